Background: an optimization exercise with open tools, aiming at small area, a short achievable clock period and few clock cycles per item. Do not read the settings as production practice.
At most, simulation tests tie the RTL to the original design; equivalence was not proved.
The runs stand in the order in which they began. Some may have run side by side, so a run need not build on the results above it, and the first need not be the original design.
Some runs may be left out. An edit can pass the tests and still lose a function that they never use.
No functional check of the RTL was part of runs 2 to 9, 11, 12, 20, 21 and 32 to 34.

File: design/flow/design.v
package ece571f23_g5_aes_pkg;
  localparam int AES_STATE_BYTES = 16;
  typedef logic [127:0] aes_state_t;
  typedef logic [7:0]   aes_byte_t;
  typedef enum logic [1:0] {
    IDLE,
    RUN,
    DONE
  } subbytes_state_e;
  function automatic logic [7:0] gf_mul(input logic [7:0] a, input logic [7:0] b);
    logic [7:0] p;
    logic [7:0] x;
    integer i;
    p = 8'h00;
    x = a;
    for (i = 0; i < 8; i = i + 1) begin
      if (b[i]) p = p ^ x;
      x = {x[6:0], 1'b0} ^ (x[7] ? 8'h1b : 8'h00);
    end
    gf_mul = p;
  endfunction
  function automatic logic [7:0] gf_inv(input logic [7:0] a);
    logic [7:0] r;
    logic [7:0] s;
    integer i;
    r = 8'h01;
    s = a;
    for (i = 1; i < 8; i = i + 1) begin
      s = gf_mul(s, s);
      r = gf_mul(r, s);
    end
    gf_inv = r;
  endfunction
  function automatic logic [7:0] sbox_fwd(input logic [7:0] a);
    logic [7:0] b;
    b = gf_inv(a);
    sbox_fwd = b ^ {b[6:0], b[7]} ^ {b[5:0], b[7:6]}
             ^ {b[4:0], b[7:5]} ^ {b[3:0], b[7:4]} ^ 8'h63;
  endfunction
  function automatic logic [7:0] sbox_inv(input logic [7:0] a);
    logic [7:0] b;
    b = {a[6:0], a[7]} ^ {a[4:0], a[7:5]}
      ^ {a[1:0], a[7:2]} ^ 8'h05;
    sbox_inv = gf_inv(b);
  endfunction
endpackage
module ece571f23_g5_aes_sbox
(
  output logic [7:0] out,
  input  logic [7:0] in
);
  assign out = ece571f23_g5_aes_pkg::sbox_fwd(in);
endmodule
module ece571f23_g5_aes_inv_sbox
(
  output logic [7:0] out,
  input  logic [7:0] in
);
  assign out = ece571f23_g5_aes_pkg::sbox_inv(in);
endmodule
module ece571f23_g5_aes_subbytes_seq
#(
  parameter int LANES = 4
) (
  input  logic         clk,
  input  logic         rst,
  input  logic         in_valid,
  output logic         in_ready,
  input  logic         in_inverse,
  input  logic [127:0] datain,
  output logic         out_valid,
  input  logic         out_ready,
  output logic [127:0] dataout,
  output logic         busy
);
  localparam int BEATS = ece571f23_g5_aes_pkg::AES_STATE_BYTES / LANES;
  localparam int BW    = (BEATS > 1) ? $clog2(BEATS) : 1;
  if (!(LANES == 1 || LANES == 2 || LANES == 4 ||
        LANES == 8 || LANES == 16)) begin : g_bad_lanes
    $fatal(1, "LANES must be 1, 2, 4, 8 or 16");
  end
  ece571f23_g5_aes_pkg::subbytes_state_e state_q, state_d;
  logic [BW-1:0]   beat_q, beat_d;
  ece571f23_g5_aes_pkg::aes_state_t      work_q, work_d;
  ece571f23_g5_aes_pkg::aes_byte_t lane_in  [LANES];
  ece571f23_g5_aes_pkg::aes_byte_t fwd_out  [LANES];
  ece571f23_g5_aes_pkg::aes_byte_t lane_out [LANES];
  logic      inv_q, inv_d;
  ece571f23_g5_aes_pkg::aes_byte_t inv_out [LANES];
  for (genvar l = 0; l < LANES; l++) begin : g_lane
    assign lane_in[l] =
      work_q[8*(int'(beat_q)*LANES + l) +: 8];
    ece571f23_g5_aes_sbox u_sbox (
      .out (fwd_out[l]),
      .in  (lane_in[l])
    );
    ece571f23_g5_aes_inv_sbox u_inv_sbox (
      .out (inv_out[l]),
      .in  (lane_in[l])
    );
    assign lane_out[l] = inv_q ? inv_out[l] : fwd_out[l];
  end
  always_comb begin
    state_d = state_q;
    beat_d  = beat_q;
    work_d  = work_q;
    inv_d   = inv_q;
    unique case (state_q)
      ece571f23_g5_aes_pkg::IDLE: begin
        if (in_valid) begin
          state_d = ece571f23_g5_aes_pkg::RUN;
          work_d  = datain;
          beat_d  = '0;
          inv_d   = in_inverse;
        end
      end
      ece571f23_g5_aes_pkg::RUN: begin
        for (int b = 0; b < ece571f23_g5_aes_pkg::AES_STATE_BYTES; b++) begin
          if (BW'(b / LANES) == beat_q)
            work_d[8*b +: 8] = lane_out[b % LANES];
        end
        if (beat_q == BW'(BEATS - 1)) state_d = ece571f23_g5_aes_pkg::DONE;
        else beat_d = beat_q + 1'b1;
      end
      ece571f23_g5_aes_pkg::DONE: begin
        if (out_ready) state_d = ece571f23_g5_aes_pkg::IDLE;
      end
      default: state_d = ece571f23_g5_aes_pkg::IDLE;
    endcase
  end
  always_ff @(posedge clk) begin
    if (rst) begin
      state_q <= ece571f23_g5_aes_pkg::IDLE;
      beat_q  <= '0;
      work_q  <= '0;
      inv_q   <= 1'b0;
    end else begin
      state_q <= state_d;
      beat_q  <= beat_d;
      work_q  <= work_d;
      inv_q   <= inv_d;
    end
  end
  assign in_ready  = (state_q == ece571f23_g5_aes_pkg::IDLE);
  assign out_valid = (state_q == ece571f23_g5_aes_pkg::DONE);
  assign busy      = (state_q != ece571f23_g5_aes_pkg::IDLE);
  assign dataout   = work_q;
endmodule
File: design/flow/run.sh
#!/bin/bash
# synth_recipe.tcl (not shown) runs the flow's synth.tcl, then flattens the netlist and writes it again
# the make line also repeats each setting of config.mk as NAME=value (left out here)
make -C /OpenROAD-flow-scripts/flow DESIGN_CONFIG=/design/flow/config.mk WORK_HOME=/design/flow/orfs CLKGATE_MAP_FILE= SYNTH_SCRIPT=/design/flow/synth_recipe.tcl finish
File: design/flow/config.mk
export PLATFORM = sky130hd
export DESIGN_NAME = ece571f23_g5_aes_subbytes_seq
export DESIGN_NICKNAME = ece571f23_g5_aes_subbytes_seq
export VERILOG_FILES = /design/flow/design.v
export SDC_FILE = /design/flow/constraint.sdc
export NUM_CORES = 4
export LEC_CHECK = 0
export CAP_MARGIN = 20
export CORE_MARGIN = 2
export CORE_UTILIZATION = 40
export SETUP_SLACK_MARGIN = 1.0
export SLEW_MARGIN = 20
File: design/flow/constraint.sdc
create_clock -name core_clock -period 17.5 [get_ports {clk}]
set_input_delay 3.5000 -clock core_clock [delete_from_list [all_inputs] [get_ports {clk}]]
set_output_delay 3.5000 -clock core_clock [all_outputs]
set_load 0.01 [all_outputs]
==> results.toml, run 1 <==
[run_status]
status = "finished clean"

[placed_design]
gp_congestion = 0.928
port_buffers = 263
preCtsSetupSlack_ns = -0.458
placed_cell_area_mm2 = 0.128
hpwlAfterDp_um = 294000

[logic_synthesis]
synth_seq_cells = 133
yosysUniqueCellTypes = 125
synthesis.nets = 16400
syn_area_mm2 = 0.117
synthTopCellsByArea = "xnor2_1 25%, xnor3_1 10%, nor2_1 7.6%"
yosys_warnings = 9
yosysTopAreaCellShare_pct = 25.2
synth-edff-count = 0
avgSynthCellArea_um2 = 7.24
netlist_instances = 16200
seq_area_frac_synth_pct = 2.27
synthFlopType = "dfxtp_1"
synthArstFlopShare_pct = 0
yosysTopAreaCell = "xnor2_1"

[clock_network]
numCtsBuffers = 25
htreeDepth = 4
insertion_delay_ns = 0.55
clkTransAtPathRegs_ns = 0.06
cts.sinks = 133
cts_tree = "built"
cts-root-buf = "clkbuf_16"
ctsLongestPathBuffers = 3

[critical_path]
cp_slowest_cell = "mux4_2"
cp_max_fo = 21
max_stage_delay_ns = 0.67
crit_top_cell = "buf_4"
worstPathArrival_ns = 16.34
worstPathRequired_ns = 17.93
end_kind = "register"
start_kind = "register"
critical_path_class = "reg -> reg"

[layout]
layout_commonest_cell = "xnor2_1"
drive_gt1_share_pct = 14.9
final_area_mm2 = 0.136
fin_nets = 16800
syn2layout_area_growth_pct = 15.9
final_cell_mix = "3070 x xnor2_1, 2360 x nor2_1, 1638 x nand2_1"

[timing]
period_share_pct = 90.9
drv_slew = 0
slew_headroom_pct = 21.4
tightest_slew_ns = 1.18
fmax_ghz = 0.0628
report.final.hold_viol_count = 0
setup_viol = 0
period_minus_slack_ns = 15.91
rsz0062_at_grt = "true"
finClkSkew_ns = 0.0371
setup_ws_ns = 1.59

[floorplanning]
rows = 198
io_pins = 264
dieArea_mm2 = 0.297
dieHeight_um = 545
coreArea_mm2 = 0.291
die_w_um = 545
start_util_pct = 40.2

[detailed_routing]
drtPass1Iterations = 6
routed-via-count = 116000
drc = 0
viasPerCell = 5.67
drt_iter0_markers = 10900
final_antenna_net_count = 0
wl_um = 400000
routedWlPerCell_um = 19.5

[min_path]
hp-class = "reg -> reg"

[grt]
grt_pass1_wl_um = 622000
grt_pass1_vias = 107000
antenna_found_initial = 8
grt_max_degree = 81
grt_overflow = 0
grt_util_all_layers_pct = 25.4

[job]
max_cap_violations = 0
## layer usage
metal / routed length, µm / vias to the layer above / share of wire [%] / GRT usage, %
met5: 0 / - / 0 / 0
met4: 16900 / 0 / 4.2 / 10.4
met3: 20300 / 587 / 5.1 / 1.58
met2: 188000 / 3774 / 47 / 41.8
met1: 175000 / 55300 / 44 / 34.5
li1: - / 56500 / - / -
## cell type report
cell class	count	area [µm²]
Antenna cell	11	27.5
Clock buffer	31	668
Clock inverter	2	60.1
Fill cell	29100	155000
Inverter	180	688
Multi-Input combinational cell	14700	115000
Sequential cell	133	2670
Tap cell	3900	4880
Timing Repair Buffer	1484	12100
## cells in the mapped netlist, drive strengths merged (237+ instances only)
| master | count |
|---|---|
| a21oi | 955 |
| nand3 | 328 |
| xor2 | 952 |
| a211oi | 237 |
| nor3 | 429 |
| nand2 | 1651 |
| o22ai | 238 |
| xnor2 | 3554 |
| clkbuf | 737 |
| nor2 | 2384 |
| o21ai | 808 |
| xnor3 | 562 |
| buf | 397 |
| mux2i | 412 |
## worst paths after layout
kind               from    endpoint  slack (ns)  depth (start not counted)
min reg2reg  work_q[98]  work_q[98]        0.47                          2
max           beat_q[0]  work_q[78]        1.59                         60
min          work_q[98]  work_q[98]        0.47                          2
max reg2reg   beat_q[0]  work_q[78]        1.59                         60
## stage by stage
stage	hold WS (ns)	cells	TNS [ns]	util (%)
floorplan	0.485	16200	0	-
global placement	0.460	20200	-12.21	44.1
global route	0.503	20500	0	46.6
finish	0.474	20500	0	46.6
detailed placement	0.468	20200	-18.43	44.1
CTS	0.475	20300	0	45.0
## registers in the layout (all words and copies together) (netlist names)
signal / cells
state_q: 2
work_q: 128
beat_q: 2
inv_q: 1
## kinds of logic after synthesis
family,Yosys count,share of synthesized area (%)
compound gates,3455,18.9
xor+xnor,5138,48.0
fa+ha+maj,64,0.667
buf+inv,1314,4.76
flops,133,2.27
mux,525,4.97
simple gates,5550,20.4
## critical path, delay by kind of cell, from the launching register on
kind / cells / cell delay (ns)
xor gates and xnor gates: 25 / 7.96
DFF: 1 / 0.44
buffers and inverters: 12 / 2.50
AOI/OAI and AO/OA: 9 / 1.99
muxes: 2 / 0.95
and+or+nand+nor: 12 / 1.92
## what timing repair did
item	in CTS	in global routing
resized for setup	226	470
setup buffers	58	192
setup endpoints to repair	128	128
gates cloned	1	7
hold buffers	0	0
pin swaps	28	121
Testbench counts, summed over its fixed seeds: cycles 6,144, items 1,024.
Power of run 1 is left out: the tool's default activity adds up to more than one toggle a clock period on the data nets, which glitch-free logic cannot reach.
==> run 2: changes to the inputs <==
==> design/flow/design.v (replaced) <==
package ece571f23_g5_aes_pkg;
  localparam int AES_STATE_BYTES = 16;
endpackage
module ece571f23_g5_aes_sbox_in (
  input  logic [7:0] a,
  input  logic       inv,
  output logic [7:0] x
);
  wire t0 = a[0] ^ a[6];
  wire t1 = a[1] ^ t0;
  wire t2 = a[4] ^ a[7];
  wire t3 = a[5] ^ a[7];
  wire t4 = a[0] ^ a[3];
  wire t5 = a[2] ^ t1;
  wire t6 = a[4] ^ a[5];
  assign x[0] = inv ? (a[4] ^ a[6] ^ 1'b1) : (a[5] ^ t1);
  assign x[1] = inv ? (a[3] ^ t1 ^ 1'b1) : (t0 ^ t3);
  assign x[2] = inv ? (t2) : (t3 ^ t5);
  assign x[3] = inv ? (a[4] ^ t1 ^ 1'b1) : (t0 ^ t6);
  assign x[4] = inv ? (a[4] ^ t4 ^ 1'b1) : (a[5] ^ t0);
  assign x[5] = inv ? (t1 ^ t6) : (a[3] ^ t5);
  assign x[6] = inv ? (a[6] ^ t2 ^ 1'b1) : (a[1] ^ t2 ^ t4);
  assign x[7] = inv ? (a[2] ^ t3 ^ 1'b1) : (a[0]);
endmodule
module ece571f23_g5_aes_gf_inv (
  input  logic [7:0] x,
  output logic [7:0] y
);
  function automatic logic [1:0] m4(input logic [1:0] a, input logic [1:0] b);
    logic e;
    e  = (a[1] ^ a[0]) & (b[1] ^ b[0]);
    m4 = {(a[1] & b[1]) ^ e, (a[0] & b[0]) ^ e};
  endfunction
  function automatic logic [1:0] k4(input logic [1:0] a);
    k4 = {a[1] ^ a[0], a[1]};
  endfunction
  function automatic logic [3:0] m16(input logic [3:0] a, input logic [3:0] b);
    logic [1:0] e;
    e   = k4(m4(a[3:2] ^ a[1:0], b[3:2] ^ b[1:0]));
    m16 = {m4(a[3:2], b[3:2]) ^ e, m4(a[1:0], b[1:0]) ^ e};
  endfunction
  function automatic logic [3:0] sqnu(input logic [3:0] v);
    sqnu = {v[0] ^ v[2], v[1] ^ v[3], v[1], v[0] ^ v[1]};
  endfunction
  function automatic logic [3:0] inv16(input logic [3:0] a);
    logic [1:0] s, d, di;
    s     = a[3:2] ^ a[1:0];
    d     = m4(a[3:2], a[1:0]) ^ k4({s[0], s[1]});
    di    = {d[0], d[1]};
    inv16 = {m4(a[1:0], di), m4(a[3:2], di)};
  endfunction
  logic [3:0] d, di;
  assign d  = m16(x[7:4], x[3:0]) ^ sqnu(x[7:4] ^ x[3:0]);
  assign di = inv16(d);
  assign y  = {m16(x[3:0], di), m16(x[7:4], di)};
endmodule
module ece571f23_g5_aes_sbox_out (
  input  logic [7:0] y,
  input  logic       inv,
  output logic [7:0] s
);
  wire t0 = y[0] ^ y[6];
  wire t1 = y[1] ^ y[4];
  wire t2 = y[3] ^ t0;
  wire t3 = y[2] ^ t2;
  wire t4 = y[0] ^ t1;
  wire t5 = y[5] ^ y[7];
  assign s[0] = inv ? (y[7]) : (y[3] ^ t1 ^ 1'b1);
  assign s[1] = inv ? (y[0] ^ y[4]) : (t4 ^ 1'b1);
  assign s[2] = inv ? (y[2] ^ t4) : (t2 ^ t5);
  assign s[3] = inv ? (y[7] ^ t1 ^ t2) : (y[1] ^ t3);
  assign s[4] = inv ? (y[3] ^ y[4]) : (y[2] ^ t0);
  assign s[5] = inv ? (t3 ^ t5) : (y[3] ^ y[5] ^ 1'b1);
  assign s[6] = inv ? (y[4] ^ y[5] ^ t3) : (y[2] ^ y[6] ^ 1'b1);
  assign s[7] = inv ? (t1) : (t0);
endmodule
module ece571f23_g5_aes_sbox (
  output logic [7:0] out,
  input  logic [7:0] in,
  input  logic       inv
);
  logic [7:0] x, y;
  ece571f23_g5_aes_sbox_in  u_in  (.a(in), .inv(inv), .x(x));
  ece571f23_g5_aes_gf_inv   u_inv (.x(x), .y(y));
  ece571f23_g5_aes_sbox_out u_out (.y(y), .inv(inv), .s(out));
endmodule
module ece571f23_g5_aes_subbytes_seq (
  input  logic         clk,
  input  logic         rst,
  input  logic         in_valid,
  output logic         in_ready,
  input  logic         in_inverse,
  input  logic [127:0] datain,
  output logic         out_valid,
  input  logic         out_ready,
  output logic [127:0] dataout,
  output logic         busy
);
  logic         valid_q;
  logic         inv_q;
  logic [127:0] x_d, x_q, y;
  logic         adv;
  for (genvar k = 0; k < 16; k++) begin : g_lane
    ece571f23_g5_aes_sbox_in u_in (
      .a   (datain[8*k +: 8]),
      .inv (in_inverse),
      .x   (x_d[8*k +: 8])
    );
    ece571f23_g5_aes_gf_inv u_inv (
      .x (x_q[8*k +: 8]),
      .y (y[8*k +: 8])
    );
    ece571f23_g5_aes_sbox_out u_out (
      .y   (y[8*k +: 8]),
      .inv (inv_q),
      .s   (dataout[8*k +: 8])
    );
  end
  assign adv = !valid_q || out_ready;
  always_ff @(posedge clk) begin
    if (rst) valid_q <= 1'b0;
    else if (adv) valid_q <= in_valid;
  end
  always_ff @(posedge clk) begin
    if (adv && in_valid) begin
      x_q   <= x_d;
      inv_q <= in_inverse;
    end
  end
  assign in_ready  = adv;
  assign out_valid = valid_q;
  assign busy      = valid_q;
endmodule
==> design/flow/flow/run.sh (new file) <==
#!/bin/bash
# Layout flow: the standard flow (standard.sh), with one change to synthesis:
# ABC maps the logic with an area-recovering script (flow/abc_area.script)
# instead of ORFS's delay script. Registers are mapped before ABC, so they are
# the standard synthesis's registers, with the same names and cells.
set -euo pipefail
W=$(pwd)
cat > "$W/area_synth.tcl" <<TCL
proc abc {args} {
  set i [lsearch -exact \$args -script]
  if {\$i >= 0} {
    set args [lreplace \$args \$i [expr {\$i + 1}] -script $W/flow/abc_area.script]
  }
  yosys abc {*}\$args
}
source $W/synth_recipe.tcl
TCL
bash "$W/standard.sh" SYNTH_SCRIPT="$W/area_synth.tcl" finish > "$W/standard_flow.log" 2>&1
==> design/flow/flow/abc_area.script (new file) <==
strash
&get -n
&dch -f
&nf -R 1000
&put
topo
stime -c
==> design/flow/standard.sh (new file) <==
#!/bin/bash
# synth_recipe.tcl (not shown) runs the flow's synth.tcl, then flattens the netlist and writes it again
# the make line also repeats each setting of config.mk as NAME=value (left out here)
make -C /OpenROAD-flow-scripts/flow DESIGN_CONFIG=/design/flow/config.mk WORK_HOME=/design/flow/orfs CLKGATE_MAP_FILE= SYNTH_SCRIPT=/design/flow/synth_recipe.tcl "${@:-finish}"
removed: design/flow/run.sh
==> results.toml, run 2 <==
[run_status]
status = "finished clean"

[placed_design]
port_buffers = 263
hpwlAfterDp_um = 43000
place_inst = 3964
gp_congestion = 0.868
preCtsSetupSlack_ns = 7.70

[floorplanning]
start_util_pct = 40.2
io_pins = 264
dieArea_mm2 = 0.0625
die_w_um = 250
dieHeight_um = 250
rows = 90
coreArea_mm2 = 0.0601

[layout]
drive_gt1_share_pct = 1.15
layout_commonest_cell = "xnor2_1"
largest_register_ffs = 128
instances_no_fill = 3999
regMostFlops = "x_q"
syn2layout_area_growth_pct = 17.8
final_cell_mix = "1171 x xnor2_1, 478 x xor2_1, 327 x nand2_1"
fin_nets = 3430
reg_top3 = "x_q (128), inv_q (1), valid_q (1)"

[detailed_routing]
final_antenna_net_count = 0
drt_iter0_markers = 604
wl_um = 51600
drtPass1Iterations = 5
viasPerCell = 4.59
routed-via-count = 18300
routedWlPerCell_um = 12.9
drc = 0

[critical_path]
critical_path_class = "reg -> out"
max_stage_delay_ns = 0.66
crit_family = "XOR/XNOR gates"
crit_top_cell = "xnor2_1"
path_buf_inv = 2
worstPathArrival_ns = 6.81
start_kind = "register"
path_cells = "xnor2_1 -> nor2_1 -> xnor2_1 -> xnor2_1 -> xnor2_1 -> clkinv_1 -> ha_1 -> xor2_1 -> xnor2_1 -> xor2_1 -> nor2_1 -> xnor2_1 -> xor2_1 -> xnor2_1 -> nand2_1 -> xor2_1 -> xor2_1 -> xnor2_1 -> xnor2_1 -> xnor2_1 -> xnor2_1 -> o21ai_0 -> clkdlybuf4s50_1"
end_kind = "output port"
cp_max_fo = 4
cp_slowest_cell = "clkdlybuf4s50_1"
worstPathRequired_ns = 14.00

[clock_network]
ctsResizeCount = 0
clkTransAtPathRegs_ns = 0.06
insertion_delay_ns = 0.48
cts.sinks = 130
cts_setup_buffers = 0
ctsHoldBuffers = 0
numCtsBuffers = 17
cts-root-buf = "clkbuf_16"
ctsLongestPathBuffers = 2
cts_tree = "built"
htreeDepth = 4

[grt]
grt_pass1_vias = 17900
grt_pass1_wl_um = 86300
grt_util_all_layers_pct = 16.7
grt_max_degree = 107
antenna_found_initial = 13
grt_overflow = 0

[timing]
tightest_slew_ns = 0.930
report.final.hold_viol_count = 0
period_share_pct = 58.9
fmax_ghz = 0.0970
rsz0062_at_grt = "false"
setup_viol = 0
drv_slew = 0
slew_headroom_pct = 38.0
setup_ws_ns = 7.19
tns_ns = 0
finClkSkew_ns = 0.0173
period_minus_slack_ns = 10.31

[min_path]
hp-class = "reg -> reg"

[logic_synthesis]
yosysUniqueCellTypes = 21
yosysTopAreaCell = "xnor2_1"
synthTopCellsByArea = "xnor2_1 42%, xor2_1 17%, edfxtp_1 16%"
synthMostInstantiatedCell = "xnor2_1"
synthesis.nets = 3143
seq_area_frac_synth_pct = 16.1
synth-edff-count = 129
ys_top_cells_by_count = "1171 x xnor2_1, 478 x xor2_1, 327 x nand2_1"
synth_seq_cells = 130
synthArstFlopShare_pct = 0
yosys_warnings = 2
avgSynthCellArea_um2 = 8.30
yosysTopAreaCellShare_pct = 42.4
synthFlopType = "edfxtp_1"
syn_area_mm2 = 0.0242
netlist_instances = 2914

[job]
max_cap_violations = 0
## run 2: routing by layer
metal	GRT usage, %	up-vias	wire (µm)
li1	-	9878	-
met1	21.2	8168	24500
met2	28.2	226	23800
met3	4.01	52	2440
met4	4.21	18	679
met5	0	-	95
## run 2: final timing paths
kind / start / end / slack, ns / cells after the start
setup reg to reg: valid_q / x_q[64] / 15.05 / 3
hold reg to reg: valid_q / valid_q / 0.55 / 2
setup / recovery: x_q[123] / dataout[123] / 7.19 / 23
hold / removal: valid_q / valid_q / 0.55 / 2
## run 2: cell type report
cell class / count / area, µm²
antenna: 3 / 7.51
clock buffer: 18 / 429
clock inverter: 14 / 209
fill: 6006 / 31600
inverter: 44 / 165
multi-input combinational: 2739 / 20100
sequential: 130 / 3890
tap: 782 / 978
timing repair buffer: 269 / 2680
## run 2: stage by stage
stage	hold slack [ns]	instance area (µm²)	util (%)
final	0.554	28500	47.4
after detailed placement	0.545	27900	46.3
after CTS	0.554	28500	47.4
after global placement	0.542	27900	46.3
after floorplan	0.606	24200	-
after global routing	0.597	28500	47.4
## run 2: worst min-delay path: cells and delay by family (launching register included)
family | cells | cell delay [ns]
AOI/OAI and AO/OA | 1 | 0.08
DFF | 1 | 0.32
and+or+nand+nor | 1 | 0.12
## run 2: kinds of logic after synthesis
| family | Yosys count | share of synthesized area [%] |
|---|---|---|
| multiplexers | 20 | 0.848 |
| buffers and inverters | 45 | 0.714 |
| XOR/XNOR | 1649 | 59.7 |
| adder cells (fa/ha/maj) | 96 | 4.96 |
| AO/OA/AOI/OAI | 244 | 5.48 |
| flip-flops | 130 | 16.1 |
| AND/OR/NAND/NOR | 730 | 12.2 |
Power of run 2 is left out for the same reason.
==> run 3: changes to the inputs <==
==> design/flow/run.sh (new file) <==
#!/bin/bash
# synth_recipe.tcl (not shown) runs the flow's synth.tcl, then flattens the netlist and writes it again
# the make line also repeats each setting of config.mk as NAME=value (left out here)
make -C /OpenROAD-flow-scripts/flow DESIGN_CONFIG=/design/flow/config.mk WORK_HOME=/design/flow/orfs CLKGATE_MAP_FILE= SYNTH_SCRIPT=/design/flow/synth_recipe.tcl finish
removed: design/flow/flow/run.sh
removed: design/flow/flow/abc_area.script
removed: design/flow/standard.sh
==> results.toml, run 3 <==
[floorplanning]
dieArea_mm2 = 0.0923
start_util_pct = 40.5
dieHeight_um = 304
coreArea_mm2 = 0.0888
die_w_um = 304
io_pins = 264
rows = 109

[logic_synthesis]
seq_area_frac_synth_pct = 10.8
yosysUniqueCellTypes = 113
synth_xor_area_share_pct = 41.7
synthFlopType = "edfxtp_1"
ys_top_cells_by_count = "949 x xnor2_1, 450 x xor2_1, 406 x nor2_1"
muxShareOfSynthArea_pct = 2.67
yosysTopAreaCellShare_pct = 23.1
synthArstFlopShare_pct = 0
yosys_warnings = 2
syn_area_mm2 = 0.0360
synthesis.nets = 4844
yosysTopAreaCell = "xnor2_1"
synth-simple-area-share_pct = 15.5
synth_seq_cells = 130
synthMostInstantiatedCell = "xnor2_1"
synth-edff-count = 129
synth_fa_ha_area_share_pct = 3.37
netlist_instances = 4615
synthTopCellsByArea = "xnor2_1 23%, xor2_1 11%, edfxtp_1 11%"
synth_compound_gate_area_share_pct = 21.2
synth_comb_area_leader = "XOR/XNOR gates"
avgSynthCellArea_um2 = 7.79

[placed_design]
hpwlAfterDp_um = 70800
place_inst = 5763
gp_congestion = 0.883
port_buffers = 263

[grt]
grt_pass1_vias = 29500
antenna_found_initial = 1
grt_overflow = 0
grt_pass1_wl_um = 151000
grt_max_degree = 137
grt_util_all_layers_pct = 19.3

[detailed_routing]
routed-via-count = 31900
final_antenna_net_count = 0
wl_um = 92000
routedWlPerCell_um = 15.9
viasPerCell = 5.49
drt_iter0_markers = 2558
drtPass1Iterations = 6
drc = 0

[clock_network]
cts-root-buf = "clkbuf_16"
cts_setup_buffers = 0
cts.sinks = 130
cts_tree = "built"
clkTransAtPathRegs_ns = 0.07
insertion_delay_ns = 0.48
ctsHoldBuffers = 0
ctsLongestPathBuffers = 2
ctsResizeCount = 0
numCtsBuffers = 17
htreeDepth = 4

[layout]
instances_no_fill = 5798
final_cell_mix = "948 x xnor2_1, 450 x xor2_1, 406 x nor2_1"
fin_nets = 4846
drive_gt1_share_pct = 4.13
syn2layout_area_growth_pct = 9.81
layout_commonest_cell = "xnor2_1"
reg_top3 = "x_q (128), inv_q (1), valid_q (1)"
fin_util_pct = 44.5
largest_register_ffs = 128
regMostFlops = "x_q"

[critical_path]
start_kind = "register"
cp_max_fo = 18
critical_path_class = "reg -> out"
end_kind = "output port"
worstPathArrival_ns = 8.44
worstPathRequired_ns = 14.00

[timing]
report.final.hold_viol_count = 0
finClkSkew_ns = 0.0135
tns_ns = 0
period_minus_slack_ns = 11.94
rsz0062_at_grt = "false"
drv_slew = 0
fmax_ghz = 0.0837
setup_viol = 0
period_share_pct = 68.2
slew_headroom_pct = 27.9
tightest_slew_ns = 1.07

[min_path]
hp-class = "reg -> reg"

[run_status]
status = "finished clean"

[job]
max_cap_violations = 0
[run 3: changes by cell type after synthesis, moves of 79 or more]
cell / previous run / this run
o21ai_0: 133 / 326
a21oi_1: 77 / 241
xnor2_1: 1171 / 949
buf_2: 0 / 93
nor2_1: 316 / 406
nor3_1: 0 / 79
nand3_1: 0 / 84
clkbuf_1: 0 / 168
[run 3: worst max-delay path, cell delays in order (launching register included)]
cell and delay [ns]:
edfxtp_1 0.56, xnor2_1 0.79, a222oi_1 0.29, xor3_1 0.96, clkinv_1 0.65, ha_1 0.66, xor2_1 0.25, xnor2_1 0.90
nor2_1 0.34, a21oi_1 0.22, o211ai_1 0.10, a221oi_1 0.42, xnor2_1 0.23, xnor2_1 0.46, xnor2_1 0.24, xnor2_1 0.18
xnor2_1 0.15, clkdlybuf4s50_1 0.56
[run 3: kinds of logic (layout without fill, tap and decap cells)]
kind of cell               after synthesis  after routing
DFF                                    130            130
adders and majority gates               97             97
other                                    0              4
buffers and inverters                  390            404
muxes                                   93             93
and+or+nand+nor                       1222           1222
AOI/OAI and AO/OA                     1156           1156
xor gates and xnor gates              1527           1527
[run 3: area by class of cell]
class                      instances  area, µm²
fill                            8766      49300
multi-input combinational       4095      30400
sequential                       130       3890
timing repair buffer             285       2800
tap                             1165       1460
clock buffer                      18        429
inverter                          88        330
clock inverter                    13        161
antenna                            4       10.0
[run 3: worst paths after layout]
| kind | start | end | slack, ns | cells past startpoint |
|---|---|---|---|---|
| setup reg to reg | valid_q | x_q[66] | 15.50 | 3 |
| setup / recovery | x_q[93] | dataout[91] | 5.56 | 17 |
| hold / removal | valid_q | valid_q | 0.56 | 2 |
| hold reg to reg | valid_q | valid_q | 0.56 | 2 |
[run 3: per-layer routing]
metal	track usage [%]	vias up	part of all wire (%)
li1	-	16300	-
met2	32.2	683	47
met3	2.17	82	3.8
met4	4.49	0	1.5
met5	0	-	0
met1	26.6	14800	48
[run 3: stage by stage]
stage	cell area, µm²	hold WS (ns)	worst slack, ns
after floorplan	36000	0.605	8.21
after global placement	38900	0.534	6.40
after detailed placement	38900	0.554	6.26
after CTS	39500	0.562	5.72
after global routing	39500	0.605	5.02
final	39500	0.559	5.56
Power of run 3 is left out for the same reason.
==> run 4: changes to the inputs <==
--- a/design/flow/design.v
+++ b/design/flow/design.v
@@ -23,7 +23,7 @@
   assign x[7] = inv ? (a[2] ^ t3 ^ 1'b1) : (a[0]);
 endmodule
-module ece571f23_g5_aes_gf_inv (
-  input  logic [7:0] x,
-  output logic [7:0] y
+module ece571f23_g5_aes_gf_inv_pre (
+  input  logic [7:0]  x,
+  output logic [11:0] p
 );
   function automatic logic [1:0] m4(input logic [1:0] a, input logic [1:0] b);
@@ -43,4 +43,23 @@
     sqnu = {v[0] ^ v[2], v[1] ^ v[3], v[1], v[0] ^ v[1]};
   endfunction
+  assign p = {x, m16(x[7:4], x[3:0]) ^ sqnu(x[7:4] ^ x[3:0])};
+endmodule
+module ece571f23_g5_aes_gf_inv_post (
+  input  logic [11:0] p,
+  output logic [7:0]  y
+);
+  function automatic logic [1:0] m4(input logic [1:0] a, input logic [1:0] b);
+    logic e;
+    e  = (a[1] ^ a[0]) & (b[1] ^ b[0]);
+    m4 = {(a[1] & b[1]) ^ e, (a[0] & b[0]) ^ e};
+  endfunction
+  function automatic logic [1:0] k4(input logic [1:0] a);
+    k4 = {a[1] ^ a[0], a[1]};
+  endfunction
+  function automatic logic [3:0] m16(input logic [3:0] a, input logic [3:0] b);
+    logic [1:0] e;
+    e   = k4(m4(a[3:2] ^ a[1:0], b[3:2] ^ b[1:0]));
+    m16 = {m4(a[3:2], b[3:2]) ^ e, m4(a[1:0], b[1:0]) ^ e};
+  endfunction
   function automatic logic [3:0] inv16(input logic [3:0] a);
     logic [1:0] s, d, di;
@@ -50,8 +69,15 @@
     inv16 = {m4(a[1:0], di), m4(a[3:2], di)};
   endfunction
-  logic [3:0] d, di;
-  assign d  = m16(x[7:4], x[3:0]) ^ sqnu(x[7:4] ^ x[3:0]);
-  assign di = inv16(d);
-  assign y  = {m16(x[3:0], di), m16(x[7:4], di)};
+  logic [3:0] di;
+  assign di = inv16(p[3:0]);
+  assign y  = {m16(p[7:4], di), m16(p[11:8], di)};
+endmodule
+module ece571f23_g5_aes_gf_inv (
+  input  logic [7:0] x,
+  output logic [7:0] y
+);
+  logic [11:0] p;
+  ece571f23_g5_aes_gf_inv_pre  u_pre  (.x(x), .p(p));
+  ece571f23_g5_aes_gf_inv_post u_post (.p(p), .y(y));
 endmodule
 module ece571f23_g5_aes_sbox_out (
@@ -97,7 +123,8 @@
   output logic         busy
 );
-  logic         valid_q;
-  logic         inv_q;
+  logic         v1_q, v2_q;
+  logic         inv1_q, inv2_q;
   logic [127:0] x_d, x_q, y;
+  logic [191:0] p_d, p_q;
   logic         adv;
   for (genvar k = 0; k < 16; k++) begin : g_lane
@@ -107,27 +134,42 @@
       .x   (x_d[8*k +: 8])
     );
-    ece571f23_g5_aes_gf_inv u_inv (
+    ece571f23_g5_aes_gf_inv_pre u_pre (
       .x (x_q[8*k +: 8]),
+      .p (p_d[12*k +: 12])
+    );
+    ece571f23_g5_aes_gf_inv_post u_post (
+      .p (p_q[12*k +: 12]),
       .y (y[8*k +: 8])
     );
     ece571f23_g5_aes_sbox_out u_out (
       .y   (y[8*k +: 8]),
-      .inv (inv_q),
+      .inv (inv2_q),
       .s   (dataout[8*k +: 8])
     );
   end
-  assign adv = !valid_q || out_ready;
+  assign adv = !v2_q || out_ready;
   always_ff @(posedge clk) begin
-    if (rst) valid_q <= 1'b0;
-    else if (adv) valid_q <= in_valid;
+    if (rst) begin
+      v1_q <= 1'b0;
+      v2_q <= 1'b0;
+    end else if (adv) begin
+      v1_q <= in_valid;
+      v2_q <= v1_q;
+    end
   end
   always_ff @(posedge clk) begin
     if (adv && in_valid) begin
-      x_q   <= x_d;
-      inv_q <= in_inverse;
+      x_q    <= x_d;
+      inv1_q <= in_inverse;
+    end
+  end
+  always_ff @(posedge clk) begin
+    if (adv && v1_q) begin
+      p_q    <= p_d;
+      inv2_q <= inv1_q;
     end
   end
   assign in_ready  = adv;
-  assign out_valid = valid_q;
-  assign busy      = valid_q;
+  assign out_valid = v2_q;
+  assign busy      = v1_q || v2_q;
 endmodule
==> design/flow/flow/run.sh (new file) <==
#!/bin/bash
# Layout flow: the standard flow (standard.sh), with one change to synthesis:
# ABC maps the logic with an area-recovering script (flow/abc_area.script)
# instead of ORFS's delay script. Registers are mapped before ABC, so they are
# the standard synthesis's registers, with the same names and cells.
set -euo pipefail
W=$(pwd)
cat > "$W/area_synth.tcl" <<TCL
proc abc {args} {
  set i [lsearch -exact \$args -script]
  if {\$i >= 0} {
    set args [lreplace \$args \$i [expr {\$i + 1}] -script $W/flow/abc_area.script]
  }
  yosys abc {*}\$args
}
source $W/synth_recipe.tcl
TCL
bash "$W/standard.sh" SYNTH_SCRIPT="$W/area_synth.tcl" finish > "$W/standard_flow.log" 2>&1
==> design/flow/flow/abc_area.script (new file) <==
strash
&get -n
&dch -f
&nf -R 1000
&put
topo
stime -c
==> design/flow/standard.sh (new file) <==
#!/bin/bash
# synth_recipe.tcl (not shown) runs the flow's synth.tcl, then flattens the netlist and writes it again
# the make line also repeats each setting of config.mk as NAME=value (left out here)
make -C /OpenROAD-flow-scripts/flow DESIGN_CONFIG=/design/flow/config.mk WORK_HOME=/design/flow/orfs CLKGATE_MAP_FILE= SYNTH_SCRIPT=/design/flow/synth_recipe.tcl "${@:-finish}"
removed: design/flow/run.sh
==> results.toml, run 4 <==
[clock_network]
numCtsBuffers = 39
htreeDepth = 2
cts.sinks = 324
cts_setup_buffers = 0
clkTransAtPathRegs_ns = 0.06
ctsHoldBuffers = 0
cts-root-buf = "clkbuf_16"
ctsResizeCount = 0
cts_tree = "built"
ctsLongestPathBuffers = 3
insertion_delay_ns = 0.55

[grt]
grt_pass1_wl_um = 99600
antenna_found_initial = 2
grt_pass1_vias = 20800
grt_overflow = 0
grt_util_all_layers_pct = 15.0
grt_max_degree = 92

[logic_synthesis]
syn_area_mm2 = 0.0311
synthFlopType = "edfxtp_1"
ys_top_cells_by_count = "1166 x xnor2_1, 594 x xor2_1, 454 x nand2_1"
synth_xor_area_share_pct = 49.6
avgSynthCellArea_um2 = 9.58
synth_fa_ha_area_share_pct = 3.87
yosysTopAreaCellShare_pct = 32.9
synth_comb_area_leader = "XOR/XNOR gates"
synth-simple-area-share_pct = 9.57
synthesis.nets = 3470
synthArstFlopShare_pct = 0
seq_area_frac_synth_pct = 31.3
synth_compound_gate_area_share_pct = 4.87
synthMostInstantiatedCell = "xnor2_1"
muxShareOfSynthArea_pct = 0.798
synth-edff-count = 322
synthTopCellsByArea = "xnor2_1 33%, edfxtp_1 31%, xor2_1 17%"
yosysUniqueCellTypes = 26
yosysTopAreaCell = "xnor2_1"
netlist_instances = 3241
synth_seq_cells = 324
yosys_warnings = 3

[layout]
final_cell_mix = "1166 x xnor2_1, 594 x xor2_1, 454 x nand2_1"
regMostFlops = "p_q"
reg_top3 = "p_q (192), x_q (128)"
fin_nets = 3782
final_area_mm2 = 0.0363
layout_commonest_cell = "xnor2_1"
drive_gt1_share_pct = 1.90
syn2layout_area_growth_pct = 17.0
fill_cells = 7318
largest_register_ffs = 192

[critical_path]
reg2reg_depth = 3
worstPathArrival_ns = 5.37
worstPathRequired_ns = 14.00
cp_max_fo = 7
timing.critical_path.from = "p_q[84]"
critical_path_class = "reg -> out"
reg2reg_slack_ns = 14.92
end_kind = "output port"
start_kind = "register"
endpoint = "dataout[62]"
r2r_end = "x_q[92]"
r2r_start = "v2_q"

[floorplanning]
die_w_um = 283
dieHeight_um = 283
rows = 102
io_pins = 264
start_util_pct = 40.2
dieArea_mm2 = 0.0799
coreArea_mm2 = 0.0772

[timing]
fmax_ghz = 0.113
slew_headroom_pct = 30.7
tns_ns = 0
setup_ws_ns = 8.63
setup_viol = 0
period_minus_slack_ns = 8.87
period_share_pct = 50.7
tightest_slew_ns = 1.04
drv_slew = 0
rsz0062_at_grt = "false"
report.final.hold_viol_count = 0
finClkSkew_ns = 0.0144

[run_status]
status = "finished clean"

[min_path]
hp-class = "reg -> reg"

[placed_design]
port_buffers = 263
preCtsSetupSlack_ns = 9.15
gp_congestion = 0.792
placed_cell_area_mm2 = 0.0351
hpwlAfterDp_um = 48300

[detailed_routing]
routedWlPerCell_um = 13.0
dr_wl_met2_um = 28400
wl_um = 60300
drt_iter0_markers = 713
drc = 0
met1Wirelength_um = 28500
drtPass1Iterations = 7
highest_layer = "met5"
routed-via-count = 21200
met3_length_um = 2210
final_antenna_net_count = 0
viasPerCell = 4.58

[job]
max_cap_violations = 0
[run 4: cell types whose count changed in the layout (fill, tap and decap cells not counted), sizes merged, moves of 131 or more]
cell    change
o21ai     -197
edfxtp    +193
xnor2     +190
a21oi     -157
nor2      -152
xor2      +131
[run 4: metrics by stage]
step           utilization [%]  instances  hold slack, ns
4_1_cts                   47.1       4621           0.433
3_5_place_dp              45.4       4552           0.417
2_1_floorplan                -       3241           0.400
6_report                  47.1       4623           0.434
5_1_grt                   47.1       4621           0.440
3_3_place_gp              45.4       4552           0.402
[run 4: per-layer routing]
layer  global-route usage (%)  vias up
met5                        0        -
met2                     25.9      256
li1                         -    11200
met4                     3.83        4
met3                     2.30       80
met1                     19.6     9613
[run 4: cell type report]
type                       count  area, µm²  area share (%)
clock inverter                17        205           0.565
clock buffer                  52       1070            2.94
timing repair buffer         271       2690            7.41
inverter                       1       3.75          0.0103
tap                         1040       1300            3.58
multi-input combinational   2916      21400            58.8
sequential                   324       9710            26.7
antenna                        2       5.00          0.0138
[run 4: worst max-delay path: stages, from the launching register on]
cell and delay (ns):
edfxtp_1 0.42, ha_1 0.36, xor2_1 0.17, xnor2_1 0.27, xnor2_1 0.19, nand2_1 0.14, xnor2_1 0.21, xnor2_1 0.50
o22ai_1 0.14, a21oi_1 0.14, nor2_1 0.08, xnor2_1 0.35, xor2_1 0.35, xnor2_1 0.21, xnor2_1 0.38, xnor2_1 0.17
nand2_1 0.07, o21ai_0 0.11, clkdlybuf4s50_1 0.57
[run 4: how the worst min path moves through the flow]
stage | startpoint | to | slack [ns] | cells after the start
2_1_floorplan | inv1_q | inv2_q | 0.40 | 0
3_3_place_gp | inv1_q | inv2_q | 0.40 | 0
3_5_place_dp | inv1_q | inv2_q | 0.42 | 0
4_1_cts | inv1_q | inv2_q | 0.43 | 0
5_1_grt | inv1_q | inv2_q | 0.44 | 0
6_report | inv1_q | inv2_q | 0.43 | 0
[run 4: cells by family after synthesis]
group,Yosys count
flops,324
xor+xnor,1760
compound gates,276
buf+inv,1
fa+ha+maj,96
mux,24
simple gates,760
Power of run 4 is left out for the same reason.
==> run 5: changes to the inputs <==
--- a/design/flow/design.v
+++ b/design/flow/design.v
@@ -123,7 +123,7 @@
   output logic         busy
 );
-  logic         v1_q, v2_q;
-  logic         inv1_q, inv2_q;
-  logic [127:0] x_d, x_q, y;
+  logic         valid_q;
+  logic         inv_q;
+  logic [127:0] x, y;
   logic [191:0] p_d, p_q;
   logic         adv;
@@ -132,8 +132,8 @@
       .a   (datain[8*k +: 8]),
       .inv (in_inverse),
-      .x   (x_d[8*k +: 8])
+      .x   (x[8*k +: 8])
     );
     ece571f23_g5_aes_gf_inv_pre u_pre (
-      .x (x_q[8*k +: 8]),
+      .x (x[8*k +: 8]),
       .p (p_d[12*k +: 12])
     );
@@ -144,32 +144,21 @@
     ece571f23_g5_aes_sbox_out u_out (
       .y   (y[8*k +: 8]),
-      .inv (inv2_q),
+      .inv (inv_q),
       .s   (dataout[8*k +: 8])
     );
   end
-  assign adv = !v2_q || out_ready;
+  assign adv = !valid_q || out_ready;
   always_ff @(posedge clk) begin
-    if (rst) begin
-      v1_q <= 1'b0;
-      v2_q <= 1'b0;
-    end else if (adv) begin
-      v1_q <= in_valid;
-      v2_q <= v1_q;
-    end
+    if (rst) valid_q <= 1'b0;
+    else if (adv) valid_q <= in_valid;
   end
   always_ff @(posedge clk) begin
     if (adv && in_valid) begin
-      x_q    <= x_d;
-      inv1_q <= in_inverse;
-    end
-  end
-  always_ff @(posedge clk) begin
-    if (adv && v1_q) begin
-      p_q    <= p_d;
-      inv2_q <= inv1_q;
+      p_q   <= p_d;
+      inv_q <= in_inverse;
     end
   end
   assign in_ready  = adv;
-  assign out_valid = v2_q;
-  assign busy      = v1_q || v2_q;
+  assign out_valid = valid_q;
+  assign busy      = valid_q;
 endmodule
==> results.toml, run 5 <==
[run_status]
status = "finished clean"

[floorplanning]
start_util_pct = 40.3
die_w_um = 266
dieArea_mm2 = 0.0710
io_pins = 264
dieHeight_um = 266
rows = 96
coreArea_mm2 = 0.0683

[clock_network]
clkTransAtPathRegs_ns = 0.08
insertion_delay_ns = 0.48
ctsHoldBuffers = 0
htreeDepth = 4
ctsLongestPathBuffers = 2
cts_setup_buffers = 0
cts.sinks = 194
cts_tree = "built"
cts-root-buf = "clkbuf_16"
numCtsBuffers = 17
ctsResizeCount = 0

[logic_synthesis]
yosysUniqueCellTypes = 25
yosys_warnings = 3
synthesis.nets = 3444
synthArstFlopShare_pct = 0
synthTopCellsByArea = "xnor2_1 35%, xor2_1 21%, edfxtp_1 21%"
yosysTopAreaCellShare_pct = 34.9
netlist_instances = 3215
synth_seq_cells = 194
seq_area_frac_synth_pct = 21.1
ys_top_cells_by_count = "1099 x xnor2_1, 668 x xor2_1, 504 x nand2_1"
synth-edff-count = 193
synthMostInstantiatedCell = "xnor2_1"
synthFlopType = "edfxtp_1"
yosysTopAreaCell = "xnor2_1"
avgSynthCellArea_um2 = 8.57
syn_area_mm2 = 0.0276

[layout]
drive_gt1_share_pct = 1.14
fin_nets = 3731
syn2layout_area_growth_pct = 16.0
largest_register_ffs = 192
layout_commonest_cell = "xnor2_1"
multi_input_area_mm2 = 0.0214
regMostFlops = "p_q"
diodes = 0
fill_cells = 6658
final_cell_mix = "1099 x xnor2_1, 668 x xor2_1, 504 x nand2_1"
reg_top3 = "p_q (192), inv_q (1), valid_q (1)"
seq_area_mm2 = 0.00582

[critical_path]
end_kind = "output port"
reg2reg_slack_ns = 15.04
r2r_start = "valid_q"
critical_path_class = "reg -> out"
worstPathRequired_ns = 14.00
r2r_end = "p_q[72]"
worstPathArrival_ns = 5.30
reg2reg_depth = 3
cp_max_fo = 7
start_kind = "register"

[grt]
grt_pass1_vias = 19600
grt_util_all_layers_pct = 15.8
antenna_found_initial = 8
grt_max_degree = 152
grt_pass1_wl_um = 93300
grt_overflow = 0

[timing]
period_share_pct = 50.3
rsz0062_at_grt = "false"
finClkSkew_ns = 0.00788
tightest_slew_ns = 1.02
report.final.hold_viol_count = 0
period_minus_slack_ns = 8.80
drv_slew = 0
tns_ns = 0
setup_viol = 0
fmax_ghz = 0.114
slew_headroom_pct = 31.7

[detailed_routing]
drtPass1Iterations = 5
viasPerCell = 4.61
final_antenna_net_count = 0
wl_um = 55800
routedWlPerCell_um = 12.7
routed-via-count = 20300
drc = 0
drt_iter0_markers = 635

[placed_design]
hpwlAfterDp_um = 47000
port_buffers = 263
gp_congestion = 0.826

[min_path]
hold_path_depth = 2
hp-start = "valid_q"
hp-class = "reg -> reg"
min_to = "valid_q"

[job]
max_cap_violations = 0
-- run 5: layout make-up --
type | count | area share (%)
Timing Repair Buffer | 269 | 8.38
Clock inverter | 15 | 0.619
Tap cell | 882 | 3.45
Clock buffer | 17 | 1.33
Multi-Input combinational cell | 2939 | 67.1
Inverter | 81 | 0.952
Sequential cell | 194 | 18.2
-- run 5: how the worst max path moves through the flow --
stage                    from      endpoint  slack, ns  cells past startpoint
floorplan           out_ready         inv_q       6.86                      2
global placement      p_q[60]   dataout[43]       9.26                     17
detailed placement    p_q[60]   dataout[43]       9.20                     17
CTS                   p_q[60]   dataout[43]       8.63                     17
global route           p_q[0]    dataout[6]       8.13                     18
finish               p_q[168]  dataout[118]       8.70                     18
-- run 5: layer usage --
metal	track usage (%)	share of wire (%)	wire length (µm)
met5	0	0.18	99
met1	20.4	47	26500
met3	2.99	3.4	1900
met2	27.3	48	26600
met4	3.72	1.3	720
-- run 5: cells by family after synthesis --
logic type / Yosys count / synth area share, %
fa+ha+maj: 96 / 4.36
compound gates: 312 / 5.77
mux: 24 / 0.908
flops: 194 / 21.1
buf+inv: 82 / 1.13
simple gates: 740 / 10.6
xor+xnor: 1767 / 56.2
-- run 5: through the flow --
stage / utilization (%) / cell area [µm²] / hold slack (ns) / instances / worst slack [ns]
finish: 46.8 / 32000 / 0.603 / 4397 / 8.70
detailed placement: 45.8 / 31300 / 0.616 / 4365 / 9.20
global placement: 45.8 / 31300 / 0.619 / 4365 / 9.26
global route: 46.8 / 32000 / 0.646 / 4397 / 8.13
floorplan: - / 27600 / 0.606 / 3215 / 6.86
CTS: 46.8 / 32000 / 0.633 / 4397 / 8.63
-- run 5: critical path, stage by stage, from the launching register on --
cell             delay (ns)
edfxtp_1               0.44
ha_1                   0.36
xor2_1                 0.16
xnor2_1                0.25
xnor2_1                0.18
nand2_1                0.12
xnor2_1                0.19
xnor2_1                0.50
mux2i_1                0.15
nand2_1                0.08
o21ai_0                0.14
xnor2_1                0.39
xor2_1                 0.33
xnor2_1                0.26
xor2_1                 0.36
xnor2_1                0.17
nand2_1                0.06
o21ai_0                0.11
clkdlybuf4s50_1        0.57
Power of run 5 is left out for the same reason.
==> run 6: changes to the inputs <==
==> design/flow/design.v: back to that of run 2 <==
--- a/design/flow/flow/run.sh
+++ b/design/flow/flow/run.sh
@@ -16,3 +16,3 @@
 source $W/synth_recipe.tcl
 TCL
-bash "$W/standard.sh" SYNTH_SCRIPT="$W/area_synth.tcl" finish > "$W/standard_flow.log" 2>&1
+bash "$W/standard.sh" SYNTH_SCRIPT="$W/area_synth.tcl" SETUP_SLACK_MARGIN=8 TNS_END_PERCENT=100 CORE_UTILIZATION=60 finish > "$W/standard_flow.log" 2>&1
==> results.toml, run 6 <==
[critical_path]
cp_max_fo = 4
critical_path_class = "reg -> out"
worstPathArrival_ns = 6.88
end_kind = "output port"
worstPathRequired_ns = 14.00
start_kind = "register"

[timing]
report.final.hold_viol_count = 0
tns_ns = 0
drv_slew = 0
hold_ws_ns = 0.645
slew_headroom_pct = 15.6
tightest_slew_ns = 1.27
setup_viol = 0
finClkSkew_ns = 0.00877
fmax_ghz = 0.0964
period_share_pct = 59.3
rsz0062_at_grt = "true"
setup_ws_ns = 7.12
period_minus_slack_ns = 10.38

[layout]
regMostFlops = "x_q"
multi_input_area_mm2 = 0.0259
layout_commonest_cell = "xnor2_1"
syn2layout_area_growth_pct = 53.8
reg_top3 = "x_q (128), inv_q (1), valid_q (1)"
fill_cells = 1162
instances_no_fill = 4177
largest_register_ffs = 128
final_cell_mix = "780 x xnor2_1, 437 x buf_4, 335 x xnor2_2"
fin_nets = 3865
drive_gt1_share_pct = 32.9
seq_area_mm2 = 0.00389

[logic_synthesis]
ys_top_cells_by_count = "1171 x xnor2_1, 478 x xor2_1, 327 x nand2_1"
synthMostInstantiatedCell = "xnor2_1"
synthesis.nets = 3143
synthFlopType = "edfxtp_1"
yosysTopAreaCellShare_pct = 42.4
synthTopCellsByArea = "xnor2_1 42%, xor2_1 17%, edfxtp_1 16%"
avgSynthCellArea_um2 = 8.30
seq_area_frac_synth_pct = 16.1
netlist_instances = 2914
synthArstFlopShare_pct = 0
syn_area_mm2 = 0.0242
yosysTopAreaCell = "xnor2_1"
synth-edff-count = 129
yosys_warnings = 2
synth_seq_cells = 130
yosysUniqueCellTypes = 21

[grt]
grt_overflow = 0
grt_max_degree = 115
grt_pass1_wl_um = 101000
grt_util_all_layers_pct = 29.4
grt_pass1_vias = 21400
antenna_found_initial = 7

[floorplanning]
coreArea_mm2 = 0.0397
dieHeight_um = 205
die_w_um = 205
io_pins = 264
rows = 73
dieArea_mm2 = 0.0420
start_util_pct = 60.9

[detailed_routing]
routedWlPerCell_um = 23.5
drtPass1Iterations = 7
drt_iter0_markers = 2445
routed-via-count = 25400
drc = 0
final_antenna_net_count = 0
viasPerCell = 6.07
wl_um = 98300

[placed_design]
place_inst = 3707
port_buffers = 263
hpwlAfterDp_um = 43600
preCtsSetupSlack_ns = 7.58
gp_congestion = 0.908

[clock_network]
cts-root-buf = "clkbuf_16"
cts.sinks = 130
clkTransAtPathRegs_ns = 0.06
ctsLongestPathBuffers = 2
ctsHoldBuffers = 0
htreeDepth = 4
cts_tree = "built"
numCtsBuffers = 17
insertion_delay_ns = 0.49

[job]
max_cap_violations = 0

[run_status]
status = "finished clean"

[min_path]
hp-class = "reg -> reg"
[run 6: changes by cell type after synthesis, moves of 15 or more]
| cell | change |
|---|---|
| clkinv_1 | -37 |
| edfxtp_1 | -64 |
| a22o_1 | +15 |
| xnor2_1 | +72 |
| o21ai_0 | -74 |
| xor2_1 | -190 |
| a21o_1 | +15 |
| nand2_1 | -177 |
| nand2b_1 | +38 |
| nor2_1 | +132 |
[run 6: repair_timing]
item,in CTS,in global routing
endpoints found under the hold margin,0,0
resized for setup,433,567
pin swaps,181,308
setup endpoints to repair,123,123
setup buffers,180,255
[run 6: critical path: stages, from the launching register on]
cell,delay (ns)
edfxtp_1,0.51
xor2_2,0.29
buf_4,0.16
xor2_1,0.23
nor2_1,0.15
xnor2_2,0.34
xnor2_2,0.21
clkinv_1,0.22
ha_4,0.34
xnor2_1,0.09
xnor2_1,0.30
nand2_1,0.23
xnor2_1,0.56
nand2b_1,0.22
xnor2_1,0.54
xnor2_4,0.18
xor2_4,0.23
xnor2_1,0.16
o21ai_1,0.71
clkdlybuf4s50_1,0.69
[run 6: metal layers]
layer  up-vias  part of all wire [%]  global-route usage [%]
met5         -                 0.041                       0
met4         6                   8.0                    9.58
met3       741                   8.5                    4.72
met2      1890                    50                    54.9
met1     12100                    34                    33.8
li1      10600                     -                       -
[run 6: cell type report]
class                   count  share of cell area [%]
clock buffers              23                    1.20
well taps                 525                    1.76
multi-input cells        2739                    69.7
inverters                  44                   0.444
clock inverters             9                   0.303
flip-flops and latches    130                    10.5
repair buffers            704                    16.1
diodes                      3                  0.0202
[run 6: cells by family after synthesis]
kind of cell / after synthesis / synth area share, %
AO/OA/AOI/OAI: 244 / 5.48
XOR/XNOR: 1649 / 59.7
adder cells (fa/ha/maj): 96 / 4.96
buffers and inverters: 45 / 0.714
flip-flops: 130 / 16.1
multiplexers: 20 / 0.848
AND/OR/NAND/NOR: 730 / 12.2
[run 6: stage by stage]
step           utilization (%)  instance area [µm²]
6_report                  93.7                37200
5_1_grt                   93.7                37200
4_1_cts                   81.1                32200
3_5_place_dp              69.3                27500
3_3_place_gp              69.3                27500
2_1_floorplan                -                24200
[run 6: worst paths after layout]
path | start | to | slack, ns | cells after the start
max | x_q[78] | dataout[72] | 7.12 | 19
min | valid_q | valid_q | 0.65 | 2
max reg2reg | valid_q | x_q[62] | 14.86 | 3
min reg2reg | valid_q | valid_q | 0.65 | 2
Power of run 6 is left out for the same reason.
==> run 7: changes to the inputs <==
--- a/design/flow/design.v
+++ b/design/flow/design.v
@@ -23,7 +23,7 @@
   assign x[7] = inv ? (a[2] ^ t3 ^ 1'b1) : (a[0]);
 endmodule
-module ece571f23_g5_aes_gf_inv (
-  input  logic [7:0] x,
-  output logic [7:0] y
+module ece571f23_g5_aes_gf_inv_pre (
+  input  logic [7:0]  x,
+  output logic [11:0] p
 );
   function automatic logic [1:0] m4(input logic [1:0] a, input logic [1:0] b);
@@ -43,4 +43,23 @@
     sqnu = {v[0] ^ v[2], v[1] ^ v[3], v[1], v[0] ^ v[1]};
   endfunction
+  assign p = {x, m16(x[7:4], x[3:0]) ^ sqnu(x[7:4] ^ x[3:0])};
+endmodule
+module ece571f23_g5_aes_gf_inv_post (
+  input  logic [11:0] p,
+  output logic [7:0]  y
+);
+  function automatic logic [1:0] m4(input logic [1:0] a, input logic [1:0] b);
+    logic e;
+    e  = (a[1] ^ a[0]) & (b[1] ^ b[0]);
+    m4 = {(a[1] & b[1]) ^ e, (a[0] & b[0]) ^ e};
+  endfunction
+  function automatic logic [1:0] k4(input logic [1:0] a);
+    k4 = {a[1] ^ a[0], a[1]};
+  endfunction
+  function automatic logic [3:0] m16(input logic [3:0] a, input logic [3:0] b);
+    logic [1:0] e;
+    e   = k4(m4(a[3:2] ^ a[1:0], b[3:2] ^ b[1:0]));
+    m16 = {m4(a[3:2], b[3:2]) ^ e, m4(a[1:0], b[1:0]) ^ e};
+  endfunction
   function automatic logic [3:0] inv16(input logic [3:0] a);
     logic [1:0] s, d, di;
@@ -50,8 +69,15 @@
     inv16 = {m4(a[1:0], di), m4(a[3:2], di)};
   endfunction
-  logic [3:0] d, di;
-  assign d  = m16(x[7:4], x[3:0]) ^ sqnu(x[7:4] ^ x[3:0]);
-  assign di = inv16(d);
-  assign y  = {m16(x[3:0], di), m16(x[7:4], di)};
+  logic [3:0] di;
+  assign di = inv16(p[3:0]);
+  assign y  = {m16(p[7:4], di), m16(p[11:8], di)};
+endmodule
+module ece571f23_g5_aes_gf_inv (
+  input  logic [7:0] x,
+  output logic [7:0] y
+);
+  logic [11:0] p;
+  ece571f23_g5_aes_gf_inv_pre  u_pre  (.x(x), .p(p));
+  ece571f23_g5_aes_gf_inv_post u_post (.p(p), .y(y));
 endmodule
 module ece571f23_g5_aes_sbox_out (
@@ -97,7 +123,7 @@
   output logic         busy
 );
-  logic         valid_q;
-  logic         inv_q;
-  logic [127:0] x_d, x_q, y;
+  logic         v1_q, v2_q;
+  logic         inv1_q, inv2_q;
+  logic [127:0] x_d, x_q, y_d, y_q;
   logic         adv;
   for (genvar k = 0; k < 16; k++) begin : g_lane
@@ -109,25 +135,36 @@
     ece571f23_g5_aes_gf_inv u_inv (
       .x (x_q[8*k +: 8]),
-      .y (y[8*k +: 8])
+      .y (y_d[8*k +: 8])
     );
     ece571f23_g5_aes_sbox_out u_out (
-      .y   (y[8*k +: 8]),
-      .inv (inv_q),
+      .y   (y_q[8*k +: 8]),
+      .inv (inv2_q),
       .s   (dataout[8*k +: 8])
     );
   end
-  assign adv = !valid_q || out_ready;
+  assign adv = !v2_q || out_ready;
   always_ff @(posedge clk) begin
-    if (rst) valid_q <= 1'b0;
-    else if (adv) valid_q <= in_valid;
+    if (rst) begin
+      v1_q <= 1'b0;
+      v2_q <= 1'b0;
+    end else if (adv) begin
+      v1_q <= in_valid;
+      v2_q <= v1_q;
+    end
   end
   always_ff @(posedge clk) begin
     if (adv && in_valid) begin
-      x_q   <= x_d;
-      inv_q <= in_inverse;
+      x_q    <= x_d;
+      inv1_q <= in_inverse;
+    end
+  end
+  always_ff @(posedge clk) begin
+    if (adv && v1_q) begin
+      y_q    <= y_d;
+      inv2_q <= inv1_q;
     end
   end
   assign in_ready  = adv;
-  assign out_valid = valid_q;
-  assign busy      = valid_q;
+  assign out_valid = v2_q;
+  assign busy      = v1_q || v2_q;
 endmodule
--- a/design/flow/flow/run.sh
+++ b/design/flow/flow/run.sh
@@ -16,3 +16,3 @@
 source $W/synth_recipe.tcl
 TCL
-bash "$W/standard.sh" SYNTH_SCRIPT="$W/area_synth.tcl" SETUP_SLACK_MARGIN=8 TNS_END_PERCENT=100 CORE_UTILIZATION=60 finish > "$W/standard_flow.log" 2>&1
+bash "$W/standard.sh" SYNTH_SCRIPT="$W/area_synth.tcl" finish > "$W/standard_flow.log" 2>&1
==> results.toml, run 7 <==
[min_path]
hp-start = "inv1_q"
min_to = "inv2_q"
hold_path_depth = 0
hp-class = "reg -> reg"

[timing]
slew_headroom_pct = 40.9
finClkSkew_ns = 0.0181
drv_slew = 0
report.final.hold_viol_count = 0
period_share_pct = 47.0
rsz0062_at_grt = "false"
fmax_ghz = 0.122
setup_viol = 0
tightest_slew_ns = 0.886
period_minus_slack_ns = 8.22
tns_ns = 0

[critical_path]
end_kind = "output port"
worstPathArrival_ns = 4.72
r2r_end = "y_q[102]"
critical_path_class = "in -> out"
start_kind = "input pin"
path_buf_inv = 2
crit_top_cell = "clkdlybuf4s50_1"
reg2reg_slack_ns = 13.17
r2r_start = "x_q[96]"
path_cells = "clkdlybuf4s50_1 -> nand2b_1 -> clkdlybuf4s50_1"
reg2reg_depth = 16
max_stage_delay_ns = 0.57
cp_max_fo = 5
worstPathRequired_ns = 14.00
cp_slowest_cell = "clkdlybuf4s50_1"
crit_family = "buffers and inverters"

[grt]
top_usage_layer = "met2"
grt_pass1_vias = 19000
grt_util_all_layers_pct = 15.9
grtUsageMet3_pct = 3.25
grt_use_met1_pct = 20.5
grt_max_degree = 195
grt_overflow = 0
antenna_found_initial = 7
grt_pass1_wl_um = 93200
grtUsageMet2_pct = 27.5

[placed_design]
hpwlAfterDp_um = 45300
gp_congestion = 0.836
port_buffers = 263
placed_cell_area_mm2 = 0.0314

[clock_network]
cts_setup_buffers = 0
htreeDepth = 2
insertion_delay_ns = 0.54
numCtsBuffers = 35
clkTransAtPathRegs_ns = 0.05
ctsResizeCount = 0
cts-root-buf = "clkbuf_16"
cts_tree = "built"
ctsHoldBuffers = 0
cts.sinks = 260
ctsLongestPathBuffers = 3

[logic_synthesis]
synthFlopType = "edfxtp_1"
avgSynthCellArea_um2 = 9.17
seq_area_frac_synth_pct = 28.2
netlist_instances = 3007
synth_seq_cells = 260
synthMostInstantiatedCell = "xnor2_1"
synthesis.nets = 3220
ys_top_cells_by_count = "1226 x xnor2_1, 408 x xor2_1, 367 x nor2_1"
yosysUniqueCellTypes = 18
synth-edff-count = 258
yosys_warnings = 3
synthArstFlopShare_pct = 0
yosysTopAreaCellShare_pct = 38.9
yosysTopAreaCell = "xnor2_1"
synthTopCellsByArea = "xnor2_1 39%, edfxtp_1 28%, xor2_1 13%"
syn_area_mm2 = 0.0276

[detailed_routing]
routed-via-count = 19400
wl_um = 56600
routedWlPerCell_um = 13.4
drc = 0
drt_iter0_markers = 714
drtPass1Iterations = 5
final_antenna_net_count = 0
viasPerCell = 4.58

[floorplanning]
die_w_um = 267
dieArea_mm2 = 0.0711
dieHeight_um = 267
coreArea_mm2 = 0.0685
rows = 96
start_util_pct = 40.3
io_pins = 264

[layout]
layout_commonest_cell = "xnor2_1"
reg_top3 = "x_q (128), y_q (128)"
syn2layout_area_growth_pct = 17.8
final_cell_mix = "1226 x xnor2_1, 408 x xor2_1, 367 x nor2_1"
final_area_mm2 = 0.0325
fin_nets = 3528
drive_gt1_share_pct = 1.86

[run_status]
status = "finished clean"

[job]
max_cap_violations = 0
[run 7: worst max-delay path by stage]
stage	start	endpoint	cells after the start
2_1_floorplan	inv2_q	dataout[105]	3
3_3_place_gp	out_ready	in_ready	3
3_5_place_dp	out_ready	in_ready	3
4_1_cts	out_ready	in_ready	3
5_1_grt	out_ready	in_ready	3
6_report	out_ready	in_ready	3
[run 7: layer usage]
| metal | vias up | part of all wire (%) |
|---|---|---|
| li1 | 10300 | - |
| met1 | 8705 | 47 |
| met2 | 231 | 47 |
| met3 | 69 | 4.3 |
| met4 | 12 | 1.6 |
| met5 | - | 0.14 |
[run 7: cells by family (layout without fill, tap and decap cells)]
kind of cell | count (synthesis) | after routing | synth area share [%]
adders and majority gates | 80 | 80 | 3.63
AOI/OAI and AO/OA | 240 | 240 | 4.70
other | 0 | 1 | 0
DFF | 260 | 260 | 28.2
and+or+nand+nor | 755 | 755 | 10.6
muxes | 18 | 18 | 0.658
xor gates and xnor gates | 1634 | 1634 | 51.9
buffers and inverters | 20 | 353 | 0.272
[run 7: through the flow]
stage,utilization (%),setup slack (ns),hold WS (ns),std cells
floorplan,-,7.97,0.400,3007
global placement,45.9,9.27,0.402,4160
detailed placement,45.9,9.27,0.406,4160
CTS,47.5,9.28,0.418,4222
global route,47.5,9.23,0.422,4222
finish,47.5,9.28,0.416,4223
[run 7: cell type report]
cell class                      count  area (µm²)
Tap cell                          882        1100
Antenna cell                        1        2.50
Sequential cell                   260        7790
Multi-Input combinational cell   2727       19700
Clock buffer                       45         966
Clock inverter                     17         138
Inverter                           20        75.1
Fill cell                        6624       36000
Timing Repair Buffer              271        2710
Power of run 7 is left out for the same reason.
==> run 8: changes to the inputs <==
--- a/design/flow/flow/run.sh
+++ b/design/flow/flow/run.sh
@@ -16,3 +16,3 @@
 source $W/synth_recipe.tcl
 TCL
-bash "$W/standard.sh" SYNTH_SCRIPT="$W/area_synth.tcl" finish > "$W/standard_flow.log" 2>&1
+bash "$W/standard.sh" SYNTH_SCRIPT="$W/area_synth.tcl" BUFFER_PORTS_ARGS="-buffer_cell sky130_fd_sc_hd__buf_1" finish > "$W/standard_flow.log" 2>&1
==> results.toml, run 8 <==
[critical_path]
worstPathRequired_ns = 14.00
start_kind = "input pin"
worstPathArrival_ns = 3.92
cp_max_fo = 5
reg2reg_slack_ns = 13.19
end_kind = "output port"
critical_path_class = "in -> out"

[clock_network]
clkTransAtPathRegs_ns = 0.05
cts.sinks = 260
cts-root-buf = "clkbuf_16"
numCtsBuffers = 36
ctsLongestPathBuffers = 3
ctsHoldBuffers = 0
cts_setup_buffers = 0
htreeDepth = 2
ctsResizeCount = 0
insertion_delay_ns = 0.55
cts_tree = "built"

[floorplanning]
dieHeight_um = 267
die_w_um = 267
coreArea_mm2 = 0.0685
dieArea_mm2 = 0.0711
rows = 96
start_util_pct = 40.3
io_pins = 264

[detailed_routing]
routed-via-count = 19500
wl_um = 56200
viasPerCell = 4.62
drtPass1Iterations = 5
routedWlPerCell_um = 13.3
final_antenna_net_count = 0
drc = 0
drt_iter0_markers = 792

[timing]
report.final.hold_viol_count = 0
fmax_ghz = 0.135
rsz0062_at_grt = "false"
drv_slew = 0
tightest_slew_ns = 1.06
finClkSkew_ns = 0.0180
period_minus_slack_ns = 7.42
slew_headroom_pct = 29.3
period_share_pct = 42.4
tns_ns = 0
setup_viol = 0

[layout]
final_cell_mix = "1226 x xnor2_1, 408 x xor2_1, 367 x nor2_1"
layout_commonest_cell = "xnor2_1"
reg_top3 = "x_q (128), y_q (128)"
final_area_mm2 = 0.0308
fin_nets = 3529
syn2layout_area_growth_pct = 11.6
drive_gt1_share_pct = 1.77

[logic_synthesis]
yosysUniqueCellTypes = 18
synthFlopType = "edfxtp_1"
synth-edff-count = 258
netlist_instances = 3007
synthTopCellsByArea = "xnor2_1 39%, edfxtp_1 28%, xor2_1 13%"
synth_seq_cells = 260
yosysTopAreaCell = "xnor2_1"
yosysTopAreaCellShare_pct = 38.9
synthesis.nets = 3220
avgSynthCellArea_um2 = 9.17
synthArstFlopShare_pct = 0
syn_area_mm2 = 0.0276
seq_area_frac_synth_pct = 28.2
ys_top_cells_by_count = "1226 x xnor2_1, 408 x xor2_1, 367 x nor2_1"
yosys_warnings = 3
synthMostInstantiatedCell = "xnor2_1"

[grt]
grt_pass1_vias = 18900
grt_max_degree = 99
grt_util_all_layers_pct = 15.6
grt_pass1_wl_um = 91600
grtUsageMet3_pct = 3.00
antenna_found_initial = 9
grt_overflow = 0
top_usage_layer = "met2"
grt_use_met1_pct = 20.7
grtUsageMet2_pct = 26.3

[placed_design]
gp_congestion = 0.867
hpwlAfterDp_um = 45700
port_buffers = 263
placed_cell_area_mm2 = 0.0297

[run_status]
status = "finished clean"

[job]
max_cap_violations = 0

[min_path]
hp-class = "reg -> reg"
[run 8: cell count changes in the layout (fill, tap and decap cells not counted), moves of 2 or more]
cell	change
buf_1	+262
bufinv_16	-2
clkdlybuf4s50_1	-262
clkinv_1	+4
clkinvlp_4	-2
inv_6	+2
[run 8: final cells by class]
| type | instances | area (µm²) |
|---|---|---|
| Multi-Input combinational cell | 2727 | 19700 |
| Fill cell | 6780 | 37700 |
| Timing Repair Buffer | 271 | 1050 |
| Inverter | 20 | 75.1 |
| Clock buffer | 45 | 956 |
| Tap cell | 882 | 1100 |
| Sequential cell | 260 | 7790 |
| Clock inverter | 19 | 91.3 |
| Antenna cell | 2 | 5.00 |
[run 8: cell families after synthesis]
| family | Yosys count | share of synthesized area [%] |
|---|---|---|
| mux | 18 | 0.658 |
| simple gates | 755 | 10.6 |
| buf+inv | 20 | 0.272 |
| xor+xnor | 1634 | 51.9 |
| flops | 260 | 28.2 |
| fa+ha+maj | 80 | 3.63 |
| compound gates | 240 | 4.70 |
[run 8: layer usage]
layer / routed length (µm) / vias up
met4: 1070 / 14
met3: 2660 / 67
met5: 91 / -
met1: 26600 / 8812
met2: 25700 / 288
li1: - / 10300
[run 8: path summary, 6_finish.rpt]
check	cells after the start	start	to
min	0	inv1_q	inv2_q
min reg2reg	0	inv1_q	inv2_q
max reg2reg	16	x_q[99]	y_q[96]
max	3	out_ready	in_ready
[run 8: through the flow]
step | instances | setup slack, ns | hold slack [ns] | util [%]
detailed placement | 4160 | 10.08 | 0.410 | 43.4
floorplan | 3007 | 7.97 | 0.400 | -
CTS | 4224 | 10.08 | 0.422 | 45.0
global route | 4226 | 10.00 | 0.422 | 45.0
global placement | 4160 | 10.08 | 0.402 | 43.4
finish | 4226 | 10.08 | 0.422 | 45.0
[run 8: critical path, cell delays in order]
cell and delay, ns:
buf_1 0.06, nand2b_1 0.20, buf_1 0.16
Power of run 8 is left out for the same reason.
==> run 9: changes to the inputs <==
--- a/design/flow/design.v
+++ b/design/flow/design.v
@@ -123,8 +123,9 @@
   output logic         busy
 );
-  logic         v1_q, v2_q;
-  logic         inv1_q, inv2_q;
-  logic [127:0] x_d, x_q, y_d, y_q;
-  logic         adv;
+  logic         sk_v_q, v1_q, v2_q;
+  logic         sk_inv_q, inv1_q, inv2_q;
+  logic [127:0] x_d, sk_x_q, x_q, y_d, y_q;
+  logic         acc, ld2, ld1, src_v, src_inv;
+  logic [127:0] src_x;
   for (genvar k = 0; k < 16; k++) begin : g_lane
     ece571f23_g5_aes_sbox_in u_in (
@@ -143,28 +144,45 @@
     );
   end
-  assign adv = !v2_q || out_ready;
+  assign acc = in_valid && !sk_v_q;    
+  assign ld2 = !v2_q || out_ready;     
+  assign ld1 = !v1_q || ld2;           
+  assign src_v   = sk_v_q || acc;
+  assign src_x   = sk_v_q ? sk_x_q   : x_d;
+  assign src_inv = sk_v_q ? sk_inv_q : in_inverse;
   always_ff @(posedge clk) begin
     if (rst) begin
-      v1_q <= 1'b0;
-      v2_q <= 1'b0;
-    end else if (adv) begin
-      v1_q <= in_valid;
-      v2_q <= v1_q;
+      sk_v_q <= 1'b0;
+      v1_q   <= 1'b0;
+      v2_q   <= 1'b0;
+    end else begin
+      if (ld2) v2_q <= v1_q;
+      if (ld1) v1_q <= src_v;
+      if (sk_v_q) begin
+        if (ld1) sk_v_q <= 1'b0;
+      end else if (acc && !ld1) begin
+        sk_v_q <= 1'b1;
+      end
     end
   end
   always_ff @(posedge clk) begin
-    if (adv && in_valid) begin
-      x_q    <= x_d;
-      inv1_q <= in_inverse;
+    if (!sk_v_q) begin
+      sk_x_q   <= x_d;
+      sk_inv_q <= in_inverse;
     end
   end
   always_ff @(posedge clk) begin
-    if (adv && v1_q) begin
+    if (ld1 && src_v) begin
+      x_q    <= src_x;
+      inv1_q <= src_inv;
+    end
+  end
+  always_ff @(posedge clk) begin
+    if (ld2 && v1_q) begin
       y_q    <= y_d;
       inv2_q <= inv1_q;
     end
   end
-  assign in_ready  = adv;
+  assign in_ready  = !sk_v_q;
   assign out_valid = v2_q;
-  assign busy      = v1_q || v2_q;
+  assign busy      = sk_v_q || v1_q || v2_q;
 endmodule
==> results.toml, run 9 <==
[clock_network]
cts.sinks = 390
ctsHoldBuffers = 0
cts_setup_buffers = 0
insertion_delay_ns = 0.59
numCtsBuffers = 48
cts-root-buf = "clkbuf_16"
ctsResizeCount = 0
clkTransAtPathRegs_ns = 0.06
htreeDepth = 2
ctsLongestPathBuffers = 3
cts_tree = "built"

[critical_path]
critical_path_class = "reg -> out"
cp_max_fo = 3
worstPathArrival_ns = 2.74
start_kind = "register"
worstPathRequired_ns = 14.00
end_kind = "output port"

[layout]
fin_nets = 3885
final_cell_mix = "1173 x xnor2_1, 472 x nand2_1, 467 x xor2_1"
layout_commonest_cell = "xnor2_1"
drive_gt1_share_pct = 2.75
syn2layout_area_growth_pct = 13.2
reg_top3 = "sk_x_q (128), x_q (128), y_q (128)"
fill_cells = 7616

[min_path]
hp-class = "reg -> reg"

[logic_synthesis]
synthArstFlopShare_pct = 0
synthMostInstantiatedCell = "xnor2_1"
muxShareOfSynthArea_pct = 0.513
yosysTopAreaCell = "xnor2_1"
synth_seq_cells = 390
yosys_warnings = 3
synth_fa_ha_area_share_pct = 3.21
yosysTopAreaCellShare_pct = 32.9
avgSynthCellArea_um2 = 9.32
synthesis.nets = 3560
synth_comb_area_leader = "XOR/XNOR gates"
synthFlopType = "edfxtp_1"
ys_top_cells_by_count = "1173 x xnor2_1, 473 x nand2_1, 467 x xor2_1"
netlist_instances = 3347
synth-edff-count = 258
seq_area_frac_synth_pct = 33.3
synth-simple-area-share_pct = 10.5
synthTopCellsByArea = "xnor2_1 33%, edfxtp_1 25%, xor2_1 13%"
syn_area_mm2 = 0.0312
yosysUniqueCellTypes = 18
synth_compound_gate_area_share_pct = 6.22
synth_xor_area_share_pct = 46.1

[floorplanning]
io_pins = 264
dieArea_mm2 = 0.0802
start_util_pct = 40.3
coreArea_mm2 = 0.0773
dieHeight_um = 283
rows = 102
die_w_um = 283

[grt]
grt_pass1_wl_um = 111000
grt_max_degree = 195
grt_overflow = 0
antenna_found_initial = 2
grt_pass1_vias = 21900
grt_util_all_layers_pct = 16.7

[detailed_routing]
routed-via-count = 22000
drt_iter0_markers = 883
drc = 0
final_antenna_net_count = 0
wl_um = 67800
met3_length_um = 2660
drtPass1Iterations = 5
highest_layer = "met4"
dr_wl_met2_um = 32300
met1Wirelength_um = 31400
viasPerCell = 4.63
routedWlPerCell_um = 14.3

[job]
max_cap_violations = 0

[placed_design]
port_buffers = 263
gp_congestion = 0.846
hpwlAfterDp_um = 51900

[timing]
period_share_pct = 35.7
report.final.hold_viol_count = 0
setup_viol = 0
tns_ns = 0
finClkSkew_ns = 0.0312
period_minus_slack_ns = 6.24
tightest_slew_ns = 0.954
fmax_ghz = 0.160
drv_slew = 0
slew_headroom_pct = 36.4
rsz0062_at_grt = "false"

[run_status]
status = "finished clean"
==> run 9: cell types whose count changed in the layout (fill, tap and decap cells not counted), sizes merged, moves of 16 or more <==
cell    delta
xor2      +59
a22oi     +16
nand2    +123
o21ai     +77
nor2      -69
a21oi     +59
nand2b    +17
dfxtp    +130
xnor2     -53
==> run 9: routing by layer <==
metal | vias to the layer above | GRT usage, %
met4 | 0 | 4.17
met1 | 10000 | 21.4
li1 | 11600 | -
met3 | 84 | 2.62
met5 | - | 0
met2 | 295 | 29.3
==> run 9: worst paths after layout <==
kind	startpoint	to	slack, ns	cells after the start
worst min-delay path	inv1_q	inv2_q	0.44	0
worst max register to register	x_q[101]	y_q[96]	13.15	16
worst min register to register	inv1_q	inv2_q	0.44	0
worst max-delay path	y_q[40]	dataout[43]	11.26	6
==> run 9: cell families after synthesis <==
family,count (synthesis)
DFF,390
buffers and inverters,14
adders and majority gates,80
xor gates and xnor gates,1640
AOI/OAI and AO/OA,372
and+or+nand+nor,835
muxes,16
==> run 9: stage by stage <==
stage / worst slack (ns) / hold WS [ns] / std cells / cell area, µm² / utilization, %
2_1_floorplan: 6.43 / 0.400 / 3347 / 31200 / -
3_3_place_gp: 11.54 / 0.405 / 4662 / 33600 / 43.5
3_5_place_dp: 11.51 / 0.406 / 4662 / 33600 / 43.5
4_1_cts: 11.22 / 0.432 / 4752 / 35300 / 45.6
5_1_grt: 11.12 / 0.440 / 4753 / 35300 / 45.6
6_report: 11.26 / 0.435 / 4754 / 35300 / 45.6
==> run 9: critical path: stages, from the launching register on <==
cell and delay, ns:
edfxtp_1 0.44, xor2_1 0.21, xnor2_1 0.35, xor2_1 0.35
xor2_1 0.10, o21ai_0 0.48, buf_1 0.23
==> run 9: area by class of cell <==
cell class / instances / area [µm²] / share of cell area [%]
multi-input combinational: 2943 / 20800 / 58.9
sequential: 390 / 10400 / 29.4
clock buffer: 57 / 1310 / 3.71
tap: 1040 / 1300 / 3.69
timing repair buffer: 275 / 1090 / 3.10
clock inverter: 33 / 368 / 1.04
inverter: 14 / 53.8 / 0.152
antenna: 2 / 5.00 / 0.0142
Power of run 9 is left out for the same reason.
==> run 10: changes to the inputs <==
--- a/design/flow/design.v
+++ b/design/flow/design.v
@@ -124,6 +124,6 @@
 );
   logic         sk_v_q, v1_q, v2_q;
-  logic         sk_inv_q, inv1_q, inv2_q;
-  logic [127:0] x_d, sk_x_q, x_q, y_d, y_q;
+  logic         sk_inv_q, inv1_q;
+  logic [127:0] x_d, sk_x_q, x_q, y, res_d, res_q;
   logic         acc, ld2, ld1, src_v, src_inv;
   logic [127:0] src_x;
@@ -136,10 +136,10 @@
     ece571f23_g5_aes_gf_inv u_inv (
       .x (x_q[8*k +: 8]),
-      .y (y_d[8*k +: 8])
+      .y (y[8*k +: 8])
     );
     ece571f23_g5_aes_sbox_out u_out (
-      .y   (y_q[8*k +: 8]),
-      .inv (inv2_q),
-      .s   (dataout[8*k +: 8])
+      .y   (y[8*k +: 8]),
+      .inv (inv1_q),
+      .s   (res_d[8*k +: 8])
     );
   end
@@ -179,10 +179,10 @@
   always_ff @(posedge clk) begin
     if (ld2 && v1_q) begin
-      y_q    <= y_d;
-      inv2_q <= inv1_q;
+      res_q <= res_d;
     end
   end
   assign in_ready  = !sk_v_q;
   assign out_valid = v2_q;
+  assign dataout   = res_q;
   assign busy      = sk_v_q || v1_q || v2_q;
 endmodule
==> results.toml, run 10 <==
[critical_path]
worstPathRequired_ns = 17.82
reg2reg_depth = 22
worstPathArrival_ns = 6.04
reg2reg_slack_ns = 11.78
r2r_end = "res_q[53]"
critical_path_class = "reg -> reg"
r2r_start = "x_q[55]"
start_kind = "register"
end_kind = "register"
cp_max_fo = 4

[detailed_routing]
drtPass1Iterations = 5
drt_iter0_markers = 793
drc = 0
routed-via-count = 22000
wl_um = 67800
dr_wl_met2_um = 32800
met1Wirelength_um = 31100
viasPerCell = 4.63
final_antenna_net_count = 0
highest_layer = "met5"
met3_length_um = 2400
routedWlPerCell_um = 14.3

[logic_synthesis]
yosysTopAreaCellShare_pct = 28.8
synthTopCellsByArea = "xnor2_1 29%, edfxtp_1 25%, xor2_1 17%"
synthArstFlopShare_pct = 0
synth_compound_gate_area_share_pct = 6.47
synth_xor_area_share_pct = 46.0
synthFlopType = "edfxtp_1"
muxShareOfSynthArea_pct = 0.465
ys_top_cells_by_count = "1028 x xnor2_1, 612 x xor2_1, 485 x nand2_1"
synthMostInstantiatedCell = "xnor2_1"
synth_comb_area_leader = "XOR/XNOR gates"
netlist_instances = 3347
avgSynthCellArea_um2 = 9.33
yosysUniqueCellTypes = 29
synth-simple-area-share_pct = 10.4
synth_fa_ha_area_share_pct = 3.20
syn_area_mm2 = 0.0312
seq_area_frac_synth_pct = 33.2
synth_seq_cells = 389
synthesis.nets = 3560
synth-edff-count = 257
yosys_warnings = 3
yosysTopAreaCell = "xnor2_1"

[run_status]
status = "finished clean"

[floorplanning]
io_pins = 264
rows = 102
coreArea_mm2 = 0.0773
dieHeight_um = 283
start_util_pct = 40.4
dieArea_mm2 = 0.0803
die_w_um = 283

[timing]
tns_ns = 0
setup_ws_ns = 11.78
setup_viol = 0
drv_slew = 0
report.final.hold_viol_count = 0
period_minus_slack_ns = 5.72
fmax_ghz = 0.175
rsz0062_at_grt = "false"
finClkSkew_ns = 0.0208
slew_headroom_pct = 31.0
tightest_slew_ns = 1.03
period_share_pct = 32.7

[layout]
final_cell_mix = "1028 x xnor2_1, 612 x xor2_1, 484 x nand2_1"
final_area_mm2 = 0.0354
fin_nets = 3887
fin_util_pct = 45.7
layout_commonest_cell = "xnor2_1"
reg_top3 = "res_q (128), sk_x_q (128), x_q (128)"
drive_gt1_share_pct = 2.77
syn2layout_area_growth_pct = 13.3

[placed_design]
placed_cell_area_mm2 = 0.0337
preCtsSetupSlack_ns = 11.55
port_buffers = 263
gp_congestion = 0.879
hpwlAfterDp_um = 52800

[min_path]
hp-start = "sk_x_q[69]"
hold_path_depth = 2
hp-class = "reg -> reg"
min_to = "sk_x_q[69]"

[clock_network]
ctsLongestPathBuffers = 3
insertion_delay_ns = 0.59
htreeDepth = 2
clkTransAtPathRegs_ns = 0.06
ctsHoldBuffers = 0
cts_tree = "built"
cts.sinks = 389
ctsResizeCount = 0
cts_setup_buffers = 0
numCtsBuffers = 49
cts-root-buf = "clkbuf_16"

[grt]
grt_overflow = 0
grt_max_degree = 93
antenna_found_initial = 9
grt_pass1_wl_um = 110000
grt_pass1_vias = 22000
grt_util_all_layers_pct = 16.6

[job]
max_cap_violations = 0
==> run 10: cell types whose count changed after synthesis, moves of 7 or more <==
| cell | change |
|---|---|
| xnor2_1 | -145 |
| nand2_1 | +12 |
| nand2b_1 | -8 |
| a21oi_1 | -16 |
| clkinv_1 | +14 |
| xor2_1 | +145 |
| o21ai_0 | +10 |
| nor2b_1 | +9 |
| or2_0 | +7 |
| nor2_1 | -34 |
==> run 10: worst max-delay path by stage <==
stage | start | end | slack [ns] | cells after the start
floorplan | sk_v_q | inv1_q | 6.57 | 2
global placement | in_inverse | x_q[108] | 11.54 | 7
detailed placement | in_inverse | x_q[71] | 11.55 | 4
CTS | sk_v_q | in_ready | 11.59 | 3
global route | x_q[55] | res_q[53] | 11.29 | 22
finish | x_q[55] | res_q[53] | 11.78 | 22
==> run 10: through the flow <==
stage          hold WS (ns)  std cells
3_3_place_gp          0.421       4663
6_report              0.442       4758
5_1_grt               0.467       4757
4_1_cts               0.443       4754
2_1_floorplan         0.412       3347
3_5_place_dp          0.429       4663
==> run 10: cell families (layout without fill, tap and decap cells) <==
| kind of cell | count (synthesis) | after routing |
|---|---|---|
| and+or+nand+nor | 817 | 817 |
| adders and majority gates | 80 | 80 |
| AOI/OAI and AO/OA | 379 | 379 |
| xor gates and xnor gates | 1640 | 1640 |
| other | 0 | 4 |
| DFF | 389 | 389 |
| buffers and inverters | 28 | 395 |
| muxes | 14 | 14 |
==> run 10: worst max-delay path: stages, from the launching register on <==
cell and delay [ns]:
edfxtp_1 0.50, xnor2_1 0.35, xor2_1 0.21, nand2_1 0.10
xnor2_1 0.31, xnor2_1 0.24, clkinv_1 0.13, ha_1 0.33
xnor2_1 0.15, xnor2_1 0.29, xor2_1 0.22, nand2_1 0.12
xor2_1 0.32, xnor2_1 0.22, xor2_1 0.22, nand2_1 0.09
xnor2_1 0.16, xnor2_1 0.36, xnor2_1 0.20, xnor2_1 0.39
xor2_1 0.29, xnor2_1 0.16, mux2i_1 0.09
==> run 10: per-layer routing <==
| metal | track usage [%] | vias up |
|---|---|---|
| met5 | 0 | - |
| met4 | 4.34 | 10 |
| met3 | 2.80 | 97 |
| met2 | 29.5 | 250 |
| met1 | 20.7 | 10100 |
| li1 | - | 11600 |
==> run 10: cell type report <==
type / count / area (µm²)
fillers: 7589 / 42000
multi-input cells: 2930 / 20800
flip-flops and latches: 389 / 10400
clock buffers: 67 / 1450
well taps: 1040 / 1300
repair buffers: 276 / 1090
clock inverters: 24 / 267
inverters: 28 / 105
diodes: 4 / 10.0
Testbench counts for the RTL of run 10, summed over its fixed seeds: cycles 1,040, items 1,024.
Power of run 10 is left out for the same reason.
==> run 11: changes to the inputs <==
--- a/design/flow/design.v
+++ b/design/flow/design.v
@@ -123,5 +123,5 @@
   output logic         busy
 );
-  logic         sk_v_q, v1_q, v2_q;
+  logic         sk_v_q, sk_v_d, rdy_q, v1_q, v2_q;
   logic         sk_inv_q, inv1_q;
   logic [127:0] x_d, sk_x_q, x_q, y, res_d, res_q;
@@ -150,17 +150,19 @@
   assign src_x   = sk_v_q ? sk_x_q   : x_d;
   assign src_inv = sk_v_q ? sk_inv_q : in_inverse;
+  always_comb begin
+    if (sk_v_q) sk_v_d = !ld1;
+    else        sk_v_d = acc && !ld1;
+  end
   always_ff @(posedge clk) begin
     if (rst) begin
       sk_v_q <= 1'b0;
+      rdy_q  <= 1'b1;
       v1_q   <= 1'b0;
       v2_q   <= 1'b0;
     end else begin
+      sk_v_q <= sk_v_d;
+      rdy_q  <= !sk_v_d;
       if (ld2) v2_q <= v1_q;
       if (ld1) v1_q <= src_v;
-      if (sk_v_q) begin
-        if (ld1) sk_v_q <= 1'b0;
-      end else if (acc && !ld1) begin
-        sk_v_q <= 1'b1;
-      end
     end
   end
@@ -182,5 +184,5 @@
     end
   end
-  assign in_ready  = !sk_v_q;
+  assign in_ready  = rdy_q;
   assign out_valid = v2_q;
   assign dataout   = res_q;
--- a/design/flow/config.mk
+++ b/design/flow/config.mk
@@ -9,4 +9,5 @@
 export CORE_MARGIN = 2
 export CORE_UTILIZATION = 40
+export CTS_BUF_LIST = sky130_fd_sc_hd__clkbuf_4
 export SETUP_SLACK_MARGIN = 1.0
 export SLEW_MARGIN = 20
==> results.toml, run 11 <==
[run_status]
status = "finished clean"

[detailed_routing]
drtPass1Iterations = 5
viasPerCell = 4.62
final_antenna_net_count = 0
routedWlPerCell_um = 13.8
drc = 0
wl_um = 67200
routed-via-count = 22500
drt_iter0_markers = 878

[clock_network]
insertion_delay_ns = 0.89
htreeDepth = 3
ctsHoldBuffers = 0
cts_setup_buffers = 0
numCtsBuffers = 107
clkTransAtPathRegs_ns = 0.07
cts.sinks = 390
ctsResizeCount = 0
cts-root-buf = "clkbuf_4"
cts_tree = "built"
ctsLongestPathBuffers = 3

[grt]
grt_pass1_wl_um = 111000
antenna_found_initial = 9
grt_pass1_vias = 22600
grt_overflow = 0
grt_util_all_layers_pct = 16.7
grt_max_degree = 240

[timing]
slew_headroom_pct = 27.0
report.final.hold_viol_count = 0
finClkSkew_ns = 0.0768
setup_viol = 0
tns_ns = 0
drv_slew = 0
fmax_ghz = 0.174
period_minus_slack_ns = 5.74
period_share_pct = 32.8
hold_ws_ns = 0.442
rsz0062_at_grt = "false"
tightest_slew_ns = 1.09
setup_ws_ns = 11.76

[floorplanning]
dieHeight_um = 284
dieArea_mm2 = 0.0805
start_util_pct = 40.4
rows = 102
die_w_um = 284
coreArea_mm2 = 0.0775
io_pins = 264

[critical_path]
path_cells = "xnor2_1 -> xnor2_1 -> nand2_1 -> xnor2_1 -> xnor2_1 -> clkinv_1 -> ha_1 -> xnor2_1 -> xnor2_1 -> xnor2_1 -> nand2_1 -> xnor2_1 -> xor2_1 -> xnor2_1 -> nand2_1 -> xnor2_1 -> xnor2_1 -> xnor2_1 -> xnor2_1 -> xnor2_1 -> xnor2_1 -> nand2_1 -> o21ai_0"
start_kind = "register"
end_kind = "register"
critical_path_class = "reg -> reg"
crit_top_cell = "xnor2_1"
path_buf_inv = 1
reg2reg_slack_ns = 11.76
cp_slowest_cell = "edfxtp_1"
worstPathRequired_ns = 18.03
reg2reg_depth = 23
cp_max_fo = 4
crit_family = "XOR/XNOR gates"
worstPathArrival_ns = 6.28
max_stage_delay_ns = 0.47
r2r_start = "x_q[71]"
r2r_end = "res_q[70]"

[job]
max_cap_violations = 0

[logic_synthesis]
synth_seq_cells = 390
synthMostInstantiatedCell = "xnor2_1"
synthTopCellsByArea = "xnor2_1 31%, edfxtp_1 25%, xor2_1 15%"
synthesis.nets = 3569
seq_area_frac_synth_pct = 33.2
yosysTopAreaCell = "xnor2_1"
syn_area_mm2 = 0.0313
avgSynthCellArea_um2 = 9.33
ys_top_cells_by_count = "1096 x xnor2_1, 548 x xor2_1, 459 x nand2_1"
synth-edff-count = 257
yosys_warnings = 3
synthArstFlopShare_pct = 0
netlist_instances = 3356
synthFlopType = "edfxtp_1"
yosysTopAreaCellShare_pct = 30.7
yosysUniqueCellTypes = 26

[layout]
fin_nets = 3952
instances_no_fill = 4874
final_cell_mix = "1096 x xnor2_1, 548 x xor2_1, 459 x nand2_1"
fill_cells = 7665
drive_gt1_share_pct = 4.93
syn2layout_area_growth_pct = 12.5
reg_top3 = "res_q (128), sk_x_q (128), x_q (128)"
layout_commonest_cell = "xnor2_1"

[min_path]
hp-start = "sk_x_q[85]"
hp-class = "reg -> reg"
hold_path_depth = 2
min_to = "sk_x_q[85]"

[placed_design]
port_buffers = 263
place_inst = 4670
gp_congestion = 0.883
hpwlAfterDp_um = 50900
preCtsSetupSlack_ns = 11.51
==> run 11: kinds of logic after synthesis <==
| group | Yosys count | share of synthesized area, % |
|---|---|---|
| AO/OA/AOI/OAI | 362 | 6.05 |
| flip-flops | 390 | 33.2 |
| buffers and inverters | 36 | 0.432 |
| adder cells (fa/ha/maj) | 80 | 3.20 |
| XOR/XNOR | 1644 | 46.0 |
| multiplexers | 28 | 0.943 |
| AND/OR/NAND/NOR | 816 | 10.2 |
==> run 11: final cells by class <==
type	count	area, µm²	area share (%)
antenna	4	10.0	0.0284
clock buffer	150	1130	3.20
multi-input combinational	2930	20800	59.1
sequential	390	10400	29.5
tap	1040	1300	3.70
timing repair buffer	274	1090	3.08
inverter	36	135	0.384
clock inverter	50	345	0.981
==> run 11: tightest hold or removal path, delay by kind of cell, from the launching register on <==
family | cells | cell delay, ns
DFF | 1 | 0.30
and+or+nand+nor | 2 | 0.11
==> run 11: how the worst max path moves through the flow <==
stage,from,end,slack (ns),cells past startpoint
floorplan,sk_v_q,inv1_q,6.47,2
global placement,out_ready,x_q[58],11.51,5
detailed placement,out_ready,x_q[58],11.51,5
CTS,x_q[71],res_q[70],11.73,23
global route,x_q[67],res_q[70],11.19,23
finish,x_q[71],res_q[70],11.76,23
==> run 11: metrics by stage <==
stage          util [%]  instance area, µm²
2_1_floorplan         -               31300
3_3_place_gp       43.5               33700
3_5_place_dp       43.5               33700
4_1_cts            45.4               35200
5_1_grt            45.4               35200
6_report           45.5               35200
==> run 11: routing by layer <==
metal  wire, µm  global-route usage [%]  part of all wire, %  up-vias
met5         31                       0                0.046        -
met4       1320                    5.32                  2.0        6
met3       3470                    4.14                  5.2       81
met2      31600                    28.4                   47      332
met1      30800                    20.6                   46    10300
li1           -                       -                    -    11800
Power of run 11 is left out for the same reason.
==> run 12: changes to the inputs <==
--- a/design/flow/config.mk
+++ b/design/flow/config.mk
@@ -9,5 +9,4 @@
 export CORE_MARGIN = 2
 export CORE_UTILIZATION = 40
-export CTS_BUF_LIST = sky130_fd_sc_hd__clkbuf_4
 export SETUP_SLACK_MARGIN = 1.0
 export SLEW_MARGIN = 20
==> results.toml, run 12 <==
[timing]
period_minus_slack_ns = 5.72
slew_headroom_pct = 22.4
rsz0062_at_grt = "false"
period_share_pct = 32.7
finClkSkew_ns = 0.0383
fmax_ghz = 0.175
report.final.hold_viol_count = 0
setup_viol = 0
tightest_slew_ns = 1.16
drv_slew = 0
tns_ns = 0

[critical_path]
end_kind = "register"
reg2reg_depth = 22
max_stage_delay_ns = 0.47
timing.critical_path.from = "x_q[71]"
path_buf_inv = 1
cp_num_cells = 22
path_cells = "xnor2_1 -> xnor2_1 -> nand2_1 -> xnor2_1 -> xnor2_1 -> clkinv_1 -> ha_1 -> xnor2_1 -> xnor2_1 -> xnor2_1 -> nand2_1 -> xnor2_1 -> xor2_1 -> xnor2_1 -> nand2_1 -> xnor2_1 -> xnor2_1 -> xnor2_1 -> xnor2_1 -> xnor2_1 -> xor2_1 -> a21oi_1"
worstPathArrival_ns = 6.01
r2r_start = "x_q[71]"
reg2reg_slack_ns = 11.78
critical_path_class = "reg -> reg"
r2r_end = "res_q[69]"
cp_slowest_cell = "edfxtp_1"
crit_family = "XOR/XNOR gates"
worstPathRequired_ns = 17.79
endpoint = "res_q[69]"
crit_top_cell = "xnor2_1"
start_kind = "register"
cp_max_fo = 4

[floorplanning]
dieHeight_um = 284
io_pins = 264
dieArea_mm2 = 0.0805
die_w_um = 284
rows = 102
start_util_pct = 40.4
coreArea_mm2 = 0.0775

[detailed_routing]
viasPerCell = 4.66
routedWlPerCell_um = 14.1
drtPass1Iterations = 5
wl_um = 67000
drt_iter0_markers = 945
final_antenna_net_count = 0
drc = 0
routed-via-count = 22200

[clock_network]
ctsHoldBuffers = 0
htreeDepth = 2
numCtsBuffers = 46
cts_tree = "built"
cts_setup_buffers = 0
cts-root-buf = "clkbuf_16"
insertion_delay_ns = 0.59
ctsLongestPathBuffers = 3
ctsResizeCount = 0
clkTransAtPathRegs_ns = 0.06
cts.sinks = 390

[logic_synthesis]
synthesis.nets = 3569
synth_seq_cells = 390
syn_area_mm2 = 0.0313
synthTopCellsByArea = "xnor2_1 31%, edfxtp_1 25%, xor2_1 15%"
ys_top_cells_by_count = "1096 x xnor2_1, 548 x xor2_1, 459 x nand2_1"
yosysTopAreaCell = "xnor2_1"
yosysUniqueCellTypes = 26
synthArstFlopShare_pct = 0
seq_area_frac_synth_pct = 33.2
yosys_warnings = 3
avgSynthCellArea_um2 = 9.33
synth-edff-count = 257
synthFlopType = "edfxtp_1"
netlist_instances = 3356
yosysTopAreaCellShare_pct = 30.7
synthMostInstantiatedCell = "xnor2_1"

[layout]
seq_area_mm2 = 0.0104
fill_cells = 7572
syn2layout_area_growth_pct = 13.3
layout_commonest_cell = "xnor2_1"
fin_nets = 3891
reg_top3 = "res_q (128), sk_x_q (128), x_q (128)"
final_cell_mix = "1096 x xnor2_1, 548 x xor2_1, 459 x nand2_1"
drive_gt1_share_pct = 2.61
multi_input_area_mm2 = 0.0208

[min_path]
hp-start = "sk_x_q[5]"
hp-class = "reg -> reg"

[placed_design]
hpwlAfterDp_um = 50900
port_buffers = 263
gp_congestion = 0.883

[grt]
grt_util_all_layers_pct = 16.6
grt_pass1_wl_um = 111000
grt_pass1_vias = 22100
grt_overflow = 0
grt_max_degree = 240
antenna_found_initial = 8

[run_status]
status = "finished clean"

[job]
max_cap_violations = 0
## run 12: cell counts after synthesis
Identical to the previous run, type by type.
## run 12: logic make-up (layout without fill, tap and decap cells)
group	Yosys count	count (layout)	share of synthesized area, %
XOR/XNOR	1644	1644	46.0
adder cells (fa/ha/maj)	80	80	3.20
AO/OA/AOI/OAI	362	362	6.05
AND/OR/NAND/NOR	816	816	10.2
multiplexers	28	28	0.943
buffers and inverters	36	395	0.432
other	0	2	0
flip-flops	390	390	33.2
## run 12: cell type report
cell class / count / area share (%)
multi-input combinational: 2930 / 58.7
clock buffer: 63 / 3.86
timing repair buffer: 274 / 3.06
sequential: 390 / 29.3
antenna: 2 / 0.0141
inverter: 36 / 0.381
tap: 1040 / 3.67
clock inverter: 22 / 1.02
## run 12: tightest hold or removal path, stage by stage, from the launching register on
cell	delay, ns
dfxtp_1	0.30
nand2_1	0.05
nand2_1	0.06
## run 12: worst min-delay path by stage
stage	end	slack [ns]	depth (start not counted)
after CTS	sk_x_q[37]	0.44	2
after floorplan	sk_x_q[101]	0.41	2
after global placement	sk_x_q[101]	0.42	2
after detailed placement	sk_x_q[37]	0.43	2
final	sk_x_q[5]	0.44	2
after global routing	sk_inv_q	0.46	2
## run 12: layer usage
metal	GRT usage, %	share of wire (%)
met1	21.0	46
met2	28.6	47
met3	3.69	5.2
met4	3.94	2.1
met5	0	0.087
## run 12: per-stage QoR
| step | area [µm²] | setup slack (ns) | utilization (%) | hold slack, ns | cells |
|---|---|---|---|---|---|
| 4_1_cts | 35500 | 11.75 | 45.8 | 0.443 | 4755 |
| 3_3_place_gp | 33700 | 11.51 | 43.5 | 0.420 | 4670 |
| 2_1_floorplan | 31300 | 6.47 | - | 0.412 | 3356 |
| 6_report | 35500 | 11.78 | 45.8 | 0.439 | 4757 |
| 3_5_place_dp | 33700 | 11.51 | 43.5 | 0.427 | 4670 |
| 5_1_grt | 35500 | 11.20 | 45.8 | 0.462 | 4755 |
Power of run 12 is left out for the same reason.
==> run 13: changes to the inputs <==
--- a/design/flow/design.v
+++ b/design/flow/design.v
@@ -7,19 +7,31 @@
   output logic [7:0] x
 );
-  wire t0 = a[0] ^ a[6];
-  wire t1 = a[1] ^ t0;
-  wire t2 = a[4] ^ a[7];
-  wire t3 = a[5] ^ a[7];
-  wire t4 = a[0] ^ a[3];
-  wire t5 = a[2] ^ t1;
-  wire t6 = a[4] ^ a[5];
-  assign x[0] = inv ? (a[4] ^ a[6] ^ 1'b1) : (a[5] ^ t1);
-  assign x[1] = inv ? (a[3] ^ t1 ^ 1'b1) : (t0 ^ t3);
-  assign x[2] = inv ? (t2) : (t3 ^ t5);
-  assign x[3] = inv ? (a[4] ^ t1 ^ 1'b1) : (t0 ^ t6);
-  assign x[4] = inv ? (a[4] ^ t4 ^ 1'b1) : (a[5] ^ t0);
-  assign x[5] = inv ? (t1 ^ t6) : (a[3] ^ t5);
-  assign x[6] = inv ? (a[6] ^ t2 ^ 1'b1) : (a[1] ^ t2 ^ t4);
-  assign x[7] = inv ? (a[2] ^ t3 ^ 1'b1) : (a[0]);
+  wire t0 = a[4] ^ a[6];
+  wire t1 = a[4] ^ a[7];
+  wire t2 = a[6] ^ t1;
+  wire t3 = a[0] ^ a[1];
+  wire t4 = t0 ^ t3;
+  wire t5 = a[5] ^ t4;
+  wire t6 = a[1] ^ t5;
+  wire t7 = a[4] ^ t5;
+  wire t8 = a[1] ^ t7;
+  wire t9 = a[7] ^ t8;
+  wire t10 = a[3] ^ t3;
+  wire t11 = a[6] ^ t10;
+  wire t12 = a[2] ^ t11;
+  wire t13 = t1 ^ t10;
+  wire t14 = a[2] ^ a[7];
+  wire t15 = a[5] ^ t14;
+  wire t16 = t7 ^ t14;
+  wire t17 = t8 ^ t10;
+  wire t18 = t5 ^ t17;
+  assign x[0] = inv ? (t0 ^ 1'b1) : (t7);
+  assign x[1] = inv ? (t11 ^ 1'b1) : (t9);
+  assign x[2] = inv ? (t1) : (t16);
+  assign x[3] = inv ? (t4 ^ 1'b1) : (t6);
+  assign x[4] = inv ? (t18 ^ 1'b1) : (t8);
+  assign x[5] = inv ? (t5) : (t12);
+  assign x[6] = inv ? (t2 ^ 1'b1) : (t13);
+  assign x[7] = inv ? (t15 ^ 1'b1) : (a[0]);
 endmodule
 module ece571f23_g5_aes_gf_inv_pre (
@@ -86,18 +98,29 @@
   output logic [7:0] s
 );
-  wire t0 = y[0] ^ y[6];
-  wire t1 = y[1] ^ y[4];
-  wire t2 = y[3] ^ t0;
-  wire t3 = y[2] ^ t2;
-  wire t4 = y[0] ^ t1;
-  wire t5 = y[5] ^ y[7];
-  assign s[0] = inv ? (y[7]) : (y[3] ^ t1 ^ 1'b1);
-  assign s[1] = inv ? (y[0] ^ y[4]) : (t4 ^ 1'b1);
-  assign s[2] = inv ? (y[2] ^ t4) : (t2 ^ t5);
-  assign s[3] = inv ? (y[7] ^ t1 ^ t2) : (y[1] ^ t3);
-  assign s[4] = inv ? (y[3] ^ y[4]) : (y[2] ^ t0);
-  assign s[5] = inv ? (t3 ^ t5) : (y[3] ^ y[5] ^ 1'b1);
-  assign s[6] = inv ? (y[4] ^ y[5] ^ t3) : (y[2] ^ y[6] ^ 1'b1);
-  assign s[7] = inv ? (t1) : (t0);
+  wire t0 = y[0] ^ y[4];
+  wire t1 = y[0] ^ y[6];
+  wire t2 = y[1] ^ y[4];
+  wire t3 = y[0] ^ t2;
+  wire t4 = y[2] ^ y[6];
+  wire t5 = y[0] ^ t4;
+  wire t6 = y[2] ^ t3;
+  wire t7 = y[3] ^ y[4];
+  wire t8 = y[1] ^ t7;
+  wire t9 = y[3] ^ y[5];
+  wire t10 = y[4] ^ t5;
+  wire t11 = t8 ^ t10;
+  wire t12 = t9 ^ t10;
+  wire t13 = y[7] ^ t1;
+  wire t14 = t8 ^ t13;
+  wire t15 = t9 ^ t13;
+  wire t16 = y[2] ^ t15;
+  assign s[0] = inv ? (y[7]) : (t8 ^ 1'b1);
+  assign s[1] = inv ? (t0) : (t3 ^ 1'b1);
+  assign s[2] = inv ? (t6) : (t15);
+  assign s[3] = inv ? (t14) : (t11);
+  assign s[4] = inv ? (t7) : (t5);
+  assign s[5] = inv ? (t16) : (t9 ^ 1'b1);
+  assign s[6] = inv ? (t12) : (t4 ^ 1'b1);
+  assign s[7] = inv ? (t2) : (t1);
 endmodule
 module ece571f23_g5_aes_sbox (
==> design/flow/flow/abc_area.script (replaced) <==
strash
dc2
&get -n
&dch -f
&nf -R 1000
&put
==> results.toml, run 13 <==
[layout]
multi_input_area_mm2 = 0.0201
drive_gt1_share_pct = 2.94
seq_area_mm2 = 0.0104
fill_cells = 7351
syn2layout_area_growth_pct = 13.3
reg_top3 = "res_q (128), sk_x_q (128), x_q (128)"
final_cell_mix = "1051 x xnor2_1, 482 x xor2_1, 372 x nand2_1"
fin_nets = 3720
layout_commonest_cell = "xnor2_1"
fin_util_pct = 45.7

[logic_synthesis]
synthFlopType = "edfxtp_1"
avgSynthCellArea_um2 = 9.65
synthesis.nets = 3392
synth-edff-count = 257
yosysUniqueCellTypes = 32
syn_area_mm2 = 0.0305
synthArstFlopShare_pct = 0
netlist_instances = 3163
yosys_warnings = 3
yosysTopAreaCell = "xnor2_1"
ys_top_cells_by_count = "1051 x xnor2_1, 482 x xor2_1, 374 x nand2_1"
yosysTopAreaCellShare_pct = 30.2
seq_area_frac_synth_pct = 34.0
synthMostInstantiatedCell = "xnor2_1"
synthTopCellsByArea = "xnor2_1 30%, edfxtp_1 25%, xor2_1 14%"
synth_seq_cells = 390

[min_path]
min_to = "sk_x_q[84]"
hp-start = "sk_x_q[84]"
hp-class = "reg -> reg"
hold_path_depth = 1

[timing]
drv_slew = 0
setup_viol = 0
rsz0062_at_grt = "false"
hold_ws_ns = 0.454
fmax_ghz = 0.174
finClkSkew_ns = 0.0135
tightest_slew_ns = 1.04
slew_headroom_pct = 30.5
period_share_pct = 32.8
tns_ns = 0
period_minus_slack_ns = 5.75
report.final.hold_viol_count = 0

[detailed_routing]
drc = 0
routedWlPerCell_um = 15.4
viasPerCell = 4.77
drt_iter0_markers = 840
drtPass1Iterations = 5
wl_um = 69600
routed-via-count = 21500
final_antenna_net_count = 0

[clock_network]
clkTransAtPathRegs_ns = 0.06
numCtsBuffers = 49
cts.sinks = 390
insertion_delay_ns = 0.59
cts_tree = "built"
cts-root-buf = "clkbuf_16"
ctsHoldBuffers = 0
ctsLongestPathBuffers = 3
cts_setup_buffers = 0
htreeDepth = 2
ctsResizeCount = 0

[critical_path]
reg2reg_slack_ns = 11.75
worstPathRequired_ns = 17.76
start_kind = "register"
reg2reg_depth = 20
critical_path_class = "reg -> reg"
worstPathArrival_ns = 6.00
end_kind = "register"
r2r_start = "x_q[58]"
cp_max_fo = 4
r2r_end = "res_q[61]"

[floorplanning]
rows = 101
dieHeight_um = 280
die_w_um = 280
io_pins = 264
dieArea_mm2 = 0.0785
coreArea_mm2 = 0.0757
start_util_pct = 40.3

[placed_design]
gp_congestion = 0.870
port_buffers = 263
hpwlAfterDp_um = 52700

[grt]
antenna_found_initial = 9
grt_pass1_wl_um = 112000
grt_overflow = 0
grt_util_all_layers_pct = 17.6
grt_max_degree = 130
grt_pass1_vias = 21500

[job]
max_cap_violations = 0

[run_status]
status = "finished clean"
==> run 13: changes by cell type after synthesis, sizes merged, moves of 15 or more <==
cell / before / now
nand2: 459 / 374
xnor2: 1096 / 1051
o221ai: 1 / 30
o22a: 0 / 15
a21oi: 139 / 89
xor2: 548 / 482
ha: 80 / 96
o21ai: 196 / 150
and2: 15 / 43
o22ai: 0 / 16
nor2: 300 / 274
==> run 13: cells by family (layout without fill, tap and decap cells) <==
logic type	count (synthesis)	in the layout	share of synthesized area (%)
AND/OR/NAND/NOR	735	735	9.80
XOR/XNOR	1535	1535	44.1
other	0	2	0
buffers and inverters	32	401	0.394
adder cells (fa/ha/maj)	96	96	3.94
flip-flops	390	390	34.0
AO/OA/AOI/OAI	339	339	6.51
multiplexers	36	36	1.21
==> run 13: stage by stage <==
step | area [µm²] | setup slack (ns) | std cells
after floorplan | 30500 | 6.95 | 3163
after global placement | 32900 | 11.58 | 4417
after detailed placement | 32900 | 11.55 | 4417
after CTS | 34600 | 11.76 | 4509
after global routing | 34600 | 11.22 | 4511
final | 34600 | 11.75 | 4512
==> run 13: layer usage <==
layer,GRT usage [%],part of all wire [%],vias to the layer above,routed length (µm)
met5,0,0.11,-,74
met2,29.6,46,320,32000
met4,3.87,1.9,14,1290
met1,23.5,47,9957,33000
met3,3.17,4.6,88,3190
li1,-,-,11200,-
==> run 13: worst max path at each step <==
stage,from,end,slack [ns],cells past startpoint
after floorplan,in_valid,inv1_q,6.95,2
after global placement,in_inverse,x_q[33],11.58,8
after detailed placement,in_inverse,x_q[57],11.55,5
after CTS,x_q[58],res_q[61],11.76,20
after global routing,x_q[98],res_q[101],11.22,22
final,x_q[58],res_q[61],11.75,20
==> run 13: critical path: stages (launching register included) <==
cell      delay (ns)
edfxtp_1        0.46
xnor2_1         0.34
xor2_1          0.23
nor2_1          0.09
xnor2_1         0.28
xnor2_1         0.23
ha_1            0.33
xor2_1          0.18
or3_1           0.37
a21boi_0        0.34
xor2_1          0.33
xor2_1          0.28
xor2_1          0.21
nor2_1          0.08
xnor2_1         0.17
xnor2_1         0.45
xor2_1          0.30
xor2_1          0.26
xnor2_1         0.19
xor2_1          0.17
a21oi_1         0.13
==> run 13: final cells by class <==
type / instances / share of cell area (%)
Inverter: 32 / 0.351
Sequential cell: 390 / 30.0
Clock inverter: 29 / 0.995
Antenna cell: 2 / 0.0145
Timing Repair Buffer: 277 / 3.24
Tap cell: 978 / 3.54
Clock buffer: 63 / 3.81
Multi-Input combinational cell: 2741 / 58.0
Testbench counts for the RTL of run 13, summed over its fixed seeds: cycles 1,040, items 1,024.
Power of run 13 is left out for the same reason.
==> run 14: changes to the inputs <==
--- a/design/flow/flow/run.sh
+++ b/design/flow/flow/run.sh
@@ -16,3 +16,3 @@
 source $W/synth_recipe.tcl
 TCL
-bash "$W/standard.sh" SYNTH_SCRIPT="$W/area_synth.tcl" BUFFER_PORTS_ARGS="-buffer_cell sky130_fd_sc_hd__buf_1" finish > "$W/standard_flow.log" 2>&1
+bash "$W/standard.sh" SYNTH_SCRIPT="$W/area_synth.tcl" BUFFER_PORTS_ARGS="-buffer_cell sky130_fd_sc_hd__buf_1" SETUP_SLACK_MARGIN=12.2 finish > "$W/standard_flow.log" 2>&1
==> results.toml, run 14 <==
[timing]
setup_viol = 0
fmax_ghz = 0.188
rsz0062_at_grt = "true"
slew_headroom_pct = 35.7
setup_ws_ns = 12.19
finClkSkew_ns = 0.0119
tns_ns = 0
period_minus_slack_ns = 5.31
report.final.hold_viol_count = 0
drv_slew = 0
tightest_slew_ns = 0.964
period_share_pct = 30.4

[floorplanning]
coreArea_mm2 = 0.0757
dieHeight_um = 280
die_w_um = 280
start_util_pct = 40.3
io_pins = 264
rows = 101
dieArea_mm2 = 0.0785

[min_path]
hp-class = "reg -> reg"
hp-start = "sk_inv_q"

[logic_synthesis]
ys_top_cells_by_count = "1051 x xnor2_1, 482 x xor2_1, 374 x nand2_1"
synth-edff-count = 257
synth_seq_cells = 390
synthFlopType = "edfxtp_1"
syn_area_mm2 = 0.0305
netlist_instances = 3163
seq_area_frac_synth_pct = 34.0
synthesis.nets = 3392
synthMostInstantiatedCell = "xnor2_1"
yosys_warnings = 3
yosysTopAreaCell = "xnor2_1"
yosysTopAreaCellShare_pct = 30.2
synthArstFlopShare_pct = 0
yosysUniqueCellTypes = 32
synthTopCellsByArea = "xnor2_1 30%, edfxtp_1 25%, xor2_1 14%"
avgSynthCellArea_um2 = 9.65

[clock_network]
cts.sinks = 390
cts-root-buf = "clkbuf_16"
cts_tree = "built"
htreeDepth = 2
ctsLongestPathBuffers = 3
numCtsBuffers = 51
ctsHoldBuffers = 0
insertion_delay_ns = 0.59
clkTransAtPathRegs_ns = 0.06

[grt]
grt_util_all_layers_pct = 17.8
grt_pass1_wl_um = 113000
grt_pass1_vias = 22000
antenna_found_initial = 4
grt_max_degree = 87
grt_overflow = 0

[critical_path]
worstPathArrival_ns = 5.62
path_cells = "ha_1 -> xor2_2 -> xnor2_1 -> xnor2_1 -> xor2_2 -> ha_4 -> buf_4 -> xor2_1 -> xnor2_2 -> buf_4 -> nor2b_1 -> xor2_4 -> xor2_2 -> nor2b_2 -> xor2_2 -> xnor2_2 -> xnor2_2 -> xor2_2 -> xor2_1 -> xor2_1 -> a21oi_1"
end_kind = "register"
r2r_start = "x_q[88]"
start_kind = "register"
critical_path_class = "reg -> reg"
max_stage_delay_ns = 0.50
cp_max_fo = 4
timing.critical_path.from = "x_q[88]"
crit_top_cell = "xor2_2"
cp_slowest_cell = "edfxtp_1"
worstPathRequired_ns = 17.81

[detailed_routing]
viasPerCell = 4.83
drt_iter0_markers = 963
final_antenna_net_count = 0
drtPass1Iterations = 5
drc = 0
routed-via-count = 23000
routedWlPerCell_um = 16.1
wl_um = 77000

[layout]
final_area_mm2 = 0.0411
fin_nets = 3976
reg_top3 = "res_q (128), sk_x_q (128), x_q (128)"
drive_gt1_share_pct = 24.3
multi_input_area_mm2 = 0.0245
fill_cells = 6505
layout_commonest_cell = "xnor2_1"
final_cell_mix = "748 x xnor2_1, 360 x nand2_1, 350 x xor2_1"
syn2layout_area_growth_pct = 34.7
seq_area_mm2 = 0.0104

[placed_design]
gp_congestion = 0.851
port_buffers = 263
placed_cell_area_mm2 = 0.0330
hpwlAfterDp_um = 52200
preCtsSetupSlack_ns = 11.41

[run_status]
status = "finished clean"

[job]
max_cap_violations = 0
run 14: critical path: cells and delay by family, from the launching register on:
kind / cells / cell delay [ns]
AOI/OAI and AO/OA: 1 / 0.10
and+or+nand+nor: 2 / 0.64
DFF: 1 / 0.50
buffers and inverters: 2 / 0.29
adders and majority gates: 2 / 0.54
xor gates and xnor gates: 14 / 2.95
run 14: layer usage:
metal	vias up	track usage [%]	part of all wire (%)
met3	106	3.08	4.1
met5	-	0	0.065
met4	8	3.78	1.9
met2	367	31.6	51
li1	11600	-	-
met1	11000	22.5	43
run 14: final timing paths:
kind / end / slack (ns) / cells after the start
max: res_q[93] / 12.19 / 21
min: sk_inv_q / 0.45 / 2
max reg2reg: res_q[93] / 12.19 / 21
min reg2reg: sk_inv_q / 0.45 / 2
run 14: kinds of logic (layout without fill, tap and decap cells):
kind of cell,Yosys count,after routing,share of synthesized area [%]
xor gates and xnor gates,1535,1535,44.1
AOI/OAI and AO/OA,339,339,6.51
and+or+nand+nor,735,735,9.80
buffers and inverters,32,659,0.394
muxes,36,36,1.21
DFF,390,390,34.0
adders and majority gates,96,96,3.94
other,0,1,0
run 14: final cells by class:
| type | count | share of cell area (%) |
|---|---|---|
| antenna | 1 | 0.00609 |
| clock buffer | 68 | 3.46 |
| clock inverter | 28 | 0.825 |
| inverter | 32 | 0.359 |
| multi-input combinational | 2741 | 59.7 |
| sequential | 390 | 25.3 |
| tap | 978 | 2.98 |
| timing repair buffer | 531 | 7.40 |
run 14: per-stage QoR:
stage	instances	hold slack (ns)	utilization, %
after floorplan	3163	0.420	-
after detailed placement	4416	0.442	43.5
after global routing	4768	0.486	54.3
after global placement	4416	0.431	43.5
final	4769	0.453	54.3
after CTS	4569	0.456	47.8
run 14: timing repair:
action | 4_1_cts | 5_1_grt
setup endpoints to repair | 126 | 111
setup buffers | 57 | 199
resized for setup | 142 | 509
endpoints found under the hold margin | 0 | 0
pin swaps | 43 | 276
Power of run 14 is left out for the same reason.
==> run 15: changes to the inputs <==
--- a/design/flow/flow/run.sh
+++ b/design/flow/flow/run.sh
@@ -16,3 +16,3 @@
 source $W/synth_recipe.tcl
 TCL
-bash "$W/standard.sh" SYNTH_SCRIPT="$W/area_synth.tcl" BUFFER_PORTS_ARGS="-buffer_cell sky130_fd_sc_hd__buf_1" SETUP_SLACK_MARGIN=12.2 finish > "$W/standard_flow.log" 2>&1
+bash "$W/standard.sh" SYNTH_SCRIPT="$W/area_synth.tcl" BUFFER_PORTS_ARGS="-buffer_cell sky130_fd_sc_hd__buf_1" ADDER_MAP_FILE= finish > "$W/standard_flow.log" 2>&1
==> design/flow/flow/abc_area.script (replaced) <==
strash
&get -n
&dch -f
&nf -R 1000
&put
strash
&get -n
&dch -f
&nf -R 1000
&put
==> results.toml, run 15 <==
[floorplanning]
die_w_um = 273
start_util_pct = 40.5
rows = 98
coreArea_mm2 = 0.0716
dieHeight_um = 273
io_pins = 264
dieArea_mm2 = 0.0746

[grt]
grt_pass1_wl_um = 108000
grt_util_all_layers_pct = 17.7
grt_use_met1_pct = 24.2
antenna_found_initial = 1
top_usage_layer = "met2"
grt_overflow = 0
grt_max_degree = 92
grtUsageMet2_pct = 29.0
grt_pass1_vias = 20700
grtUsageMet3_pct = 2.75

[placed_design]
hpwlAfterDp_um = 50000
port_buffers = 263
gp_congestion = 0.871
place_inst = 4372

[timing]
drv_slew = 0
rsz0062_at_grt = "false"
period_share_pct = 32.7
slew_headroom_pct = 29.2
tightest_slew_ns = 1.06
period_minus_slack_ns = 5.73
tns_ns = 0
fmax_ghz = 0.174
finClkSkew_ns = 0.0173
report.final.hold_viol_count = 0
setup_viol = 0

[critical_path]
cp_slowest_cell = "nor2_4"
path_buf_inv = 3
cp_max_fo = 36
worstPathRequired_ns = 17.86
max_stage_delay_ns = 0.86
critical_path_class = "in -> reg"
end_kind = "register"
path_cells = "clkbuf_4 -> inv_2 -> buf_4 -> nor2_4 -> a22oi_1 -> o21ai_0"
worstPathArrival_ns = 6.09
start_kind = "input pin"
crit_family = "buffers and inverters"

[logic_synthesis]
yosys_warnings = 3
synthFlopType = "edfxtp_1"
seq_area_frac_synth_pct = 35.8
syn_area_mm2 = 0.0290
synth_seq_cells = 390
yosysTopAreaCellShare_pct = 29.1
yosysTopAreaCell = "xnor2_1"
yosysUniqueCellTypes = 37
synthMostInstantiatedCell = "xnor2_1"
synthesis.nets = 3278
synth-edff-count = 257
avgSynthCellArea_um2 = 9.22
ys_top_cells_by_count = "964 x xnor2_1, 417 x nand2_1, 395 x xor2_1"
netlist_instances = 3145
synthArstFlopShare_pct = 0
synthTopCellsByArea = "xnor2_1 29%, edfxtp_1 27%, xor2_1 12%"

[clock_network]
insertion_delay_ns = 0.58
numCtsBuffers = 47
cts_tree = "built"
cts-root-buf = "clkbuf_16"
cts_setup_buffers = 0
htreeDepth = 2
clkTransAtPathRegs_ns = 0.06
ctsResizeCount = 0
cts.sinks = 390
ctsLongestPathBuffers = 3
ctsHoldBuffers = 0

[layout]
final_cell_mix = "964 x xnor2_1, 417 x nand2_1, 395 x xor2_1"
multi_input_area_mm2 = 0.0186
syn2layout_area_growth_pct = 13.6
reg_top3 = "res_q (128), sk_x_q (128), x_q (128)"
layout_commonest_cell = "xnor2_1"
instances_no_fill = 4459
fill_cells = 7076
drive_gt1_share_pct = 2.85
fin_nets = 3604
seq_area_mm2 = 0.0104
diodes = 0

[detailed_routing]
drt_iter0_markers = 1039
wl_um = 67100
routed-via-count = 21600
drtPass1Iterations = 5
final_antenna_net_count = 0
routedWlPerCell_um = 15.1
viasPerCell = 4.84
drc = 0

[job]
max_cap_violations = 0

[min_path]
hp-class = "reg -> reg"

[run_status]
status = "finished clean"
-- run 15: cell type report --
class / instances / area share (%)
tap: 950 / 3.61
inverter: 18 / 0.205
clock inverter: 20 / 0.726
timing repair buffer: 277 / 3.33
multi-input combinational: 2737 / 56.4
clock buffer: 67 / 4.21
sequential: 390 / 31.5
-- run 15: logic make-up (layout without fill, tap and decap cells) --
| group | count (synthesis) | in the layout | share of synthesized area, % |
|---|---|---|---|
| simple gates | 874 | 874 | 12.2 |
| flops | 390 | 390 | 35.8 |
| compound gates | 465 | 465 | 9.34 |
| xor+xnor | 1359 | 1359 | 41.1 |
| mux | 39 | 39 | 1.36 |
| buf+inv | 18 | 382 | 0.233 |
-- run 15: worst register-to-register path: stages (launching register included) --
cell      delay, ns
edfxtp_1       0.54
xnor2_1        0.33
xnor2_1        0.18
nor2_1         0.09
xnor2_1        0.38
xnor2_1        0.26
nor2_1         0.32
xnor2_1        0.19
nand2_1        0.09
o21ai_0        0.52
xnor2_1        0.25
xnor2_1        0.23
nor2_1         0.08
xnor2_1        0.17
xnor2_1        0.39
xor2_1         0.33
xnor2_1        0.20
xor2_1         0.24
o21ai_0        0.13
xor2_1         0.18
-- run 15: worst paths after layout --
check                   start          end  slack (ns)  cells past startpoint
setup / recovery   in_inverse      x_q[72]       11.77                      6
hold / removal    sk_x_q[115]  sk_x_q[115]        0.45                      2
setup reg to reg      x_q[89]    res_q[91]       12.14                     19
hold reg to reg   sk_x_q[115]  sk_x_q[115]        0.45                      2
-- run 15: per-stage QoR --
stage / worst slack, ns / utilization [%] / hold slack, ns / area (µm²)
after detailed placement: 11.07 / 43.7 / 0.434 / 31300
final: 11.77 / 46.0 / 0.445 / 32900
after global routing: 11.57 / 46.0 / 0.469 / 32900
after global placement: 11.15 / 43.7 / 0.424 / 31300
after floorplan: 6.89 / - / 0.412 / 29000
after CTS: 11.70 / 46.0 / 0.448 / 32900
-- run 15: per-layer routing --
metal  wire [µm]  share of wire [%]  up-vias
met4        1440                2.1        0
li1            -                  -    11200
met5           0                  0        -
met3        3250                4.8       88
met1       31700                 47     9909
met2       30800                 46      415
Power of run 15 is left out for the same reason.
==> run 16: changes to the inputs <==
--- a/design/flow/config.mk
+++ b/design/flow/config.mk
@@ -9,4 +9,6 @@
 export CORE_MARGIN = 2
 export CORE_UTILIZATION = 40
+export CTS_BUF_LIST = sky130_fd_sc_hd__clkbuf_4
+export CTS_CLUSTER_SIZE = 30
 export SETUP_SLACK_MARGIN = 1.0
 export SLEW_MARGIN = 20
==> results.toml, run 16 <==
[grt]
grt_use_met1_pct = 24.0
grt_overflow = 0
antenna_found_initial = 2
grtUsageMet3_pct = 3.28
grt_pass1_wl_um = 108000
grt_max_degree = 92
grt_util_all_layers_pct = 17.9
grt_pass1_vias = 21200
grtUsageMet2_pct = 28.8
top_usage_layer = "met2"

[detailed_routing]
routed-via-count = 21900
viasPerCell = 4.80
drtPass1Iterations = 5
final_antenna_net_count = 0
routedWlPerCell_um = 14.8
drc = 0
drt_iter0_markers = 1083
wl_um = 67500

[logic_synthesis]
ys_top_cells_by_count = "964 x xnor2_1, 417 x nand2_1, 395 x xor2_1"
synth_seq_cells = 390
synthFlopType = "edfxtp_1"
yosysUniqueCellTypes = 37
synth-edff-count = 257
yosysTopAreaCell = "xnor2_1"
synthArstFlopShare_pct = 0
synthesis.nets = 3278
syn_area_mm2 = 0.0290
yosys_warnings = 3
yosysTopAreaCellShare_pct = 29.1
avgSynthCellArea_um2 = 9.22
synthTopCellsByArea = "xnor2_1 29%, edfxtp_1 27%, xor2_1 12%"
seq_area_frac_synth_pct = 35.8
synthMostInstantiatedCell = "xnor2_1"
netlist_instances = 3145

[floorplanning]
io_pins = 264
die_w_um = 273
rows = 98
dieHeight_um = 273
coreArea_mm2 = 0.0716
start_util_pct = 40.5
dieArea_mm2 = 0.0746

[timing]
tns_ns = 0
finClkSkew_ns = 0.0805
hold_ws_ns = 0.446
slew_headroom_pct = 30.7
drv_slew = 0
setup_viol = 0
period_share_pct = 31.4
period_minus_slack_ns = 5.49
rsz0062_at_grt = "false"
tightest_slew_ns = 1.04
report.final.hold_viol_count = 0
fmax_ghz = 0.182

[clock_network]
clkTransAtPathRegs_ns = 0.06
cts.sinks = 390
ctsLongestPathBuffers = 3
ctsResizeCount = 0
numCtsBuffers = 105
cts-root-buf = "clkbuf_4"
ctsHoldBuffers = 0
htreeDepth = 3
cts_tree = "built"
insertion_delay_ns = 0.89
cts_setup_buffers = 0

[critical_path]
timing.critical_path.from = "sk_v_q"
worstPathArrival_ns = 1.99
r2r_start = "x_q[89]"
end_kind = "output port"
worstPathRequired_ns = 14.00
max_stage_delay_ns = 0.82
path_cells = "or3_1 -> buf_1"
cp_max_fo = 71
start_kind = "register"
critical_path_class = "reg -> out"
cp_slowest_cell = "dfxtp_4"

[layout]
seq_area_mm2 = 0.0104
drive_gt1_share_pct = 5.67
fin_nets = 3662
fill_cells = 7158
reg_top3 = "res_q (128), sk_x_q (128), x_q (128)"
layout_commonest_cell = "xnor2_1"
syn2layout_area_growth_pct = 12.9
multi_input_area_mm2 = 0.0186
final_cell_mix = "964 x xnor2_1, 417 x nand2_1, 395 x xor2_1"

[min_path]
hp-class = "reg -> reg"
hp-start = "sk_x_q[109]"

[run_status]
status = "finished clean"

[placed_design]
hpwlAfterDp_um = 50000
gp_congestion = 0.871
port_buffers = 263

[job]
max_cap_violations = 0
==> run 16: routing by layer <==
metal | vias up | part of all wire, %
li1 | 11400 | -
met1 | 10000 | 47
met2 | 464 | 46
met3 | 100 | 5.4
met4 | 0 | 2.1
met5 | - | 0
==> run 16: kinds of logic after synthesis <==
group	count (synthesis)	share of synthesized area, %
xor gates and xnor gates	1359	41.1
and+or+nand+nor	874	12.2
AOI/OAI and AO/OA	465	9.34
DFF	390	35.8
muxes	39	1.36
buffers and inverters	18	0.233
==> run 16: path summary, 6_finish.rpt <==
| kind | end | slack (ns) | cells after the start |
|---|---|---|---|
| max reg2reg | res_q[91] | 12.15 | 19 |
| min reg2reg | sk_x_q[109] | 0.45 | 2 |
| max | busy | 12.01 | 2 |
| min | sk_x_q[109] | 0.45 | 2 |
==> run 16: cell type report <==
| cell class | instances | share of cell area [%] |
|---|---|---|
| Tap cell | 950 | 3.63 |
| Inverter | 18 | 0.206 |
| Sequential cell | 390 | 31.7 |
| Timing Repair Buffer | 277 | 3.35 |
| Multi-Input combinational cell | 2737 | 56.8 |
| Clock inverter | 26 | 0.409 |
| Clock buffer | 170 | 3.90 |
| Antenna cell | 2 | 0.0153 |
==> run 16: critical path, delay by kind of cell (launching register included) <==
kind / cells / cell delay (ns)
and+or+nand+nor: 1 / 0.20
DFF: 1 / 0.82
buffers and inverters: 1 / 0.16
==> run 16: through the flow <==
stage               area, µm²  instances  setup WS (ns)  utilization (%)
floorplan               29000       3145           6.89                -
global placement        31300       4372          11.15             43.7
detailed placement      31300       4372          11.07             43.7
CTS                     32700       4568          11.85             45.7
global route            32700       4569          11.58             45.7
finish                  32700       4570          12.01             45.7
Power of run 16 is left out for the same reason.
==> run 17: changes to the inputs <==
--- a/design/flow/config.mk
+++ b/design/flow/config.mk
@@ -8,7 +8,6 @@
 export CAP_MARGIN = 20
 export CORE_MARGIN = 2
-export CORE_UTILIZATION = 40
-export CTS_BUF_LIST = sky130_fd_sc_hd__clkbuf_4
-export CTS_CLUSTER_SIZE = 30
+export CORE_UTILIZATION = 60
+export PLACE_DENSITY = 0.75
 export SETUP_SLACK_MARGIN = 1.0
 export SLEW_MARGIN = 20
==> results.toml, run 17 <==
[run_status]
status = "finished clean"

[floorplanning]
io_pins = 264
start_util_pct = 60.7
die_w_um = 224
dieArea_mm2 = 0.0501
rows = 80
coreArea_mm2 = 0.0477
dieHeight_um = 224

[clock_network]
insertion_delay_ns = 0.58
htreeDepth = 2
clkTransAtPathRegs_ns = 0.06
ctsLongestPathBuffers = 3
ctsResizeCount = 0
cts-root-buf = "clkbuf_16"
cts_setup_buffers = 0
cts.sinks = 390
ctsHoldBuffers = 0
cts_tree = "built"
numCtsBuffers = 44

[layout]
syn2layout_area_growth_pct = 11.4
reg_top3 = "res_q (128), sk_x_q (128), x_q (128)"
fin_nets = 3598
final_cell_mix = "964 x xnor2_1, 417 x nand2_1, 395 x xor2_1"
drive_gt1_share_pct = 2.57
layout_commonest_cell = "xnor2_1"
final_area_mm2 = 0.0323

[timing]
drv_slew = 0
report.final.hold_viol_count = 0
hold_ws_ns = 0.443
rsz0062_at_grt = "false"
finClkSkew_ns = 0.0138
tns_ns = 0
slew_headroom_pct = 23.8
period_share_pct = 31.7
fmax_ghz = 0.180
period_minus_slack_ns = 5.55
setup_viol = 0
tightest_slew_ns = 1.14

[detailed_routing]
routed-via-count = 22300
final_antenna_net_count = 0
drtPass1Iterations = 5
drc = 0
wl_um = 65600
viasPerCell = 5.42
drt_iter0_markers = 1372
routedWlPerCell_um = 15.9

[grt]
grt_overflow = 0
antenna_found_initial = 11
grt_pass1_wl_um = 107000
grt_max_degree = 96
grt_pass1_vias = 22100
grt_util_all_layers_pct = 25.9

[critical_path]
r2r_end = "res_q[99]"
reg2reg_slack_ns = 12.02
path_buf_inv = 4
end_kind = "register"
r2r_start = "x_q[97]"
cp_slowest_cell = "nor2_4"
reg2reg_depth = 19
cp_max_fo = 63
path_cells = "buf_2 -> buf_4 -> inv_2 -> buf_4 -> nor2_4 -> a22oi_1 -> o21ai_0"
crit_top_cell = "buf_4"
cp_num_cells = 7
crit_family = "buffers and inverters"
worstPathArrival_ns = 5.91
max_stage_delay_ns = 0.83
critical_path_class = "in -> reg"
worstPathRequired_ns = 17.87
endpoint = "x_q[25]"
timing.critical_path.from = "in_inverse"
start_kind = "input pin"

[logic_synthesis]
synthesis.nets = 3278
netlist_instances = 3145
avgSynthCellArea_um2 = 9.22
seq_area_frac_synth_pct = 35.8
syn_area_mm2 = 0.0290
synthMostInstantiatedCell = "xnor2_1"
synthTopCellsByArea = "xnor2_1 29%, edfxtp_1 27%, xor2_1 12%"
synthArstFlopShare_pct = 0
yosys_warnings = 3
synth-edff-count = 257
yosysTopAreaCell = "xnor2_1"
yosysTopAreaCellShare_pct = 29.1
yosysUniqueCellTypes = 37
synth_seq_cells = 390
synthFlopType = "edfxtp_1"
ys_top_cells_by_count = "964 x xnor2_1, 417 x nand2_1, 395 x xor2_1"

[min_path]
hp-class = "reg -> reg"

[placed_design]
port_buffers = 263
placed_cell_area_mm2 = 0.0309
gp_congestion = 0.894
hpwlAfterDp_um = 48900

[job]
max_cap_violations = 0
[run 17: cell families after synthesis]
| family | share of synthesized area, % |
|---|---|
| mux | 1.36 |
| compound gates | 9.34 |
| buf+inv | 0.233 |
| flops | 35.8 |
| simple gates | 12.2 |
| xor+xnor | 41.1 |
[run 17: final cells by class]
class                           count  area [µm²]
Multi-Input combinational cell   2737       18600
Fill cell                        3854       15500
Sequential cell                   390       10400
Clock buffer                       55        1210
Timing Repair Buffer              274        1070
Tap cell                          615         769
Clock inverter                     25         190
Inverter                           18        67.6
Antenna cell                        6        15.0
[run 17: metal layers]
metal | wire length (µm) | track usage, %
met1 | 27700 | 32.1
met2 | 32400 | 45.6
met3 | 3780 | 4.59
met4 | 1590 | 8.69
met5 | 80 | 0
[run 17: worst min-delay path by stage]
stage | from | to | slack [ns] | cells past startpoint
global route | sk_x_q[60] | sk_x_q[60] | 0.48 | 2
floorplan | sk_x_q[107] | sk_x_q[107] | 0.41 | 2
global placement | sk_x_q[107] | sk_x_q[107] | 0.43 | 2
CTS | sk_x_q[107] | sk_x_q[107] | 0.44 | 2
detailed placement | sk_x_q[107] | sk_x_q[107] | 0.43 | 2
finish | sk_x_q[107] | sk_x_q[107] | 0.44 | 2
[run 17: stage by stage]
step	worst slack (ns)	cells	utilization (%)
6_report	11.95	4120	67.6
3_5_place_dp	11.49	4034	64.6
2_1_floorplan	6.89	3145	-
4_1_cts	12.05	4114	67.6
5_1_grt	11.58	4116	67.6
3_3_place_gp	11.55	4034	64.6
[run 17: worst register-to-register path, cell delays in order, from the launching register on]
cell	delay, ns
edfxtp_1	0.53
xnor2_1	0.34
nor2_1	0.14
xnor2_1	0.30
xnor2_1	0.14
xnor2_1	0.39
nand2_1	0.12
xnor2_1	0.26
nand2_1	0.10
o21ai_0	0.47
xor2_1	0.32
xor2_1	0.23
nor2_1	0.09
xnor2_1	0.34
xnor2_1	0.20
xnor2_1	0.35
xnor2_1	0.21
xor2_1	0.30
o21ai_0	0.17
xnor2_1	0.20
Power of run 17 is left out for the same reason.
==> run 18: changes to the inputs <==
--- a/design/flow/config.mk
+++ b/design/flow/config.mk
@@ -8,6 +8,8 @@
 export CAP_MARGIN = 20
 export CORE_MARGIN = 2
-export CORE_UTILIZATION = 60
-export PLACE_DENSITY = 0.75
+export CORE_UTILIZATION = 70
+export CTS_BUF_LIST = sky130_fd_sc_hd__clkbuf_4
+export CTS_CLUSTER_SIZE = 30
+export PLACE_DENSITY = 0.85
 export SETUP_SLACK_MARGIN = 1.0
 export SLEW_MARGIN = 20
==> results.toml, run 18 <==
[run_status]
status = "finished clean"

[detailed_routing]
viasPerCell = 5.61
drt_iter0_markers = 1662
wl_um = 68300
drtPass1Iterations = 6
routed-via-count = 23200
drc = 0
final_antenna_net_count = 0
routedWlPerCell_um = 16.5

[placed_design]
gp_congestion = 0.933
placed_cell_area_mm2 = 0.0308
hpwlAfterDp_um = 50300
port_buffers = 263
place_inst = 3950

[clock_network]
ctsResizeCount = 0
insertion_delay_ns = 0.84
cts-root-buf = "clkbuf_4"
clkTransAtPathRegs_ns = 0.08
ctsLongestPathBuffers = 3
ctsHoldBuffers = 0
numCtsBuffers = 100
htreeDepth = 3
cts_tree = "built"
cts.sinks = 390
cts_setup_buffers = 0

[critical_path]
reg2reg_slack_ns = 11.89
crit_top_cell = "xnor2_1"
critical_path_class = "reg -> reg"
cp_max_fo = 7
path_cells = "xnor2_1 -> nor2_1 -> xnor2_1 -> xnor2_1 -> xnor2_1 -> nor2_1 -> xnor2_1 -> or2_0 -> o21ai_0 -> a21oi_1 -> xnor2_1 -> xor2_1 -> nand2b_1 -> xor2_1 -> xnor2_1 -> xor2_1 -> xor2_1 -> xnor2_1 -> o21ai_0 -> xor2_1"
end_kind = "register"
worstPathArrival_ns = 6.16
worstPathRequired_ns = 18.04
cp_slowest_cell = "edfxtp_1"
crit_family = "XOR/XNOR gates"
r2r_start = "x_q[44]"
start_kind = "register"
path_buf_inv = 0
max_stage_delay_ns = 0.57
reg2reg_depth = 20
r2r_end = "res_q[43]"

[timing]
drv_slew = 0
report.final.hold_viol_count = 0
period_minus_slack_ns = 5.61
slew_headroom_pct = 25.5
tightest_slew_ns = 1.12
setup_viol = 0
tns_ns = 0
fmax_ghz = 0.178
finClkSkew_ns = 0.0457
period_share_pct = 32.1
rsz0062_at_grt = "false"

[logic_synthesis]
synth_seq_cells = 390
yosysTopAreaCell = "xnor2_1"
netlist_instances = 3145
seq_area_frac_synth_pct = 35.8
synthMostInstantiatedCell = "xnor2_1"
synth-edff-count = 257
synthArstFlopShare_pct = 0
ys_top_cells_by_count = "964 x xnor2_1, 417 x nand2_1, 395 x xor2_1"
yosysUniqueCellTypes = 37
avgSynthCellArea_um2 = 9.22
yosysTopAreaCellShare_pct = 29.1
syn_area_mm2 = 0.0290
synthesis.nets = 3278
synthFlopType = "edfxtp_1"
synthTopCellsByArea = "xnor2_1 29%, edfxtp_1 27%, xor2_1 12%"
yosys_warnings = 3

[min_path]
hp-class = "reg -> reg"
min_to = "sk_x_q[18]"
hp-start = "sk_x_q[18]"
hold_path_depth = 1

[layout]
layout_commonest_cell = "xnor2_1"
syn2layout_area_growth_pct = 11.2
fin_nets = 3654
instances_no_fill = 4143
final_area_mm2 = 0.0322
seq_area_mm2 = 0.0104
final_cell_mix = "964 x xnor2_1, 417 x nand2_1, 395 x xor2_1"
fin_util_pct = 78.9
fill_cells = 2780
multi_input_area_mm2 = 0.0186
drive_gt1_share_pct = 5.18
reg_top3 = "res_q (128), sk_x_q (128), x_q (128)"

[floorplanning]
dieArea_mm2 = 0.0431
rows = 74
die_w_um = 207
start_util_pct = 71.0
io_pins = 264
dieHeight_um = 207
coreArea_mm2 = 0.0408

[grt]
grt_overflow = 0
grt_util_all_layers_pct = 31.1
grt_pass1_wl_um = 111000
antenna_found_initial = 10
grt_pass1_vias = 23500
grt_max_degree = 130

[job]
max_cap_violations = 0
run 18: cell types whose count changed in the layout (fill, tap and decap cells not counted), sizes merged:
| cell | delta |
|---|---|
| inv | -2 |
| clkinv | +14 |
| clkinvlp | -4 |
| bufinv | +3 |
| diode | -3 |
| clkbuf | +98 |
run 18: stage by stage:
| step | setup WS, ns | hold slack (ns) |
|---|---|---|
| final | 11.89 | 0.457 |
| after global routing | 11.44 | 0.464 |
| after CTS | 11.96 | 0.453 |
| after detailed placement | 11.55 | 0.439 |
| after global placement | 11.64 | 0.423 |
| after floorplan | 6.89 | 0.412 |
run 18: final cells by class:
type	instances	area share, %
multi-input combinational	2737	57.6
sequential	390	32.2
clock buffer	153	3.56
timing repair buffer	274	3.39
tap	532	2.07
clock inverter	36	0.897
inverter	18	0.210
antenna	3	0.0233
run 18: kinds of logic after synthesis:
family	after synthesis	synth area share (%)
and+or+nand+nor	874	12.2
xor gates and xnor gates	1359	41.1
buffers and inverters	18	0.233
DFF	390	35.8
AOI/OAI and AO/OA	465	9.34
muxes	39	1.36
run 18: layer usage:
metal	vias up	part of all wire (%)	GRT usage, %
li1	11300	-	-
met1	10900	41	38.3
met2	798	49	54.5
met3	156	6.8	6.35
met4	14	2.5	10.3
met5	-	0.13	0
run 18: worst max-delay path by stage:
stage / startpoint / to / slack, ns / cells after the start
5_1_grt: x_q[41] / res_q[46] / 11.44 / 20
3_3_place_gp: in_inverse / x_q[24] / 11.64 / 6
4_1_cts: sk_v_q / busy / 11.96 / 2
2_1_floorplan: in_valid / inv1_q / 6.89 / 2
3_5_place_dp: in_inverse / x_q[56] / 11.55 / 6
6_report: x_q[44] / res_q[43] / 11.89 / 20
run 18: worst register-to-register path, delay by kind of cell, from the launching register on:
kind                      cells  cell delay (ns)
xor gates and xnor gates     13             3.65
and+or+nand+nor               4             0.47
DFF                           1             0.57
AOI/OAI and AO/OA             3             0.63
Power of run 18 is left out for the same reason.
==> run 19: changes to the inputs <==
--- a/design/flow/config.mk
+++ b/design/flow/config.mk
@@ -8,8 +8,8 @@
 export CAP_MARGIN = 20
 export CORE_MARGIN = 2
-export CORE_UTILIZATION = 70
+export CORE_UTILIZATION = 60
 export CTS_BUF_LIST = sky130_fd_sc_hd__clkbuf_4
 export CTS_CLUSTER_SIZE = 30
-export PLACE_DENSITY = 0.85
+export PLACE_DENSITY = 0.75
 export SETUP_SLACK_MARGIN = 1.0
 export SLEW_MARGIN = 20
==> results.toml, run 19 <==
[run_status]
status = "finished clean"

[timing]
drv_slew = 0
setup_viol = 0
slew_headroom_pct = 23.8
period_share_pct = 31.0
fmax_ghz = 0.184
period_minus_slack_ns = 5.43
rsz0062_at_grt = "false"
report.final.hold_viol_count = 0
tns_ns = 0
tightest_slew_ns = 1.14
finClkSkew_ns = 0.0630

[clock_network]
cts_tree = "built"
ctsLongestPathBuffers = 3
ctsHoldBuffers = 0
htreeDepth = 3
ctsResizeCount = 0
insertion_delay_ns = 0.84
cts_setup_buffers = 0
clkTransAtPathRegs_ns = 0.07
numCtsBuffers = 103
cts.sinks = 390
cts-root-buf = "clkbuf_4"

[placed_design]
hpwlAfterDp_um = 48900
gp_congestion = 0.894
port_buffers = 263

[logic_synthesis]
yosysTopAreaCellShare_pct = 29.1
synthTopCellsByArea = "xnor2_1 29%, edfxtp_1 27%, xor2_1 12%"
synthesis.nets = 3278
synth-edff-count = 257
ys_top_cells_by_count = "964 x xnor2_1, 417 x nand2_1, 395 x xor2_1"
seq_area_frac_synth_pct = 35.8
netlist_instances = 3145
syn_area_mm2 = 0.0290
yosysTopAreaCell = "xnor2_1"
yosysUniqueCellTypes = 37
synth_seq_cells = 390
synthArstFlopShare_pct = 0
yosys_warnings = 3
synthFlopType = "edfxtp_1"
avgSynthCellArea_um2 = 9.22
synthMostInstantiatedCell = "xnor2_1"

[layout]
final_cell_mix = "964 x xnor2_1, 417 x nand2_1, 395 x xor2_1"
multi_input_area_mm2 = 0.0186
fin_nets = 3657
reg_top3 = "res_q (128), sk_x_q (128), x_q (128)"
seq_area_mm2 = 0.0104
drive_gt1_share_pct = 5.15
fill_cells = 3863
syn2layout_area_growth_pct = 11.3
layout_commonest_cell = "xnor2_1"

[critical_path]
start_kind = "register"
cp_max_fo = 7
end_kind = "register"
worstPathArrival_ns = 5.99
critical_path_class = "reg -> reg"
r2r_start = "x_q[97]"
path_buf_inv = 0
reg2reg_depth = 19
timing.critical_path.from = "x_q[97]"
max_stage_delay_ns = 0.53
path_cells = "xnor2_1 -> nor2_1 -> xnor2_1 -> xnor2_1 -> xnor2_1 -> nand2_1 -> xnor2_1 -> nand2_1 -> o21ai_0 -> xor2_1 -> xor2_1 -> nor2_1 -> xnor2_1 -> xnor2_1 -> xnor2_1 -> xnor2_1 -> xor2_1 -> o21ai_0 -> xnor2_1"
r2r_end = "res_q[99]"
worstPathRequired_ns = 18.06
cp_num_cells = 19
reg2reg_slack_ns = 12.07
crit_family = "XOR/XNOR gates"
crit_top_cell = "xnor2_1"
cp_slowest_cell = "edfxtp_1"

[detailed_routing]
routed-via-count = 22700
drt_iter0_markers = 1222
drtPass1Iterations = 5
viasPerCell = 5.38
drc = 0
wl_um = 65500
final_antenna_net_count = 0
routedWlPerCell_um = 15.5

[min_path]
min_to = "sk_x_q[107]"
hp-class = "reg -> reg"
hp-start = "sk_x_q[107]"
hold_path_depth = 2

[grt]
grt_overflow = 0
top_usage_layer = "met2"
grtUsageMet3_pct = 5.35
grt_max_degree = 96
grtUsageMet2_pct = 45.2
grt_util_all_layers_pct = 25.9
grt_use_met1_pct = 31.8
grt_pass1_wl_um = 107000
antenna_found_initial = 11
grt_pass1_vias = 22500

[floorplanning]
rows = 80
dieHeight_um = 224
coreArea_mm2 = 0.0477
dieArea_mm2 = 0.0501
io_pins = 264
start_util_pct = 60.7
die_w_um = 224

[job]
max_cap_violations = 0
## run 19: worst max path at each step
stage | endpoint
finish | res_q[99]
global route | res_q[99]
CTS | busy
detailed placement | x_q[40]
global placement | x_q[80]
floorplan | inv1_q
## run 19: per-stage QoR
step           setup WS [ns]  utilization, %  area [µm²]  hold WS (ns)  std cells
5_1_grt                11.63            67.6       32300         0.457       4228
6_report               12.07            67.6       32300         0.447       4230
3_5_place_dp           11.49            64.6       30900         0.429       4034
4_1_cts                12.05            67.6       32300         0.448       4225
2_1_floorplan           6.89               -       29000         0.412       3145
3_3_place_gp           11.55            64.6       30900         0.428       4034
## run 19: tightest hold or removal path, delay by kind of cell, from the launching register on
| family | cells | cell delay [ns] |
|---|---|---|
| flops | 1 | 0.31 |
| simple gates | 2 | 0.10 |
## run 19: per-layer routing
layer	wire, µm	up-vias
li1	-	11300
met1	27800	10700
met2	32000	587
met3	4070	134
met4	1570	12
met5	74	-
## run 19: kinds of logic (layout without fill, tap and decap cells)
group	after synthesis	in the layout	share of synthesized area, %
AO/OA/AOI/OAI	465	465	9.34
XOR/XNOR	1359	1359	41.1
buffers and inverters	18	483	0.233
flip-flops	390	390	35.8
multiplexers	39	39	1.36
other	0	5	0
AND/OR/NAND/NOR	874	874	12.2
## run 19: cell type report
class                      count  share of cell area, %
multi-input combinational   2737                   57.6
clock buffer                 156                   3.63
antenna                        5                 0.0388
clock inverter                35                  0.675
tap                          615                   2.38
timing repair buffer         274                   3.32
sequential                   390                   32.2
inverter                      18                  0.209
Power of run 19 is left out for the same reason.
==> run 20: changes to the inputs <==
--- a/design/flow/design.v
+++ b/design/flow/design.v
@@ -26,12 +26,12 @@
   wire t17 = t8 ^ t10;
   wire t18 = t5 ^ t17;
-  assign x[0] = inv ? (t0 ^ 1'b1) : (t7);
-  assign x[1] = inv ? (t11 ^ 1'b1) : (t9);
-  assign x[2] = inv ? (t1) : (t16);
-  assign x[3] = inv ? (t4 ^ 1'b1) : (t6);
-  assign x[4] = inv ? (t18 ^ 1'b1) : (t8);
-  assign x[5] = inv ? (t5) : (t12);
-  assign x[6] = inv ? (t2 ^ 1'b1) : (t13);
-  assign x[7] = inv ? (t15 ^ 1'b1) : (a[0]);
+  assign x[0] = inv ? (t18 ^ 1'b1) : (t8);
+  assign x[1] = inv ? (t5) : (t12);
+  assign x[2] = inv ? (t2 ^ 1'b1) : (t13);
+  assign x[3] = inv ? (t15 ^ 1'b1) : (a[0]);
+  assign x[4] = inv ? (t0 ^ 1'b1) : (t7);
+  assign x[5] = inv ? (t11 ^ 1'b1) : (t9);
+  assign x[6] = inv ? (t1) : (t16);
+  assign x[7] = inv ? (t4 ^ 1'b1) : (t6);
 endmodule
 module ece571f23_g5_aes_gf_inv_pre (
@@ -99,28 +99,28 @@
 );
   wire t0 = y[0] ^ y[4];
-  wire t1 = y[0] ^ y[6];
-  wire t2 = y[1] ^ y[4];
-  wire t3 = y[0] ^ t2;
-  wire t4 = y[2] ^ y[6];
-  wire t5 = y[0] ^ t4;
-  wire t6 = y[2] ^ t3;
-  wire t7 = y[3] ^ y[4];
-  wire t8 = y[1] ^ t7;
-  wire t9 = y[3] ^ y[5];
-  wire t10 = y[4] ^ t5;
-  wire t11 = t8 ^ t10;
-  wire t12 = t9 ^ t10;
-  wire t13 = y[7] ^ t1;
-  wire t14 = t8 ^ t13;
-  wire t15 = t9 ^ t13;
-  wire t16 = y[2] ^ t15;
-  assign s[0] = inv ? (y[7]) : (t8 ^ 1'b1);
-  assign s[1] = inv ? (t0) : (t3 ^ 1'b1);
-  assign s[2] = inv ? (t6) : (t15);
-  assign s[3] = inv ? (t14) : (t11);
-  assign s[4] = inv ? (t7) : (t5);
-  assign s[5] = inv ? (t16) : (t9 ^ 1'b1);
-  assign s[6] = inv ? (t12) : (t4 ^ 1'b1);
-  assign s[7] = inv ? (t2) : (t1);
+  wire t1 = y[0] ^ y[5];
+  wire t2 = y[0] ^ y[7];
+  wire t3 = y[1] ^ y[7];
+  wire t4 = y[2] ^ y[4];
+  wire t5 = y[2] ^ y[6];
+  wire t6 = y[4] ^ t1;
+  wire t7 = y[4] ^ t5;
+  wire t8 = y[5] ^ t2;
+  wire t9 = y[6] ^ t6;
+  wire t10 = y[0] ^ t7;
+  wire t11 = t3 ^ t10;
+  wire t12 = t8 ^ t10;
+  wire t13 = y[3] ^ t4;
+  wire t14 = t3 ^ t13;
+  wire t15 = y[6] ^ t14;
+  wire t16 = t8 ^ t13;
+  assign s[0] = inv ? (y[3]) : (t8 ^ 1'b1);
+  assign s[1] = inv ? (t0) : (t6 ^ 1'b1);
+  assign s[2] = inv ? (t9) : (t14);
+  assign s[3] = inv ? (t16) : (t12);
+  assign s[4] = inv ? (t2) : (t7);
+  assign s[5] = inv ? (t15) : (t3 ^ 1'b1);
+  assign s[6] = inv ? (t11) : (t5 ^ 1'b1);
+  assign s[7] = inv ? (t1) : (t4);
 endmodule
 module ece571f23_g5_aes_sbox (
==> results.toml, run 20 <==
[timing]
tightest_slew_ns = 0.982
finClkSkew_ns = 0.0391
fmax_ghz = 0.175
rsz0062_at_grt = "false"
slew_headroom_pct = 34.5
report.final.hold_viol_count = 0
drv_slew = 0
period_minus_slack_ns = 5.72
tns_ns = 0
period_share_pct = 32.7
setup_viol = 0

[detailed_routing]
met3_length_um = 4500
routed-via-count = 22900
viasPerCell = 5.40
dr_wl_met2_um = 32800
drtPass1Iterations = 6
routedWlPerCell_um = 16.0
final_antenna_net_count = 0
highest_layer = "met4"
drc = 0
drt_iter0_markers = 1325
met1Wirelength_um = 28400
wl_um = 67900

[grt]
grt_util_all_layers_pct = 26.9
grt_overflow = 0
grt_pass1_wl_um = 110000
antenna_found_initial = 1
grt_pass1_vias = 23000
grt_max_degree = 95

[clock_network]
insertion_delay_ns = 0.84
numCtsBuffers = 102
ctsResizeCount = 0
cts-root-buf = "clkbuf_4"
clkTransAtPathRegs_ns = 0.06
cts.sinks = 390
htreeDepth = 3
cts_tree = "built"
cts_setup_buffers = 0
ctsHoldBuffers = 0
ctsLongestPathBuffers = 3

[logic_synthesis]
avgSynthCellArea_um2 = 9.14
synthArstFlopShare_pct = 0
synth-edff-count = 257
yosysUniqueCellTypes = 39
syn_area_mm2 = 0.0289
synthFlopType = "edfxtp_1"
synthMostInstantiatedCell = "xnor2_1"
netlist_instances = 3163
synthesis.nets = 3296
synthTopCellsByArea = "xnor2_1 28%, edfxtp_1 27%, xor2_1 12%"
seq_area_frac_synth_pct = 35.9
yosysTopAreaCellShare_pct = 28.3
yosysTopAreaCell = "xnor2_1"
yosys_warnings = 3
ys_top_cells_by_count = "933 x xnor2_1, 463 x nand2_1, 411 x xor2_1"
synth_seq_cells = 390

[floorplanning]
dieArea_mm2 = 0.0499
start_util_pct = 60.6
io_pins = 264
coreArea_mm2 = 0.0476
die_w_um = 223
rows = 80
dieHeight_um = 223

[placed_design]
gp_congestion = 0.945
port_buffers = 263
hpwlAfterDp_um = 50300

[layout]
reg_top3 = "res_q (128), sk_x_q (128), x_q (128)"
final_cell_mix = "933 x xnor2_1, 462 x nand2_1, 411 x xor2_1"
fill_cells = 3826
layout_commonest_cell = "xnor2_1"
fin_nets = 3677
syn2layout_area_growth_pct = 11.3
drive_gt1_share_pct = 5.09

[min_path]
hp-class = "reg -> reg"

[critical_path]
cp_max_fo = 7
worstPathRequired_ns = 18.17
critical_path_class = "reg -> reg"
worstPathArrival_ns = 6.39
start_kind = "register"
end_kind = "register"

[run_status]
status = "finished clean"

[job]
max_cap_violations = 0
-- run 20: area by class of cell --
class / instances / area (µm²) / share of cell area [%]
inverters: 28 / 105 / 0.327
clock inverters: 50 / 292 / 0.906
repair buffers: 277 / 1100 / 3.41
clock buffers: 142 / 1070 / 3.31
flip-flops and latches: 390 / 10400 / 32.3
diodes: 2 / 5.00 / 0.0156
well taps: 615 / 769 / 2.39
multi-input cells: 2745 / 18400 / 57.4
-- run 20: logic make-up (layout without fill, tap and decap cells) --
logic type	after synthesis	in the layout	synth area share [%]
multiplexers	23	23	0.823
AO/OA/AOI/OAI	477	477	9.50
other	0	2	0
buffers and inverters	28	497	0.364
flip-flops	390	390	35.9
XOR/XNOR	1344	1344	40.7
AND/OR/NAND/NOR	901	901	12.7
-- run 20: metal layers --
layer | vias to the layer above | track usage, %
li1 | 11400 | -
met4 | 0 | 11.2
met5 | - | 0
met2 | 719 | 46.7
met1 | 10700 | 32.9
met3 | 143 | 4.89
-- run 20: stage by stage --
step / instance area [µm²] / std cells / setup slack (ns) / utilization, % / hold WS, ns
after floorplan: 28900 / 3163 / 6.92 / - / 0.412
after global placement: 30800 / 4055 / 11.65 / 64.6 / 0.422
after detailed placement: 30800 / 4055 / 11.60 / 64.7 / 0.430
after CTS: 32200 / 4247 / 11.88 / 67.5 / 0.449
after global routing: 32200 / 4248 / 11.18 / 67.5 / 0.477
final: 32200 / 4249 / 11.78 / 67.5 / 0.448
-- run 20: worst paths after layout --
| path | slack (ns) | from | depth (start not counted) | end |
|---|---|---|---|---|
| hold / removal | 0.45 | sk_x_q[117] | 2 | sk_x_q[117] |
| setup reg to reg | 11.78 | x_q[31] | 22 | res_q[29] |
| setup / recovery | 11.78 | x_q[31] | 22 | res_q[29] |
| hold reg to reg | 0.45 | sk_x_q[117] | 2 | sk_x_q[117] |
-- run 20: worst max-delay path, cell delays in order (launching register included) --
cell      delay [ns]
edfxtp_1        0.53
xor2_1          0.32
nand2_1         0.15
xnor2_1         0.37
xnor2_1         0.14
xnor2_1         0.43
or2_0           0.22
a21oi_1         0.09
nor4_1          0.57
a21oi_1         0.12
nor2_1          0.17
nor2_1          0.10
xnor2_1         0.30
xor2_1          0.23
nor2_1          0.07
xnor2_1         0.17
xnor2_1         0.39
xor2_1          0.32
xor2_1          0.25
xor2_1          0.24
o21ai_0         0.11
a21o_1          0.19
o21ai_0         0.07
Power of run 20 is left out for the same reason.
==> run 21: changes to the inputs <==
--- a/design/flow/design.v
+++ b/design/flow/design.v
@@ -26,12 +26,12 @@
   wire t17 = t8 ^ t10;
   wire t18 = t5 ^ t17;
-  assign x[0] = inv ? (t18 ^ 1'b1) : (t8);
-  assign x[1] = inv ? (t5) : (t12);
-  assign x[2] = inv ? (t2 ^ 1'b1) : (t13);
-  assign x[3] = inv ? (t15 ^ 1'b1) : (a[0]);
-  assign x[4] = inv ? (t0 ^ 1'b1) : (t7);
-  assign x[5] = inv ? (t11 ^ 1'b1) : (t9);
-  assign x[6] = inv ? (t1) : (t16);
-  assign x[7] = inv ? (t4 ^ 1'b1) : (t6);
+  assign x[0] = inv ? (t1) : (t16);
+  assign x[1] = inv ? (t4 ^ 1'b1) : (t6);
+  assign x[2] = inv ? (t0 ^ 1'b1) : (t7);
+  assign x[3] = inv ? (t11 ^ 1'b1) : (t9);
+  assign x[4] = inv ? (t2 ^ 1'b1) : (t13);
+  assign x[5] = inv ? (t15 ^ 1'b1) : (a[0]);
+  assign x[6] = inv ? (t18 ^ 1'b1) : (t8);
+  assign x[7] = inv ? (t5) : (t12);
 endmodule
 module ece571f23_g5_aes_gf_inv_pre (
@@ -53,5 +53,5 @@
   endfunction
   function automatic logic [3:0] sqnu(input logic [3:0] v);
-    sqnu = {v[0] ^ v[2], v[1] ^ v[3], v[1], v[0] ^ v[1]};
+    sqnu = {v[3], v[2] ^ v[3], v[0] ^ v[2], v[1] ^ v[3]};
   endfunction
   assign p = {x, m16(x[7:4], x[3:0]) ^ sqnu(x[7:4] ^ x[3:0])};
@@ -99,28 +99,28 @@
 );
   wire t0 = y[0] ^ y[4];
-  wire t1 = y[0] ^ y[5];
-  wire t2 = y[0] ^ y[7];
-  wire t3 = y[1] ^ y[7];
-  wire t4 = y[2] ^ y[4];
+  wire t1 = y[1] ^ y[6];
+  wire t2 = y[1] ^ y[7];
+  wire t3 = y[2] ^ y[4];
+  wire t4 = y[0] ^ t3;
   wire t5 = y[2] ^ y[6];
-  wire t6 = y[4] ^ t1;
-  wire t7 = y[4] ^ t5;
-  wire t8 = y[5] ^ t2;
-  wire t9 = y[6] ^ t6;
-  wire t10 = y[0] ^ t7;
-  wire t11 = t3 ^ t10;
-  wire t12 = t8 ^ t10;
-  wire t13 = y[3] ^ t4;
-  wire t14 = t3 ^ t13;
-  wire t15 = y[6] ^ t14;
-  wire t16 = t8 ^ t13;
-  assign s[0] = inv ? (y[3]) : (t8 ^ 1'b1);
-  assign s[1] = inv ? (t0) : (t6 ^ 1'b1);
-  assign s[2] = inv ? (t9) : (t14);
-  assign s[3] = inv ? (t16) : (t12);
-  assign s[4] = inv ? (t2) : (t7);
-  assign s[5] = inv ? (t15) : (t3 ^ 1'b1);
-  assign s[6] = inv ? (t11) : (t5 ^ 1'b1);
-  assign s[7] = inv ? (t1) : (t4);
+  wire t6 = y[3] ^ y[6];
+  wire t7 = y[1] ^ t6;
+  wire t8 = y[2] ^ t6;
+  wire t9 = y[0] ^ t8;
+  wire t10 = y[5] ^ t3;
+  wire t11 = t2 ^ t10;
+  wire t12 = y[0] ^ t11;
+  wire t13 = t7 ^ t10;
+  wire t14 = t1 ^ t4;
+  wire t15 = y[7] ^ t14;
+  wire t16 = t6 ^ t14;
+  assign s[0] = inv ? (y[5]) : (t7 ^ 1'b1);
+  assign s[1] = inv ? (t5) : (t8 ^ 1'b1);
+  assign s[2] = inv ? (t9) : (t11);
+  assign s[3] = inv ? (t13) : (t16);
+  assign s[4] = inv ? (t1) : (t4);
+  assign s[5] = inv ? (t12) : (t2 ^ 1'b1);
+  assign s[6] = inv ? (t15) : (t0 ^ 1'b1);
+  assign s[7] = inv ? (t6) : (t3);
 endmodule
 module ece571f23_g5_aes_sbox (
==> results.toml, run 21 <==
[timing]
tightest_slew_ns = 1.10
fmax_ghz = 0.182
period_minus_slack_ns = 5.50
setup_viol = 0
hold_ws_ns = 0.440
tns_ns = 0
slew_headroom_pct = 26.6
period_share_pct = 31.5
drv_slew = 0
rsz0062_at_grt = "false"
report.final.hold_viol_count = 0
finClkSkew_ns = 0.0518

[critical_path]
r2r_end = "res_q[62]"
crit_family = "XOR/XNOR gates"
reg2reg_slack_ns = 12.00
end_kind = "register"
timing.critical_path.from = "x_q[58]"
worstPathArrival_ns = 6.03
reg2reg_depth = 19
path_buf_inv = 0
crit_top_cell = "xnor2_1"
max_stage_delay_ns = 0.66
cp_max_fo = 5
worstPathRequired_ns = 18.03
path_cells = "xnor2_1 -> xor2_1 -> nor2_1 -> xnor2_1 -> xnor2_1 -> nor2_1 -> xor2_1 -> nand2_1 -> o31ai_1 -> xor2_1 -> xor2_1 -> nor2_1 -> xnor2_1 -> xnor2_1 -> xnor2_1 -> xor2_1 -> xor2_1 -> xnor2_1 -> a21oi_1"
start_kind = "register"
r2r_start = "x_q[58]"
critical_path_class = "reg -> reg"
cp_slowest_cell = "o31ai_1"

[placed_design]
gp_congestion = 0.910
hpwlAfterDp_um = 50500
place_inst = 4089
port_buffers = 263

[clock_network]
cts.sinks = 390
clkTransAtPathRegs_ns = 0.07
cts_setup_buffers = 0
ctsLongestPathBuffers = 3
insertion_delay_ns = 0.86
ctsResizeCount = 0
cts-root-buf = "clkbuf_4"
cts_tree = "built"
htreeDepth = 3
ctsHoldBuffers = 0
numCtsBuffers = 99

[layout]
fill_cells = 3942
seq_area_mm2 = 0.0104
fin_util_pct = 67.8
layout_commonest_cell = "xnor2_1"
reg_top3 = "res_q (128), sk_x_q (128), x_q (128)"
drive_gt1_share_pct = 4.96
instances_no_fill = 4267
fin_nets = 3708
final_cell_mix = "982 x xnor2_1, 427 x nand2_1, 423 x xor2_1"
multi_input_area_mm2 = 0.0188
syn2layout_area_growth_pct = 11.0

[detailed_routing]
viasPerCell = 5.35
final_antenna_net_count = 0
routed-via-count = 22800
drtPass1Iterations = 5
drt_iter0_markers = 1267
drc = 0
routedWlPerCell_um = 15.9
wl_um = 68000

[logic_synthesis]
yosys_warnings = 3
synth-edff-count = 257
seq_area_frac_synth_pct = 35.4
syn_area_mm2 = 0.0293
netlist_instances = 3199
ys_top_cells_by_count = "982 x xnor2_1, 427 x nand2_1, 423 x xor2_1"
synthFlopType = "edfxtp_1"
yosysTopAreaCellShare_pct = 29.4
avgSynthCellArea_um2 = 9.16
synthesis.nets = 3332
yosysTopAreaCell = "xnor2_1"
yosysUniqueCellTypes = 35
synthArstFlopShare_pct = 0
synthMostInstantiatedCell = "xnor2_1"
synthTopCellsByArea = "xnor2_1 29%, edfxtp_1 26%, xor2_1 13%"
synth_seq_cells = 390

[floorplanning]
rows = 80
coreArea_mm2 = 0.0479
start_util_pct = 61.1
io_pins = 264
die_w_um = 225
dieArea_mm2 = 0.0506
dieHeight_um = 225

[min_path]
hp-start = "sk_x_q[104]"
hold_path_depth = 2
min_to = "sk_x_q[104]"
hp-class = "reg -> reg"

[grt]
grt_overflow = 0
antenna_found_initial = 2
grt_pass1_vias = 22700
grt_max_degree = 188
grt_util_all_layers_pct = 26.7
grt_pass1_wl_um = 110000

[run_status]
status = "finished clean"

[job]
max_cap_violations = 0
run 21: changes by cell type after synthesis, moves of 12 or more:
cell | before | now
a211oi_1 | 4 | 17
a21oi_1 | 130 | 113
nand2_1 | 463 | 427
nand2b_1 | 41 | 65
nor2_1 | 317 | 359
o21ai_0 | 213 | 183
o22ai_1 | 22 | 4
o31ai_1 | 13 | 27
xnor2_1 | 933 | 982
xor2_1 | 411 | 423
run 21: through the flow:
| stage | setup WS (ns) | instance area (µm²) |
|---|---|---|
| 4_1_cts | 11.96 | 32500 |
| 3_3_place_gp | 11.69 | 31200 |
| 3_5_place_dp | 11.64 | 31200 |
| 5_1_grt | 11.46 | 32500 |
| 6_report | 12.00 | 32500 |
| 2_1_floorplan | 6.82 | 29300 |
run 21: worst max path at each step:
stage | to | slack, ns | cells after the start
after global placement | x_q[4] | 11.69 | 5
after global routing | res_q[59] | 11.46 | 20
after detailed placement | x_q[4] | 11.64 | 5
after floorplan | inv1_q | 6.82 | 2
after CTS | busy | 11.96 | 2
final | res_q[62] | 12.00 | 19
run 21: cells by family after synthesis:
group	share of synthesized area, %
simple gates	12.7
fa+ha+maj	0.0342
compound gates	8.71
xor+xnor	42.0
mux	0.619
buf+inv	0.461
flops	35.4
run 21: area by class of cell:
type	instances	area share, %
clock buffer	152	3.51
timing repair buffer	275	3.44
inverter	36	0.416
antenna	3	0.0231
multi-input combinational	2773	57.9
clock inverter	23	0.439
tap	615	2.37
sequential	390	31.9
run 21: routing by layer:
metal	GRT usage [%]	vias to the layer above	share of wire, %
li1	-	11400	-
met1	34.2	10700	44
met2	45.4	630	48
met3	4.37	116	5.8
met4	9.89	2	2.7
met5	0	-	0.022
run 21: tightest hold or removal path: cells and delay by family, from the launching register on:
family,cells,cell delay [ns]
flip-flops,1,0.30
AND/OR/NAND/NOR,2,0.10
Power of run 21 is left out for the same reason.
==> run 22: changes to the inputs <==
--- a/design/flow/design.v
+++ b/design/flow/design.v
@@ -26,12 +26,12 @@
   wire t17 = t8 ^ t10;
   wire t18 = t5 ^ t17;
-  assign x[0] = inv ? (t1) : (t16);
-  assign x[1] = inv ? (t4 ^ 1'b1) : (t6);
-  assign x[2] = inv ? (t0 ^ 1'b1) : (t7);
-  assign x[3] = inv ? (t11 ^ 1'b1) : (t9);
-  assign x[4] = inv ? (t2 ^ 1'b1) : (t13);
-  assign x[5] = inv ? (t15 ^ 1'b1) : (a[0]);
-  assign x[6] = inv ? (t18 ^ 1'b1) : (t8);
-  assign x[7] = inv ? (t5) : (t12);
+  assign x[0] = inv ? (t0 ^ 1'b1) : (t7);
+  assign x[1] = inv ? (t11 ^ 1'b1) : (t9);
+  assign x[2] = inv ? (t1) : (t16);
+  assign x[3] = inv ? (t4 ^ 1'b1) : (t6);
+  assign x[4] = inv ? (t18 ^ 1'b1) : (t8);
+  assign x[5] = inv ? (t5) : (t12);
+  assign x[6] = inv ? (t2 ^ 1'b1) : (t13);
+  assign x[7] = inv ? (t15 ^ 1'b1) : (a[0]);
 endmodule
 module ece571f23_g5_aes_gf_inv_pre (
@@ -53,5 +53,5 @@
   endfunction
   function automatic logic [3:0] sqnu(input logic [3:0] v);
-    sqnu = {v[3], v[2] ^ v[3], v[0] ^ v[2], v[1] ^ v[3]};
+    sqnu = {v[0] ^ v[2], v[1] ^ v[3], v[1], v[0] ^ v[1]};
   endfunction
   assign p = {x, m16(x[7:4], x[3:0]) ^ sqnu(x[7:4] ^ x[3:0])};
@@ -99,28 +99,28 @@
 );
   wire t0 = y[0] ^ y[4];
-  wire t1 = y[1] ^ y[6];
-  wire t2 = y[1] ^ y[7];
-  wire t3 = y[2] ^ y[4];
-  wire t4 = y[0] ^ t3;
-  wire t5 = y[2] ^ y[6];
-  wire t6 = y[3] ^ y[6];
-  wire t7 = y[1] ^ t6;
-  wire t8 = y[2] ^ t6;
-  wire t9 = y[0] ^ t8;
-  wire t10 = y[5] ^ t3;
-  wire t11 = t2 ^ t10;
-  wire t12 = y[0] ^ t11;
-  wire t13 = t7 ^ t10;
-  wire t14 = t1 ^ t4;
-  wire t15 = y[7] ^ t14;
-  wire t16 = t6 ^ t14;
-  assign s[0] = inv ? (y[5]) : (t7 ^ 1'b1);
-  assign s[1] = inv ? (t5) : (t8 ^ 1'b1);
-  assign s[2] = inv ? (t9) : (t11);
-  assign s[3] = inv ? (t13) : (t16);
-  assign s[4] = inv ? (t1) : (t4);
-  assign s[5] = inv ? (t12) : (t2 ^ 1'b1);
-  assign s[6] = inv ? (t15) : (t0 ^ 1'b1);
-  assign s[7] = inv ? (t6) : (t3);
+  wire t1 = y[0] ^ y[6];
+  wire t2 = y[1] ^ y[4];
+  wire t3 = y[0] ^ t2;
+  wire t4 = y[2] ^ y[6];
+  wire t5 = y[0] ^ t4;
+  wire t6 = y[2] ^ t3;
+  wire t7 = y[3] ^ y[4];
+  wire t8 = y[1] ^ t7;
+  wire t9 = y[3] ^ y[5];
+  wire t10 = y[4] ^ t5;
+  wire t11 = t8 ^ t10;
+  wire t12 = t9 ^ t10;
+  wire t13 = y[7] ^ t1;
+  wire t14 = t8 ^ t13;
+  wire t15 = t9 ^ t13;
+  wire t16 = y[2] ^ t15;
+  assign s[0] = inv ? (y[7]) : (t8 ^ 1'b1);
+  assign s[1] = inv ? (t0) : (t3 ^ 1'b1);
+  assign s[2] = inv ? (t6) : (t15);
+  assign s[3] = inv ? (t14) : (t11);
+  assign s[4] = inv ? (t7) : (t5);
+  assign s[5] = inv ? (t16) : (t9 ^ 1'b1);
+  assign s[6] = inv ? (t12) : (t4 ^ 1'b1);
+  assign s[7] = inv ? (t2) : (t1);
 endmodule
 module ece571f23_g5_aes_sbox (
@@ -146,5 +146,5 @@
   output logic         busy
 );
-  logic         sk_v_q, sk_v_d, rdy_q, v1_q, v2_q;
+  logic         sk_v_q, sk_v_d, rdy_q, busy_q, v1_q, v1_d, v2_q, v2_d;
   logic         sk_inv_q, inv1_q;
   logic [127:0] x_d, sk_x_q, x_q, y, res_d, res_q;
@@ -176,4 +176,6 @@
     if (sk_v_q) sk_v_d = !ld1;
     else        sk_v_d = acc && !ld1;
+    v1_d = ld1 ? src_v : v1_q;
+    v2_d = ld2 ? v1_q  : v2_q;
   end
   always_ff @(posedge clk) begin
@@ -181,4 +183,5 @@
       sk_v_q <= 1'b0;
       rdy_q  <= 1'b1;
+      busy_q <= 1'b0;
       v1_q   <= 1'b0;
       v2_q   <= 1'b0;
@@ -186,6 +189,7 @@
       sk_v_q <= sk_v_d;
       rdy_q  <= !sk_v_d;
-      if (ld2) v2_q <= v1_q;
-      if (ld1) v1_q <= src_v;
+      busy_q <= sk_v_d || v1_d || v2_d;
+      v1_q   <= v1_d;
+      v2_q   <= v2_d;
     end
   end
@@ -210,4 +214,4 @@
   assign out_valid = v2_q;
   assign dataout   = res_q;
-  assign busy      = sk_v_q || v1_q || v2_q;
-endmodule
+  assign busy      = busy_q;
+endmodule
==> results.toml, run 22 <==
[clock_network]
cts.sinks = 391
ctsResizeCount = 0
cts_tree = "built"
cts_setup_buffers = 0
insertion_delay_ns = 0.86
ctsLongestPathBuffers = 3
cts-root-buf = "clkbuf_4"
clkTransAtPathRegs_ns = 0.06
htreeDepth = 3
numCtsBuffers = 106
ctsHoldBuffers = 0

[critical_path]
cp_max_fo = 51
critical_path_class = "in -> reg"
start_kind = "input pin"
max_stage_delay_ns = 0.82
cp_slowest_cell = "nor2_4"
worstPathRequired_ns = 18.17
path_cells = "clkbuf_4 -> buf_4 -> inv_2 -> nor2_4 -> a221o_1"
worstPathArrival_ns = 6.36
end_kind = "register"

[layout]
fill_cells = 3832
reg_top3 = "res_q (128), sk_x_q (128), x_q (128)"
seq_area_mm2 = 0.0104
syn2layout_area_growth_pct = 11.3
layout_commonest_cell = "xnor2_1"
final_cell_mix = "951 x xnor2_1, 424 x nand2_1, 399 x xor2_1"
fin_nets = 3683
multi_input_area_mm2 = 0.0187
drive_gt1_share_pct = 5.08

[logic_synthesis]
netlist_instances = 3169
synthArstFlopShare_pct = 0
yosysTopAreaCell = "xnor2_1"
seq_area_frac_synth_pct = 35.7
yosysUniqueCellTypes = 37
synth-edff-count = 257
synthMostInstantiatedCell = "xnor2_1"
avgSynthCellArea_um2 = 9.19
yosys_warnings = 3
synthFlopType = "edfxtp_1"
syn_area_mm2 = 0.0291
synthesis.nets = 3302
synthTopCellsByArea = "xnor2_1 29%, edfxtp_1 27%, xor2_1 12%"
yosysTopAreaCellShare_pct = 28.6
synth_seq_cells = 391
ys_top_cells_by_count = "951 x xnor2_1, 424 x nand2_1, 399 x xor2_1"

[grt]
grtUsageMet2_pct = 44.5
grt_overflow = 0
grt_pass1_wl_um = 107000
top_usage_layer = "met2"
antenna_found_initial = 7
grtUsageMet3_pct = 4.83
grt_max_degree = 130
grt_util_all_layers_pct = 25.9
grt_use_met1_pct = 31.6
grt_pass1_vias = 22700

[floorplanning]
dieHeight_um = 224
io_pins = 264
coreArea_mm2 = 0.0478
dieArea_mm2 = 0.0503
die_w_um = 224
rows = 80
start_util_pct = 60.8

[detailed_routing]
wl_um = 65600
routed-via-count = 22700
final_antenna_net_count = 0
drtPass1Iterations = 5
routedWlPerCell_um = 15.4
drc = 0
drt_iter0_markers = 1212
viasPerCell = 5.33

[timing]
setup_viol = 0
report.final.hold_viol_count = 0
tightest_slew_ns = 1.01
rsz0062_at_grt = "false"
tns_ns = 0
fmax_ghz = 0.176
drv_slew = 0
period_share_pct = 32.5
slew_headroom_pct = 32.9
period_minus_slack_ns = 5.69
finClkSkew_ns = 0.0456

[placed_design]
gp_congestion = 0.935
port_buffers = 263
hpwlAfterDp_um = 48500

[job]
max_cap_violations = 0

[run_status]
status = "finished clean"

[min_path]
hp-class = "reg -> reg"
-- run 22: cell types whose count changed in the layout (fill, tap and decap cells not counted), sizes merged, moves of 11 or more --
| cell | delta |
|---|---|
| xnor2 | -31 |
| a22oi | -26 |
| mux2i | +24 |
| xor2 | -24 |
| a221o | +18 |
| nand2b | -18 |
| a211oi | -14 |
| nor3 | +13 |
| o22ai | +12 |
| clkinv | +11 |
| nor2 | +11 |
-- run 22: layout make-up --
type	count	area share, %
Antenna cell	5	0.0386
Clock buffer	148	3.43
Clock inverter	49	0.892
Inverter	25	0.290
Multi-Input combinational cell	2753	57.5
Sequential cell	391	32.1
Tap cell	615	2.37
Timing Repair Buffer	273	3.33
-- run 22: cell families (layout without fill, tap and decap cells) --
group                      after synthesis  count (layout)  share of synthesized area (%)
muxes                                   44              44                           1.53
adders and majority gates                1               1                         0.0344
buffers and inverters                   25             495                          0.322
and+or+nand+nor                        917             917                           12.8
AOI/OAI and AO/OA                      441             441                           8.97
xor gates and xnor gates              1350            1350                           40.6
DFF                                    391             391                           35.7
other                                    0               5                              0
-- run 22: final timing paths --
| path | endpoint | startpoint | slack, ns | cells after the start |
|---|---|---|---|---|
| min reg2reg | sk_x_q[125] | sk_x_q[125] | 0.45 | 2 |
| max | x_q[64] | in_inverse | 11.81 | 5 |
| min | sk_x_q[125] | sk_x_q[125] | 0.45 | 2 |
| max reg2reg | res_q[109] | x_q[105] | 12.07 | 20 |
-- run 22: layer usage --
metal / routed length, µm / part of all wire, % / up-vias
met4: 2270 / 3.5 / 4
li1: - / - / 11400
met3: 3880 / 5.9 / 163
met1: 27800 / 42 / 10500
met2: 31600 / 48 / 642
met5: 24 / 0.037 / -
-- run 22: worst max-delay path, delay by kind of cell --
kind | cells | cell delay, ns
and+or+nand+nor | 1 | 0.82
AOI/OAI and AO/OA | 1 | 0.31
buffers and inverters | 3 | 1.67
-- run 22: metrics by stage --
stage | hold slack [ns] | cell area [µm²] | cells | utilization (%) | setup slack, ns
2_1_floorplan | 0.412 | 29100 | 3169 | - | 6.68
3_3_place_gp | 0.424 | 31000 | 4057 | 64.8 | 11.04
3_5_place_dp | 0.435 | 31000 | 4057 | 64.8 | 11.01
4_1_cts | 0.452 | 32400 | 4254 | 67.7 | 11.92
5_1_grt | 0.471 | 32400 | 4259 | 67.7 | 11.55
6_report | 0.448 | 32400 | 4259 | 67.7 | 11.81
Testbench counts for the RTL of run 22, summed over its fixed seeds: cycles 1,040, items 1,024.
Power of run 22 is left out for the same reason.
==> run 23: changes to the inputs <==
--- a/design/flow/config.mk
+++ b/design/flow/config.mk
@@ -9,5 +9,5 @@
 export CORE_MARGIN = 2
 export CORE_UTILIZATION = 60
-export CTS_BUF_LIST = sky130_fd_sc_hd__clkbuf_4
+export CTS_BUF_LIST = sky130_fd_sc_hd__clkbuf_2 sky130_fd_sc_hd__clkbuf_4
 export CTS_CLUSTER_SIZE = 30
 export PLACE_DENSITY = 0.75
==> results.toml, run 23 <==
[logic_synthesis]
seq_area_frac_synth_pct = 35.7
synthFlopType = "edfxtp_1"
yosysTopAreaCell = "xnor2_1"
synthTopCellsByArea = "xnor2_1 29%, edfxtp_1 27%, xor2_1 12%"
syn_area_mm2 = 0.0291
yosysUniqueCellTypes = 37
synth-edff-count = 257
avgSynthCellArea_um2 = 9.19
netlist_instances = 3169
synthesis.nets = 3302
ys_top_cells_by_count = "951 x xnor2_1, 424 x nand2_1, 399 x xor2_1"
yosys_warnings = 3
yosysTopAreaCellShare_pct = 28.6
synthMostInstantiatedCell = "xnor2_1"
synth_seq_cells = 391
synthArstFlopShare_pct = 0

[run_status]
status = "finished clean"

[clock_network]
numCtsBuffers = 106
ctsHoldBuffers = 0
cts-root-buf = "clkbuf_4"
htreeDepth = 3
cts_tree = "built"
clkTransAtPathRegs_ns = 0.06
cts_setup_buffers = 0
ctsLongestPathBuffers = 3
cts.sinks = 391
insertion_delay_ns = 0.86
ctsResizeCount = 0

[grt]
antenna_found_initial = 7
grt_pass1_vias = 22700
grt_pass1_wl_um = 107000
grt_max_degree = 130
grt_overflow = 0
grt_util_all_layers_pct = 25.9

[placed_design]
place_inst = 4057
port_buffers = 263
gp_congestion = 0.935
hpwlAfterDp_um = 48500

[floorplanning]
die_w_um = 224
dieHeight_um = 224
start_util_pct = 60.8
coreArea_mm2 = 0.0478
dieArea_mm2 = 0.0503
rows = 80
io_pins = 264

[critical_path]
reg2reg_depth = 20
timing.critical_path.from = "in_inverse"
worstPathArrival_ns = 6.36
path_cells = "clkbuf_4 -> buf_4 -> inv_2 -> nor2_4 -> a221o_1"
start_kind = "input pin"
reg2reg_slack_ns = 12.07
path_buf_inv = 3
worstPathRequired_ns = 18.17
cp_slowest_cell = "nor2_4"
crit_family = "buffers and inverters"
critical_path_class = "in -> reg"
r2r_start = "x_q[105]"
r2r_end = "res_q[109]"
max_stage_delay_ns = 0.82
cp_max_fo = 51
end_kind = "register"

[min_path]
hold_path_depth = 2
hp-class = "reg -> reg"
min_to = "sk_x_q[125]"
hp-start = "sk_x_q[125]"

[layout]
final_cell_mix = "951 x xnor2_1, 424 x nand2_1, 399 x xor2_1"
drive_gt1_share_pct = 5.08
seq_area_mm2 = 0.0104
fin_nets = 3683
layout_commonest_cell = "xnor2_1"
reg_top3 = "res_q (128), sk_x_q (128), x_q (128)"
fill_cells = 3832
instances_no_fill = 4259
multi_input_area_mm2 = 0.0187
syn2layout_area_growth_pct = 11.3

[timing]
period_minus_slack_ns = 5.69
setup_viol = 0
report.final.hold_viol_count = 0
slew_headroom_pct = 32.9
drv_slew = 0
rsz0062_at_grt = "false"
tns_ns = 0
tightest_slew_ns = 1.01
finClkSkew_ns = 0.0456
fmax_ghz = 0.176
period_share_pct = 32.5

[detailed_routing]
routed-via-count = 22700
routedWlPerCell_um = 15.4
drc = 0
wl_um = 65600
viasPerCell = 5.33
drtPass1Iterations = 5
final_antenna_net_count = 0
drt_iter0_markers = 1212

[job]
max_cap_violations = 0
-- run 23: cell counts in the layout (fill, tap and decap cells not counted) --
No cell type changed its count.
-- run 23: worst min-delay path: stages (launching register included) --
cell and delay (ns):
dfxtp_1 0.31, nand2_1 0.05, nand2_1 0.06
-- run 23: per-stage QoR --
stage / utilization (%) / area, µm² / setup slack, ns / hold slack (ns)
floorplan: - / 29100 / 6.68 / 0.412
global placement: 64.8 / 31000 / 11.04 / 0.424
detailed placement: 64.8 / 31000 / 11.01 / 0.435
CTS: 67.7 / 32400 / 11.92 / 0.452
global route: 67.7 / 32400 / 11.55 / 0.471
finish: 67.7 / 32400 / 11.81 / 0.448
-- run 23: worst max path at each step --
stage                end  slack (ns)  cells after the start
5_1_grt        res_q[35]       11.55                     19
3_3_place_gp      x_q[2]       11.04                      6
6_report         x_q[64]       11.81                      5
2_1_floorplan     inv1_q        6.68                      2
4_1_cts          x_q[64]       11.92                      5
3_5_place_dp      x_q[2]       11.01                      6
-- run 23: cell type report --
class                      instances  share of cell area [%]
tap                              615                    2.37
inverter                          25                   0.290
antenna                            5                  0.0386
clock buffer                     148                    3.43
multi-input combinational       2753                    57.5
sequential                       391                    32.1
timing repair buffer             273                    3.33
clock inverter                    49                   0.892
-- run 23: cell families after synthesis --
kind of cell / synth area share (%)
AND/OR/NAND/NOR: 12.8
flip-flops: 35.7
multiplexers: 1.53
XOR/XNOR: 40.6
adder cells (fa/ha/maj): 0.0344
buffers and inverters: 0.322
AO/OA/AOI/OAI: 8.97
-- run 23: layer usage --
layer	track usage, %	vias to the layer above	part of all wire (%)
li1	-	11400	-
met1	31.6	10500	42
met2	44.5	642	48
met3	4.83	163	5.9
met4	11.8	4	3.5
met5	0	-	0.037
Power of run 23 is left out for the same reason.
==> run 24: changes to the inputs <==
--- a/design/flow/flow/run.sh
+++ b/design/flow/flow/run.sh
@@ -16,3 +16,3 @@
 source $W/synth_recipe.tcl
 TCL
-bash "$W/standard.sh" SYNTH_SCRIPT="$W/area_synth.tcl" BUFFER_PORTS_ARGS="-buffer_cell sky130_fd_sc_hd__buf_1" ADDER_MAP_FILE= finish > "$W/standard_flow.log" 2>&1
+bash "$W/standard.sh" SYNTH_SCRIPT="$W/area_synth.tcl" BUFFER_PORTS_ARGS="-buffer_cell sky130_fd_sc_hd__buf_1" ADDER_MAP_FILE= SETUP_SLACK_MARGIN=11.6 finish > "$W/standard_flow.log" 2>&1
--- a/design/flow/config.mk
+++ b/design/flow/config.mk
@@ -9,5 +9,5 @@
 export CORE_MARGIN = 2
 export CORE_UTILIZATION = 60
-export CTS_BUF_LIST = sky130_fd_sc_hd__clkbuf_2 sky130_fd_sc_hd__clkbuf_4
+export CTS_BUF_LIST = sky130_fd_sc_hd__clkbuf_4
 export CTS_CLUSTER_SIZE = 30
 export PLACE_DENSITY = 0.75
==> results.toml, run 24 <==
[run_status]
status = "finished clean"

[layout]
final_cell_mix = "951 x xnor2_1, 424 x nand2_1, 399 x xor2_1"
syn2layout_area_growth_pct = 11.4
drive_gt1_share_pct = 5.36
seq_area_mm2 = 0.0104
layout_commonest_cell = "xnor2_1"
reg_top3 = "res_q (128), sk_x_q (128), x_q (128)"
multi_input_area_mm2 = 0.0187
fill_cells = 3866
fin_nets = 3683

[timing]
setup_viol = 0
tightest_slew_ns = 1.10
fmax_ghz = 0.174
period_share_pct = 32.8
tns_ns = 0
rsz0062_at_grt = "false"
finClkSkew_ns = 0.0721
slew_headroom_pct = 26.5
report.final.hold_viol_count = 0
period_minus_slack_ns = 5.74
drv_slew = 0

[clock_network]
clkTransAtPathRegs_ns = 0.07
cts.sinks = 391
htreeDepth = 3
cts-root-buf = "clkbuf_4"
cts_setup_buffers = 0
numCtsBuffers = 105
ctsLongestPathBuffers = 3
cts_tree = "built"
ctsHoldBuffers = 0
insertion_delay_ns = 0.89
ctsResizeCount = 0

[logic_synthesis]
ys_top_cells_by_count = "951 x xnor2_1, 424 x nand2_1, 399 x xor2_1"
netlist_instances = 3169
synthArstFlopShare_pct = 0
synthFlopType = "edfxtp_1"
syn_area_mm2 = 0.0291
avgSynthCellArea_um2 = 9.19
synthMostInstantiatedCell = "xnor2_1"
seq_area_frac_synth_pct = 35.7
synth-edff-count = 257
yosys_warnings = 3
synthTopCellsByArea = "xnor2_1 29%, edfxtp_1 27%, xor2_1 12%"
yosysTopAreaCell = "xnor2_1"
synthesis.nets = 3302
yosysTopAreaCellShare_pct = 28.6
yosysUniqueCellTypes = 37
synth_seq_cells = 391

[detailed_routing]
drc = 0
final_antenna_net_count = 0
wl_um = 66700
drtPass1Iterations = 5
routed-via-count = 22900
drt_iter0_markers = 1288
viasPerCell = 5.39
routedWlPerCell_um = 15.7

[placed_design]
port_buffers = 263
hpwlAfterDp_um = 49300
gp_congestion = 0.931

[critical_path]
worstPathArrival_ns = 6.39
cp_slowest_cell = "nor2_4"
critical_path_class = "in -> reg"
crit_family = "buffers and inverters"
start_kind = "input pin"
worstPathRequired_ns = 18.15
path_buf_inv = 4
path_cells = "clkbuf_4 -> buf_4 -> inv_2 -> buf_4 -> nor2_4 -> a22oi_1 -> o21ai_0"
crit_top_cell = "buf_4"
cp_max_fo = 62
max_stage_delay_ns = 0.76
end_kind = "register"

[grt]
grt_overflow = 0
top_usage_layer = "met2"
grtUsageMet3_pct = 5.20
grt_pass1_vias = 23100
grt_util_all_layers_pct = 26.2
grt_use_met1_pct = 31.5
antenna_found_initial = 8
grt_max_degree = 92
grt_pass1_wl_um = 108000
grtUsageMet2_pct = 45.5

[floorplanning]
die_w_um = 224
dieArea_mm2 = 0.0503
dieHeight_um = 224
coreArea_mm2 = 0.0478
start_util_pct = 60.8
io_pins = 264
rows = 80

[min_path]
hp-class = "reg -> reg"

[job]
max_cap_violations = 0
==> run 24: cell counts after synthesis <==
No cell type changed its count.
==> run 24: through the flow <==
stage                     hold WS [ns]  utilization, %  setup slack [ns]  area [µm²]  std cells
after CTS                        0.450            67.8             11.90       32400       4250
after global placement           0.424            64.8             11.02       31000       4058
final                            0.448            67.8             11.76       32400       4254
after global routing             0.460            67.8             11.65       32400       4254
after detailed placement         0.432            64.8             10.98       31000       4058
after floorplan                  0.412               -             11.25       29100       3169
==> run 24: logic make-up after synthesis <==
group,Yosys count,share of synthesized area [%]
compound gates,441,8.97
buf+inv,25,0.322
mux,44,1.53
fa+ha+maj,1,0.0344
xor+xnor,1350,40.6
flops,391,35.7
simple gates,917,12.8
==> run 24: final timing paths <==
| kind | depth (start not counted) | slack, ns | end | start |
|---|---|---|---|---|
| setup / recovery | 7 | 11.76 | x_q[2] | in_inverse |
| hold / removal | 2 | 0.45 | sk_x_q[109] | sk_x_q[109] |
| setup reg to reg | 19 | 12.10 | res_q[21] | x_q[19] |
| hold reg to reg | 2 | 0.45 | sk_x_q[109] | sk_x_q[109] |
==> run 24: area by class of cell <==
| class | count | share of cell area [%] |
|---|---|---|
| clock buffer | 155 | 3.59 |
| timing repair buffer | 274 | 3.31 |
| antenna | 4 | 0.0309 |
| sequential | 391 | 32.1 |
| inverter | 25 | 0.289 |
| tap | 615 | 2.37 |
| multi-input combinational | 2753 | 57.5 |
| clock inverter | 37 | 0.833 |
==> run 24: worst register-to-register path: stages, from the launching register on <==
cell and delay (ns):
edfxtp_1 0.51, xnor2_1 0.38, nor2_1 0.14, xor2_1 0.29, xnor2_1 0.18, xor2_1 0.34, or2_0 0.22, nand2_1 0.12
o31ai_1 0.74, xnor2_1 0.26, xor2_1 0.22, nand2b_1 0.09, xor2_1 0.18, xnor2_1 0.41, xor2_1 0.34, xor2_1 0.25
xnor2_1 0.19, xnor2_1 0.10, nand2_1 0.08, o21ai_0 0.08
==> run 24: per-layer routing <==
layer | share of wire [%] | vias to the layer above | wire length (µm)
met2 | 49 | 644 | 32600
met3 | 6.2 | 135 | 4130
met4 | 3.1 | 8 | 2060
met1 | 42 | 10700 | 27900
li1 | - | 11400 | -
met5 | 0.079 | - | 53
Power of run 24 is left out for the same reason.
==> run 25: changes to the inputs <==
--- a/design/flow/flow/run.sh
+++ b/design/flow/flow/run.sh
@@ -16,3 +16,3 @@
 source $W/synth_recipe.tcl
 TCL
-bash "$W/standard.sh" SYNTH_SCRIPT="$W/area_synth.tcl" BUFFER_PORTS_ARGS="-buffer_cell sky130_fd_sc_hd__buf_1" ADDER_MAP_FILE= SETUP_SLACK_MARGIN=11.6 finish > "$W/standard_flow.log" 2>&1
+bash "$W/standard.sh" SYNTH_SCRIPT="$W/area_synth.tcl" BUFFER_PORTS_ARGS="-buffer_cell sky130_fd_sc_hd__buf_1" ADDER_MAP_FILE= SETUP_SLACK_MARGIN=11.9 finish > "$W/standard_flow.log" 2>&1
==> results.toml, run 25 <==
[timing]
setup_viol = 0
fmax_ghz = 0.191
finClkSkew_ns = 0.0391
hold_ws_ns = 0.450
period_minus_slack_ns = 5.25
tns_ns = 0
drv_slew = 0
tightest_slew_ns = 1.10
period_share_pct = 30.0
rsz0062_at_grt = "true"
slew_headroom_pct = 26.5
report.final.hold_viol_count = 0

[logic_synthesis]
synth_seq_cells = 391
yosysUniqueCellTypes = 37
ys_top_cells_by_count = "951 x xnor2_1, 424 x nand2_1, 399 x xor2_1"
synthMostInstantiatedCell = "xnor2_1"
yosysTopAreaCell = "xnor2_1"
synthArstFlopShare_pct = 0
avgSynthCellArea_um2 = 9.19
syn_area_mm2 = 0.0291
synth-edff-count = 257
seq_area_frac_synth_pct = 35.7
yosys_warnings = 3
synthTopCellsByArea = "xnor2_1 29%, edfxtp_1 27%, xor2_1 12%"
synthesis.nets = 3302
synthFlopType = "edfxtp_1"
yosysTopAreaCellShare_pct = 28.6
netlist_instances = 3169

[placed_design]
hpwlAfterDp_um = 49100
placed_cell_area_mm2 = 0.0310
gp_congestion = 0.933
port_buffers = 263

[grt]
grt_pass1_wl_um = 109000
antenna_found_initial = 2
grt_overflow = 0
grtUsageMet3_pct = 5.23
grtUsageMet2_pct = 45.5
top_usage_layer = "met2"
grt_pass1_vias = 22900
grt_use_met1_pct = 32.5
grt_util_all_layers_pct = 26.4
grt_max_degree = 105

[detailed_routing]
drc = 0
drtPass1Iterations = 8
routed-via-count = 22900
wl_um = 66900
routedWlPerCell_um = 15.7
final_antenna_net_count = 0
viasPerCell = 5.39
drt_iter0_markers = 1335

[critical_path]
start_kind = "register"
cp_max_fo = 7
crit_top_cell = "xnor2_1"
end_kind = "register"
critical_path_class = "reg -> reg"
path_cells = "xnor2_1 -> nor2_1 -> xnor2_1 -> xnor2_1 -> xnor2_1 -> nand2_1 -> xnor2_1 -> or2_0 -> a21oi_1 -> or2_0 -> xnor2_1 -> xnor2_1 -> nand2b_1 -> xor2_1 -> xnor2_1 -> xor2_1 -> xor2_1 -> xnor2_1 -> xor2_1 -> a21oi_1"
cp_slowest_cell = "edfxtp_1"
worstPathRequired_ns = 18.04
worstPathArrival_ns = 5.79
max_stage_delay_ns = 0.52

[layout]
final_area_mm2 = 0.0325
reg_top3 = "res_q (128), sk_x_q (128), x_q (128)"
syn2layout_area_growth_pct = 11.7
final_cell_mix = "939 x xnor2_1, 424 x nand2_1, 398 x xor2_1"
layout_commonest_cell = "xnor2_1"
drive_gt1_share_pct = 5.48
fin_nets = 3680
fill_cells = 3775

[clock_network]
cts.sinks = 391
insertion_delay_ns = 0.85
htreeDepth = 3
cts_setup_buffers = 0
ctsLongestPathBuffers = 3
cts-root-buf = "clkbuf_4"
cts_tree = "built"
clkTransAtPathRegs_ns = 0.07
numCtsBuffers = 101

[floorplanning]
io_pins = 264
rows = 80
start_util_pct = 60.8
dieArea_mm2 = 0.0503
dieHeight_um = 224
die_w_um = 224
coreArea_mm2 = 0.0478

[run_status]
status = "finished clean"

[min_path]
hp-class = "reg -> reg"

[job]
max_cap_violations = 0
==> run 25: per-stage QoR <==
| stage | util (%) | worst slack (ns) | std cells |
|---|---|---|---|
| after floorplan | - | 11.25 | 3169 |
| after global placement | 64.8 | 11.72 | 4059 |
| after detailed placement | 64.8 | 11.67 | 4059 |
| after CTS | 67.7 | 12.13 | 4248 |
| after global routing | 68.0 | 11.87 | 4250 |
| final | 68.0 | 12.25 | 4251 |
==> run 25: cells by family after synthesis <==
kind of cell,count (synthesis),synth area share [%]
muxes,44,1.53
adders and majority gates,1,0.0344
buffers and inverters,25,0.322
AOI/OAI and AO/OA,441,8.97
DFF,391,35.7
and+or+nand+nor,917,12.8
xor gates and xnor gates,1350,40.6
==> run 25: repair_timing <==
| item | CTS | global route |
|---|---|---|
| hold buffers | 0 | 0 |
| setup endpoints to repair | 0 | 26 |
| resized for setup | 0 | 23 |
==> run 25: worst max-delay path, delay by kind of cell, from the launching register on <==
family                    cells  cell delay (ns)
AOI/OAI and AO/OA             2             0.15
xor gates and xnor gates     13             3.46
and+or+nand+nor               5             0.80
DFF                           1             0.52
==> run 25: worst paths after layout <==
check | start | end | slack [ns] | cells past startpoint
setup / recovery | x_q[25] | res_q[29] | 12.25 | 20
hold / removal | sk_x_q[117] | sk_x_q[117] | 0.45 | 2
setup reg to reg | x_q[25] | res_q[29] | 12.25 | 20
hold reg to reg | sk_x_q[117] | sk_x_q[117] | 0.45 | 2
==> run 25: layout make-up <==
type | count | area [µm²] | share of cell area [%]
timing repair buffer | 275 | 1080 | 3.32
clock buffer | 140 | 1050 | 3.23
tap | 615 | 769 | 2.37
clock inverter | 49 | 334 | 1.03
sequential | 391 | 10400 | 32.0
antenna | 3 | 7.51 | 0.0231
multi-input combinational | 2753 | 18800 | 57.7
inverter | 25 | 93.8 | 0.289
==> run 25: layer usage <==
metal | vias up | routed length (µm)
li1 | 11400 | -
met1 | 10700 | 28500
met4 | 0 | 1960
met2 | 644 | 32200
met3 | 137 | 4200
met5 | - | 0
Power of run 25 is left out for the same reason.
==> run 26: changes to the inputs <==
--- a/design/flow/flow/run.sh
+++ b/design/flow/flow/run.sh
@@ -16,3 +16,3 @@
 source $W/synth_recipe.tcl
 TCL
-bash "$W/standard.sh" SYNTH_SCRIPT="$W/area_synth.tcl" BUFFER_PORTS_ARGS="-buffer_cell sky130_fd_sc_hd__buf_1" ADDER_MAP_FILE= SETUP_SLACK_MARGIN=11.9 finish > "$W/standard_flow.log" 2>&1
+bash "$W/standard.sh" SYNTH_SCRIPT="$W/area_synth.tcl" BUFFER_PORTS_ARGS="-buffer_cell sky130_fd_sc_hd__buf_1" ADDER_MAP_FILE= SETUP_SLACK_MARGIN=12.5 finish > "$W/standard_flow.log" 2>&1
==> results.toml, run 26 <==
[run_status]
status = "finished clean"

[timing]
tightest_slew_ns = 1.06
tns_ns = 0
period_minus_slack_ns = 4.98
fmax_ghz = 0.201
drv_slew = 0
setup_ws_ns = 12.52
period_share_pct = 28.5
rsz0062_at_grt = "true"
report.final.hold_viol_count = 0
slew_headroom_pct = 29.1
setup_viol = 0
finClkSkew_ns = 0.0298

[logic_synthesis]
synth_seq_cells = 391
yosysTopAreaCellShare_pct = 28.6
yosys_warnings = 3
synthArstFlopShare_pct = 0
yosysTopAreaCell = "xnor2_1"
seq_area_frac_synth_pct = 35.7
synthMostInstantiatedCell = "xnor2_1"
syn_area_mm2 = 0.0291
yosysUniqueCellTypes = 37
synthTopCellsByArea = "xnor2_1 29%, edfxtp_1 27%, xor2_1 12%"
netlist_instances = 3169
synthesis.nets = 3302
synthFlopType = "edfxtp_1"
avgSynthCellArea_um2 = 9.19
synth-edff-count = 257
ys_top_cells_by_count = "951 x xnor2_1, 424 x nand2_1, 399 x xor2_1"

[layout]
syn2layout_area_growth_pct = 26.0
drive_gt1_share_pct = 19.4
seq_area_mm2 = 0.0104
fin_nets = 3852
final_cell_mix = "715 x xnor2_1, 424 x nand2_1, 349 x nor2_1"
fill_cells = 3238
fin_util_pct = 76.6
multi_input_area_mm2 = 0.0215
layout_commonest_cell = "xnor2_1"
reg_top3 = "res_q (128), sk_x_q (128), x_q (128)"

[detailed_routing]
drt_iter0_markers = 1540
wl_um = 73900
drtPass1Iterations = 7
viasPerCell = 5.45
routed-via-count = 24100
met3_length_um = 4250
routedWlPerCell_um = 16.7
dr_wl_met2_um = 37400
met1Wirelength_um = 29900
final_antenna_net_count = 0
drc = 0
highest_layer = "met4"

[critical_path]
start_kind = "register"
worstPathArrival_ns = 1.48
end_kind = "output port"
reg2reg_depth = 21
path_cells = "buf_1"
max_stage_delay_ns = 0.46
path_buf_inv = 1
worstPathRequired_ns = 14.00
crit_family = "flip-flops"
cp_num_cells = 1
critical_path_class = "reg -> out"
cp_slowest_cell = "edfxtp_1"
cp_max_fo = 1

[clock_network]
cts_tree = "built"
clkTransAtPathRegs_ns = 0.07
htreeDepth = 3
numCtsBuffers = 103
cts.sinks = 391
ctsLongestPathBuffers = 3
cts-root-buf = "clkbuf_4"
insertion_delay_ns = 0.85

[floorplanning]
dieHeight_um = 224
start_util_pct = 60.8
io_pins = 264
coreArea_mm2 = 0.0478
rows = 80
dieArea_mm2 = 0.0503
die_w_um = 224

[grt]
antenna_found_initial = 3
grt_pass1_vias = 22900
grt_max_degree = 112
grt_util_all_layers_pct = 26.8
grt_overflow = 0
grt_pass1_wl_um = 110000

[placed_design]
gp_congestion = 0.950
preCtsSetupSlack_ns = 11.00
hpwlAfterDp_um = 49500
port_buffers = 263

[min_path]
hp-class = "reg -> reg"
hold_path_depth = 2

[job]
max_cap_violations = 0
==> run 26: cell counts after synthesis <==
No cell type changed its count.
==> run 26: cell families (layout without fill, tap and decap cells) <==
kind of cell,after synthesis,after routing,share of synthesized area [%]
xor gates and xnor gates,1350,1350,40.6
and+or+nand+nor,917,917,12.8
AOI/OAI and AO/OA,441,441,8.97
DFF,391,391,35.7
muxes,44,44,1.53
buffers and inverters,25,664,0.322
adders and majority gates,1,1,0.0344
other,0,3,0
==> run 26: per-stage QoR <==
step,instance area (µm²),hold WS [ns],std cells
finish,36700,0.451,4426
global route,36700,0.474,4426
CTS,33800,0.455,4260
detailed placement,31800,0.438,4056
global placement,31800,0.424,4056
floorplan,29900,0.412,3169
==> run 26: path summary, 6_finish.rpt <==
path	start	to	slack, ns
worst max-delay path	res_q[80]	dataout[80]	12.52
worst min-delay path	sk_x_q[113]	sk_x_q[113]	0.45
worst max register to register	x_q[5]	res_q[2]	12.54
worst min register to register	sk_x_q[113]	sk_x_q[113]	0.45
==> run 26: area by class of cell <==
class,instances,share of cell area (%)
Tap cell,615,2.10
Timing Repair Buffer,445,6.52
Clock inverter,39,0.955
Clock buffer,155,3.17
Multi-Input combinational cell,2753,58.6
Sequential cell,391,28.4
Inverter,25,0.276
Antenna cell,3,0.0205
==> run 26: layer usage <==
metal | track usage (%) | vias up
met2 | 46.9 | 766
met5 | 0 | -
met3 | 4.11 | 167
met4 | 11.0 | 0
met1 | 33.1 | 11500
li1 | - | 11700
==> run 26: timing repair <==
action,CTS,global route
cloned,0,0
pin swaps,10,72
gates resized for setup,71,251
hold buffers,0,0
setup buffers,10,163
hold endpoints to repair,0,0
setup endpoints to repair,122,225
Power of run 26 is left out for the same reason.
==> run 27: changes to the inputs <==
--- a/design/flow/flow/run.sh
+++ b/design/flow/flow/run.sh
@@ -16,3 +16,3 @@
 source $W/synth_recipe.tcl
 TCL
-bash "$W/standard.sh" SYNTH_SCRIPT="$W/area_synth.tcl" BUFFER_PORTS_ARGS="-buffer_cell sky130_fd_sc_hd__buf_1" ADDER_MAP_FILE= SETUP_SLACK_MARGIN=12.5 finish > "$W/standard_flow.log" 2>&1
+bash "$W/standard.sh" SYNTH_SCRIPT="$W/area_synth.tcl" BUFFER_PORTS_ARGS="-buffer_cell sky130_fd_sc_hd__buf_1" ADDER_MAP_FILE= SETUP_SLACK_MARGIN=12.2 finish > "$W/standard_flow.log" 2>&1
==> results.toml, run 27 <==
[detailed_routing]
routedWlPerCell_um = 15.8
final_antenna_net_count = 0
viasPerCell = 5.37
drt_iter0_markers = 1225
wl_um = 67400
routed-via-count = 23000
drc = 0
drtPass1Iterations = 5

[floorplanning]
start_util_pct = 60.8
coreArea_mm2 = 0.0478
dieHeight_um = 224
rows = 80
io_pins = 264
die_w_um = 224
dieArea_mm2 = 0.0503

[timing]
report.final.hold_viol_count = 0
rsz0062_at_grt = "true"
setup_viol = 0
tightest_slew_ns = 1.15
drv_slew = 0
finClkSkew_ns = 0.0608
period_minus_slack_ns = 5.05
slew_headroom_pct = 23.6
fmax_ghz = 0.198
tns_ns = 0
period_share_pct = 28.9

[layout]
reg_top3 = "res_q (128), sk_x_q (128), x_q (128)"
final_area_mm2 = 0.0336
syn2layout_area_growth_pct = 15.3
layout_commonest_cell = "xnor2_1"
drive_gt1_share_pct = 9.54
final_cell_mix = "855 x xnor2_1, 424 x nand2_1, 376 x xor2_1"
fin_util_pct = 70.1
fin_nets = 3699

[logic_synthesis]
synthesis.nets = 3302
synth-edff-count = 257
yosysTopAreaCellShare_pct = 28.6
ys_top_cells_by_count = "951 x xnor2_1, 424 x nand2_1, 399 x xor2_1"
synth_seq_cells = 391
synthArstFlopShare_pct = 0
seq_area_frac_synth_pct = 35.7
syn_area_mm2 = 0.0291
yosysUniqueCellTypes = 37
yosys_warnings = 3
netlist_instances = 3169
synthTopCellsByArea = "xnor2_1 29%, edfxtp_1 27%, xor2_1 12%"
yosysTopAreaCell = "xnor2_1"
synthMostInstantiatedCell = "xnor2_1"
avgSynthCellArea_um2 = 9.19
synthFlopType = "edfxtp_1"

[clock_network]
clkTransAtPathRegs_ns = 0.07
insertion_delay_ns = 0.87
cts.sinks = 391
numCtsBuffers = 105
ctsLongestPathBuffers = 3
htreeDepth = 3
ctsHoldBuffers = 0
cts_tree = "built"
cts-root-buf = "clkbuf_4"

[grt]
grt_max_degree = 94
grt_pass1_wl_um = 107000
antenna_found_initial = 5
grt_overflow = 0
grt_pass1_vias = 22600
grt_util_all_layers_pct = 25.9

[critical_path]
worstPathArrival_ns = 5.58
start_kind = "register"
cp_max_fo = 6
end_kind = "register"
critical_path_class = "reg -> reg"
worstPathRequired_ns = 18.03

[run_status]
status = "finished clean"

[min_path]
hp-class = "reg -> reg"

[placed_design]
gp_congestion = 0.919
placed_cell_area_mm2 = 0.0310
port_buffers = 263
hpwlAfterDp_um = 48200

[job]
max_cap_violations = 0
## run 27: worst paths after layout
path / cells past startpoint / startpoint / slack [ns] / endpoint
worst max register to register: 19 / x_q[49] / 12.45 / res_q[53]
worst min register to register: 2 / sk_x_q[107] / 0.45 / sk_x_q[107]
worst max-delay path: 19 / x_q[49] / 12.45 / res_q[53]
worst min-delay path: 2 / sk_x_q[107] / 0.45 / sk_x_q[107]
## run 27: logic make-up (layout without fill, tap and decap cells)
family	count (synthesis)	in the layout	synth area share, %
fa+ha+maj	1	1	0.0344
xor+xnor	1350	1350	40.6
simple gates	917	917	12.8
other cells	0	4	0
flops	391	391	35.7
mux	44	44	1.53
compound gates	441	441	8.97
buf+inv	25	514	0.322
## run 27: per-layer routing
layer,wire length (µm),GRT usage (%),vias to the layer above,part of all wire [%]
li1,-,-,11400,-
met1,28100,31.2,10800,42
met2,33100,44.8,627,49
met3,3640,4.92,172,5.4
met4,2580,12.1,2,3.8
met5,16,0,-,0.024
## run 27: final cells by class
class                           instances  area [µm²]
Multi-Input combinational cell       2753       19600
Clock buffer                          166        1250
Sequential cell                       391       10400
Timing Repair Buffer                  290        1200
Fill cell                            3701       14300
Inverter                               25        96.3
Antenna cell                            4        10.0
Tap cell                              615         769
Clock inverter                         33         185
## run 27: critical path, stage by stage (launching register included)
cell and delay (ns):
edfxtp_1 0.54, xnor2_2 0.22, nor2_1 0.33, xor2_1 0.34, xor2_1 0.45, nor2_1 0.14
xnor2_1 0.17, nor2b_1 0.17, maj3_1 0.42, xnor2_2 0.22, xnor2_1 0.18, nor2_1 0.08
xnor2_1 0.27, xnor2_1 0.22, xor2_1 0.32, xor2_1 0.24, xnor2_1 0.18, xnor2_1 0.10
nand2_1 0.08, o21ai_0 0.09
## run 27: repair_timing
| item | 4_1_cts | 5_1_grt |
|---|---|---|
| endpoints found under the setup margin | 41 | 112 |
| setup buffers | 3 | 14 |
| resized for setup | 3 | 144 |
| pin swaps | 1 | 9 |
## run 27: through the flow
stage | setup slack (ns) | hold slack (ns) | std cells
after CTS | 12.20 | 0.452 | 4259
final | 12.45 | 0.450 | 4277
after global placement | 11.06 | 0.424 | 4057
after detailed placement | 10.95 | 0.430 | 4057
after floorplan | 11.25 | 0.412 | 3169
after global routing | 12.06 | 0.474 | 4277
Power of run 27 is left out for the same reason.
==> run 28: changes to the inputs <==
==> design/flow/flow/abc_area.script (replaced) <==
strash
&get -n
&deepsyn -T 120
&put
strash
&get -n
&dch -f
&nf -R 1000
&put
strash
&get -n
&dch -f
&nf -R 1000
&put
==> results.toml, run 28 <==
[floorplanning]
io_pins = 264
dieHeight_um = 222
rows = 79
start_util_pct = 61.1
coreArea_mm2 = 0.0468
dieArea_mm2 = 0.0494
die_w_um = 222

[logic_synthesis]
syn_area_mm2 = 0.0286
synthArstFlopShare_pct = 0
synth_seq_cells = 391
seq_area_frac_synth_pct = 36.4
synthMostInstantiatedCell = "xnor2_1"
synthFlopType = "edfxtp_1"
avgSynthCellArea_um2 = 8.98
synthesis.nets = 3318
synth-edff-count = 257
yosys_warnings = 3
ys_top_cells_by_count = "827 x xnor2_1, 483 x nand2_1, 412 x xor2_1"
yosysUniqueCellTypes = 36
synthTopCellsByArea = "edfxtp_1 27%, xnor2_1 25%, xor2_1 13%"
netlist_instances = 3185
yosysTopAreaCellShare_pct = 27.0
yosysTopAreaCell = "edfxtp_1"

[detailed_routing]
routed-via-count = 23200
wl_um = 67700
routedWlPerCell_um = 15.8
drtPass1Iterations = 5
drc = 0
drt_iter0_markers = 1322
final_antenna_net_count = 0
viasPerCell = 5.40

[placed_design]
hpwlAfterDp_um = 49200
port_buffers = 263
gp_congestion = 0.944

[clock_network]
numCtsBuffers = 104
ctsLongestPathBuffers = 3
htreeDepth = 3
ctsHoldBuffers = 0
clkTransAtPathRegs_ns = 0.06
cts_tree = "built"
insertion_delay_ns = 0.85
cts.sinks = 391
cts-root-buf = "clkbuf_4"

[timing]
fmax_ghz = 0.196
drv_slew = 0
slew_headroom_pct = 27.8
report.final.hold_viol_count = 0
setup_viol = 0
period_minus_slack_ns = 5.09
tns_ns = 0
rsz0062_at_grt = "true"
tightest_slew_ns = 1.08
period_share_pct = 29.1
finClkSkew_ns = 0.0452

[layout]
layout_commonest_cell = "xnor2_1"
syn2layout_area_growth_pct = 15.7
fin_nets = 3724
drive_gt1_share_pct = 9.84
final_cell_mix = "734 x xnor2_1, 483 x nand2_1, 374 x xor2_1"
fill_cells = 3677
reg_top3 = "res_q (128), sk_x_q (128), x_q (128)"

[grt]
grt_util_all_layers_pct = 26.5
grt_pass1_vias = 22600
grt_max_degree = 100
grt_overflow = 0
grt_pass1_wl_um = 108000
antenna_found_initial = 7

[critical_path]
worstPathRequired_ns = 18.05
cp_max_fo = 98
start_kind = "input pin"
worstPathArrival_ns = 5.64
end_kind = "register"
critical_path_class = "in -> reg"

[min_path]
hp-class = "reg -> reg"

[run_status]
status = "finished clean"

[job]
max_cap_violations = 0
## run 28: cell count changes after synthesis, sizes merged, moves of 15 or more
cell / delta
xnor2: -124
a21oi: +93
nand2: +59
o21a: +53
nor2: -50
o31ai: -31
o21ai: +29
mux2i: -27
a221o: -18
nor2b: +18
a22oi: -15
o22ai: +15
## run 28: cell type report
cell class,instances,area (µm²),area share [%]
Tap cell,607,759,2.30
Multi-Input combinational cell,2764,19200,57.9
Clock inverter,26,114,0.344
Timing Repair Buffer,300,1270,3.83
Sequential cell,391,10400,31.4
Antenna cell,4,10.0,0.0303
Clock buffer,167,1250,3.79
Inverter,30,114,0.344
## run 28: logic make-up after synthesis
family / Yosys count / share of synthesized area, %
xor gates and xnor gates: 1239 / 38.0
and+or+nand+nor: 953 / 13.8
AOI/OAI and AO/OA: 546 / 10.5
DFF: 391 / 36.4
buffers and inverters: 30 / 0.394
muxes: 25 / 0.924
adders and majority gates: 1 / 0.0350
## run 28: worst max-delay path, stage by stage
cell and delay [ns]:
clkbuf_4 0.64, buf_4 0.82, mux2i_1 0.32, a21oi_1 0.10, o21ai_0 0.09, nand2_1 0.09
## run 28: stage by stage
step           instance area (µm²)  setup slack (ns)  instances  util (%)  hold slack, ns
2_1_floorplan                28600             11.28       3185         -           0.412
3_3_place_gp                 30500             11.67       4066      65.1           0.422
3_5_place_dp                 30500             11.59       4066      65.1           0.429
4_1_cts                      31800             12.22       4259      68.1           0.443
5_1_grt                      33100             12.09       4287      70.8           0.463
6_report                     33100             12.41       4289      70.8           0.442
## run 28: path summary, 6_finish.rpt
path	startpoint	to	slack, ns	depth (start not counted)
setup / recovery	in_inverse	x_q[118]	12.41	6
hold / removal	sk_x_q[38]	sk_x_q[38]	0.44	2
setup reg to reg	x_q[119]	res_q[117]	12.49	22
hold reg to reg	sk_x_q[38]	sk_x_q[38]	0.44	2
## run 28: repair_timing
item                                    4_1_cts  5_1_grt
pin swaps                                     0       17
setup buffers                                 0       26
endpoints found under the setup margin        3       84
resized for setup                             2      157
## run 28: routing by layer
| layer | up-vias | track usage (%) | routed length (µm) |
|---|---|---|---|
| met5 | - | 0 | 57 |
| met4 | 8 | 9.79 | 1800 |
| met3 | 133 | 4.89 | 4130 |
| met2 | 645 | 46.3 | 33600 |
| met1 | 10900 | 32.4 | 28200 |
| li1 | 11500 | - | - |
Power of run 28 is left out for the same reason.
==> run 29: changes to the inputs <==
==> design/flow/flow/abc_area.script (replaced) <==
strash
&get -n
&dch -f
&nf -R 1000
&put
strash
&get -n
&dch -f
&nf -R 1000
&put
--- a/design/flow/config.mk
+++ b/design/flow/config.mk
@@ -9,6 +9,7 @@
 export CORE_MARGIN = 2
 export CORE_UTILIZATION = 60
-export CTS_BUF_LIST = sky130_fd_sc_hd__clkbuf_4
-export CTS_CLUSTER_SIZE = 30
+export CTS_BUF_LIST = sky130_fd_sc_hd__clkbuf_8
+export CTS_CLUSTER_DIAMETER = 80
+export CTS_CLUSTER_SIZE = 12
 export PLACE_DENSITY = 0.75
 export SETUP_SLACK_MARGIN = 1.0
==> results.toml, run 29 <==
[run_status]
status = "finished clean"

[critical_path]
reg2reg_depth = 17
end_kind = "register"
worstPathRequired_ns = 17.82
critical_path_class = "in -> reg"
start_kind = "input pin"
cp_max_fo = 4
worstPathArrival_ns = 5.51

[detailed_routing]
drt_iter0_markers = 1313
routedWlPerCell_um = 16.1
drtPass1Iterations = 5
final_antenna_net_count = 0
routed-via-count = 22500
wl_um = 67000
viasPerCell = 5.42
drc = 0

[logic_synthesis]
synthesis.nets = 3302
yosysTopAreaCell = "xnor2_1"
yosysTopAreaCellShare_pct = 28.6
synthFlopType = "edfxtp_1"
seq_area_frac_synth_pct = 35.7
synth_seq_cells = 391
yosys_warnings = 3
syn_area_mm2 = 0.0291
synthMostInstantiatedCell = "xnor2_1"
yosysUniqueCellTypes = 37
ys_top_cells_by_count = "951 x xnor2_1, 424 x nand2_1, 399 x xor2_1"
synthArstFlopShare_pct = 0
synth-edff-count = 257
avgSynthCellArea_um2 = 9.19
netlist_instances = 3169
synthTopCellsByArea = "xnor2_1 29%, edfxtp_1 27%, xor2_1 12%"

[layout]
layout_commonest_cell = "xnor2_1"
reg_top3 = "res_q (128), sk_x_q (128), x_q (128)"
fin_util_pct = 68.8
fin_nets = 3642
syn2layout_area_growth_pct = 13.1
fill_cells = 3738
final_cell_mix = "853 x xnor2_1, 424 x nand2_1, 375 x xor2_1"
drive_gt1_share_pct = 6.56

[timing]
drv_slew = 0
setup_ws_ns = 12.31
slew_headroom_pct = 23.3
fmax_ghz = 0.193
rsz0062_at_grt = "true"
tightest_slew_ns = 1.15
period_minus_slack_ns = 5.19
setup_viol = 0
report.final.hold_viol_count = 0
hold_ws_ns = 0.452
finClkSkew_ns = 0.0182
period_share_pct = 29.7
tns_ns = 0

[placed_design]
preCtsSetupSlack_ns = 10.95
gp_congestion = 0.919
port_buffers = 263
hpwlAfterDp_um = 48200

[grt]
grt_pass1_vias = 22000
grt_pass1_wl_um = 106000
grt_overflow = 0
grt_util_all_layers_pct = 25.6
grt_max_degree = 94
antenna_found_initial = 5

[clock_network]
cts_tree = "built"
cts.sinks = 391
clkTransAtPathRegs_ns = 0.08
insertion_delay_ns = 0.62
ctsLongestPathBuffers = 3
ctsHoldBuffers = 0
cts-root-buf = "clkbuf_8"
numCtsBuffers = 39
htreeDepth = 2

[min_path]
hp-class = "reg -> reg"
hold_path_depth = 2

[floorplanning]
rows = 80
io_pins = 264
die_w_um = 224
start_util_pct = 60.8
dieHeight_um = 224
coreArea_mm2 = 0.0478
dieArea_mm2 = 0.0503

[job]
max_cap_violations = 0
==> run 29: changes by cell type in the layout (fill, tap and decap cells not counted), sizes merged, moves of 22 or more <==
cell,change
clkbuf,-126
o21a,-53
nor2,+50
clkinv,-28
a21oi,-93
mux2i,+27
inv,+22
o21ai,-29
o31ai,+31
xnor2,+124
nand2,-59
==> run 29: kinds of logic after synthesis <==
| logic type | count (synthesis) | synth area share [%] |
|---|---|---|
| xor gates and xnor gates | 1350 | 40.6 |
| and+or+nand+nor | 917 | 12.8 |
| AOI/OAI and AO/OA | 441 | 8.97 |
| DFF | 391 | 35.7 |
| muxes | 44 | 1.53 |
| buffers and inverters | 25 | 0.322 |
| adders and majority gates | 1 | 0.0344 |
==> run 29: per-stage QoR <==
step / cell area (µm²) / instances
4_1_cts: 31800 / 4126
3_3_place_gp: 31000 / 4057
5_1_grt: 32900 / 4153
2_1_floorplan: 29200 / 3169
6_report: 32900 / 4154
3_5_place_dp: 31000 / 4057
==> run 29: per-layer routing <==
layer / vias to the layer above / part of all wire, % / track usage, %
li1: 11200 / - / -
met1: 10600 / 42 / 31.7
met2: 609 / 49 / 44.6
met3: 156 / 5.4 / 4.01
met4: 2 / 3.6 / 10.2
met5: - / 0.024 / 0
==> run 29: what timing repair did <==
action,4_1_cts,5_1_grt
resized for setup,6,150
setup buffers,3,23
pin swaps,1,9
endpoints found under the hold margin,0,0
endpoints found under the setup margin,112,209
==> run 29: final cells by class <==
type / instances / area [µm²] / share of cell area [%]
sequential: 391 / 10400 / 31.6
antenna: 5 / 12.5 / 0.0380
inverter: 25 / 98.8 / 0.300
clock inverter: 25 / 126 / 0.384
multi-input combinational: 2753 / 19700 / 59.8
timing repair buffer: 299 / 1270 / 3.87
tap: 615 / 769 / 2.34
clock buffer: 41 / 564 / 1.71
==> run 29: final timing paths <==
| kind | from | endpoint | slack [ns] |
|---|---|---|---|
| worst max-delay path | datain[17] | x_q[20] | 12.31 |
| worst min-delay path | sk_x_q[107] | sk_x_q[107] | 0.45 |
| worst max register to register | x_q[37] | res_q[35] | 12.44 |
| worst min register to register | sk_x_q[107] | sk_x_q[107] | 0.45 |
==> run 29: worst max-delay path: stages <==
cell	delay (ns)
buf_1	0.15
xnor2_1	0.32
xor2_1	0.29
xor2_1	0.44
xnor2_1	0.27
xor2_1	0.21
xnor2_1	0.18
o21ai_0	0.15
Power of run 29 is left out for the same reason.
==> run 30: changes to the inputs <==
--- a/design/flow/config.mk
+++ b/design/flow/config.mk
@@ -9,7 +9,7 @@
 export CORE_MARGIN = 2
 export CORE_UTILIZATION = 60
-export CTS_BUF_LIST = sky130_fd_sc_hd__clkbuf_8
-export CTS_CLUSTER_DIAMETER = 80
-export CTS_CLUSTER_SIZE = 12
+export CTS_BUF_LIST = sky130_fd_sc_hd__clkbuf_4 sky130_fd_sc_hd__clkbuf_8
+export CTS_CLUSTER_DIAMETER = 60
+export CTS_CLUSTER_SIZE = 10
 export PLACE_DENSITY = 0.75
 export SETUP_SLACK_MARGIN = 1.0
==> results.toml, run 30 <==
[logic_synthesis]
netlist_instances = 3169
synthMostInstantiatedCell = "xnor2_1"
synth_fa_ha_area_share_pct = 0.0344
synth-simple-area-share_pct = 12.8
seq_area_frac_synth_pct = 35.7
synth_comb_area_leader = "XOR/XNOR gates"
synth-edff-count = 257
syn_area_mm2 = 0.0291
synthTopCellsByArea = "xnor2_1 29%, edfxtp_1 27%, xor2_1 12%"
yosysTopAreaCellShare_pct = 28.6
synthesis.nets = 3302
yosysUniqueCellTypes = 37
ys_top_cells_by_count = "951 x xnor2_1, 424 x nand2_1, 399 x xor2_1"
synthArstFlopShare_pct = 0
synth_xor_area_share_pct = 40.6
synth_compound_gate_area_share_pct = 8.97
synth_seq_cells = 391
synthFlopType = "edfxtp_1"
yosysTopAreaCell = "xnor2_1"
avgSynthCellArea_um2 = 9.19
yosys_warnings = 3
muxShareOfSynthArea_pct = 1.53

[placed_design]
placed_cell_area_mm2 = 0.0310
preCtsSetupSlack_ns = 10.95
gp_congestion = 0.919
port_buffers = 263
hpwlAfterDp_um = 48200

[detailed_routing]
routed-via-count = 22600
met1Wirelength_um = 28000
drt_iter0_markers = 1240
met3_length_um = 3650
dr_wl_met2_um = 33000
viasPerCell = 5.41
routedWlPerCell_um = 16.1
drc = 0
highest_layer = "met5"
drtPass1Iterations = 5
final_antenna_net_count = 0
wl_um = 67200

[grt]
antenna_found_initial = 5
grt_overflow = 0
grt_pass1_wl_um = 106000
grt_util_all_layers_pct = 25.7
grt_pass1_vias = 22100
grt_max_degree = 94

[clock_network]
clkTransAtPathRegs_ns = 0.07
cts_tree = "built"
cts-root-buf = "clkbuf_8"
ctsHoldBuffers = 0
htreeDepth = 2
numCtsBuffers = 50
cts.sinks = 391
ctsLongestPathBuffers = 3
insertion_delay_ns = 0.65

[timing]
drv_slew = 0
period_minus_slack_ns = 5.13
fmax_ghz = 0.195
period_share_pct = 29.3
setup_ws_ns = 12.37
tns_ns = 0
finClkSkew_ns = 0.0272
rsz0062_at_grt = "true"
tightest_slew_ns = 1.16
report.final.hold_viol_count = 0
setup_viol = 0
slew_headroom_pct = 22.9

[critical_path]
worstPathRequired_ns = 17.89
worstPathArrival_ns = 5.52
path_cells = "buf_1 -> xor2_1 -> xnor2_1 -> xor2_1 -> xnor2_1 -> a21oi_1 -> o21ai_0 -> a21oi_1 -> a21o_1"
start_kind = "input pin"
reg2reg_depth = 18
end_kind = "register"
max_stage_delay_ns = 0.42
cp_max_fo = 4
cp_slowest_cell = "xor2_1"
crit_family = "XOR/XNOR gates"
cp_num_cells = 9
critical_path_class = "in -> reg"
path_buf_inv = 1

[min_path]
hold_path_depth = 2
hp-class = "reg -> reg"

[floorplanning]
dieArea_mm2 = 0.0503
start_util_pct = 60.8
die_w_um = 224
dieHeight_um = 224
rows = 80
coreArea_mm2 = 0.0478
io_pins = 264

[layout]
fin_nets = 3650
drive_gt1_share_pct = 7.70
reg_top3 = "res_q (128), sk_x_q (128), x_q (128)"
layout_commonest_cell = "xnor2_1"
final_cell_mix = "856 x xnor2_1, 424 x nand2_1, 376 x xor2_1"
syn2layout_area_growth_pct = 14.3
final_area_mm2 = 0.0333

[job]
max_cap_violations = 0

[run_status]
status = "finished clean"
==> run 30: worst reg2reg max path, delay by kind of cell (launching register included) <==
family / cells / cell delay [ns]
simple gates: 5 / 1.12
flops: 1 / 0.54
compound gates: 2 / 0.39
xor+xnor: 11 / 2.75
==> run 30: area by class of cell <==
type / count / area [µm²]
Clock buffer: 83 / 973
Clock inverter: 9 / 115
Antenna cell: 4 / 10.0
Multi-Input combinational cell: 2753 / 19600
Inverter: 25 / 98.8
Fill cell: 3699 / 14600
Tap cell: 615 / 769
Sequential cell: 391 / 10400
Timing Repair Buffer: 296 / 1260
==> run 30: final timing paths <==
| kind | from | endpoint | slack (ns) |
|---|---|---|---|
| worst max-delay path | datain[81] | x_q[82] | 12.37 |
| worst min-delay path | sk_x_q[107] | sk_x_q[107] | 0.45 |
| worst max register to register | x_q[37] | res_q[35] | 12.45 |
| worst min register to register | sk_x_q[107] | sk_x_q[107] | 0.45 |
==> run 30: routing by layer <==
layer	GRT usage, %	vias up
li1	-	11200
met1	31.6	10600
met2	45.0	598
met3	4.14	168
met4	10.6	2
met5	0	-
==> run 30: timing repair <==
item	in CTS	in global routing
setup buffers	2	21
pin swaps	1	8
gates resized for setup	5	147
hold endpoints to repair	0	0
endpoints found under the setup margin	108	192
==> run 30: through the flow <==
step                std cells  util, %  hold slack (ns)
global placement         4057     64.8            0.424
CTS                      4151     67.2            0.453
floorplan                3169        -            0.412
finish                   4176     69.6            0.447
global route             4176     69.6            0.475
detailed placement       4057     64.8            0.430
==> run 30: cells by family (layout without fill, tap and decap cells) <==
family,Yosys count,in the layout
buffers and inverters,25,413
AND/OR/NAND/NOR,917,917
AO/OA/AOI/OAI,441,441
other,0,4
XOR/XNOR,1350,1350
multiplexers,44,44
flip-flops,391,391
adder cells (fa/ha/maj),1,1
Power of run 30 is left out for the same reason.
==> run 31: changes to the inputs <==
--- a/design/flow/design.v
+++ b/design/flow/design.v
@@ -134,4 +134,15 @@
   ece571f23_g5_aes_sbox_out u_out (.y(y), .inv(inv), .s(out));
 endmodule
+module ece571f23_g5_aes_inv_sbox
+(
+  output logic [7:0] out,
+  input  logic [7:0] in
+);
+  ece571f23_g5_aes_sbox u_sbox (
+    .out (out),
+    .in  (in),
+    .inv (1'b1)
+  );
+endmodule
 module ece571f23_g5_aes_subbytes_seq (
   input  logic         clk,
--- a/design/flow/flow/run.sh
+++ b/design/flow/flow/run.sh
@@ -1,7 +1,13 @@
 #!/bin/bash
-# Layout flow: the standard flow (standard.sh), with one change to synthesis:
-# ABC maps the logic with an area-recovering script (flow/abc_area.script)
-# instead of ORFS's delay script. Registers are mapped before ABC, so they are
-# the standard synthesis's registers, with the same names and cells.
+# Layout flow: the standard flow (standard.sh, ORFS from synthesis to the
+# final layout), run with these changes:
+#  - synthesis: the standard flow's synthesis script (synth_recipe.tcl) unchanged, except
+#    that ABC maps the logic with an area-recovering script
+#    (flow/abc_area.script) instead of ORFS's delay script, and Yosys's
+#    half/full-adder extraction is off (ADDER_MAP_FILE empty), so the S-box
+#    XOR/AND logic is left to ABC. Flip-flops are mapped before ABC, so the
+#    registers are the standard synthesis's, with the same names and cells.
+#  - port buffers: every input and output still gets a buffer, as a
+#    sky130_fd_sc_hd__buf_1 instead of ORFS's default choice.
 set -euo pipefail
 W=$(pwd)
--- a/design/flow/config.mk
+++ b/design/flow/config.mk
@@ -9,7 +9,6 @@
 export CORE_MARGIN = 2
 export CORE_UTILIZATION = 60
-export CTS_BUF_LIST = sky130_fd_sc_hd__clkbuf_4 sky130_fd_sc_hd__clkbuf_8
-export CTS_CLUSTER_DIAMETER = 60
-export CTS_CLUSTER_SIZE = 10
+export CTS_BUF_LIST = sky130_fd_sc_hd__clkbuf_4
+export CTS_CLUSTER_SIZE = 30
 export PLACE_DENSITY = 0.75
 export SETUP_SLACK_MARGIN = 1.0
==> results.toml, run 31 <==
[layout]
syn2layout_area_growth_pct = 15.3
drive_gt1_share_pct = 9.54
reg_top3 = "res_q (128), sk_x_q (128), x_q (128)"
multi_input_area_mm2 = 0.0196
fin_nets = 3699
fill_cells = 3701
layout_commonest_cell = "xnor2_1"
final_cell_mix = "855 x xnor2_1, 424 x nand2_1, 376 x xor2_1"
seq_area_mm2 = 0.0104
fin_util_pct = 70.1

[logic_synthesis]
synthTopCellsByArea = "xnor2_1 29%, edfxtp_1 27%, xor2_1 12%"
yosysUniqueCellTypes = 37
synthFlopType = "edfxtp_1"
yosysTopAreaCellShare_pct = 28.6
synthArstFlopShare_pct = 0
synth_seq_cells = 391
avgSynthCellArea_um2 = 9.19
yosys_warnings = 3
yosysTopAreaCell = "xnor2_1"
syn_area_mm2 = 0.0291
netlist_instances = 3169
synthMostInstantiatedCell = "xnor2_1"
synth-edff-count = 257
ys_top_cells_by_count = "951 x xnor2_1, 424 x nand2_1, 399 x xor2_1"
seq_area_frac_synth_pct = 35.7
synthesis.nets = 3302

[timing]
setup_viol = 0
fmax_ghz = 0.198
period_share_pct = 28.9
tightest_slew_ns = 1.15
report.final.hold_viol_count = 0
finClkSkew_ns = 0.0608
period_minus_slack_ns = 5.05
drv_slew = 0
slew_headroom_pct = 23.6
hold_ws_ns = 0.450
rsz0062_at_grt = "true"
tns_ns = 0

[clock_network]
cts_tree = "built"
ctsLongestPathBuffers = 3
htreeDepth = 3
clkTransAtPathRegs_ns = 0.07
numCtsBuffers = 105
cts-root-buf = "clkbuf_4"
insertion_delay_ns = 0.87
ctsHoldBuffers = 0
cts.sinks = 391

[detailed_routing]
drc = 0
routedWlPerCell_um = 15.8
drtPass1Iterations = 5
final_antenna_net_count = 0
routed-via-count = 23000
drt_iter0_markers = 1225
wl_um = 67400
viasPerCell = 5.37

[min_path]
hp-class = "reg -> reg"

[critical_path]
cp_max_fo = 6
worstPathArrival_ns = 5.58
crit_top_cell = "xnor2_1"
path_buf_inv = 0
start_kind = "register"
max_stage_delay_ns = 0.54
cp_slowest_cell = "edfxtp_1"
worstPathRequired_ns = 18.03
crit_family = "XOR/XNOR gates"
critical_path_class = "reg -> reg"
path_cells = "xnor2_2 -> nor2_1 -> xor2_1 -> xor2_1 -> nor2_1 -> xnor2_1 -> nor2b_1 -> maj3_1 -> xnor2_2 -> xnor2_1 -> nor2_1 -> xnor2_1 -> xnor2_1 -> xor2_1 -> xor2_1 -> xnor2_1 -> xnor2_1 -> nand2_1 -> o21ai_0"
end_kind = "register"

[floorplanning]
dieArea_mm2 = 0.0503
coreArea_mm2 = 0.0478
start_util_pct = 60.8
dieHeight_um = 224
rows = 80
die_w_um = 224
io_pins = 264

[grt]
grt_overflow = 0
grt_pass1_vias = 22600
grt_max_degree = 94
grt_pass1_wl_um = 107000
antenna_found_initial = 5
grt_util_all_layers_pct = 25.9

[placed_design]
port_buffers = 263
hpwlAfterDp_um = 48200
gp_congestion = 0.919

[job]
max_cap_violations = 0

[run_status]
status = "finished clean"
-- run 31: changes by cell type in the layout (fill, tap and decap cells not counted), moves of 2 or more --
cell,previous run,this run
buf_6,3,1
inv_2,0,2
clkinv_2,1,4
clkbuf_4,28,167
clkinv_4,2,0
buf_4,29,26
clkbuf_8,56,0
inv_6,3,0
clkinv_1,24,48
-- run 31: through the flow --
step           cell area [µm²]  setup slack [ns]  instances
2_1_floorplan            29200             11.25       3169
3_3_place_gp             31000             11.06       4057
3_5_place_dp             31000             10.95       4057
4_1_cts                  32500             12.20       4259
5_1_grt                  33600             12.06       4277
6_report                 33600             12.45       4277
-- run 31: path summary, 6_finish.rpt --
path / start / end / slack, ns / cells after the start
setup / recovery: x_q[49] / res_q[53] / 12.45 / 19
hold / removal: sk_x_q[107] / sk_x_q[107] / 0.45 / 2
setup reg to reg: x_q[49] / res_q[53] / 12.45 / 19
hold reg to reg: sk_x_q[107] / sk_x_q[107] / 0.45 / 2
-- run 31: final cells by class --
class / count / share of cell area [%]
Multi-Input combinational cell: 2753 / 58.5
Sequential cell: 391 / 31.0
Clock buffer: 166 / 3.71
Timing Repair Buffer: 290 / 3.57
Tap cell: 615 / 2.29
Clock inverter: 33 / 0.552
Inverter: 25 / 0.287
Antenna cell: 4 / 0.0298
-- run 31: logic make-up after synthesis --
logic type	after synthesis	synth area share, %
mux	44	1.53
buf+inv	25	0.322
flops	391	35.7
simple gates	917	12.8
compound gates	441	8.97
fa+ha+maj	1	0.0344
xor+xnor	1350	40.6
-- run 31: repair_timing --
action / in CTS / in global routing
setup buffers: 3 / 14
gates resized for setup: 3 / 144
endpoints found under the setup margin: 41 / 112
pin swaps: 1 / 9
-- run 31: worst reg2reg max path, stage by stage, from the launching register on --
cell and delay [ns]:
edfxtp_1 0.54, xnor2_2 0.22, nor2_1 0.33, xor2_1 0.34
xor2_1 0.45, nor2_1 0.14, xnor2_1 0.17, nor2b_1 0.17
maj3_1 0.42, xnor2_2 0.22, xnor2_1 0.18, nor2_1 0.08
xnor2_1 0.27, xnor2_1 0.22, xor2_1 0.32, xor2_1 0.24
xnor2_1 0.18, xnor2_1 0.10, nand2_1 0.08, o21ai_0 0.09
-- run 31: routing by layer --
metal | global-route usage [%] | share of wire (%) | vias up | wire length (µm)
met1 | 31.2 | 42 | 10800 | 28100
li1 | - | - | 11400 | -
met2 | 44.8 | 49 | 627 | 33100
met4 | 12.1 | 3.8 | 2 | 2580
met3 | 4.92 | 5.4 | 172 | 3640
met5 | 0 | 0.024 | - | 16
Testbench counts for the RTL of run 31, summed over its fixed seeds: cycles 1,040, items 1,024.
Power of run 31 is left out for the same reason.
==> run 32: changes to the inputs <==
--- a/design/flow/design.v
+++ b/design/flow/design.v
@@ -212,5 +212,5 @@
   end
   always_ff @(posedge clk) begin
-    if (ld1 && src_v) begin
+    if (ld1) begin
       x_q    <= src_x;
       inv1_q <= src_inv;
@@ -218,5 +218,5 @@
   end
   always_ff @(posedge clk) begin
-    if (ld2 && v1_q) begin
+    if (ld2) begin
       res_q <= res_d;
     end
==> results.toml, run 32 <==
[logic_synthesis]
netlist_instances = 3178
yosysTopAreaCell = "xnor2_1"
synth_seq_cells = 391
synthFlopType = "edfxtp_1"
yosys_warnings = 3
synthArstFlopShare_pct = 0
syn_area_mm2 = 0.0290
synthMostInstantiatedCell = "xnor2_1"
synthesis.nets = 3311
yosysTopAreaCellShare_pct = 27.6
seq_area_frac_synth_pct = 35.8
synthTopCellsByArea = "xnor2_1 28%, edfxtp_1 27%, xor2_1 13%"
avgSynthCellArea_um2 = 9.13
synth-edff-count = 257
ys_top_cells_by_count = "913 x xnor2_1, 454 x nand2_1, 436 x xor2_1"
yosysUniqueCellTypes = 38

[timing]
drv_slew = 0
setup_ws_ns = 12.27
setup_viol = 0
finClkSkew_ns = 0.0508
tns_ns = 0
tightest_slew_ns = 1.18
period_share_pct = 29.9
period_minus_slack_ns = 5.23
report.final.hold_viol_count = 0
rsz0062_at_grt = "true"
slew_headroom_pct = 21.0
fmax_ghz = 0.191

[job]
max_cap_violations = 0

[placed_design]
port_buffers = 263
placed_cell_area_mm2 = 0.0310
place_inst = 4064
gp_congestion = 0.928
preCtsSetupSlack_ns = 11.74
hpwlAfterDp_um = 48000

[layout]
instances_no_fill = 4277
seq_area_mm2 = 0.0104
syn2layout_area_growth_pct = 15.7
final_area_mm2 = 0.0336
final_cell_mix = "814 x xnor2_1, 453 x nand2_1, 399 x xor2_1"
reg_top3 = "res_q (128), sk_x_q (128), x_q (128)"
fill_cells = 3628
fin_nets = 3703
drive_gt1_share_pct = 9.90
multi_input_area_mm2 = 0.0197
layout_commonest_cell = "xnor2_1"

[run_status]
status = "finished clean"

[detailed_routing]
drc = 0
drt_iter0_markers = 1213
met3_length_um = 3960
wl_um = 67400
routed-via-count = 23100
drtPass1Iterations = 5
highest_layer = "met5"
routedWlPerCell_um = 15.8
dr_wl_met2_um = 33100
final_antenna_net_count = 0
viasPerCell = 5.39
met1Wirelength_um = 27900

[min_path]
hp-class = "reg -> reg"
min_to = "sk_x_q[2]"
hold_path_depth = 1
hp-start = "sk_x_q[2]"

[clock_network]
insertion_delay_ns = 0.85
cts.sinks = 391
cts_tree = "built"
cts-root-buf = "clkbuf_4"
ctsLongestPathBuffers = 3
htreeDepth = 3
ctsHoldBuffers = 0
numCtsBuffers = 102
clkTransAtPathRegs_ns = 0.07

[floorplanning]
coreArea_mm2 = 0.0477
io_pins = 264
rows = 80
start_util_pct = 60.8
dieArea_mm2 = 0.0501
die_w_um = 224
dieHeight_um = 224

[critical_path]
worstPathRequired_ns = 18.07
reg2reg_slack_ns = 12.27
timing.critical_path.from = "x_q[34]"
reg2reg_depth = 19
worstPathArrival_ns = 5.80
cp_max_fo = 6
r2r_start = "x_q[34]"
end_kind = "register"
r2r_end = "res_q[35]"
start_kind = "register"
critical_path_class = "reg -> reg"

[grt]
grt_pass1_wl_um = 107000
antenna_found_initial = 4
grt_util_all_layers_pct = 25.9
grt_pass1_vias = 22900
grt_overflow = 0
grt_max_degree = 132
run 32: changes by cell type in the layout (fill, tap and decap cells not counted), moves of 15 or more:
cell	previous run	this run
a221o_1	18	2
nand2_1	424	453
nor2_1	363	340
o21ai_0	173	201
o31ai_1	30	15
xnor2_1	855	814
xor2_1	376	399
run 32: cell type report:
cell class / instances / area share (%)
Clock buffer: 156 / 3.49
Multi-Input combinational cell: 2758 / 58.6
Sequential cell: 391 / 31.0
Antenna cell: 4 / 0.0298
Timing Repair Buffer: 288 / 3.52
Tap cell: 615 / 2.29
Inverter: 29 / 0.339
Clock inverter: 36 / 0.760
run 32: repair_timing:
item / in CTS / in global routing
setup endpoints to repair: 8 / 83
pin swaps: 0 / 12
gates resized for setup: 5 / 154
setup buffers: 0 / 17
run 32: per-layer routing:
layer / vias up / GRT usage, %
li1: 11400 / -
met1: 10900 / 31.3
met2: 631 / 44.4
met3: 147 / 5.06
met4: 2 / 12.6
met5: - / 0
run 32: worst max path at each step:
stage	endpoint	slack, ns	depth (start not counted)
final	res_q[35]	12.27	19
after global routing	res_q[35]	11.98	19
after CTS	res_q[35]	12.16	19
after detailed placement	res_q[15]	11.74	4
after global placement	res_q[8]	11.84	4
after floorplan	x_q[116]	12.18	7
run 32: kinds of logic (layout without fill, tap and decap cells):
| family | count (synthesis) | after routing | synth area share, % |
|---|---|---|---|
| muxes | 40 | 40 | 1.40 |
| AOI/OAI and AO/OA | 470 | 470 | 9.27 |
| DFF | 391 | 391 | 35.8 |
| xor gates and xnor gates | 1349 | 1349 | 40.7 |
| other | 0 | 4 | 0 |
| buffers and inverters | 29 | 509 | 0.375 |
| and+or+nand+nor | 899 | 899 | 12.4 |
run 32: worst max-delay path, stage by stage (launching register included):
cell and delay, ns:
edfxtp_1 0.53, xnor2_2 0.28, xor2_1 0.24, nor2_1 0.12, xnor2_2 0.20, xnor2_2 0.31, or2_0 0.24, nand2_1 0.11
or3_1 0.42, o21ai_2 0.25, xor2_1 0.32, xor2_1 0.29, nor2_1 0.09, xnor2_1 0.28, xnor2_1 0.22, xor2_1 0.32
xor2_1 0.25, xnor2_1 0.20, o21ai_0 0.14, xnor2_1 0.18
run 32: through the flow:
step                      hold slack (ns)  util (%)
after floorplan                     0.412         -
after global placement              0.423      64.9
after detailed placement            0.430      64.9
after CTS                           0.450      67.9
after global routing                0.470      70.3
final                               0.448      70.3
Power of run 32 is left out for the same reason.
==> run 33: changes to the inputs <==
--- a/design/flow/design.v
+++ b/design/flow/design.v
@@ -26,12 +26,12 @@
   wire t17 = t8 ^ t10;
   wire t18 = t5 ^ t17;
-  assign x[0] = inv ? (t0 ^ 1'b1) : (t7);
-  assign x[1] = inv ? (t11 ^ 1'b1) : (t9);
-  assign x[2] = inv ? (t1) : (t16);
-  assign x[3] = inv ? (t4 ^ 1'b1) : (t6);
-  assign x[4] = inv ? (t18 ^ 1'b1) : (t8);
-  assign x[5] = inv ? (t5) : (t12);
-  assign x[6] = inv ? (t2 ^ 1'b1) : (t13);
-  assign x[7] = inv ? (t15 ^ 1'b1) : (a[0]);
+  assign x[0] = inv ? (t4 ^ 1'b1) : (t6);
+  assign x[1] = inv ? (t1) : (t16);
+  assign x[2] = inv ? (t11 ^ 1'b1) : (t9);
+  assign x[3] = inv ? (t0 ^ 1'b1) : (t7);
+  assign x[4] = inv ? (t15 ^ 1'b1) : (a[0]);
+  assign x[5] = inv ? (t2 ^ 1'b1) : (t13);
+  assign x[6] = inv ? (t5) : (t12);
+  assign x[7] = inv ? (t18 ^ 1'b1) : (t8);
 endmodule
 module ece571f23_g5_aes_gf_inv_pre (
@@ -45,5 +45,5 @@
   endfunction
   function automatic logic [1:0] k4(input logic [1:0] a);
-    k4 = {a[1] ^ a[0], a[1]};
+    k4 = {a[0], a[1] ^ a[0]};
   endfunction
   function automatic logic [3:0] m16(input logic [3:0] a, input logic [3:0] b);
@@ -53,5 +53,5 @@
   endfunction
   function automatic logic [3:0] sqnu(input logic [3:0] v);
-    sqnu = {v[0] ^ v[2], v[1] ^ v[3], v[1], v[0] ^ v[1]};
+    sqnu = {v[2] ^ v[3], v[2], v[0] ^ v[2], v[1] ^ v[3]};
   endfunction
   assign p = {x, m16(x[7:4], x[3:0]) ^ sqnu(x[7:4] ^ x[3:0])};
@@ -67,5 +67,5 @@
   endfunction
   function automatic logic [1:0] k4(input logic [1:0] a);
-    k4 = {a[1] ^ a[0], a[1]};
+    k4 = {a[0], a[1] ^ a[0]};
   endfunction
   function automatic logic [3:0] m16(input logic [3:0] a, input logic [3:0] b);
@@ -98,29 +98,29 @@
   output logic [7:0] s
 );
-  wire t0 = y[0] ^ y[4];
-  wire t1 = y[0] ^ y[6];
-  wire t2 = y[1] ^ y[4];
-  wire t3 = y[0] ^ t2;
-  wire t4 = y[2] ^ y[6];
-  wire t5 = y[0] ^ t4;
-  wire t6 = y[2] ^ t3;
-  wire t7 = y[3] ^ y[4];
-  wire t8 = y[1] ^ t7;
-  wire t9 = y[3] ^ y[5];
+  wire t0 = y[0] ^ y[6];
+  wire t1 = y[0] ^ y[7];
+  wire t2 = y[1] ^ y[5];
+  wire t3 = y[2] ^ y[7];
+  wire t4 = y[0] ^ t3;
+  wire t5 = y[3] ^ y[5];
+  wire t6 = y[1] ^ t5;
+  wire t7 = y[3] ^ y[7];
+  wire t8 = y[2] ^ t7;
+  wire t9 = y[1] ^ t8;
   wire t10 = y[4] ^ t5;
-  wire t11 = t8 ^ t10;
-  wire t12 = t9 ^ t10;
-  wire t13 = y[7] ^ t1;
-  wire t14 = t8 ^ t13;
-  wire t15 = t9 ^ t13;
-  wire t16 = y[2] ^ t15;
-  assign s[0] = inv ? (y[7]) : (t8 ^ 1'b1);
-  assign s[1] = inv ? (t0) : (t3 ^ 1'b1);
-  assign s[2] = inv ? (t6) : (t15);
-  assign s[3] = inv ? (t14) : (t11);
-  assign s[4] = inv ? (t7) : (t5);
-  assign s[5] = inv ? (t16) : (t9 ^ 1'b1);
-  assign s[6] = inv ? (t12) : (t4 ^ 1'b1);
-  assign s[7] = inv ? (t2) : (t1);
+  wire t11 = t0 ^ t10;
+  wire t12 = y[1] ^ t11;
+  wire t13 = t4 ^ t10;
+  wire t14 = t1 ^ t6;
+  wire t15 = y[6] ^ t14;
+  wire t16 = t3 ^ t14;
+  assign s[0] = inv ? (y[4]) : (t4 ^ 1'b1);
+  assign s[1] = inv ? (t7) : (t8 ^ 1'b1);
+  assign s[2] = inv ? (t9) : (t11);
+  assign s[3] = inv ? (t13) : (t16);
+  assign s[4] = inv ? (t1) : (t6);
+  assign s[5] = inv ? (t12) : (t0 ^ 1'b1);
+  assign s[6] = inv ? (t15) : (t2 ^ 1'b1);
+  assign s[7] = inv ? (t3) : (t5);
 endmodule
 module ece571f23_g5_aes_sbox (
@@ -212,5 +212,5 @@
   end
   always_ff @(posedge clk) begin
-    if (ld1) begin
+    if (ld1 && src_v) begin
       x_q    <= src_x;
       inv1_q <= src_inv;
@@ -218,5 +218,5 @@
   end
   always_ff @(posedge clk) begin
-    if (ld2) begin
+    if (ld2 && v1_q) begin
       res_q <= res_d;
     end
==> results.toml, run 33 <==
[run_status]
status = "finished clean"

[logic_synthesis]
synth-simple-area-share_pct = 13.6
yosysUniqueCellTypes = 40
synthFlopType = "edfxtp_1"
muxShareOfSynthArea_pct = 1.16
synth_seq_cells = 391
synthTopCellsByArea = "xnor2_1 29%, edfxtp_1 26%, xor2_1 12%"
synthesis.nets = 3386
netlist_instances = 3253
synth_xor_area_share_pct = 41.2
ys_top_cells_by_count = "972 x xnor2_1, 521 x nand2_1, 405 x xor2_1"
yosysTopAreaCell = "xnor2_1"
synthMostInstantiatedCell = "xnor2_1"
synth-edff-count = 257
synth_fa_ha_area_share_pct = 0
yosys_warnings = 3
synthArstFlopShare_pct = 0
yosysTopAreaCellShare_pct = 29.1
seq_area_frac_synth_pct = 35.5
synth_comb_area_leader = "XOR/XNOR gates"
synth_compound_gate_area_share_pct = 8.20
avgSynthCellArea_um2 = 9.00
syn_area_mm2 = 0.0293

[detailed_routing]
final_antenna_net_count = 0
viasPerCell = 5.36
drc = 0
drt_iter0_markers = 1488
drtPass1Iterations = 5
wl_um = 70100
routedWlPerCell_um = 15.9
routed-via-count = 23600

[placed_design]
hpwlAfterDp_um = 50300
preCtsSetupSlack_ns = 11.38
port_buffers = 263
gp_congestion = 0.906
place_inst = 4143

[clock_network]
numCtsBuffers = 99
ctsLongestPathBuffers = 3
htreeDepth = 3
insertion_delay_ns = 0.85
cts.sinks = 391
clkTransAtPathRegs_ns = 0.07
cts-root-buf = "clkbuf_4"
cts_tree = "built"

[grt]
grt_pass1_wl_um = 108000
grt_max_degree = 132
grt_pass1_vias = 22900
antenna_found_initial = 2
grt_overflow = 0
grt_util_all_layers_pct = 26.1

[layout]
final_cell_mix = "841 x xnor2_1, 520 x nand2_1, 374 x nor2_1"
drive_gt1_share_pct = 12.1
fill_cells = 3573
multi_input_area_mm2 = 0.0203
fin_nets = 3829
seq_area_mm2 = 0.0104
reg_top3 = "res_q (128), sk_x_q (128), x_q (128)"
syn2layout_area_growth_pct = 17.9
layout_commonest_cell = "xnor2_1"
instances_no_fill = 4396

[floorplanning]
dieArea_mm2 = 0.0506
die_w_um = 225
rows = 80
dieHeight_um = 225
coreArea_mm2 = 0.0479
start_util_pct = 61.1
io_pins = 264

[timing]
period_share_pct = 29.9
setup_ws_ns = 12.28
tns_ns = 0
slew_headroom_pct = 33.7
setup_viol = 0
period_minus_slack_ns = 5.22
drv_slew = 0
fmax_ghz = 0.191
rsz0062_at_grt = "true"
tightest_slew_ns = 0.993
finClkSkew_ns = 0.0523
report.final.hold_viol_count = 0

[min_path]
hp-start = "sk_x_q[120]"
hp-class = "reg -> reg"

[critical_path]
r2r_start = "x_q[66]"
timing.critical_path.from = "x_q[66]"
worstPathRequired_ns = 18.04
critical_path_class = "reg -> reg"
end_kind = "register"
worstPathArrival_ns = 5.76
start_kind = "register"
cp_max_fo = 6

[job]
max_cap_violations = 0
-- run 33: cell types whose count changed after synthesis, sizes merged, moves of 7 or more --
cell	change
nand2	+67
xnor2	+59
nor2	+34
xor2	-31
a22oi	-20
a211oi	-14
o21ai	-13
nand3	+12
o221ai	-11
nor3	-10
mux2i	-9
nor2b	-7
-- run 33: worst max-delay path, cell delays in order (launching register included) --
cell and delay, ns:
edfxtp_1 0.50, buf_4 0.19, xor2_1 0.35, xnor2_1 0.20, xnor2_1 0.29, xnor2_2 0.20
nand2_1 0.16, xnor2_2 0.23, o21ai_0 0.13, or2_0 0.26, a21oi_1 0.21, nor2_1 0.14
xnor2_2 0.24, xnor2_1 0.18, nor2_1 0.10, xnor2_2 0.30, xnor2_2 0.15, xnor2_2 0.28
buf_4 0.18, xnor2_2 0.08, xnor2_1 0.24, xnor2_1 0.11, nand2_1 0.08, o21ai_0 0.14
-- run 33: repair_timing --
| action | in CTS | in global routing |
|---|---|---|
| setup buffers | 0 | 67 |
| hold buffers | 0 | 0 |
| setup endpoints to repair | 15 | 145 |
| gates resized for setup | 13 | 179 |
| pin swaps | 0 | 20 |
-- run 33: cells by family after synthesis --
family / count (synthesis)
XOR/XNOR: 1377
multiplexers: 33
buffers and inverters: 29
AND/OR/NAND/NOR: 999
flip-flops: 391
AO/OA/AOI/OAI: 424
-- run 33: path summary, 6_finish.rpt --
kind                       to  slack, ns  cells past startpoint
setup / recovery    res_q[69]      12.28                     23
hold / removal    sk_x_q[120]       0.44                      2
setup reg to reg    res_q[69]      12.28                     23
hold reg to reg   sk_x_q[120]       0.44                      2
-- run 33: area by class of cell --
cell class / instances / share of cell area (%)
diodes: 2 / 0.0145
clock buffers: 156 / 3.39
clock inverters: 28 / 0.562
inverters: 29 / 0.315
multi-input cells: 2833 / 58.7
flip-flops and latches: 391 / 30.1
well taps: 615 / 2.23
repair buffers: 342 / 4.67
-- run 33: routing by layer --
layer | vias to the layer above | global-route usage [%] | wire [µm]
met5 | - | 0 | 0
met4 | 0 | 10.8 | 2220
met3 | 165 | 3.86 | 3790
met2 | 679 | 45.5 | 35200
met1 | 11100 | 32.3 | 28900
li1 | 11600 | - | -
-- run 33: per-stage QoR --
stage                     cell area [µm²]  hold WS (ns)  utilization, %
after global routing                34500         0.458            72.0
after CTS                           32800         0.444            68.4
after global placement              31300         0.421            65.3
after detailed placement            31400         0.431            65.4
final                               34500         0.443            72.0
after floorplan                     29500         0.412               -
Power of run 33 is left out for the same reason.
==> run 34: changes to the inputs <==
--- a/design/flow/design.v
+++ b/design/flow/design.v
@@ -26,12 +26,12 @@
   wire t17 = t8 ^ t10;
   wire t18 = t5 ^ t17;
-  assign x[0] = inv ? (t4 ^ 1'b1) : (t6);
-  assign x[1] = inv ? (t1) : (t16);
-  assign x[2] = inv ? (t11 ^ 1'b1) : (t9);
-  assign x[3] = inv ? (t0 ^ 1'b1) : (t7);
-  assign x[4] = inv ? (t15 ^ 1'b1) : (a[0]);
-  assign x[5] = inv ? (t2 ^ 1'b1) : (t13);
-  assign x[6] = inv ? (t5) : (t12);
-  assign x[7] = inv ? (t18 ^ 1'b1) : (t8);
+  assign x[0] = inv ? (t1) : (t16);
+  assign x[1] = inv ? (t4 ^ 1'b1) : (t6);
+  assign x[2] = inv ? (t0 ^ 1'b1) : (t7);
+  assign x[3] = inv ? (t11 ^ 1'b1) : (t9);
+  assign x[4] = inv ? (t2 ^ 1'b1) : (t13);
+  assign x[5] = inv ? (t15 ^ 1'b1) : (a[0]);
+  assign x[6] = inv ? (t18 ^ 1'b1) : (t8);
+  assign x[7] = inv ? (t5) : (t12);
 endmodule
 module ece571f23_g5_aes_gf_inv_pre (
@@ -45,5 +45,5 @@
   endfunction
   function automatic logic [1:0] k4(input logic [1:0] a);
-    k4 = {a[0], a[1] ^ a[0]};
+    k4 = {a[1] ^ a[0], a[1]};
   endfunction
   function automatic logic [3:0] m16(input logic [3:0] a, input logic [3:0] b);
@@ -53,5 +53,5 @@
   endfunction
   function automatic logic [3:0] sqnu(input logic [3:0] v);
-    sqnu = {v[2] ^ v[3], v[2], v[0] ^ v[2], v[1] ^ v[3]};
+    sqnu = {v[3], v[2] ^ v[3], v[0] ^ v[2], v[1] ^ v[3]};
   endfunction
   assign p = {x, m16(x[7:4], x[3:0]) ^ sqnu(x[7:4] ^ x[3:0])};
@@ -67,5 +67,5 @@
   endfunction
   function automatic logic [1:0] k4(input logic [1:0] a);
-    k4 = {a[0], a[1] ^ a[0]};
+    k4 = {a[1] ^ a[0], a[1]};
   endfunction
   function automatic logic [3:0] m16(input logic [3:0] a, input logic [3:0] b);
@@ -98,29 +98,29 @@
   output logic [7:0] s
 );
-  wire t0 = y[0] ^ y[6];
-  wire t1 = y[0] ^ y[7];
-  wire t2 = y[1] ^ y[5];
-  wire t3 = y[2] ^ y[7];
+  wire t0 = y[0] ^ y[4];
+  wire t1 = y[1] ^ y[6];
+  wire t2 = y[1] ^ y[7];
+  wire t3 = y[2] ^ y[4];
   wire t4 = y[0] ^ t3;
-  wire t5 = y[3] ^ y[5];
-  wire t6 = y[1] ^ t5;
-  wire t7 = y[3] ^ y[7];
-  wire t8 = y[2] ^ t7;
-  wire t9 = y[1] ^ t8;
-  wire t10 = y[4] ^ t5;
-  wire t11 = t0 ^ t10;
-  wire t12 = y[1] ^ t11;
-  wire t13 = t4 ^ t10;
-  wire t14 = t1 ^ t6;
-  wire t15 = y[6] ^ t14;
-  wire t16 = t3 ^ t14;
-  assign s[0] = inv ? (y[4]) : (t4 ^ 1'b1);
-  assign s[1] = inv ? (t7) : (t8 ^ 1'b1);
+  wire t5 = y[2] ^ y[6];
+  wire t6 = y[3] ^ y[6];
+  wire t7 = y[1] ^ t6;
+  wire t8 = y[2] ^ t6;
+  wire t9 = y[0] ^ t8;
+  wire t10 = y[5] ^ t3;
+  wire t11 = t2 ^ t10;
+  wire t12 = y[0] ^ t11;
+  wire t13 = t7 ^ t10;
+  wire t14 = t1 ^ t4;
+  wire t15 = y[7] ^ t14;
+  wire t16 = t6 ^ t14;
+  assign s[0] = inv ? (y[5]) : (t7 ^ 1'b1);
+  assign s[1] = inv ? (t5) : (t8 ^ 1'b1);
   assign s[2] = inv ? (t9) : (t11);
   assign s[3] = inv ? (t13) : (t16);
-  assign s[4] = inv ? (t1) : (t6);
-  assign s[5] = inv ? (t12) : (t0 ^ 1'b1);
-  assign s[6] = inv ? (t15) : (t2 ^ 1'b1);
-  assign s[7] = inv ? (t3) : (t5);
+  assign s[4] = inv ? (t1) : (t4);
+  assign s[5] = inv ? (t12) : (t2 ^ 1'b1);
+  assign s[6] = inv ? (t15) : (t0 ^ 1'b1);
+  assign s[7] = inv ? (t6) : (t3);
 endmodule
 module ece571f23_g5_aes_sbox (
==> results.toml, run 34 <==
[layout]
final_cell_mix = "838 x xnor2_1, 451 x nand2_1, 403 x xor2_1"
syn2layout_area_growth_pct = 16.7
instances_no_fill = 4301
drive_gt1_share_pct = 11.0
fill_cells = 3611
layout_commonest_cell = "xnor2_1"
reg_top3 = "res_q (128), sk_x_q (128), x_q (128)"
seq_area_mm2 = 0.0104
multi_input_area_mm2 = 0.0202
fin_nets = 3726

[timing]
period_share_pct = 29.6
drv_slew = 0
fmax_ghz = 0.193
tightest_slew_ns = 1.08
report.final.hold_viol_count = 0
hold_ws_ns = 0.451
setup_viol = 0
tns_ns = 0
slew_headroom_pct = 28.1
period_minus_slack_ns = 5.18
finClkSkew_ns = 0.0412
rsz0062_at_grt = "true"

[clock_network]
clkTransAtPathRegs_ns = 0.07
cts_tree = "built"
insertion_delay_ns = 0.86
numCtsBuffers = 103
ctsHoldBuffers = 0
cts.sinks = 391
ctsLongestPathBuffers = 3
cts-root-buf = "clkbuf_4"
htreeDepth = 3

[placed_design]
hpwlAfterDp_um = 49700
gp_congestion = 0.898
port_buffers = 263
place_inst = 4077

[grt]
grt_util_all_layers_pct = 26.5
grt_max_degree = 105
grt_overflow = 0
antenna_found_initial = 4
grt_pass1_vias = 22600
grt_pass1_wl_um = 109000

[logic_synthesis]
yosysUniqueCellTypes = 37
yosysTopAreaCell = "xnor2_1"
synthFlopType = "edfxtp_1"
netlist_instances = 3189
synthArstFlopShare_pct = 0
synthTopCellsByArea = "xnor2_1 29%, edfxtp_1 26%, xor2_1 13%"
synth_seq_cells = 391
seq_area_frac_synth_pct = 35.6
avgSynthCellArea_um2 = 9.17
synthMostInstantiatedCell = "xnor2_1"
synthesis.nets = 3322
yosysTopAreaCellShare_pct = 28.7
ys_top_cells_by_count = "957 x xnor2_1, 452 x nand2_1, 441 x xor2_1"
yosys_warnings = 3
syn_area_mm2 = 0.0292
synth-edff-count = 257

[critical_path]
cp_max_fo = 5
worstPathArrival_ns = 5.74
worstPathRequired_ns = 18.06
reg2reg_depth = 20
critical_path_class = "reg -> reg"
end_kind = "register"
timing.critical_path.from = "x_q[50]"
start_kind = "register"
r2r_start = "x_q[50]"

[floorplanning]
io_pins = 264
coreArea_mm2 = 0.0479
start_util_pct = 61.0
rows = 80
dieArea_mm2 = 0.0505
dieHeight_um = 225
die_w_um = 225

[min_path]
hp-class = "reg -> reg"
hold_path_depth = 1
hp-start = "sk_x_q[57]"

[run_status]
status = "finished clean"

[detailed_routing]
drtPass1Iterations = 7
drt_iter0_markers = 1319
wl_um = 69800
routedWlPerCell_um = 16.2
drc = 0
viasPerCell = 5.39
final_antenna_net_count = 0
routed-via-count = 23200

[job]
max_cap_violations = 0
[run 34: critical path, stage by stage, from the launching register on]
cell and delay, ns:
edfxtp_1 0.55, xnor2_2 0.30, xor2_1 0.23, nor2_1 0.10, xnor2_2 0.27, xor2_1 0.33, nand2_1 0.15, xnor2_2 0.29
nor3_1 0.12, a221oi_2 0.24, buf_4 0.17, xnor2_1 0.18, xor2_1 0.23, nor2_1 0.08, xnor2_1 0.27, xor2_1 0.33
xnor2_2 0.19, xor2_1 0.26, xor2_1 0.23, xnor2_1 0.17, mux2i_1 0.14
[run 34: area by class of cell]
cell class | count | area share, %
clock inverters | 54 | 1.05
clock buffers | 142 | 3.12
flip-flops and latches | 391 | 30.5
repair buffers | 298 | 3.69
diodes | 2 | 0.0147
inverters | 23 | 0.257
well taps | 615 | 2.26
multi-input cells | 2776 | 59.1
[run 34: stage by stage]
stage                     util (%)  instance area, µm²  setup slack, ns
after floorplan                  -               29400            11.26
after global placement        65.1               31200            11.25
after detailed placement      65.1               31200            11.24
after CTS                     68.2               32700            12.16
after global routing          71.2               34100            11.99
final                         71.2               34100            12.32
[run 34: logic make-up (layout without fill, tap and decap cells)]
logic type,after synthesis,count (layout),synth area share (%)
simple gates,895,896,12.5
buf+inv,23,517,0.295
compound gates,463,463,9.12
mux,18,18,0.629
other cells,0,2,0
xor+xnor,1398,1398,41.9
flops,391,391,35.6
fa+ha+maj,1,1,0.0342
[run 34: per-layer routing]
layer	share of wire [%]	global-route usage, %	up-vias
met1	42	33.4	11000
li1	-	-	11400
met4	2.2	9.16	4
met5	0.026	0	-
met3	5.8	4.72	106
met2	50	45.6	667
[run 34: repair_timing]
item,4_1_cts,5_1_grt
gates cloned,1,0
endpoints found under the setup margin,10,145
setup buffers,0,25
resized for setup,5,180
pin swaps,0,18
hold endpoints to repair,0,0
[run 34: final timing paths]
kind	to	slack (ns)
worst max register to register	res_q[53]	12.32
worst min register to register	sk_x_q[57]	0.45
worst min-delay path	sk_x_q[57]	0.45
worst max-delay path	res_q[53]	12.32
Power of run 34 is left out for the same reason.

-- static timing again, ports no longer ideal --
The flow's constraints put no driver on any port. The routed layouts listed below were extracted and timed again, unchanged, in two steps.
Step 1 assumes that a clkbuf_16 drives the clock port and a buf_2 every other input.
Step 2 adds t to the input delays and takes it off the output delays; t is the mean of the earliest and latest rising clock arrival at the registers after step 1. Input paths then give back, and output paths get back, about the clock's delay inside the block.
Slacks: no drivers / after step 1 / after step 2; pairs: no drivers / after step 1.
| run | t (ns) | slack for setup (ns) | hold slack, ns | worst register clock-pin slew, ns | cell pins on the clock port's net |
|---|---|---|---|---|---|
| run 1 | 0.609 | 1.589 / 1.589 / 1.589 | 0.474 / 0.474 / 0.474 | 0.08 / 0.08 | 1 |
| run 2 | 0.530 | 7.191 / 7.135 / 7.664 | 0.554 / 0.554 / 0.554 | 0.07 / 0.07 | 1 |
| run 3 | 0.538 | 5.558 / 5.498 / 6.036 | 0.559 / 0.559 / 0.559 | 0.07 / 0.07 | 1 |
| run 4 | 0.603 | 8.631 / 8.574 / 9.177 | 0.434 / 0.434 / 0.434 | 0.07 / 0.07 | 1 |
| run 5 | 0.537 | 8.699 / 8.639 / 9.176 | 0.603 / 0.603 / 0.603 | 0.08 / 0.08 | 1 |
| run 6 | 0.547 | 7.122 / 7.062 / 7.609 | 0.645 / 0.645 / 0.645 | 0.07 / 0.07 | 1 |
| run 7 | 0.593 | 9.277 / 9.251 / 9.251 | 0.416 / 0.416 / 0.416 | 0.06 / 0.06 | 1 |
| run 8 | 0.595 | 10.081 / 10.059 / 10.059 | 0.422 / 0.422 / 0.422 | 0.06 / 0.06 | 1 |
| run 9 | 0.635 | 11.258 / 11.199 / 11.597 | 0.435 / 0.435 / 0.435 | 0.06 / 0.06 | 1 |
| run 10 | 0.649 | 11.775 / 11.711 / 11.594 | 0.442 / 0.442 / 0.442 | 0.06 / 0.06 | 1 |
| run 11 | 0.910 | 11.759 / 11.759 / 11.561 | 0.442 / 0.442 / 0.442 | 0.08 / 0.08 | 1 |
| run 12 | 0.635 | 11.780 / 11.780 / 11.595 | 0.439 / 0.439 / 0.439 | 0.07 / 0.07 | 1 |
| run 13 | 0.645 | 11.754 / 11.754 / 11.594 | 0.454 / 0.454 / 0.454 | 0.07 / 0.07 | 1 |
| run 14 | 0.649 | 12.187 / 12.187 / 11.672 | 0.453 / 0.453 / 0.453 | 0.06 / 0.06 | 1 |
| run 15 | 0.630 | 11.769 / 11.806 / 11.176 | 0.445 / 0.445 / 0.445 | 0.06 / 0.06 | 1 |
| run 16 | 0.909 | 12.005 / 11.947 / 11.166 | 0.446 / 0.446 / 0.446 | 0.08 / 0.08 | 1 |
| run 17 | 0.629 | 11.955 / 11.991 / 11.361 | 0.443 / 0.443 / 0.443 | 0.06 / 0.06 | 1 |
| run 18 | 0.876 | 11.888 / 11.888 / 11.464 | 0.457 / 0.457 / 0.457 | 0.09 / 0.09 | 1 |
| run 19 | 0.868 | 12.068 / 12.068 / 11.407 | 0.447 / 0.447 / 0.447 | 0.08 / 0.08 | 1 |
| run 20 | 0.886 | 11.782 / 11.782 / 11.487 | 0.448 / 0.448 / 0.448 | 0.08 / 0.08 | 1 |
| run 21 | 0.895 | 11.996 / 11.996 / 11.640 | 0.440 / 0.440 / 0.440 | 0.08 / 0.08 | 1 |
| run 22 | 0.893 | 11.809 / 11.840 / 10.947 | 0.448 / 0.448 / 0.448 | 0.08 / 0.08 | 1 |
| run 23 | 0.893 | 11.809 / 11.840 / 10.947 | 0.448 / 0.448 / 0.448 | 0.08 / 0.08 | 1 |
| run 24 | 0.910 | 11.758 / 11.788 / 10.877 | 0.448 / 0.448 / 0.448 | 0.08 / 0.08 | 1 |
| run 25 | 0.886 | 12.253 / 12.253 / 11.660 | 0.450 / 0.450 / 0.450 | 0.08 / 0.08 | 1 |
| run 26 | 0.897 | 12.520 / 12.465 / 11.829 | 0.450 / 0.450 / 0.450 | 0.08 / 0.08 | 1 |
| run 27 | 0.885 | 12.450 / 12.450 / 11.603 | 0.450 / 0.450 / 0.450 | 0.07 / 0.07 | 1 |
| run 28 | 0.879 | 12.409 / 12.439 / 11.561 | 0.442 / 0.442 / 0.442 | 0.08 / 0.08 | 1 |
| run 29 | 0.670 | 12.310 / 12.301 / 11.631 | 0.452 / 0.452 / 0.452 | 0.09 / 0.09 | 1 |
| run 30 | 0.699 | 12.371 / 12.380 / 11.681 | 0.447 / 0.447 / 0.447 | 0.08 / 0.08 | 1 |
| run 31 | 0.885 | 12.450 / 12.450 / 11.603 | 0.450 / 0.450 / 0.450 | 0.07 / 0.07 | 1 |
| run 32 | 0.889 | 12.268 / 12.268 / 11.725 | 0.448 / 0.448 / 0.448 | 0.08 / 0.08 | 1 |
| run 33 | 0.875 | 12.276 / 12.276 / 11.573 | 0.443 / 0.443 / 0.443 | 0.08 / 0.08 | 1 |
| run 34 | 0.899 | 12.318 / 12.318 / 11.605 | 0.451 / 0.451 / 0.451 | 0.08 / 0.08 | 1 |
After both steps setup and hold are still met in every run listed. For run 24, which loses most, drivers alone change the setup slack by +0.030 ns; drivers and shift together by -0.881 ns.
